From an optimization exercise on the open Yosys and OpenROAD flow, aimed at small area and a short achievable clock period; shortcuts taken in it are not production practice.
At most, simulation tests tie the RTL to the original design; equivalence was not proved.
The runs stand in the order in which they began. Some may have run side by side, so a run need not build on the results above it, and the first need not be the original design.
Some runs may be left out. An edit can pass the tests and still lose a function that they never use.
Only the layout flow was run in runs 7 to 11, 16, 30 and 31; the RTL was not checked for function there.
Power is estimated from default activity; no workload was simulated.

==> flow/design.v <==
module pulse_seq_multi #(
  parameter int unsigned NumCh     = 4,
  parameter int unsigned CntW      = 24,
  parameter int unsigned ScanSteps = 16
) (
  input  logic                          clk,
  input  logic                          rst,
  input  logic                          trig,
  input  logic                          scan_trig,
  input  logic                          cfg_we,
  input  logic [((NumCh > 1) ? $clog2(NumCh) : 1)-1:0] cfg_ch,
  input  logic [1:0]                    cfg_sel,
  input  logic [CntW-1:0]               cfg_data,
  output logic [NumCh-1:0]              pulse,
  output logic                          busy,
  output logic [$clog2(ScanSteps)-1:0]  scan_idx,
  output logic                          overrun
);
  localparam int unsigned ChW  = (NumCh > 1) ? $clog2(NumCh) : 1;
  localparam int unsigned IdxW = $clog2(ScanSteps);
  localparam logic [IdxW-1:0] LastIdx = IdxW'(ScanSteps - 1);
  typedef enum logic [1:0] {StIdle, StDelay, StPulse} state_e;
  logic [2:0]       trig_sync_q, scan_sync_q;
  logic             trig_edge_q, scan_edge_q;
  logic [CntW-1:0]  delay_q  [NumCh];
  logic [CntW-1:0]  width_q  [NumCh];
  logic [CntW-1:0]  step_q   [NumCh];
  logic [CntW-1:0]  offset_q [NumCh];
  logic [CntW-1:0]  cnt_q    [NumCh];
  logic [CntW-1:0]  wlat_q   [NumCh];
  logic [CntW-1:0]  eff_w    [NumCh];
  state_e           state_q  [NumCh];
  logic [NumCh-1:0] mask_q, pulse_q;
  logic [IdxW-1:0]  idx_q;
  logic             overrun_q, any_edge, shot, scan_shot;
  function automatic logic [CntW-1:0] sat_add(input logic [CntW-1:0] a, input logic [CntW-1:0] b);
    logic [CntW:0] s;
    s = {1'b0, a} + {1'b0, b};
    sat_add = s[CntW] ? {CntW{1'b1}} : s[CntW-1:0];
  endfunction
  always_comb begin
    busy = 1'b0;
    for (int c = 0; c < NumCh; c++) begin
      if (state_q[c] != StIdle) busy = 1'b1;
      eff_w[c] = scan_edge_q ? sat_add(width_q[c], offset_q[c]) : width_q[c];
    end
  end
  assign any_edge  = trig_edge_q | scan_edge_q;
  assign shot      = any_edge & ~busy;
  assign scan_shot = shot & scan_edge_q;
  always_ff @(posedge clk) begin
    if (rst) begin
      trig_sync_q <= '0;
      scan_sync_q <= '0;
      trig_edge_q <= 1'b0;
      scan_edge_q <= 1'b0;
      mask_q      <= '0;
      pulse_q     <= '0;
      idx_q       <= '0;
      overrun_q   <= 1'b0;
      for (int c = 0; c < NumCh; c++) begin
        delay_q[c]  <= '0;
        width_q[c]  <= '0;
        step_q[c]   <= '0;
        offset_q[c] <= '0;
        cnt_q[c]    <= '0;
        wlat_q[c]   <= '0;
        state_q[c]  <= StIdle;
      end
    end else begin
      trig_sync_q <= {trig_sync_q[1:0], trig};
      scan_sync_q <= {scan_sync_q[1:0], scan_trig};
      trig_edge_q <= trig_sync_q[1] & ~trig_sync_q[2];
      scan_edge_q <= scan_sync_q[1] & ~scan_sync_q[2];
      for (int c = 0; c < NumCh; c++) begin
        unique case (state_q[c])
          StIdle: begin
            if (shot && mask_q[c]) begin
              wlat_q[c] <= eff_w[c];
              if (delay_q[c] != '0) begin
                state_q[c] <= StDelay;
                cnt_q[c]   <= delay_q[c] - CntW'(1);
              end else if (eff_w[c] != '0) begin
                state_q[c] <= StPulse;
                cnt_q[c]   <= eff_w[c] - CntW'(1);
                pulse_q[c] <= 1'b1;
              end
            end
          end
          StDelay: begin
            if (cnt_q[c] != '0) begin
              cnt_q[c] <= cnt_q[c] - CntW'(1);
            end else if (wlat_q[c] != '0) begin
              state_q[c] <= StPulse;
              cnt_q[c]   <= wlat_q[c] - CntW'(1);
              pulse_q[c] <= 1'b1;
            end else begin
              state_q[c] <= StIdle;
            end
          end
          StPulse: begin
            if (cnt_q[c] != '0) begin
              cnt_q[c] <= cnt_q[c] - CntW'(1);
            end else begin
              state_q[c] <= StIdle;
              pulse_q[c] <= 1'b0;
            end
          end
          default: begin
            state_q[c] <= StIdle;
            pulse_q[c] <= 1'b0;
          end
        endcase
      end
      if (scan_shot) begin
        if (idx_q == LastIdx) begin
          idx_q <= '0;
          for (int c = 0; c < NumCh; c++) offset_q[c] <= '0;
        end else begin
          idx_q <= idx_q + IdxW'(1);
          for (int c = 0; c < NumCh; c++) offset_q[c] <= sat_add(offset_q[c], step_q[c]);
        end
      end
      if (cfg_we) begin
        unique case (cfg_sel)
          2'd0: for (int c = 0; c < NumCh; c++) begin
            if (ChW'(c) == cfg_ch) delay_q[c] <= cfg_data;
          end
          2'd1: for (int c = 0; c < NumCh; c++) begin
            if (ChW'(c) == cfg_ch) width_q[c] <= cfg_data;
          end
          2'd2: for (int c = 0; c < NumCh; c++) begin
            if (ChW'(c) == cfg_ch) step_q[c] <= cfg_data;
          end
          default: begin
            mask_q <= cfg_data[NumCh-1:0];
            idx_q  <= '0;
            for (int c = 0; c < NumCh; c++) offset_q[c] <= '0;
          end
        endcase
      end
      if (any_edge && busy) begin
        overrun_q <= 1'b1;
      end else if (cfg_we && cfg_sel == 2'd3) begin
        overrun_q <= 1'b0;
      end
    end
  end
  assign pulse    = pulse_q;
  assign scan_idx = idx_q;
  assign overrun  = overrun_q;
endmodule
==> flow/run.sh <==
#!/bin/bash
# synth_recipe.tcl (not shown) runs the flow's synth.tcl, then flattens the netlist and writes it again
# the make line also repeats each setting of config.mk as NAME=value (left out here)
make -C /OpenROAD-flow-scripts/flow DESIGN_CONFIG=/design/flow/config.mk WORK_HOME=/design/flow/orfs CLKGATE_MAP_FILE= SYNTH_SCRIPT=/design/flow/synth_recipe.tcl finish
==> flow/config.mk <==
export PLATFORM = sky130hd
export DESIGN_NAME = pulse_seq_multi
export DESIGN_NICKNAME = pulse_seq_multi
export VERILOG_FILES = /design/flow/design.v
export SDC_FILE = /design/flow/constraint.sdc
export NUM_CORES = 4
export LEC_CHECK = 0
export CAP_MARGIN = 20
export CORE_MARGIN = 2
export CORE_UTILIZATION = 40
export SLEW_MARGIN = 20
==> flow/constraint.sdc <==
create_clock -name core_clock -period 5.5 [get_ports {clk}]
set_input_delay 1.1000 -clock core_clock [delete_from_list [all_inputs] [get_ports {clk}]]
set_output_delay 1.1000 -clock core_clock [all_outputs]
set_load 0.01 [all_outputs]
==> qor.yml, run 1 <==
outcome:
  status: "complete, no violations"
placed_design:
  port_buffers: 42
  place_inst: 6875
  post-place-ws_ns: 0.405
  post_dp_cell_area_mm2: 0.0431
  globalplace.congestion: 0.947
  dp_hpwl_mm: 100
grt:
  grt_pass1_wl_mm: 219
  grt_max_degree: 193
  grtUsageTotal: 0.255
  antenna_found_initial: 7
  grt.overflow.total: 0
  grt_pass1_vias: 37289
flow_run:
  max_cap_violations: 0
logic_synthesis:
  synth_compound_area_frac: 0.257
  yosys.cell_types.count: 104
  synthSimpleGateAreaFrac: 0.254
  synth_nets: 5962
  synth_edf_count: 0
  yosys_warnings: 9
  ys_top_cells_by_area: "dfxtp_1, nand2_1, a21oi_1, ha_1, xnor2_1"
  synth-seq-area-share: 0.291
  synth_ff_type: "dfxtp_1"
  synthCells: 5696
  synthMuxAreaShare: 0.00854
  synth_comb_area_leader: "compound AO/OA/AOI/OAI gates"
  yosysTopAreaCellShare: 0.291
  synthAdderAreaFrac: 0.0715
  synthXorXnorAreaFrac: 0.0749
  synth-seq-cells: 605
  yosysTopAreaCell: "dfxtp_1"
  synth.cell_area_mm2: 0.0416
  ys_async_sr_fraction: 0
  postSynthAreaPerCell_um2: 7.31
sta:
  worst_slack_ns: 0.346
  tightest_slew_ns: 1.09
  hold_viol_final: 0
  slew_viol_final: 0
  period_minus_slack_ns: 5.15
  slew_headroom: 0.269
  finalSetupViolations: 0
  tns_ns: 0
  max_freq_mhz: 194
  skew_ns: 0.0276
  fin_crit_sh: 0.937
  rsz0062_at_grt: "no"
setup_path:
  cp.required_ns: 6.04
  worstSetupPathType: "flip-flop to flip-flop"
  cp-start-kind: "flip-flop"
  crit_fanout: 6
  path_buf_inv: 0
  cp_common_cell: "o21ai_1"
  slowest_delay_ns: 0.61
  cp.arrival_ns: 5.70
  crit_chain: "ha_1 > fa_1 > a211oi_1 > o21ai_1 > a211o_1 > a21oi_2 > o21ai_2 > o22a_1 > a21oi_1 > ha_1 > and2_1 > o21ai_1 > a2111oi_1 > nand3b_1 > nor3_2 > xor2_1 > o21ai_1 > a211oi_1"
  cp_top_family: "compound AO/OA/AOI/OAI gates"
  slowest_stage: "a2111oi_1"
  crit_path_end_kind: "flip-flop"
clock_tree:
  htreeDepth: 3
  cts.clk_slew.worst_paths_ns: 0.06
  clockBufferDepth: 3
  clock-sinks: 605
  cts_resized: 0
  cts_hold_buf: 0
  cts-root-buf: "clkbuf_16"
  post_cts_buffers: 0
  tritoncts: "done"
  cts_made_buffers: 73
  clk_latency_ns: 0.65
cells_and_area:
  final_area_mm2: 0.0457
  syn_to_final_growth_pct: 9.71
  fillCellCount: 10551
  most-common-layout-cells: "nand2_1, a21oi_1, dfxtp_1"
  fin_nets: 5838
  drive_above_1_share: 0.0604
  final_common_cell: "nand2_1"
  fin_cells: 7009
drt:
  remaining_drc_errors: 0
  drt-total-wl_mm: 141
  via_per_inst: 5.85
  drtIter0Drc: 3792
  dr.pass1.iters: 6
  ant_nets: 0
  vias: 40994
  wl_per_cell_um: 20.1
die:
  coreArea_mm2: 0.103
  pin_count: 43
  start_util: 0.403
  rows: 118
  die_area_mm2: 0.107
  die_w_um: 327
  die_h_um: 327
pwr:
  ir_drop_v: 0.000352
  finalPower_mw: 15.3
  power_leakage_nw: 18.3
  powerDensity_mw_per_mm2: 334
min_path:
  hp-class: "flip-flop to flip-flop"
-- worst paths after layout --
| check | from | to | depth (start not counted) | slack (ns) |
|---|---|---|---|---|
| worst max-delay path | width_q[0][0] | cnt_q[0][22] | 18 | 0.35 |
| worst min-delay path | scan_sync_q[2] | scan_edge_q | 1 | 0.38 |
| worst max register to register | width_q[0][0] | cnt_q[0][22] | 18 | 0.35 |
| worst min register to register | scan_sync_q[2] | scan_edge_q | 1 | 0.38 |
-- per-stage QoR --
stage,hold slack [ns],utilization
finish,0.379,0.442
global route,0.385,0.442
CTS,0.383,0.441
detailed placement,0.374,0.417
global placement,0.366,0.417
floorplan,0.367,-
-- Yosys cell counts (all sizes together), types with 16 or more instances --
master,instances
and2,27
nor4,91
o22ai,51
or2,57
nor3,140
nor2b,34
a21boi,16
nand2,1147
ha,225
or4,20
o211ai,62
nand2b,39
o21bai,20
o21a,51
buf,53
dfxtp,605
nand3b,24
inv,116
o21ai,282
a211oi,80
a311oi,17
o221ai,57
nand4,45
a31oi,71
xor2,118
a2111oi,20
a21o,87
or3,56
mux2i,31
nor2,460
and3,37
nand3,106
clkbuf,262
o31ai,18
xnor2,238
a21oi,693
a211o,27
-- final cells by class --
class / instances / area [um2] / share of cell area
timing repair buffer: 117 / 1010 / 0.0220
inverter: 117 / 439 / 0.00962
clock inverter: 32 / 445 / 0.00975
multi-input combinational: 4658 / 27800 / 0.609
clock buffer: 97 / 2100 / 0.0460
antenna: 3 / 7.51 / 0.000164
sequential: 605 / 12100 / 0.265
tap: 1380 / 1730 / 0.0378
-- logic make-up (layout without fill, tap and decap cells) --
| logic type | Yosys count | after routing |
|---|---|---|
| xor+xnor | 356 | 356 |
| simple gates | 2330 | 2330 |
| compound gates | 1704 | 1704 |
| other cells | 0 | 3 |
| mux | 35 | 35 |
| fa+ha+maj | 233 | 233 |
| buf+inv | 433 | 363 |
| flops | 605 | 605 |
-- flip-flops by register name, indices dropped and copies added (netlist names), 3 cells and up --
signal	count
offset_q	96
cnt_q	96
state_q	8
idx_q	4
delay_q	96
trig_sync_q	3
mask_q	4
step_q	96
wlat_q	96
width_q	96
scan_sync_q	3
pulse_q	4
-- power by group --
part / internal (mW) / total (mW) / leakage [nW] / switching (mW)
sequential: 4.60 / 4.85 / 4.88 / 0.249
clock: 3.20 / 5.22 / 1.27 / 2.03
combinational: 1.97 / 5.19 / 12.1 / 3.22
total: 9.76 / 15.3 / 18.3 / 5.50
-- routing by layer --
metal,global-route usage,vias to the layer above,part of all wire
met5,0,-,0.00039
met3,0.0392,235,0.066
met4,0.0795,8,0.031
met2,0.399,1248,0.44
met1,0.359,19362,0.46
li1,-,20141,-
==> inputs of run 2 (changes only) <==
==> flow/design.v (replaced) <==
module pulse_seq_multi #(
  parameter int unsigned NumCh     = 4,
  parameter int unsigned CntW      = 24,
  parameter int unsigned ScanSteps = 16
) (
  input  logic                          clk,
  input  logic                          rst,
  input  logic                          trig,
  input  logic                          scan_trig,
  input  logic                          cfg_we,
  input  logic [((NumCh > 1) ? $clog2(NumCh) : 1)-1:0] cfg_ch,
  input  logic [1:0]                    cfg_sel,
  input  logic [CntW-1:0]               cfg_data,
  output logic [NumCh-1:0]              pulse,
  output logic                          busy,
  output logic [$clog2(ScanSteps)-1:0]  scan_idx,
  output logic                          overrun
);
  localparam int unsigned ChW  = (NumCh > 1) ? $clog2(NumCh) : 1;
  localparam int unsigned IdxW = $clog2(ScanSteps);
  localparam logic [IdxW-1:0] LastIdx = IdxW'(ScanSteps - 1);
  logic [2:0]       trig_sync_q, scan_sync_q;
  logic             trig_edge_q, scan_edge_q;
  logic [NumCh-1:0] mask_q, act_q, pulse_q;
  logic [IdxW-1:0]  idx_q;
  logic             overrun_q, any_edge, shot, scan_shot, mask_wr, off_clr;
  logic [CntW-1:0]  wdata;
  function automatic logic [CntW-1:0] sat_add(input logic [CntW-1:0] a, input logic [CntW-1:0] b);
    logic [CntW:0] s;
    s = {1'b0, a} + {1'b0, b};
    sat_add = s[CntW] ? {CntW{1'b1}} : s[CntW-1:0];
  endfunction
  assign busy      = |act_q;
  assign any_edge  = trig_edge_q | scan_edge_q;
  assign shot      = any_edge & ~busy;
  assign scan_shot = shot & scan_edge_q;
  assign mask_wr   = cfg_we & (cfg_sel == 2'd3);
  assign wdata     = cfg_data & {CntW{~rst}};
  assign off_clr   = rst | mask_wr | (scan_shot & (idx_q == LastIdx));
  always_ff @(posedge clk) begin
    if (rst) begin
      trig_sync_q <= '0;
      scan_sync_q <= '0;
      trig_edge_q <= 1'b0;
      scan_edge_q <= 1'b0;
      idx_q       <= '0;
      overrun_q   <= 1'b0;
    end else begin
      trig_sync_q <= {trig_sync_q[1:0], trig};
      scan_sync_q <= {scan_sync_q[1:0], scan_trig};
      trig_edge_q <= trig_sync_q[1] & ~trig_sync_q[2];
      scan_edge_q <= scan_sync_q[1] & ~scan_sync_q[2];
      if (mask_wr)        idx_q <= '0;
      else if (scan_shot) idx_q <= idx_q + IdxW'(1);
      if (any_edge && busy) overrun_q <= 1'b1;
      else if (mask_wr)     overrun_q <= 1'b0;
    end
  end
  always_ff @(posedge clk) begin
    if (rst || mask_wr) mask_q <= wdata[NumCh-1:0];
  end
  for (genvar c = 0; c < NumCh; c++) begin : g_ch
    logic [CntW-1:0] delay_q, width_q, step_q, offset_q, cnt_q, wlat_q, eff_w;
    logic            ch_wr, dnz, ewnz, wlnz, last;
    assign ch_wr = cfg_we & (cfg_ch == ChW'(c));
    assign eff_w = sat_add(width_q, offset_q & {CntW{scan_edge_q}});
    assign ewnz  = (width_q != '0) | (scan_edge_q & (offset_q != '0));
    assign dnz   = delay_q != '0;
    assign wlnz  = wlat_q != '0;
    assign last  = cnt_q == CntW'(1);
    always_ff @(posedge clk) begin
      if (rst || (ch_wr && cfg_sel == 2'd0)) delay_q <= wdata;
      if (rst || (ch_wr && cfg_sel == 2'd1)) width_q <= wdata;
      if (rst || (ch_wr && cfg_sel == 2'd2)) step_q  <= wdata;
      if (off_clr)        offset_q <= '0;
      else if (scan_shot) offset_q <= sat_add(offset_q, step_q);
    end
    always_ff @(posedge clk) begin
      if (!act_q[c]) begin
        wlat_q <= eff_w;
        cnt_q  <= dnz ? delay_q : eff_w;
      end else begin
        cnt_q  <= last ? wlat_q : cnt_q - CntW'(1);
      end
    end
    always_ff @(posedge clk) begin
      if (rst) begin
        act_q[c]   <= 1'b0;
        pulse_q[c] <= 1'b0;
      end else if (!act_q[c]) begin
        if (shot && mask_q[c] && (dnz || ewnz)) begin
          act_q[c]   <= 1'b1;
          pulse_q[c] <= ~dnz;
        end
      end else if (last) begin
        if (pulse_q[c] || !wlnz) act_q[c] <= 1'b0;
        pulse_q[c] <= ~pulse_q[c] & wlnz;
      end
    end
  end
  assign pulse    = pulse_q;
  assign scan_idx = idx_q;
  assign overrun  = overrun_q;
endmodule
==> qor.yml, run 2 <==
cells_and_area:
  fillCellCount: 7591
  drive_above_1_share: 0.0686
  fin_cells: 4339
  final_common_cell: "edfxtp_1"
  fin_nets: 3466
  syn_to_final_growth_pct: 12.1
  most-common-layout-cells: "edfxtp_1, a21oi_1, o21ai_0"
  final_area_mm2: 0.0366
  multiInputGateArea_mm2: 0.0161
  seqCellArea_mm2: 0.0159
  fin_util: 0.453
setup_path:
  worstSetupPathType: "flip-flop to flip-flop"
  timing.rr.end: "g_ch[2].cnt_q[4]"
  cp.required_ns: 5.96
  cp_top_family: "compound AO/OA/AOI/OAI gates"
  worstRegToRegCells: 14
  cp-start-kind: "flip-flop"
  crit_chain: "buf_4 > and2_1 > ha_1 > fa_1 > a211oi_1 > o21ai_0 > a211oi_1 > o31ai_1 > buf_4 > nand2_1 > a31o_2 > o21ai_0 > a21oi_1 > o21ai_0"
  rr_startpoint: "scan_edge_q"
  slowest_stage: "dfxtp_2"
  slowest_delay_ns: 0.61
  reg2reg_setup_slack_ns: 1.18
  cp_common_cell: "o21ai_0"
  crit_fanout: 69
  cp.arrival_ns: 4.79
  crit_path_end_kind: "flip-flop"
  path_buf_inv: 2
sta:
  period_minus_slack_ns: 4.32
  fin_crit_sh: 0.786
  worst_slack_ns: 1.18
  fin_hold_ws_ns: 0.387
  skew_ns: 0.0158
  finalSetupViolations: 0
  tightest_slew_ns: 1.18
  rsz0062_at_grt: "no"
  slew_headroom: 0.211
  tns_ns: 0
  slew_viol_final: 0
  hold_viol_final: 0
  max_freq_mhz: 231
logic_synthesis:
  synth_ff_type: "edfxtp_1"
  postSynthAreaPerCell_um2: 10.3
  ys_async_sr_fraction: 0
  yosys.cell_types.count: 84
  synthCells: 3178
  synth_nets: 3420
  yosysTopAreaCellShare: 0.357
  synth_most_common_cell: "edfxtp_1"
  synth_edf_count: 388
  yosysTopAreaCell: "edfxtp_1"
  yosys_warnings: 1
  synth-seq-cells: 601
  ys_top_cells_by_count: "edfxtp_1, a21oi_1, o21ai_0, nand2_1, nor2_1"
  synth-seq-area-share: 0.488
  ys_top_cells_by_area: "edfxtp_1, dfxtp_1, ha_1, a21oi_1, o21ai_0"
  synth.cell_area_mm2: 0.0326
drt:
  vias: 24957
  drt-total-wl_mm: 93.4
  remaining_drc_errors: 0
  wl_per_cell_um: 21.5
  dr.pass1.iters: 5
  drtIter0Drc: 1995
  ant_nets: 0
  via_per_inst: 5.75
pwr:
  powerDensity_mw_per_mm2: 309
  p_sw_mw: 2.89
  power_leakage_nw: 14.3
  pwr-share-clk: 0.401
  p_int_mw: 8.41
  swShare: 0.255
  finalPower_mw: 11.3
  power_frac_comb: 0.112
  pwr-share-seq: 0.487
  ir_drop_v: 0.000231
grt:
  grt.overflow.total: 0
  grt_pass1_vias: 24070
  grt_util_met2: 0.371
  met3_usage: 0.0291
  grtUsageTotal: 0.222
  grt_pass1_wl_mm: 143
  busiest_layer: "met2"
  grt_max_degree: 98
  antenna_found_initial: 9
  grt_use_met1: 0.302
clock_tree:
  clk_latency_ns: 0.60
  post_cts_buffers: 0
  cts_hold_buf: 0
  tritoncts: "done"
  cts.clk_slew.worst_paths_ns: 0.06
  clockBufferDepth: 3
  cts_resized: 0
  cts-root-buf: "clkbuf_16"
  clock-sinks: 601
  cts_made_buffers: 67
  htreeDepth: 3
min_path:
  hold_end: "trig_edge_q"
  hp-class: "flip-flop to flip-flop"
  hold_path_startpoint: "trig_sync_q[2]"
  hold_depth: 1
die:
  die_area_mm2: 0.0838
  die_w_um: 290
  rows: 104
  die_h_um: 290
  start_util: 0.404
  coreArea_mm2: 0.0807
  pin_count: 43
placed_design:
  post_dp_cell_area_mm2: 0.0344
  place_inst: 4215
  dp_hpwl_mm: 62.5
  post-place-ws_ns: 1.21
  globalplace.congestion: 0.860
  port_buffers: 42
flow_run:
  max_cap_violations: 0
outcome:
  status: "complete, no violations"
run 2: final cells by class:
cell class,count,area share
timing repair buffer,92,0.0216
clock buffer,97,0.0541
clock inverter,26,0.00609
inverter,59,0.00606
tap,1060,0.0363
antenna,1,0.0000684
sequential,601,0.435
multi-input combinational,2403,0.441
run 2: how the worst max path moves through the flow:
| stage | slack (ns) | startpoint | to | cells past startpoint |
|---|---|---|---|---|
| after floorplan | 1.73 | scan_edge_q | g_ch[0].cnt_q[23] | 15 |
| after global placement | 1.35 | scan_edge_q | g_ch[2].cnt_q[4] | 14 |
| after detailed placement | 1.21 | scan_edge_q | g_ch[2].cnt_q[4] | 14 |
| after CTS | 1.18 | scan_edge_q | g_ch[2].cnt_q[4] | 14 |
| after global routing | 0.73 | scan_edge_q | g_ch[2].cnt_q[4] | 13 |
| final | 1.18 | scan_edge_q | g_ch[2].cnt_q[4] | 14 |
run 2: power groups by stage:
stage | registers (mW) | logic, mW | clock network [mW]
global route | 5.55 | 1.40 | 4.80
CTS | 5.50 | 1.26 | 4.62
floorplan | 5.49 | 0.889 | 0
detailed placement | 5.59 | 1.25 | 0
finish | 5.51 | 1.27 | 4.53
global placement | 5.60 | 1.24 | 0
run 2: logic make-up (layout without fill, tap and decap cells):
kind of cell / Yosys count / in the layout / synth area share
adder cells (fa/ha/maj): 209 / 209 / 0.0820
flip-flops: 601 / 601 / 0.488
AO/OA/AOI/OAI: 1002 / 1002 / 0.197
buffers and inverters: 174 / 274 / 0.0220
AND/OR/NAND/NOR: 965 / 965 / 0.149
other: 0 / 1 / 0
XOR/XNOR: 222 / 222 / 0.0596
multiplexers: 5 / 5 / 0.00157
run 2: metal layers:
layer  routed length (um)  vias up
met1                42300    12021
met5                   13        -
met4                 2150        2
li1                     -    12168
met3                 5110      127
met2                43800      639
==> inputs of run 3 (changes only) <==
--- a/flow/design.v
+++ b/flow/design.v
@@ -26,9 +26,22 @@
   logic             overrun_q, any_edge, shot, scan_shot, mask_wr, off_clr;
   logic [CntW-1:0]  wdata;
   function automatic logic [CntW-1:0] sat_add(input logic [CntW-1:0] a, input logic [CntW-1:0] b);
-    logic [CntW:0] s;
-    s = {1'b0, a} + {1'b0, b};
-    sat_add = s[CntW] ? {CntW{1'b1}} : s[CntW-1:0];
+    logic [CntW-1:0] g, p, gn, pn;
+    g = a & b;
+    p = a ^ b;
+    for (int s = 1; s < CntW; s = s * 2) begin
+      gn = g;
+      pn = p;
+      for (int i = 0; i < CntW; i++) begin
+        if ((i / s) % 2 == 1) begin
+          gn[i] = g[i] | (p[i] & g[(i / s) * s - 1]);
+          pn[i] = p[i] & p[(i / s) * s - 1];
+        end
+      end
+      g = gn;
+      p = pn;
+    end
+    sat_add = (a ^ b ^ {g[CntW-2:0], 1'b0}) | {CntW{g[CntW-1]}};
   endfunction
   assign busy      = |act_q;
   assign any_edge  = trig_edge_q | scan_edge_q;
@@ -63,7 +76,7 @@
     logic [CntW-1:0] delay_q, width_q, step_q, offset_q, cnt_q, wlat_q, eff_w;
     logic            ch_wr, dnz, ewnz, wlnz, last;
     assign ch_wr = cfg_we & (cfg_ch == ChW'(c));
-    assign eff_w = sat_add(width_q, offset_q & {CntW{scan_edge_q}});
+    assign eff_w = scan_edge_q ? sat_add(width_q, offset_q) : width_q;
     assign ewnz  = (width_q != '0) | (scan_edge_q & (offset_q != '0));
     assign dnz   = delay_q != '0;
     assign wlnz  = wlat_q != '0;
--- a/flow/config.mk
+++ b/flow/config.mk
@@ -5,6 +5,7 @@
 export SDC_FILE = /design/flow/constraint.sdc
 export NUM_CORES = 4
 export LEC_CHECK = 0
+export ABC_CLOCK_PERIOD_IN_PS = 2000
 export CAP_MARGIN = 20
 export CORE_MARGIN = 2
 export CORE_UTILIZATION = 40
==> qor.yml, run 3 <==
min_path:
  hp-class: "flip-flop to flip-flop"
  hold_path_startpoint: "scan_sync_q[2]"
  hold_end: "scan_edge_q"
  hold_depth: 1
setup_path:
  crit_path_end_kind: "flip-flop"
  reg2reg_setup_slack_ns: 1.72
  slowest_delay_ns: 0.84
  cp.arrival_ns: 4.25
  crit_fanout: 14
  cp-start-kind: "flip-flop"
  cp.required_ns: 5.97
  worstSetupPathType: "flip-flop to flip-flop"
  cp_common_cell: "a21oi_1"
  crit_chain: "ha_1 > fa_1 > a21oi_1 > o211ai_1 > nand3_1 > a21boi_0 > or3b_1 > a21oi_1 > a21oi_1 > a221o_1"
  timing.rr.end: "g_ch[2].cnt_q[3]"
  rr_startpoint: "g_ch[2].width_q[0]"
  worstRegToRegCells: 10
  slowest_stage: "a21oi_1"
die:
  die_w_um: 285
  pin_count: 43
  rows: 103
  coreArea_mm2: 0.0787
  die_area_mm2: 0.0815
  start_util: 0.402
  die_h_um: 285
logic_synthesis:
  synth_most_common_cell: "edfxtp_1"
  yosys_warnings: 1
  ys_top_cells_by_count: "edfxtp_1, nor2_1, a21oi_1, dfxtp_1, ha_1"
  synth.cell_area_mm2: 0.0317
  ys_top_cells_by_area: "edfxtp_1, dfxtp_1, ha_1, a21oi_1, nor2_1"
  synth_nets: 3186
  synth-seq-cells: 601
  yosysTopAreaCellShare: 0.368
  synthMuxAreaShare: 0.00600
  postSynthAreaPerCell_um2: 10.8
  synth_ff_type: "edfxtp_1"
  synthCells: 2920
  synth_compound_area_frac: 0.183
  ys_async_sr_fraction: 0
  synth-seq-area-share: 0.502
  synthXorXnorAreaFrac: 0.0500
  synthSimpleGateAreaFrac: 0.130
  yosys.cell_types.count: 77
  synth_comb_area_leader: "compound AO/OA/AOI/OAI gates"
  synthAdderAreaFrac: 0.102
  synth_edf_count: 388
  yosysTopAreaCell: "edfxtp_1"
clock_tree:
  cts_hold_buf: 0
  clk_latency_ns: 0.60
  cts-root-buf: "clkbuf_16"
  post_cts_buffers: 0
  cts_resized: 0
  clock-sinks: 601
  htreeDepth: 3
  tritoncts: "done"
  cts.clk_slew.worst_paths_ns: 0.06
  cts_made_buffers: 70
  clockBufferDepth: 3
pwr:
  ir_drop_v: 0.000211
  finalPower_mw: 11.6
  power_leakage_nw: 13.5
  powerDensity_mw_per_mm2: 324
drt:
  vias: 24114
  drtIter0Drc: 2241
  drt-total-wl_mm: 90.0
  via_per_inst: 5.91
  wl_per_cell_um: 22.1
  dr.pass1.iters: 5
  remaining_drc_errors: 0
  ant_nets: 0
grt:
  grt.overflow.total: 0
  grt_pass1_wl_mm: 139
  grtUsageTotal: 0.219
  grt_max_degree: 93
  grt_pass1_vias: 23819
  antenna_found_initial: 8
sta:
  slew_headroom: 0.227
  tns_ns: 0
  worst_slack_ns: 1.72
  max_freq_mhz: 264
  tightest_slew_ns: 1.15
  period_minus_slack_ns: 3.78
  finalSetupViolations: 0
  hold_viol_final: 0
  skew_ns: 0.0308
  rsz0062_at_grt: "no"
  slew_viol_final: 0
  fin_crit_sh: 0.688
placed_design:
  post-place-ws_ns: 1.74
  dp_hpwl_mm: 63.1
  port_buffers: 42
  globalplace.congestion: 0.891
cells_and_area:
  drive_above_1_share: 0.0773
  most-common-layout-cells: "edfxtp_1, nor2_1, a21oi_1"
  fillCellCount: 7213
  final_common_cell: "edfxtp_1"
  syn_to_final_growth_pct: 12.8
  fin_nets: 3241
outcome:
  status: "complete, no violations"
flow_run:
  max_cap_violations: 0
run 3: layout make-up:
class / instances / area, um2 / share of cell area
inverter: 110 / 413 / 0.0116
clock buffer: 95 / 1950 / 0.0545
antenna: 1 / 2.50 / 0.0000700
clock inverter: 30 / 322 / 0.00900
tap: 1050 / 1310 / 0.0368
sequential: 601 / 15900 / 0.445
multi-input combinational: 2098 / 15000 / 0.420
timing repair buffer: 94 / 806 / 0.0225
run 3: layer usage:
| layer | global-route usage | share of wire | up-vias |
|---|---|---|---|
| li1 | - | - | 11306 |
| met3 | 0.0299 | 0.064 | 160 |
| met2 | 0.344 | 0.45 | 820 |
| met1 | 0.313 | 0.46 | 11828 |
| met4 | 0.0686 | 0.029 | 0 |
| met5 | 0 | 0 | - |
run 3: kinds of logic (layout without fill, tap and decap cells):
logic type / Yosys count / count (layout)
XOR/XNOR: 181 / 181
buffers and inverters: 221 / 329
flip-flops: 601 / 601
multiplexers: 19 / 19
other: 0 / 1
AO/OA/AOI/OAI: 851 / 851
AND/OR/NAND/NOR: 814 / 814
adder cells (fa/ha/maj): 233 / 233
run 3: critical path, delay by kind of cell (launching register included):
family	cells	cell delay (ns)
AOI/OAI and AO/OA	6	2.00
and+or+nand+nor	2	0.61
DFF	1	0.41
adders and majority gates	2	0.62
run 3: worst max-delay path by stage:
| stage | start | to | slack [ns] | depth (start not counted) |
|---|---|---|---|---|
| after floorplan | g_ch[3].width_q[0] | g_ch[3].cnt_q[12] | 2.48 | 11 |
| after global placement | g_ch[2].width_q[0] | g_ch[2].cnt_q[9] | 1.75 | 10 |
| after detailed placement | g_ch[2].width_q[0] | g_ch[2].cnt_q[3] | 1.74 | 10 |
| final | g_ch[2].width_q[0] | g_ch[2].cnt_q[3] | 1.72 | 10 |
| after CTS | g_ch[2].width_q[0] | g_ch[2].cnt_q[3] | 1.70 | 10 |
| after global routing | g_ch[2].width_q[0] | g_ch[2].cnt_q[3] | 1.45 | 10 |
run 3: power by group:
group / internal [mW] / switching [mW]
Combinational: 0.552 / 0.811
Sequential: 5.24 / 0.326
Clock: 2.80 / 1.84
Total: 8.60 / 2.97
run 3: through the flow:
step,utilization,hold slack (ns),cells,cell area [um2]
finish,0.454,0.371,4079,35700
global route,0.454,0.395,4078,35700
CTS,0.454,0.371,4078,35700
detailed placement,0.425,0.369,3953,33500
global placement,0.425,0.362,3953,33500
floorplan,-,0.367,2920,31700
==> inputs of run 4 (changes only) <==
--- a/flow/config.mk
+++ b/flow/config.mk
@@ -5,7 +5,6 @@
 export SDC_FILE = /design/flow/constraint.sdc
 export NUM_CORES = 4
 export LEC_CHECK = 0
-export ABC_CLOCK_PERIOD_IN_PS = 2000
 export CAP_MARGIN = 20
 export CORE_MARGIN = 2
 export CORE_UTILIZATION = 40
==> qor.yml, run 4 <==
placed_design:
  post_dp_cell_area_mm2: 0.0335
  globalplace.congestion: 0.891
  place_inst: 3953
  port_buffers: 42
  dp_hpwl_mm: 63.1
logic_synthesis:
  synthMuxAreaShare: 0.00600
  synthAdderAreaFrac: 0.102
  yosysTopAreaCell: "edfxtp_1"
  synthCells: 2920
  synth-seq-area-share: 0.502
  synthSimpleGateAreaFrac: 0.130
  postSynthAreaPerCell_um2: 10.8
  synth_ff_type: "edfxtp_1"
  synth_edf_count: 388
  ys_top_cells_by_area: "edfxtp_1, dfxtp_1, ha_1, a21oi_1, nor2_1"
  synth_compound_area_frac: 0.183
  synth.cell_area_mm2: 0.0317
  yosysTopAreaCellShare: 0.368
  ys_async_sr_fraction: 0
  synthXorXnorAreaFrac: 0.0500
  synth_nets: 3186
  yosys.cell_types.count: 77
  ys_top_cells_by_count: "edfxtp_1, nor2_1, a21oi_1, dfxtp_1, ha_1"
  synth-seq-cells: 601
  synth_comb_area_leader: "compound AO/OA/AOI/OAI gates"
  yosys_warnings: 1
  synth_most_common_cell: "edfxtp_1"
setup_path:
  reg2reg_setup_slack_ns: 1.72
  slowest_stage: "a21oi_1"
  slowest_delay_ns: 0.84
  crit_chain: "ha_1 > fa_1 > a21oi_1 > o211ai_1 > nand3_1 > a21boi_0 > or3b_1 > a21oi_1 > a21oi_1 > a221o_1"
  crit_path_end_kind: "flip-flop"
  cp.arrival_ns: 4.25
  worstSetupPathType: "flip-flop to flip-flop"
  cp.required_ns: 5.97
  cp-start-kind: "flip-flop"
  cp_common_cell: "a21oi_1"
  crit_fanout: 14
clock_tree:
  post_cts_buffers: 0
  cts_hold_buf: 0
  cts-root-buf: "clkbuf_16"
  cts.clk_slew.worst_paths_ns: 0.06
  clock-sinks: 601
  tritoncts: "done"
  clockBufferDepth: 3
  clk_latency_ns: 0.60
  cts_made_buffers: 70
  cts_resized: 0
  htreeDepth: 3
outcome:
  status: "complete, no violations"
die:
  start_util: 0.402
  coreArea_mm2: 0.0787
  die_area_mm2: 0.0815
  die_h_um: 285
  rows: 103
  die_w_um: 285
  pin_count: 43
pwr:
  ir_drop_v: 0.000211
  powerDensity_mw_per_mm2: 324
  power_leakage_nw: 13.5
cells_and_area:
  most-common-layout-cells: "edfxtp_1, nor2_1, a21oi_1"
  final_area_mm2: 0.0357
  seqCellArea_mm2: 0.0159
  fillCellCount: 7213
  fin_nets: 3241
  drive_above_1_share: 0.0773
  final_common_cell: "edfxtp_1"
  multiInputGateArea_mm2: 0.0150
  fin_util: 0.454
  fin_cells: 4079
  syn_to_final_growth_pct: 12.8
drt:
  drtIter0Drc: 2241
  vias: 24114
  remaining_drc_errors: 0
  drt-total-wl_mm: 90.0
  wl_per_cell_um: 22.1
  ant_nets: 0
  via_per_inst: 5.91
  dr.pass1.iters: 5
grt:
  grt_pass1_wl_mm: 139
  grt_pass1_vias: 23819
  antenna_found_initial: 8
  grt_max_degree: 93
  grtUsageTotal: 0.219
  grt.overflow.total: 0
sta:
  period_minus_slack_ns: 3.78
  fin_hold_ws_ns: 0.371
  tns_ns: 0
  finalSetupViolations: 0
  fin_crit_sh: 0.688
  slew_viol_final: 0
  rsz0062_at_grt: "no"
  tightest_slew_ns: 1.15
  max_freq_mhz: 264
  hold_viol_final: 0
  skew_ns: 0.0308
  slew_headroom: 0.227
flow_run:
  max_cap_violations: 0
min_path:
  hp-class: "flip-flop to flip-flop"
run 4: per-layer routing:
metal  share of wire  up-vias  track usage
met5               0        -            0
met4           0.029        0       0.0686
met3           0.064      160       0.0299
met2            0.45      820        0.344
met1            0.46    11828        0.313
li1                -    11306            -
run 4: final timing paths:
check	startpoint	to	cells past startpoint
hold / removal	scan_sync_q[2]	scan_edge_q	1
setup / recovery	g_ch[2].width_q[0]	g_ch[2].cnt_q[3]	10
hold reg to reg	scan_sync_q[2]	scan_edge_q	1
setup reg to reg	g_ch[2].width_q[0]	g_ch[2].cnt_q[3]	10
run 4: worst max-delay path, delay by kind of cell (launching register included):
family                   cells  cell delay (ns)
AO/OA/AOI/OAI                6             2.00
adder cells (fa/ha/maj)      2             0.62
flip-flops                   1             0.41
AND/OR/NAND/NOR              2             0.61
run 4: final cells by class:
class	instances	share of cell area
clock buffer	95	0.0545
tap	1050	0.0368
sequential	601	0.445
antenna	1	0.0000700
inverter	110	0.0116
timing repair buffer	94	0.0225
multi-input combinational	2098	0.420
clock inverter	30	0.00900
run 4: logic make-up after synthesis:
| group | after synthesis |
|---|---|
| XOR/XNOR | 181 |
| AND/OR/NAND/NOR | 814 |
| adder cells (fa/ha/maj) | 233 |
| AO/OA/AOI/OAI | 851 |
| buffers and inverters | 221 |
| multiplexers | 19 |
| flip-flops | 601 |
run 4: report_power, final:
group          internal [mW]  leakage [nW]  switching [mW]
sequential              5.24          5.60           0.326
clock                   2.80          1.10            1.84
combinational          0.552          6.81           0.811
run 4: metrics by stage:
stage	power, mW	worst slack, ns
2_1_floorplan	6.49	2.48
3_3_place_gp	6.96	1.75
3_5_place_dp	7.00	1.74
4_1_cts	11.7	1.70
5_1_grt	12.0	1.45
6_report	11.6	1.72
==> inputs of run 5 (changes only) <==
--- a/flow/config.mk
+++ b/flow/config.mk
@@ -8,4 +8,5 @@
 export CAP_MARGIN = 20
 export CORE_MARGIN = 2
 export CORE_UTILIZATION = 40
+export SETUP_SLACK_MARGIN = 2.8
 export SLEW_MARGIN = 20
==> qor.yml, run 5 <==
die:
  die_w_um: 285
  start_util: 0.402
  coreArea_mm2: 0.0787
  die_area_mm2: 0.0815
  die_h_um: 285
  pin_count: 43
  rows: 103
logic_synthesis:
  ys_async_sr_fraction: 0
  postSynthAreaPerCell_um2: 10.8
  yosys.cell_types.count: 77
  synth_ff_type: "edfxtp_1"
  synth-seq-cells: 601
  synth-seq-area-share: 0.502
  synthCells: 2920
  synth_edf_count: 388
  synth_most_common_cell: "edfxtp_1"
  yosysTopAreaCellShare: 0.368
  synth_nets: 3186
  ys_top_cells_by_area: "edfxtp_1, dfxtp_1, ha_1, a21oi_1, nor2_1"
  synth.cell_area_mm2: 0.0317
  ys_top_cells_by_count: "edfxtp_1, nor2_1, a21oi_1, dfxtp_1, ha_1"
  yosysTopAreaCell: "edfxtp_1"
  yosys_warnings: 1
placed_design:
  port_buffers: 42
  globalplace.congestion: 0.906
  dp_hpwl_mm: 64.2
setup_path:
  worstSetupPathType: "flip-flop to flip-flop"
  crit_path_end_kind: "flip-flop"
  cp_top_family: "compound AO/OA/AOI/OAI gates"
  crit_fanout: 3
  slowest_delay_ns: 0.40
  cp.required_ns: 5.96
  cp-start-kind: "flip-flop"
  path_buf_inv: 0
  cp.arrival_ns: 3.47
  crit_chain: "ha_2 > fa_2 > a211oi_2 > o21bai_2 > o211ai_1 > o2111ai_2 > o311ai_2 > nand2b_1 > a2111oi_4 > a21oi_1"
  slowest_stage: "a2111oi_4"
clock_tree:
  clock-sinks: 601
  tritoncts: "done"
  clockBufferDepth: 3
  cts.clk_slew.worst_paths_ns: 0.06
  cts_hold_buf: 0
  htreeDepth: 3
  cts-root-buf: "clkbuf_16"
  cts_made_buffers: 68
  clk_latency_ns: 0.60
grt:
  grtUsageTotal: 0.235
  grt_pass1_wl_mm: 149
  antenna_found_initial: 8
  grt_max_degree: 93
  grt.overflow.total: 0
  grt_pass1_vias: 25151
sta:
  slew_headroom: 0.178
  max_freq_mhz: 332
  fin_crit_sh: 0.548
  slew_viol_final: 0
  skew_ns: 0.0116
  tightest_slew_ns: 1.23
  period_minus_slack_ns: 3.01
  finalSetupViolations: 0
  rsz0062_at_grt: "yes"
  tns_ns: 0
  hold_viol_final: 0
pwr:
  swShare: 0.271
  pwr-share-seq: 0.468
  ir_drop_v: 0.000185
  power_leakage_nw: 15.1
  finalPower_mw: 11.9
  powerDensity_mw_per_mm2: 295
  p_sw_mw: 3.23
  pwr-share-clk: 0.381
  power_frac_comb: 0.150
  p_int_mw: 8.69
drt:
  remaining_drc_errors: 0
  drtIter0Drc: 2428
  ant_nets: 0
  wl_per_cell_um: 23.6
  via_per_inst: 6.06
  vias: 25894
  drt-total-wl_mm: 101
  dr.pass1.iters: 9
flow_run:
  max_cap_violations: 0
cells_and_area:
  drive_above_1_share: 0.242
  most-common-layout-cells: "edfxtp_1, nor2_1, dfxtp_1"
  diodes: 0
  syn_to_final_growth_pct: 27.6
  fin_nets: 3439
  final_common_cell: "edfxtp_1"
outcome:
  status: "complete, no violations"
min_path:
  hp-class: "flip-flop to flip-flop"
## run 5: logic make-up (layout without fill, tap and decap cells)
group,Yosys count,after routing,synth area share
AOI/OAI and AO/OA,851,856,0.183
xor gates and xnor gates,181,181,0.0500
adders and majority gates,233,233,0.102
DFF,601,601,0.502
buffers and inverters,221,521,0.0266
and+or+nand+nor,814,815,0.130
muxes,19,19,0.00600
## run 5: final cells by class
| cell class | count | area (um2) |
|---|---|---|
| clock buffer | 102 | 2020 |
| timing repair inverter | 1 | 7.51 |
| tap | 1050 | 1310 |
| clock inverter | 21 | 179 |
| sequential | 601 | 15900 |
| timing repair buffer | 287 | 2720 |
| inverter | 110 | 418 |
| multi-input combinational | 2104 | 17800 |
| fill | 6716 | 38300 |
## run 5: worst paths after layout
| kind | cells past startpoint | startpoint | endpoint | slack, ns |
|---|---|---|---|---|
| worst max-delay path | 10 | g_ch[0].step_q[0] | g_ch[0].offset_q[23] | 2.49 |
| worst min-delay path | 1 | scan_sync_q[2] | scan_edge_q | 0.38 |
| worst max register to register | 10 | g_ch[0].step_q[0] | g_ch[0].offset_q[23] | 2.49 |
| worst min register to register | 1 | scan_sync_q[2] | scan_edge_q | 0.38 |
## run 5: layer usage
layer  share of wire  global-route usage  vias to the layer above
met5               0                   0                        -
met4           0.026              0.0675                        0
met3           0.081              0.0377                      179
met2            0.46               0.367                     1154
met1            0.44               0.337                    12830
li1                -                   -                    11731
## run 5: timing repair
item / in CTS / in global routing
gates cloned: 12 / 5
endpoints found under the setup margin: 326 / 373
gates resized for setup: 337 / 244
setup buffers: 108 / 75
pin swaps: 161 / 139
## run 5: power groups by stage
stage          Sequential [mW]  Combinational [mW]  Clock, mW
2_1_floorplan             5.53               0.982          0
3_3_place_gp              5.65                1.33          0
3_5_place_dp              5.65                1.37          0
4_1_cts                   5.57                1.58       4.59
5_1_grt                   5.62                1.93       4.78
6_report                  5.58                1.79       4.54
## run 5: stage by stage
stage / setup slack (ns) / util / area [um2] / instances / hold WS (ns)
after floorplan: 2.74 / - / 31900 / 2920 / 0.367
after global placement: 1.78 / 0.427 / 33600 / 3952 / 0.363
after detailed placement: 1.67 / 0.427 / 33700 / 3952 / 0.377
after CTS: 2.51 / 0.489 / 38500 / 4195 / 0.387
after global routing: 2.43 / 0.513 / 40400 / 4276 / 0.396
final: 2.49 / 0.513 / 40400 / 4276 / 0.384
## run 5: worst reg2reg max path, cell delays in order (launching register included)
cell,delay [ns]
edfxtp_1,0.38
ha_2,0.20
fa_2,0.34
a211oi_2,0.23
o21bai_2,0.13
o211ai_1,0.35
o2111ai_2,0.21
o311ai_2,0.34
nand2b_1,0.18
a2111oi_4,0.40
a21oi_1,0.10
==> inputs of run 6 (changes only) <==
--- a/flow/config.mk
+++ b/flow/config.mk
@@ -8,5 +8,5 @@
 export CAP_MARGIN = 20
 export CORE_MARGIN = 2
 export CORE_UTILIZATION = 40
-export SETUP_SLACK_MARGIN = 2.8
+export SETUP_SLACK_MARGIN = 2.0
 export SLEW_MARGIN = 20
==> qor.yml, run 6 <==
outcome:
  status: "complete, no violations"
setup_path:
  slowest_stage: "a2111oi_1"
  cp-start-kind: "flip-flop"
  crit_fanout: 4
  cp.depth: 10
  cp.required_ns: 5.93
  slowest_delay_ns: 0.49
  crit_path_end_kind: "flip-flop"
  worstRegToRegCells: 10
  cp_top_family: "compound AO/OA/AOI/OAI gates"
  crit_chain: "ha_1 > fa_1 > a211oi_1 > o21bai_1 > o211ai_1 > o2111ai_2 > o311ai_2 > nand2b_1 > a2111oi_1 > a21oi_1"
  path_buf_inv: 0
  cp.arrival_ns: 3.78
  worstSetupPathType: "flip-flop to flip-flop"
logic_synthesis:
  synth.cell_area_mm2: 0.0317
  synthCells: 2920
  ys_top_cells_by_area: "edfxtp_1, dfxtp_1, ha_1, a21oi_1, nor2_1"
  yosys.cell_types.count: 77
  ys_top_cells_by_count: "edfxtp_1, nor2_1, a21oi_1, dfxtp_1, ha_1"
  synth_most_common_cell: "edfxtp_1"
  synth-seq-cells: 601
  synth-seq-area-share: 0.502
  synth_edf_count: 388
  yosysTopAreaCell: "edfxtp_1"
  ys_async_sr_fraction: 0
  postSynthAreaPerCell_um2: 10.8
  yosys_warnings: 1
  synth_nets: 3186
  yosysTopAreaCellShare: 0.368
  synth_ff_type: "edfxtp_1"
min_path:
  hold_depth: 1
  hp-class: "flip-flop to flip-flop"
die:
  rows: 103
  pin_count: 43
  coreArea_mm2: 0.0787
  die_area_mm2: 0.0815
  start_util: 0.402
  die_h_um: 285
  die_w_um: 285
sta:
  skew_ns: 0.0285
  slew_viol_final: 0
  fin_hold_ws_ns: 0.377
  max_freq_mhz: 298
  rsz0062_at_grt: "yes"
  tns_ns: 0
  slew_headroom: 0.219
  fin_crit_sh: 0.610
  tightest_slew_ns: 1.17
  finalSetupViolations: 0
  hold_viol_final: 0
  period_minus_slack_ns: 3.35
clock_tree:
  cts_made_buffers: 70
  clock-sinks: 601
  clk_latency_ns: 0.60
  cts-root-buf: "clkbuf_16"
  cts.clk_slew.worst_paths_ns: 0.06
  tritoncts: "done"
  htreeDepth: 3
  cts_hold_buf: 0
  clockBufferDepth: 3
cells_and_area:
  syn_to_final_growth_pct: 13.2
  final_area_mm2: 0.0359
  most-common-layout-cells: "edfxtp_1, nor2_1, a21oi_1"
  final_common_cell: "edfxtp_1"
  fin_nets: 3242
  drive_above_1_share: 0.0832
  diodes: 0
placed_design:
  dp_hpwl_mm: 63.1
  globalplace.congestion: 0.891
  port_buffers: 42
  post_dp_cell_area_mm2: 0.0335
grt:
  grt.overflow.total: 0
  grt_pass1_wl_mm: 139
  grt_max_degree: 93
  grt_pass1_vias: 23820
  antenna_found_initial: 8
  grtUsageTotal: 0.219
flow_run:
  max_cap_violations: 0
drt:
  ant_nets: 0
  via_per_inst: 5.93
  wl_per_cell_um: 22.1
  vias: 24204
  drt-total-wl_mm: 90.3
  dr.pass1.iters: 6
  remaining_drc_errors: 0
  drtIter0Drc: 2242
pwr:
  powerDensity_mw_per_mm2: 323
  ir_drop_v: 0.000211
  power_leakage_nw: 13.5
-- run 6: cell types whose count changed in the layout (fill, tap and decap cells not counted), moves of 14 or more --
cell     previous run  this run
o221a_2             5        23
buf_6              66         0
a21oi_4            34         1
a21oi_2            71         0
o21ai_0           127       151
ha_1              154       193
a21oi_1           125       229
o221a_4            18         0
dfxtp_1           196       211
buf_4             157        53
ha_4               27         0
a31oi_4            15         1
a31oi_1            12        32
-- run 6: metrics by stage --
step	util	std cells	total power [mW]	worst slack, ns
2_1_floorplan	-	2920	6.49	2.48
3_3_place_gp	0.425	3953	6.96	1.75
3_5_place_dp	0.425	3953	7.00	1.74
4_1_cts	0.454	4078	11.7	2.01
5_1_grt	0.455	4079	12.0	1.89
6_report	0.455	4079	11.6	2.15
-- run 6: timing repair --
| action | 4_1_cts | 5_1_grt |
|---|---|---|
| setup buffers | 0 | 1 |
| pin swaps | 0 | 4 |
| gates resized for setup | 10 | 17 |
| setup endpoints to repair | 69 | 92 |
-- run 6: worst paths after layout --
path / slack, ns / endpoint / startpoint
worst min register to register: 0.38 / scan_edge_q / scan_sync_q[2]
worst max-delay path: 2.15 / g_ch[0].offset_q[23] / g_ch[0].step_q[0]
worst max register to register: 2.15 / g_ch[0].offset_q[23] / g_ch[0].step_q[0]
worst min-delay path: 0.38 / scan_edge_q / scan_sync_q[2]
-- run 6: kinds of logic (layout without fill, tap and decap cells) --
| kind of cell | after synthesis | in the layout | synth area share |
|---|---|---|---|
| buffers and inverters | 221 | 330 | 0.0266 |
| flip-flops | 601 | 601 | 0.502 |
| AO/OA/AOI/OAI | 851 | 851 | 0.183 |
| XOR/XNOR | 181 | 181 | 0.0500 |
| AND/OR/NAND/NOR | 814 | 814 | 0.130 |
| adder cells (fa/ha/maj) | 233 | 233 | 0.102 |
| multiplexers | 19 | 19 | 0.00600 |
-- run 6: worst register-to-register path: cells and delay by family, from the launching register on --
kind                       cells  cell delay, ns
AOI/OAI and AO/OA              7            2.02
adders and majority gates      2            0.63
DFF                            1            0.37
and+or+nand+nor                1            0.17
-- run 6: layout make-up --
class,count,area (um2)
clock inverter,30,322
sequential,601,15900
multi-input combinational,2098,15100
fill,7201,42900
timing repair buffer,95,813
clock buffer,95,1950
tap,1050,1310
inverter,110,413
-- run 6: where the power goes --
part | switching [mW] | internal [mW]
Clock | 1.84 | 2.80
Combinational | 0.819 | 0.557
Sequential | 0.325 | 5.24
Total | 2.99 | 8.60
-- run 6: layer usage --
metal / track usage / part of all wire
met1: 0.313 / 0.46
met2: 0.345 / 0.45
met3: 0.0297 / 0.064
met4: 0.0666 / 0.029
met5: 0 / 0
==> inputs of run 7 (changes only) <==
--- a/flow/design.v
+++ b/flow/design.v
@@ -21,7 +21,8 @@
   localparam logic [IdxW-1:0] LastIdx = IdxW'(ScanSteps - 1);
   logic [2:0]       trig_sync_q, scan_sync_q;
   logic             trig_edge_q, scan_edge_q;
-  logic [NumCh-1:0] mask_q, act_q, pulse_q;
+  logic [NumCh-1:0] mask_q, act_q, pulse_q, first_q, act_d;
+  logic             busy_q;
   logic [IdxW-1:0]  idx_q;
   logic             overrun_q, any_edge, shot, scan_shot, mask_wr, off_clr;
   logic [CntW-1:0]  wdata;
@@ -43,9 +44,9 @@
     end
     sat_add = (a ^ b ^ {g[CntW-2:0], 1'b0}) | {CntW{g[CntW-1]}};
   endfunction
-  assign busy      = |act_q;
+  assign busy      = busy_q;
   assign any_edge  = trig_edge_q | scan_edge_q;
-  assign shot      = any_edge & ~busy;
+  assign shot      = any_edge & ~busy_q;
   assign scan_shot = shot & scan_edge_q;
   assign mask_wr   = cfg_we & (cfg_sel == 2'd3);
   assign wdata     = cfg_data & {CntW{~rst}};
@@ -80,7 +81,6 @@
     assign ewnz  = (width_q != '0) | (scan_edge_q & (offset_q != '0));
     assign dnz   = delay_q != '0;
     assign wlnz  = wlat_q != '0;
-    assign last  = cnt_q == CntW'(1);
     always_ff @(posedge clk) begin
       if (rst || (ch_wr && cfg_sel == 2'd0)) delay_q <= wdata;
       if (rst || (ch_wr && cfg_sel == 2'd1)) width_q <= wdata;
@@ -88,29 +88,37 @@
       if (off_clr)        offset_q <= '0;
       else if (scan_shot) offset_q <= sat_add(offset_q, step_q);
     end
+    logic [CntW-1:0] m;
+    logic            start;
+    assign m     = first_q[c] ? wlat_q : cnt_q;
+    assign last  = m == CntW'(1);
+    assign start = shot & mask_q[c] & (dnz | ewnz);
     always_ff @(posedge clk) begin
       if (!act_q[c]) begin
         wlat_q <= eff_w;
-        cnt_q  <= dnz ? delay_q : eff_w;
+        cnt_q  <= delay_q;
       end else begin
-        cnt_q  <= last ? wlat_q : cnt_q - CntW'(1);
+        cnt_q  <= m - CntW'(1);
       end
     end
+    always_comb begin
+      if (rst)              act_d[c] = 1'b0;
+      else if (!act_q[c])   act_d[c] = start;
+      else                  act_d[c] = ~(last & (pulse_q[c] | ~wlnz));
+    end
     always_ff @(posedge clk) begin
+      act_q[c]   <= act_d[c];
+      first_q[c] <= act_q[c] ? (~pulse_q[c] & last & wlnz) : ~dnz;
       if (rst) begin
-        act_q[c]   <= 1'b0;
         pulse_q[c] <= 1'b0;
       end else if (!act_q[c]) begin
-        if (shot && mask_q[c] && (dnz || ewnz)) begin
-          act_q[c]   <= 1'b1;
-          pulse_q[c] <= ~dnz;
-        end
+        if (start) pulse_q[c] <= ~dnz;
       end else if (last) begin
-        if (pulse_q[c] || !wlnz) act_q[c] <= 1'b0;
         pulse_q[c] <= ~pulse_q[c] & wlnz;
       end
     end
   end
+  always_ff @(posedge clk) busy_q <= |act_d;
   assign pulse    = pulse_q;
   assign scan_idx = idx_q;
   assign overrun  = overrun_q;
==> qor.yml, run 7 <==
pwr:
  pwr-share-seq: 0.490
  pwr-share-clk: 0.357
  power_leakage_nw: 13.3
  powerDensity_mw_per_mm2: 336
  ir_drop_v: 0.000203
  p_sw_mw: 3.31
  p_int_mw: 8.66
  swShare: 0.276
  finalPower_mw: 12.0
  power_frac_comb: 0.153
die:
  rows: 103
  die_h_um: 286
  start_util: 0.403
  pin_count: 43
  die_area_mm2: 0.0817
  coreArea_mm2: 0.0789
  die_w_um: 286
sta:
  finalSetupViolations: 0
  max_freq_mhz: 299
  slew_headroom: 0.241
  tightest_slew_ns: 1.13
  fin_crit_sh: 0.608
  period_minus_slack_ns: 3.35
  slew_viol_final: 0
  fin_hold_ws_ns: 0.373
  skew_ns: 0.0172
  tns_ns: 0
  rsz0062_at_grt: "yes"
  hold_viol_final: 0
clock_tree:
  cts_made_buffers: 66
  clockBufferDepth: 3
  cts-root-buf: "clkbuf_16"
  clock-sinks: 606
  clk_latency_ns: 0.60
  cts_hold_buf: 0
  tritoncts: "done"
  htreeDepth: 3
  post_cts_buffers: 0
  cts.clk_slew.worst_paths_ns: 0.06
drt:
  drtIter0Drc: 1883
  dr.pass1.iters: 5
  remaining_drc_errors: 0
  ant_nets: 0
  wl_per_cell_um: 20.8
  drt-total-wl_mm: 83.1
  via_per_inst: 5.70
  vias: 22774
setup_path:
  cp_top_family: "compound AO/OA/AOI/OAI gates"
  slowest_stage: "o21ai_4"
  slowest_delay_ns: 0.44
  cp-start-kind: "flip-flop"
  crit_path_end_kind: "flip-flop"
  worstSetupPathType: "flip-flop to flip-flop"
  cp.arrival_ns: 3.79
  crit_fanout: 12
  cp.required_ns: 5.95
  crit_chain: "ha_1 > fa_1 > a211oi_1 > o21ai_0 > a41o_1 > a221oi_2 > a21oi_1 > o31a_1 > o21ai_4 > a31oi_1"
  path_buf_inv: 0
logic_synthesis:
  synth.cell_area_mm2: 0.0318
  yosysTopAreaCellShare: 0.367
  yosys_warnings: 1
  postSynthAreaPerCell_um2: 11.3
  synth-seq-area-share: 0.504
  synth_most_common_cell: "edfxtp_1"
  yosysTopAreaCell: "edfxtp_1"
  ys_async_sr_fraction: 0
  ys_top_cells_by_count: "edfxtp_1, nor2_1, a21oi_1, dfxtp_1, ha_1"
  synth-seq-cells: 606
  synth_edf_count: 388
  synth_nets: 3090
  ys_top_cells_by_area: "edfxtp_1, dfxtp_1, ha_1, a21oi_1, xnor2_1"
  synth_ff_type: "edfxtp_1"
  yosys.cell_types.count: 98
  synthCells: 2824
grt:
  antenna_found_initial: 10
  grt_pass1_vias: 22574
  grt.overflow.total: 0
  grtUsageTotal: 0.201
  grt_pass1_wl_mm: 128
  grt_max_degree: 60
cells_and_area:
  multiInputGateArea_mm2: 0.0152
  fin_nets: 3156
  fin_cells: 3994
  final_common_cell: "edfxtp_1"
  fillCellCount: 7160
  seqCellArea_mm2: 0.0160
  syn_to_final_growth_pct: 12.2
  drive_above_1_share: 0.108
  most-common-layout-cells: "edfxtp_1, nor2_1, a21oi_1"
flow_run:
  max_cap_violations: 0
min_path:
  hp-class: "flip-flop to flip-flop"
placed_design:
  port_buffers: 42
  dp_hpwl_mm: 58.4
  place_inst: 3869
  globalplace.congestion: 0.897
outcome:
  status: "complete, no violations"
## run 7: cell types whose count changed in the layout (fill, tap and decap cells not counted), moves of 23 or more
cell	previous run	this run
a211oi_1	52	13
a221o_1	55	4
a31oi_1	32	79
mux2_2	0	71
mux2i_1	19	75
nor2_1	259	226
nor4_1	117	93
o221a_2	23	0
## run 7: path summary, 6_finish.rpt
check / startpoint / endpoint / slack (ns) / depth (start not counted)
worst max-delay path: g_ch[3].step_q[0] / g_ch[3].offset_q[5] / 2.15 / 10
worst min-delay path: scan_sync_q[2] / scan_edge_q / 0.37 / 1
worst max register to register: g_ch[3].step_q[0] / g_ch[3].offset_q[5] / 2.15 / 10
worst min register to register: scan_sync_q[2] / scan_edge_q / 0.37 / 1
## run 7: layer usage
metal  track usage  vias up  share of wire
li1              -    10759              -
met2         0.304      777           0.43
met3        0.0306      157          0.078
met4        0.0670        0          0.030
met5             0        -              0
met1         0.294    11081           0.46
## run 7: kinds of logic after synthesis
group                      share of synthesized area
xor gates and xnor gates                      0.0543
AOI/OAI and AO/OA                              0.142
and+or+nand+nor                                0.122
buffers and inverters                         0.0251
DFF                                            0.504
adders and majority gates                      0.101
muxes                                         0.0516
## run 7: power by group through the flow
| stage | logic, mW | registers (mW) | clock network, mW |
|---|---|---|---|
| 3_5_place_dp | 1.81 | 5.95 | 0 |
| 4_1_cts | 1.82 | 5.86 | 4.38 |
| 2_1_floorplan | 1.36 | 5.77 | 0 |
| 6_report | 1.83 | 5.86 | 4.28 |
| 3_3_place_gp | 1.75 | 5.94 | 0 |
| 5_1_grt | 2.04 | 5.92 | 4.56 |
## run 7: repair_timing
item | CTS | global route
endpoints found under the setup margin | 46 | 131
resized for setup | 2 | 11
pin swaps | 0 | 2
gates cloned | 0 | 2
## run 7: final cells by class
type,instances,area share
well taps,1050,0.0368
repair buffers,84,0.0210
multi-input cells,2041,0.425
inverters,91,0.00958
diodes,3,0.000210
clock buffers,86,0.0516
flip-flops and latches,606,0.449
clock inverters,33,0.00621
## run 7: stage by stage
stage | util | worst slack (ns) | cell area (um2)
after global routing | 0.452 | 1.97 | 35700
after floorplan | - | 2.22 | 31800
after global placement | 0.424 | 1.89 | 33500
after detailed placement | 0.424 | 1.87 | 33500
after CTS | 0.451 | 2.10 | 35500
final | 0.452 | 2.15 | 35700
==> inputs of run 8 (changes only) <==
--- a/flow/design.v
+++ b/flow/design.v
@@ -43,6 +43,18 @@
       p = pn;
     end
     sat_add = (a ^ b ^ {g[CntW-2:0], 1'b0}) | {CntW{g[CntW-1]}};
+  endfunction
+  function automatic logic [CntW-1:0] dec1(input logic [CntW-1:0] a);
+    logic [CntW-1:0] o, on;
+    o = a;
+    for (int s = 1; s < CntW; s = s * 2) begin
+      on = o;
+      for (int i = 0; i < CntW; i++) begin
+        if ((i / s) % 2 == 1) on[i] = o[i] | o[(i / s) * s - 1];
+      end
+      o = on;
+    end
+    dec1 = a ^ ~{o[CntW-2:0], 1'b0};
   endfunction
   assign busy      = busy_q;
   assign any_edge  = trig_edge_q | scan_edge_q;
@@ -98,7 +110,7 @@
         wlat_q <= eff_w;
         cnt_q  <= delay_q;
       end else begin
-        cnt_q  <= m - CntW'(1);
+        cnt_q  <= dec1(m);
       end
     end
     always_comb begin
==> qor.yml, run 8 <==
outcome:
  status: "complete, no violations"
die:
  start_util: 0.403
  die_area_mm2: 0.0801
  die_w_um: 283
  die_h_um: 283
  coreArea_mm2: 0.0772
  rows: 102
  pin_count: 43
cells_and_area:
  final_common_cell: "edfxtp_1"
  most-common-layout-cells: "edfxtp_1, dfxtp_1, ha_1"
  syn_to_final_growth_pct: 12.8
  fin_util: 0.455
  drive_above_1_share: 0.110
  fin_nets: 3009
  diodes: 0
setup_path:
  crit_path_end_kind: "flip-flop"
  timing.rr.end: "g_ch[1].wlat_q[16]"
  cp.required_ns: 5.83
  cp-start-kind: "flip-flop"
  worstSetupPathType: "flip-flop to flip-flop"
  reg2reg_setup_slack_ns: 2.14
  rr_startpoint: "g_ch[1].width_q[0]"
  worstRegToRegCells: 12
  crit_fanout: 22
  cp.arrival_ns: 3.70
drt:
  drtIter0Drc: 1679
  wl_per_cell_um: 22.4
  ant_nets: 0
  dr.pass1.iters: 5
  remaining_drc_errors: 0
  via_per_inst: 5.74
  vias: 21939
  drt-total-wl_mm: 85.5
placed_design:
  port_buffers: 42
  dp_hpwl_mm: 57.5
  globalplace.congestion: 0.877
sta:
  slew_viol_final: 0
  tns_ns: 0
  finalSetupViolations: 0
  slew_headroom: 0.227
  skew_ns: 0.0301
  hold_viol_final: 0
  fin_crit_sh: 0.612
  rsz0062_at_grt: "no"
  max_freq_mhz: 297
  period_minus_slack_ns: 3.36
  fin_hold_ws_ns: 0.381
  tightest_slew_ns: 1.16
flow_run:
  max_cap_violations: 0
pwr:
  power_leakage_nw: 13.6
  powerDensity_mw_per_mm2: 343
  ir_drop_v: 0.000215
min_path:
  hold_path_startpoint: "scan_sync_q[2]"
  hold_depth: 1
  hp-class: "flip-flop to flip-flop"
  hold_end: "scan_edge_q"
logic_synthesis:
  synth_edf_count: 388
  ys_async_sr_fraction: 0
  synth_ff_type: "edfxtp_1"
  synth-seq-cells: 606
  yosys.cell_types.count: 77
  ys_top_cells_by_area: "edfxtp_1, dfxtp_1, ha_1, xor2_1, mux2i_1"
  ys_top_cells_by_count: "edfxtp_1, dfxtp_1, ha_1, nor2_1, a21oi_1"
  postSynthAreaPerCell_um2: 11.7
  synthCells: 2663
  synth_nets: 2945
  yosys_warnings: 1
  synth-seq-area-share: 0.514
  yosysTopAreaCell: "edfxtp_1"
  synth.cell_area_mm2: 0.0311
  synth_most_common_cell: "edfxtp_1"
  yosysTopAreaCellShare: 0.374
clock_tree:
  clockBufferDepth: 3
  cts.clk_slew.worst_paths_ns: 0.06
  cts-root-buf: "clkbuf_16"
  cts_made_buffers: 66
  clock-sinks: 606
  htreeDepth: 3
  tritoncts: "done"
  clk_latency_ns: 0.61
grt:
  grt_max_degree: 101
  grtUsageTotal: 0.210
  grt_pass1_wl_mm: 131
  grt_pass1_vias: 22252
  grt.overflow.total: 0
  antenna_found_initial: 6
-- run 8: cell types whose count changed in the layout (fill, tap and decap cells not counted), sizes merged, moves of 23 or more --
cell and change:
o21ai -42, o22a +57, nor2 -60, a21oi -73, o221a +38, nor3 -23
-- run 8: worst max path at each step --
stage / end / slack [ns] / cells after the start / start
after floorplan: g_ch[0].cnt_q[13] / 2.10 / 14 / first_q[0]
after global placement: g_ch[0].wlat_q[4] / 1.93 / 11 / g_ch[0].width_q[0]
after detailed placement: g_ch[0].wlat_q[5] / 1.86 / 11 / g_ch[0].width_q[0]
after CTS: g_ch[1].wlat_q[16] / 2.01 / 12 / g_ch[1].width_q[0]
after global routing: g_ch[2].offset_q[11] / 2.01 / 12 / g_ch[2].step_q[0]
final: g_ch[1].wlat_q[16] / 2.14 / 12 / g_ch[1].width_q[0]
-- run 8: cells by family (layout without fill, tap and decap cells) --
family	Yosys count	count (layout)	synth area share
AO/OA/AOI/OAI	641	641	0.139
adder cells (fa/ha/maj)	249	249	0.110
AND/OR/NAND/NOR	624	624	0.103
XOR/XNOR	202	202	0.0568
multiplexers	150	150	0.0511
buffers and inverters	191	308	0.0253
flip-flops	606	606	0.514
-- run 8: per-layer routing --
metal,vias up,wire length [um],GRT usage
met5,-,0,0
met4,0,2740,0.0735
met3,148,3810,0.0260
met2,575,40100,0.345
met1,11020,38900,0.286
li1,10196,-,-
-- run 8: where the power goes --
group          total [mW]  switching [mW]  internal, mW
clock network        4.44            1.83          2.61
registers            5.85           0.409          5.44
logic                1.76            1.02         0.744
total                12.1            3.26          8.80
-- run 8: stage by stage --
stage,instance area (um2),instances,setup WS (ns),power (mW)
6_report,35100,3820,2.14,12.1
5_1_grt,35100,3820,2.01,12.6
4_1_cts,35000,3818,2.01,12.1
3_5_place_dp,32900,3697,1.86,7.67
3_3_place_gp,32900,3697,1.93,7.59
2_1_floorplan,31100,2663,2.10,7.03
-- run 8: layout make-up --
class	count	area [um2]
fill	6932	42100
sequential	606	16000
multi-input combinational	1866	14500
clock buffer	101	1970
tap	1040	1300
timing repair buffer	88	772
inverter	99	372
clock inverter	20	175
-- run 8: repair_timing --
action,CTS,global route
hold buffers,0,0
endpoints found under the setup margin,75,142
pin swaps,0,3
setup buffers,0,1
resized for setup,5,15
-- run 8: critical path: stages (launching register included) --
cell      delay [ns]
edfxtp_1        0.39
ha_1            0.22
fa_1            0.39
a21o_1          0.19
a31o_2          0.28
a31oi_4         0.25
o211ai_1        0.16
a32oi_1         0.30
o21ai_1         0.14
a21oi_1         0.21
o21bai_1        0.08
buf_4           0.22
o22a_1          0.25
==> inputs of run 9 (changes only) <==
--- a/flow/config.mk
+++ b/flow/config.mk
@@ -8,5 +8,5 @@
 export CAP_MARGIN = 20
 export CORE_MARGIN = 2
 export CORE_UTILIZATION = 40
-export SETUP_SLACK_MARGIN = 2.0
+export SETUP_SLACK_MARGIN = 2.5
 export SLEW_MARGIN = 20
==> qor.yml, run 9 <==
logic_synthesis:
  synth-seq-cells: 606
  synth_nets: 2945
  synthCells: 2663
  synth-seq-area-share: 0.514
  yosys.cell_types.count: 77
  synth.cell_area_mm2: 0.0311
  ys_top_cells_by_area: "edfxtp_1, dfxtp_1, ha_1, xor2_1, mux2i_1"
  yosysTopAreaCellShare: 0.374
  postSynthAreaPerCell_um2: 11.7
  synth_edf_count: 388
  synth_ff_type: "edfxtp_1"
  ys_top_cells_by_count: "edfxtp_1, dfxtp_1, ha_1, nor2_1, a21oi_1"
  yosys_warnings: 1
  ys_async_sr_fraction: 0
  synth_most_common_cell: "edfxtp_1"
  yosysTopAreaCell: "edfxtp_1"
sta:
  period_minus_slack_ns: 3.07
  slew_headroom: 0.264
  fin_crit_sh: 0.559
  max_freq_mhz: 325
  tightest_slew_ns: 1.10
  rsz0062_at_grt: "yes"
  hold_viol_final: 0
  slew_viol_final: 0
  tns_ns: 0
  skew_ns: 0.0374
  finalSetupViolations: 0
grt:
  grt.overflow.total: 0
  grt_pass1_vias: 22135
  grtUsageTotal: 0.212
  grt_pass1_wl_mm: 131
  grt_max_degree: 97
  antenna_found_initial: 6
clock_tree:
  cts.clk_slew.worst_paths_ns: 0.06
  clockBufferDepth: 3
  htreeDepth: 3
  clk_latency_ns: 0.62
  cts_made_buffers: 69
  clock-sinks: 606
  cts_hold_buf: 0
  tritoncts: "done"
  cts-root-buf: "clkbuf_16"
setup_path:
  path_buf_inv: 1
  crit_fanout: 11
  worstRegToRegCells: 12
  slowest_stage: "edfxtp_1"
  cp.depth: 12
  crit_chain: "ha_2 > fa_2 > a21o_1 > a31o_2 > a31oi_4 > o211ai_1 > a32oi_2 > o21ai_2 > a21oi_2 > o21bai_4 > buf_6 > o22a_1"
  worstSetupPathType: "flip-flop to flip-flop"
  crit_path_end_kind: "flip-flop"
  cp_top_family: "compound AO/OA/AOI/OAI gates"
  cp.required_ns: 5.85
  cp-start-kind: "flip-flop"
  slowest_delay_ns: 0.39
  cp.arrival_ns: 3.42
drt:
  wl_per_cell_um: 22.4
  ant_nets: 0
  drt-total-wl_mm: 87.1
  dr.pass1.iters: 8
  via_per_inst: 5.74
  drtIter0Drc: 1814
  vias: 22305
  remaining_drc_errors: 0
cells_and_area:
  fin_nets: 3067
  syn_to_final_growth_pct: 16.7
  drive_above_1_share: 0.150
  most-common-layout-cells: "edfxtp_1, dfxtp_1, ha_1"
  final_common_cell: "edfxtp_1"
  fillCellCount: 6819
die:
  die_w_um: 283
  die_area_mm2: 0.0801
  start_util: 0.403
  die_h_um: 283
  rows: 102
  pin_count: 43
  coreArea_mm2: 0.0772
min_path:
  hold_depth: 1
  hp-class: "flip-flop to flip-flop"
placed_design:
  dp_hpwl_mm: 57.7
  port_buffers: 42
  globalplace.congestion: 0.887
outcome:
  status: "complete, no violations"
pwr:
  power_leakage_nw: 14.0
  finalPower_mw: 12.5
  ir_drop_v: 0.000235
  powerDensity_mw_per_mm2: 343
flow_run:
  max_cap_violations: 0
-- run 9: cell counts after synthesis --
Identical to the previous run, type by type.
-- run 9: timing repair --
item,CTS,global route
gates resized for setup,75,55
setup buffers,25,18
pin swaps,69,53
setup endpoints to repair,165,202
cloned,10,6
-- run 9: worst register-to-register path: stages, from the launching register on --
cell and delay (ns):
edfxtp_1 0.39, ha_2 0.20, fa_2 0.33, a21o_1 0.18
a31o_2 0.27, a31oi_4 0.25, o211ai_1 0.16, a32oi_2 0.25
o21ai_2 0.11, a21oi_2 0.21, o21bai_4 0.10, buf_6 0.16
o22a_1 0.19
-- run 9: through the flow --
| step | area [um2] | std cells | utilization | hold WS (ns) | worst slack [ns] |
|---|---|---|---|---|---|
| 4_1_cts | 35800 | 3857 | 0.464 | 0.371 | 2.39 |
| 2_1_floorplan | 31200 | 2663 | - | 0.367 | 2.40 |
| 6_report | 36300 | 3886 | 0.471 | 0.371 | 2.43 |
| 3_5_place_dp | 32900 | 3695 | 0.426 | 0.362 | 1.81 |
| 5_1_grt | 36300 | 3881 | 0.470 | 0.397 | 2.28 |
| 3_3_place_gp | 32900 | 3695 | 0.426 | 0.364 | 1.88 |
-- run 9: metal layers --
layer  wire [um]  vias up  GRT usage
met2       40400      728      0.336
met1       38000    11010      0.286
li1            -    10373          -
met5           0        -          0
met4        3350        0     0.0859
met3        5440      194     0.0382
-- run 9: cells by family after synthesis --
kind of cell | Yosys count | synth area share
AO/OA/AOI/OAI | 641 | 0.139
adder cells (fa/ha/maj) | 249 | 0.110
XOR/XNOR | 202 | 0.0568
buffers and inverters | 191 | 0.0253
flip-flops | 606 | 0.514
AND/OR/NAND/NOR | 624 | 0.103
multiplexers | 150 | 0.0511
-- run 9: where the power goes --
group / internal (mW) / switching [mW]
registers: 5.44 / 0.418
logic: 0.775 / 1.05
clock network: 2.88 / 1.89
total: 9.10 / 3.36
-- run 9: path summary, 6_finish.rpt --
| check | slack (ns) | to | start |
|---|---|---|---|
| worst max-delay path | 2.43 | g_ch[1].wlat_q[17] | g_ch[1].width_q[0] |
| worst min-delay path | 0.37 | scan_edge_q | scan_sync_q[2] |
| worst max register to register | 2.43 | g_ch[1].wlat_q[17] | g_ch[1].width_q[0] |
| worst min register to register | 0.37 | scan_edge_q | scan_sync_q[2] |
-- run 9: area by class of cell --
class	instances	area (um2)	share of cell area
sequential	606	16000	0.441
multi-input combinational	1877	15100	0.415
clock buffer	90	1910	0.0525
tap	1040	1300	0.0358
timing repair buffer	132	1200	0.0331
clock inverter	37	439	0.0121
inverter	99	372	0.0102
antenna	5	12.5	0.000344
==> inputs of run 10 (changes only) <==
--- a/flow/config.mk
+++ b/flow/config.mk
@@ -7,6 +7,6 @@
 export LEC_CHECK = 0
 export CAP_MARGIN = 20
 export CORE_MARGIN = 2
-export CORE_UTILIZATION = 40
+export CORE_UTILIZATION = 60
 export SETUP_SLACK_MARGIN = 2.5
 export SLEW_MARGIN = 20
==> qor.yml, run 10 <==
setup_path:
  cp.required_ns: 5.87
  crit_path_end_kind: "flip-flop"
  worstSetupPathType: "flip-flop to flip-flop"
  timing.rr.end: "g_ch[1].wlat_q[12]"
  worstRegToRegCells: 13
  rr_startpoint: "g_ch[1].width_q[0]"
  crit_fanout: 8
  endpoint: "g_ch[1].wlat_q[12]"
  cp-start-kind: "flip-flop"
  reg2reg_setup_slack_ns: 2.31
  slowest_stage: "edfxtp_1"
  critPathLaunch: "g_ch[1].width_q[0]"
  cp.arrival_ns: 3.56
  crit_chain: "ha_2 > fa_2 > a21o_1 > a31o_4 > a31oi_4 > o211ai_1 > a32oi_2 > o21ai_2 > a21oi_4 > o21bai_4 > buf_12 > buf_8 > o22a_1"
  slowest_delay_ns: 0.42
logic_synthesis:
  yosysTopAreaCell: "edfxtp_1"
  ys_async_sr_fraction: 0
  synth_nets: 2945
  synth-seq-cells: 606
  synth_ff_type: "edfxtp_1"
  synth-seq-area-share: 0.514
  synthCells: 2663
  postSynthAreaPerCell_um2: 11.7
  synth_most_common_cell: "edfxtp_1"
  yosysTopAreaCellShare: 0.374
  synth_edf_count: 388
  yosys_warnings: 1
  yosys.cell_types.count: 77
  ys_top_cells_by_count: "edfxtp_1, dfxtp_1, ha_1, nor2_1, a21oi_1"
  synth.cell_area_mm2: 0.0311
  ys_top_cells_by_area: "edfxtp_1, dfxtp_1, ha_1, xor2_1, mux2i_1"
cells_and_area:
  most-common-layout-cells: "edfxtp_1, dfxtp_1, ha_1"
  final_common_cell: "edfxtp_1"
  fin_nets: 3077
  syn_to_final_growth_pct: 16.1
  drive_above_1_share: 0.155
pwr:
  p_int_mw: 8.94
  pwr-share-clk: 0.373
  powerDensity_mw_per_mm2: 340
  pwr-share-seq: 0.476
  swShare: 0.272
  p_sw_mw: 3.34
  ir_drop_v: 0.000273
  power_frac_comb: 0.151
  power_leakage_nw: 14.2
die:
  start_util: 0.607
  coreArea_mm2: 0.0513
  rows: 83
  pin_count: 43
  die_h_um: 232
  die_w_um: 232
  die_area_mm2: 0.0537
clock_tree:
  cts_hold_buf: 0
  cts_made_buffers: 67
  clk_latency_ns: 0.62
  htreeDepth: 3
  cts.clk_slew.worst_paths_ns: 0.06
  clockBufferDepth: 3
  clock-sinks: 606
  tritoncts: "done"
  cts-root-buf: "clkbuf_16"
grt:
  grt_max_degree: 97
  antenna_found_initial: 10
  grt.overflow.total: 0
  grtUsageTotal: 0.314
  grt_pass1_vias: 22470
  grt_pass1_wl_mm: 128
sta:
  slew_headroom: 0.210
  fin_hold_ws_ns: 0.372
  max_freq_mhz: 313
  finalSetupViolations: 0
  tightest_slew_ns: 1.18
  rsz0062_at_grt: "yes"
  hold_viol_final: 0
  period_minus_slack_ns: 3.19
  tns_ns: 0
  skew_ns: 0.0189
  fin_crit_sh: 0.581
  slew_viol_final: 0
drt:
  dr.pass1.iters: 6
  remaining_drc_errors: 0
  via_per_inst: 6.39
  wl_per_cell_um: 24.2
  ant_nets: 0
  drt-total-wl_mm: 85.6
  vias: 22576
  drtIter0Drc: 1840
placed_design:
  port_buffers: 42
  dp_hpwl_mm: 55.5
  globalplace.congestion: 0.925
outcome:
  status: "complete, no violations"
flow_run:
  max_cap_violations: 0
min_path:
  hp-class: "flip-flop to flip-flop"
[run 10: cell types whose count changed in the layout (fill, tap and decap cells not counted), sizes merged, moves of 2 or more]
cell	previous run	this run
buf	91	104
o21a	15	13
clkbuf	90	95
diode	5	2
clkinv	21	15
[run 10: how the worst min path moves through the flow]
stage,startpoint,endpoint,slack [ns],cells after the start
finish,scan_sync_q[2],scan_edge_q,0.37,1
global route,scan_sync_q[2],scan_edge_q,0.39,1
CTS,scan_sync_q[2],scan_edge_q,0.37,1
detailed placement,scan_sync_q[2],scan_edge_q,0.37,1
global placement,scan_sync_q[2],scan_edge_q,0.37,1
floorplan,scan_sync_q[2],scan_edge_q,0.37,1
[run 10: final cells by class]
type                    count  area, um2
flip-flops and latches    606      16000
clock buffers              94       1830
clock inverters            30        380
repair buffers            146       1470
well taps                 680        851
fillers                  3655      15100
multi-input cells        1875      15200
diodes                      2       5.00
inverters                  99        372
[run 10: what timing repair did]
item,CTS,global route
setup endpoints to repair,179,189
cloned,9,5
resized for setup,100,58
pin swaps,79,83
setup buffers,42,21
[run 10: cell families (layout without fill, tap and decap cells)]
group / after synthesis / in the layout / share of synthesized area
AOI/OAI and AO/OA: 641 / 642 / 0.139
and+or+nand+nor: 624 / 632 / 0.103
DFF: 606 / 606 / 0.514
adders and majority gates: 249 / 249 / 0.110
xor gates and xnor gates: 202 / 202 / 0.0568
buffers and inverters: 191 / 369 / 0.0253
muxes: 150 / 150 / 0.0511
other: 0 / 2 / 0
[run 10: layer usage]
layer	global-route usage	vias to the layer above	wire length, um
li1	-	10368	-
met1	0.424	11102	36000
met2	0.506	891	39800
met3	0.0438	209	6290
met4	0.141	6	3450
met5	0	-	35
[run 10: critical path, delay by kind of cell (launching register included)]
kind / cells / cell delay (ns)
fa+ha+maj: 2 / 0.56
flops: 1 / 0.42
compound gates: 9 / 1.68
buf+inv: 2 / 0.28
[run 10: stage by stage]
step                      setup WS [ns]  instance area, um2  instances   util  power (mW)
after floorplan                    2.40               31200       2663      -        7.03
after global placement             1.88               32400       3327  0.631        7.56
after detailed placement           1.76               32400       3328  0.631        7.64
after CTS                          2.33               35600       3503  0.693        12.3
after global routing               2.21               36200       3531  0.705        12.7
final                              2.31               36200       3532  0.705        12.3
[run 10: power by group through the flow]
stage          clock network, mW  registers [mW]  logic (mW)
2_1_floorplan                  0            5.76        1.27
3_3_place_gp                   0            5.91        1.65
3_5_place_dp                   0            5.92        1.72
4_1_cts                     4.65            5.83        1.79
5_1_grt                     4.80            5.89        2.04
6_report                    4.58            5.84        1.86
==> inputs of run 11 (changes only) <==
--- a/flow/config.mk
+++ b/flow/config.mk
@@ -7,6 +7,6 @@
 export LEC_CHECK = 0
 export CAP_MARGIN = 20
 export CORE_MARGIN = 2
-export CORE_UTILIZATION = 60
-export SETUP_SLACK_MARGIN = 2.5
+export CORE_UTILIZATION = 40
+export SETUP_SLACK_MARGIN = 3.0
 export SLEW_MARGIN = 20
==> qor.yml, run 11 <==
logic_synthesis:
  yosys_warnings: 1
  postSynthAreaPerCell_um2: 11.7
  synthMuxAreaShare: 0.0511
  synth-seq-cells: 606
  yosysTopAreaCellShare: 0.374
  synthCells: 2663
  synth_ff_type: "edfxtp_1"
  synth_compound_area_frac: 0.139
  yosysTopAreaCell: "edfxtp_1"
  synthXorXnorAreaFrac: 0.0568
  synth_comb_area_leader: "compound AO/OA/AOI/OAI gates"
  synth_nets: 2945
  ys_top_cells_by_area: "edfxtp_1, dfxtp_1, ha_1, xor2_1, mux2i_1"
  synthSimpleGateAreaFrac: 0.103
  synth_edf_count: 388
  synth.cell_area_mm2: 0.0311
  ys_top_cells_by_count: "edfxtp_1, dfxtp_1, ha_1, nor2_1, a21oi_1"
  synth_most_common_cell: "edfxtp_1"
  yosys.cell_types.count: 77
  ys_async_sr_fraction: 0
  synth-seq-area-share: 0.514
  synthAdderAreaFrac: 0.110
grt:
  grt_pass1_vias: 22911
  antenna_found_initial: 10
  grt_max_degree: 63
  grt.overflow.total: 0
  grt_pass1_wl_mm: 138
  grtUsageTotal: 0.224
clock_tree:
  cts_hold_buf: 0
  clock-sinks: 606
  tritoncts: "done"
  htreeDepth: 3
  clockBufferDepth: 3
  cts_made_buffers: 68
  cts-root-buf: "clkbuf_16"
  cts.clk_slew.worst_paths_ns: 0.06
  clk_latency_ns: 0.63
sta:
  max_freq_mhz: 322
  rsz0062_at_grt: "yes"
  finalSetupViolations: 0
  slew_headroom: 0.301
  fin_crit_sh: 0.564
  tns_ns: 0
  slew_viol_final: 0
  period_minus_slack_ns: 3.10
  skew_ns: 0.0330
  hold_viol_final: 0
  tightest_slew_ns: 1.04
pwr:
  ir_drop_v: 0.000189
  powerDensity_mw_per_mm2: 322
  power_leakage_nw: 14.9
  finalPower_mw: 12.5
cells_and_area:
  multiInputGateArea_mm2: 0.0168
  fin_util: 0.503
  drive_above_1_share: 0.243
  fin_nets: 3135
  seqCellArea_mm2: 0.0161
  most-common-layout-cells: "edfxtp_1, dfxtp_1, ha_1"
  syn_to_final_growth_pct: 24.6
  fin_cells: 3949
  final_common_cell: "edfxtp_1"
  fillCellCount: 6555
die:
  rows: 102
  pin_count: 43
  coreArea_mm2: 0.0772
  die_area_mm2: 0.0801
  start_util: 0.403
  die_h_um: 283
  die_w_um: 283
setup_path:
  path_buf_inv: 1
  slowest_delay_ns: 0.41
  critPathLaunch: "g_ch[1].width_q[0]"
  cp_top_family: "compound AO/OA/AOI/OAI gates"
  crit_path_end_kind: "flip-flop"
  cp-start-kind: "flip-flop"
  cp.arrival_ns: 3.46
  crit_fanout: 9
  slowest_stage: "edfxtp_1"
  crit_chain: "ha_2 > fa_2 > a21o_1 > a31o_4 > a31oi_4 > o211ai_1 > a32oi_2 > o21ai_2 > a21oi_2 > o21bai_4 > buf_12 > o22a_1"
  rr_startpoint: "g_ch[1].width_q[0]"
  cp.required_ns: 5.86
  worstSetupPathType: "flip-flop to flip-flop"
drt:
  dr.pass1.iters: 8
  vias: 22915
  wl_per_cell_um: 23.6
  ant_nets: 0
  via_per_inst: 5.80
  drt-total-wl_mm: 93.2
  remaining_drc_errors: 0
  drtIter0Drc: 1989
min_path:
  hp-class: "flip-flop to flip-flop"
  hold_path_startpoint: "scan_sync_q[2]"
placed_design:
  place_inst: 3681
  globalplace.congestion: 0.857
  port_buffers: 42
  dp_hpwl_mm: 58.1
flow_run:
  max_cap_violations: 0
outcome:
  status: "complete, no violations"
## run 11: cell counts after synthesis
No cell type changed its count.
## run 11: repair_timing
action,CTS,global route
endpoints found under the setup margin,466,462
gates resized for setup,270,124
pin swaps,103,60
cloned,18,3
setup buffers,86,33
## run 11: logic make-up after synthesis
group                      count (synthesis)
DFF                                      606
muxes                                    150
adders and majority gates                249
xor gates and xnor gates                 202
and+or+nand+nor                          624
AOI/OAI and AO/OA                        641
buffers and inverters                    191
## run 11: where the power goes
group,switching [mW],internal (mW)
combinational,1.17,0.893
clock,1.88,2.65
sequential,0.445,5.44
## run 11: final cells by class
type                    instances  area share
diodes                          1   0.0000645
clock buffers                  90      0.0484
clock inverters                35     0.00832
inverters                      99     0.00958
multi-input cells            1877       0.433
flip-flops and latches        606       0.414
well taps                    1040      0.0335
repair buffers                201      0.0527
## run 11: per-stage QoR
step / hold WS (ns) / area [um2] / worst slack [ns]
final: 0.369 / 38800 / 2.40
after global routing: 0.390 / 38800 / 2.26
after CTS: 0.371 / 37800 / 2.41
after detailed placement: 0.362 / 33300 / 1.83
after global placement: 0.370 / 33300 / 1.88
after floorplan: 0.367 / 31900 / 2.64
## run 11: worst reg2reg max path, stage by stage, from the launching register on
cell and delay (ns):
edfxtp_1 0.41, ha_2 0.20, fa_2 0.34, a21o_1 0.19, a31o_4 0.24, a31oi_4 0.22
o211ai_1 0.17, a32oi_2 0.29, o21ai_2 0.10, a21oi_2 0.22, o21bai_4 0.13, buf_12 0.16
o22a_1 0.20
## run 11: worst paths after layout
path	end	slack, ns	cells after the start
setup / recovery	g_ch[1].wlat_q[20]	2.40	12
hold / removal	scan_edge_q	0.37	1
setup reg to reg	g_ch[1].wlat_q[20]	2.40	12
hold reg to reg	scan_edge_q	0.37	1
## run 11: routing by layer
metal / wire length (um) / up-vias / track usage
met4: 2870 / 2 / 0.0766
met3: 6620 / 165 / 0.0358
met1: 40100 / 11466 / 0.306
met5: 13 / - / 0
met2: 43500 / 742 / 0.361
li1: - / 10540 / -
==> inputs of run 12 (changes only) <==
--- a/flow/design.v
+++ b/flow/design.v
@@ -26,7 +26,7 @@
   logic [IdxW-1:0]  idx_q;
   logic             overrun_q, any_edge, shot, scan_shot, mask_wr, off_clr;
   logic [CntW-1:0]  wdata;
-  function automatic logic [CntW-1:0] sat_add(input logic [CntW-1:0] a, input logic [CntW-1:0] b);
+  function automatic logic [CntW:0] add_c(input logic [CntW-1:0] a, input logic [CntW-1:0] b);
     logic [CntW-1:0] g, p, gn, pn;
     g = a & b;
     p = a ^ b;
@@ -42,7 +42,7 @@
       g = gn;
       p = pn;
     end
-    sat_add = (a ^ b ^ {g[CntW-2:0], 1'b0}) | {CntW{g[CntW-1]}};
+    add_c = {g[CntW-1], a ^ b ^ {g[CntW-2:0], 1'b0}};
   endfunction
   function automatic logic [CntW-1:0] dec1(input logic [CntW-1:0] a);
     logic [CntW-1:0] o, on;
@@ -86,28 +86,38 @@
     if (rst || mask_wr) mask_q <= wdata[NumCh-1:0];
   end
   for (genvar c = 0; c < NumCh; c++) begin : g_ch
-    logic [CntW-1:0] delay_q, width_q, step_q, offset_q, cnt_q, wlat_q, eff_w;
-    logic            ch_wr, dnz, ewnz, wlnz, last;
-    assign ch_wr = cfg_we & (cfg_ch == ChW'(c));
-    assign eff_w = scan_edge_q ? sat_add(width_q, offset_q) : width_q;
-    assign ewnz  = (width_q != '0) | (scan_edge_q & (offset_q != '0));
-    assign dnz   = delay_q != '0;
-    assign wlnz  = wlat_q != '0;
+    logic [CntW-1:0] delay_q, width_q, step_q, offset_q, cnt_q, wlat_q, eff_w, wlat_full, m;
+    logic [CntW:0]   sum_w, sum_o;
+    logic            osat_q, wsat_q, eff_sat;
+    logic            ch_wr, dnz, ewnz, wlnz, last, start;
+    assign ch_wr   = cfg_we & (cfg_ch == ChW'(c));
+    assign sum_w   = add_c(width_q, offset_q);
+    assign sum_o   = add_c(offset_q, step_q);
+    assign eff_w   = scan_edge_q ? sum_w[CntW-1:0] : width_q;
+    assign eff_sat = scan_edge_q & (sum_w[CntW] | osat_q);
+    assign ewnz    = (width_q != '0) | (scan_edge_q & ((offset_q != '0) | osat_q));
+    assign dnz     = delay_q != '0;
+    assign wlnz    = (wlat_q != '0) | wsat_q;
     always_ff @(posedge clk) begin
       if (rst || (ch_wr && cfg_sel == 2'd0)) delay_q <= wdata;
       if (rst || (ch_wr && cfg_sel == 2'd1)) width_q <= wdata;
       if (rst || (ch_wr && cfg_sel == 2'd2)) step_q  <= wdata;
-      if (off_clr)        offset_q <= '0;
-      else if (scan_shot) offset_q <= sat_add(offset_q, step_q);
+      if (off_clr) begin
+        offset_q <= '0;
+        osat_q   <= 1'b0;
+      end else if (scan_shot) begin
+        offset_q <= sum_o[CntW-1:0];
+        osat_q   <= osat_q | sum_o[CntW];
+      end
     end
-    logic [CntW-1:0] m;
-    logic            start;
-    assign m     = first_q[c] ? wlat_q : cnt_q;
-    assign last  = m == CntW'(1);
-    assign start = shot & mask_q[c] & (dnz | ewnz);
+    assign wlat_full = wlat_q | {CntW{wsat_q}};
+    assign m         = first_q[c] ? wlat_full : cnt_q;
+    assign last      = m == CntW'(1);
+    assign start     = shot & mask_q[c] & (dnz | ewnz);
     always_ff @(posedge clk) begin
       if (!act_q[c]) begin
         wlat_q <= eff_w;
+        wsat_q <= eff_sat;
         cnt_q  <= delay_q;
       end else begin
         cnt_q  <= dec1(m);
--- a/flow/config.mk
+++ b/flow/config.mk
@@ -8,5 +8,5 @@
 export CAP_MARGIN = 20
 export CORE_MARGIN = 2
 export CORE_UTILIZATION = 40
-export SETUP_SLACK_MARGIN = 3.0
+export SETUP_SLACK_MARGIN = 2.0
 export SLEW_MARGIN = 20
==> qor.yml, run 12 <==
setup_path:
  worstSetupPathType: "flip-flop to flip-flop"
  cp-start-kind: "flip-flop"
  crit_fanout: 5
  crit_path_end_kind: "flip-flop"
  cp.required_ns: 6.01
  cp.arrival_ns: 3.82
die:
  start_util: 0.403
  die_area_mm2: 0.0802
  die_w_um: 283
  pin_count: 43
  rows: 102
  coreArea_mm2: 0.0773
  die_h_um: 283
logic_synthesis:
  yosys_warnings: 1
  synthCells: 2817
  synth-seq-area-share: 0.520
  ys_top_cells_by_area: "edfxtp_1, dfxtp_1, ha_1, a21oi_1, xnor2_1"
  synth-seq-cells: 614
  synth.cell_area_mm2: 0.0312
  ys_async_sr_fraction: 0
  postSynthAreaPerCell_um2: 11.1
  synth_most_common_cell: "edfxtp_1"
  yosysTopAreaCell: "edfxtp_1"
  synth_ff_type: "edfxtp_1"
  synth_nets: 3099
  synth_edf_count: 392
  ys_top_cells_by_count: "edfxtp_1, nor2_1, a21oi_1, nand2_1, dfxtp_1"
  yosysTopAreaCellShare: 0.378
  yosys.cell_types.count: 89
sta:
  slew_viol_final: 0
  period_minus_slack_ns: 3.31
  skew_ns: 0.0236
  hold_viol_final: 0
  slew_headroom: 0.279
  worst_slack_ns: 2.19
  max_freq_mhz: 302
  fin_crit_sh: 0.602
  tns_ns: 0
  finalSetupViolations: 0
  tightest_slew_ns: 1.08
  rsz0062_at_grt: "no"
pwr:
  power_leakage_nw: 13.5
  p_int_mw: 8.92
  pwr-share-clk: 0.374
  powerDensity_mw_per_mm2: 347
  finalPower_mw: 12.2
  ir_drop_v: 0.000217
  p_sw_mw: 3.30
  swShare: 0.270
  power_frac_comb: 0.140
  pwr-share-seq: 0.485
drt:
  remaining_drc_errors: 0
  via_per_inst: 5.68
  dr.pass1.iters: 5
  vias: 22521
  drtIter0Drc: 1782
  ant_nets: 0
  wl_per_cell_um: 21.8
  drt-total-wl_mm: 86.4
placed_design:
  globalplace.congestion: 0.849
  dp_hpwl_mm: 59.0
  port_buffers: 42
  post-place-ws_ns: 1.44
clock_tree:
  tritoncts: "done"
  clk_latency_ns: 0.60
  cts.clk_slew.worst_paths_ns: 0.06
  clockBufferDepth: 3
  cts_made_buffers: 69
  htreeDepth: 3
  clock-sinks: 614
  cts-root-buf: "clkbuf_16"
grt:
  grt_util_met2: 0.340
  grt_use_met1: 0.281
  grt.overflow.total: 0
  grt_max_degree: 68
  met3_usage: 0.0474
  grtUsageTotal: 0.212
  antenna_found_initial: 12
  grt_pass1_vias: 22398
  busiest_layer: "met2"
  grt_pass1_wl_mm: 132
cells_and_area:
  multiInputGateArea_mm2: 0.0144
  final_common_cell: "edfxtp_1"
  drive_above_1_share: 0.0952
  fin_nets: 3152
  fin_util: 0.455
  seqCellArea_mm2: 0.0162
  syn_to_final_growth_pct: 12.9
  most-common-layout-cells: "edfxtp_1, nor2_1, a21oi_1"
  fillCellCount: 7100
outcome:
  status: "complete, no violations"
min_path:
  hp-class: "flip-flop to flip-flop"
flow_run:
  max_cap_violations: 0
==> run 12: cell type report <==
| type | instances | area share |
|---|---|---|
| repair buffers | 83 | 0.0208 |
| multi-input cells | 2022 | 0.409 |
| diodes | 3 | 0.000213 |
| flip-flops and latches | 614 | 0.461 |
| inverters | 80 | 0.00854 |
| clock inverters | 18 | 0.00555 |
| clock buffers | 104 | 0.0575 |
| well taps | 1040 | 0.0370 |
==> run 12: worst max-delay path: stages (launching register included) <==
cell and delay (ns):
edfxtp_1 0.37, ha_1 0.22, fa_1 0.43, a211oi_1 0.28, o21bai_1 0.21, a2111oi_4 0.40, o31a_1 0.31, o21ai_0 0.21
fa_1 0.41, xnor2_1 0.14, a211oi_1 0.25
==> run 12: path summary, 6_finish.rpt <==
kind	end	slack [ns]	cells past startpoint	start
max	g_ch[3].offset_q[17]	2.19	10	g_ch[3].step_q[0]
min	scan_edge_q	0.38	1	scan_sync_q[2]
max reg2reg	g_ch[3].offset_q[17]	2.19	10	g_ch[3].step_q[0]
min reg2reg	scan_edge_q	0.38	1	scan_sync_q[2]
==> run 12: kinds of logic after synthesis <==
family,after synthesis,share of synthesized area
compound gates,670,0.139
xor+xnor,170,0.0478
fa+ha+maj,249,0.110
buf+inv,181,0.0239
flops,614,0.520
mux,71,0.0252
simple gates,862,0.134
==> run 12: repair_timing <==
item                                    4_1_cts  5_1_grt
hold buffers                                  0        0
pin swaps                                     0        3
resized for setup                             1        7
setup buffers                                 0        4
endpoints found under the setup margin        1       35
hold endpoints to repair                      0        0
cloned                                        0        0
==> run 12: layer usage <==
layer  wire [um]  up-vias  share of wire
met4        3010        6          0.035
met3        5940      161          0.069
met2       39300      685           0.46
li1            -    10666              -
met5          37        -        0.00043
met1       38100    11003           0.44
==> run 12: power by group through the flow <==
stage	clock network, mW	logic, mW	registers [mW]
floorplan	0	1.26	5.83
global placement	0	1.64	6.01
detailed placement	0	1.69	6.02
CTS	4.67	1.71	5.93
global route	4.84	1.91	5.98
finish	4.58	1.71	5.93
==> run 12: stage by stage <==
step           cells  hold WS (ns)  cell area [um2]
2_1_floorplan   2817         0.367            31200
3_5_place_dp    3834         0.363            32800
3_3_place_gp    3834         0.368            32800
4_1_cts         3956         0.382            35100
6_report        3964         0.380            35200
5_1_grt         3962         0.402            35200
==> inputs of run 13 (changes only) <==
--- a/flow/config.mk
+++ b/flow/config.mk
@@ -8,5 +8,5 @@
 export CAP_MARGIN = 20
 export CORE_MARGIN = 2
 export CORE_UTILIZATION = 40
-export SETUP_SLACK_MARGIN = 2.0
+export SETUP_SLACK_MARGIN = 2.8
 export SLEW_MARGIN = 20
==> qor.yml, run 13 <==
outcome:
  status: "complete, no violations"
min_path:
  hp-class: "flip-flop to flip-flop"
  hold_path_startpoint: "scan_sync_q[2]"
  hold_end: "scan_edge_q"
  hold_depth: 1
placed_design:
  place_inst: 3844
  port_buffers: 42
  globalplace.congestion: 0.869
  dp_hpwl_mm: 60.1
die:
  rows: 102
  die_h_um: 283
  pin_count: 43
  coreArea_mm2: 0.0773
  start_util: 0.403
  die_area_mm2: 0.0802
  die_w_um: 283
grt:
  busiest_layer: "met2"
  grt_max_degree: 82
  grt_util_met2: 0.370
  grt_pass1_wl_mm: 139
  grt_use_met1: 0.300
  grt_pass1_vias: 23250
  antenna_found_initial: 12
  grt.overflow.total: 0
  grtUsageTotal: 0.223
  met3_usage: 0.0313
logic_synthesis:
  synth_ff_type: "edfxtp_1"
  synth-seq-area-share: 0.520
  synth-seq-cells: 614
  yosys.cell_types.count: 89
  synth_edf_count: 392
  synth.cell_area_mm2: 0.0312
  synth_most_common_cell: "edfxtp_1"
  yosysTopAreaCell: "edfxtp_1"
  yosysTopAreaCellShare: 0.378
  postSynthAreaPerCell_um2: 11.1
  synth_nets: 3099
  synthCells: 2817
  ys_top_cells_by_count: "edfxtp_1, nor2_1, a21oi_1, nand2_1, dfxtp_1"
  ys_top_cells_by_area: "edfxtp_1, dfxtp_1, ha_1, a21oi_1, xnor2_1"
  ys_async_sr_fraction: 0
  yosys_warnings: 1
sta:
  skew_ns: 0.0305
  hold_viol_final: 0
  fin_hold_ws_ns: 0.406
  slew_viol_final: 0
  tightest_slew_ns: 0.947
  slew_headroom: 0.367
  rsz0062_at_grt: "yes"
  tns_ns: 0
  max_freq_mhz: 344
  period_minus_slack_ns: 2.90
  finalSetupViolations: 0
  fin_crit_sh: 0.528
cells_and_area:
  syn_to_final_growth_pct: 19.8
  fin_cells: 4081
  drive_above_1_share: 0.192
  final_common_cell: "edfxtp_1"
  fin_nets: 3267
  most-common-layout-cells: "edfxtp_1, nor2_1, nand2_1"
drt:
  wl_per_cell_um: 22.6
  remaining_drc_errors: 0
  drtIter0Drc: 2061
  vias: 23568
  drt-total-wl_mm: 92.2
  via_per_inst: 5.78
  dr.pass1.iters: 5
  ant_nets: 0
pwr:
  power_leakage_nw: 14.4
  finalPower_mw: 12.5
  ir_drop_v: 0.000176
  powerDensity_mw_per_mm2: 334
clock_tree:
  clk_latency_ns: 0.62
  tritoncts: "done"
  cts.clk_slew.worst_paths_ns: 0.06
  htreeDepth: 3
  clockBufferDepth: 3
  cts-root-buf: "clkbuf_16"
  cts_made_buffers: 68
  clock-sinks: 614
setup_path:
  slowest_stage: "edfxtp_1"
  worstRegToRegCells: 8
  path_buf_inv: 0
  timing.rr.end: "g_ch[2].wlat_q[22]"
  crit_fanout: 5
  cp.required_ns: 5.84
  rr_startpoint: "g_ch[2].width_q[13]"
  cp.arrival_ns: 3.24
  cp_top_family: "compound AO/OA/AOI/OAI gates"
  reg2reg_setup_slack_ns: 2.60
  cp-start-kind: "flip-flop"
  crit_chain: "ha_1 > and4_1 > a221o_1 > a221oi_2 > nand2_4 > a311oi_4 > xnor2_1 > mux2_4"
  worstSetupPathType: "flip-flop to flip-flop"
  slowest_delay_ns: 0.43
  crit_path_end_kind: "flip-flop"
flow_run:
  max_cap_violations: 0
[run 13: through the flow]
stage	utilization	setup slack [ns]	cell area (um2)
floorplan	-	2.58	31300
global placement	0.426	1.77	33000
detailed placement	0.426	1.71	33000
CTS	0.470	2.57	36400
global route	0.483	2.48	37300
finish	0.483	2.60	37300
[run 13: power by group]
group | leakage (nW) | switching [mW] | internal (mW)
clock network | 1.10 | 1.91 | 2.70
logic | 7.62 | 1.15 | 0.787
registers | 5.72 | 0.416 | 5.52
[run 13: logic make-up (layout without fill, tap and decap cells)]
family,after synthesis,after routing,share of synthesized area
muxes,71,71,0.0252
DFF,614,614,0.520
xor gates and xnor gates,170,170,0.0478
other,0,1,0
AOI/OAI and AO/OA,670,671,0.139
adders and majority gates,249,249,0.110
and+or+nand+nor,862,864,0.134
buffers and inverters,181,401,0.0239
[run 13: what timing repair did]
item	CTS	global route
pin swaps	82	100
gates resized for setup	158	148
setup buffers	70	38
hold buffers	0	0
setup endpoints to repair	375	268
cloned	2	1
[run 13: worst max-delay path by stage]
stage | start | cells after the start | endpoint | slack, ns
final | g_ch[2].width_q[13] | 8 | g_ch[2].wlat_q[22] | 2.60
after global routing | g_ch[1].width_q[0] | 12 | g_ch[1].wlat_q[22] | 2.48
after CTS | g_ch[3].step_q[0] | 10 | g_ch[3].osat_q | 2.57
after detailed placement | cfg_sel[1] | 7 | g_ch[2].offset_q[18] | 1.71
after global placement | cfg_sel[1] | 7 | g_ch[1].offset_q[18] | 1.77
after floorplan | cfg_ch[0] | 4 | g_ch[3].width_q[0] | 2.58
[run 13: final cells by class]
| type | instances | area [um2] |
|---|---|---|
| diodes | 1 | 2.50 |
| clock buffers | 92 | 1880 |
| clock inverters | 33 | 359 |
| fillers | 6928 | 40000 |
| inverters | 80 | 300 |
| multi-input cells | 2025 | 15500 |
| flip-flops and latches | 614 | 16300 |
| well taps | 1040 | 1300 |
| repair buffers | 196 | 1710 |
[run 13: routing by layer]
| metal | routed length (um) | up-vias |
|---|---|---|
| li1 | - | 10919 |
| met1 | 39300 | 11617 |
| met2 | 43400 | 842 |
| met3 | 6370 | 188 |
| met4 | 3100 | 2 |
| met5 | 12 | - |
[run 13: worst register-to-register path, delay by kind of cell, from the launching register on]
kind,cells,cell delay (ns)
AO/OA/AOI/OAI,3,1.07
flip-flops,1,0.43
adder cells (fa/ha/maj),1,0.39
AND/OR/NAND/NOR,2,0.37
multiplexers,1,0.26
XOR/XNOR,1,0.12
==> inputs of run 14 (changes only) <==
--- a/flow/config.mk
+++ b/flow/config.mk
@@ -8,5 +8,5 @@
 export CAP_MARGIN = 20
 export CORE_MARGIN = 2
 export CORE_UTILIZATION = 40
-export SETUP_SLACK_MARGIN = 2.8
+export SETUP_SLACK_MARGIN = 3.2
 export SLEW_MARGIN = 20
==> qor.yml, run 14 <==
outcome:
  status: "complete, no violations"
die:
  coreArea_mm2: 0.0773
  die_area_mm2: 0.0802
  die_w_um: 283
  rows: 102
  pin_count: 43
  start_util: 0.403
  die_h_um: 283
setup_path:
  path_buf_inv: 1
  rr_startpoint: "g_ch[2].width_q[0]"
  crit_path_end_kind: "flip-flop"
  cp-start-kind: "flip-flop"
  timing.rr.end: "g_ch[2].wlat_q[14]"
  slowest_delay_ns: 0.40
  crit_fanout: 3
  cp_top_family: "compound AO/OA/AOI/OAI gates"
  cp.depth: 11
  endpoint: "g_ch[2].wlat_q[14]"
  critPathLaunch: "g_ch[2].width_q[0]"
  cp_common_cell: "a21o_1"
  slowest_stage: "edfxtp_1"
  worstSetupPathType: "flip-flop to flip-flop"
  worstRegToRegCells: 11
  reg2reg_setup_slack_ns: 2.57
  cp.arrival_ns: 3.28
  cp.required_ns: 5.84
  crit_chain: "ha_2 > fa_2 > a211oi_2 > o21bai_2 > buf_4 > o2111ai_2 > o211ai_1 > a21o_1 > a21o_1 > xor2_1 > mux2_4"
drt:
  drt-total-wl_mm: 100
  vias: 24770
  via_per_inst: 5.87
  ant_nets: 0
  wl_per_cell_um: 23.8
  drtIter0Drc: 2187
  remaining_drc_errors: 0
  dr.pass1.iters: 8
clock_tree:
  cts_hold_buf: 0
  cts_made_buffers: 67
  cts-root-buf: "clkbuf_16"
  tritoncts: "done"
  htreeDepth: 3
  clock-sinks: 614
  clockBufferDepth: 3
  clk_latency_ns: 0.61
  cts.clk_slew.worst_paths_ns: 0.06
logic_synthesis:
  synth-seq-area-share: 0.520
  yosys.cell_types.count: 89
  ys_top_cells_by_count: "edfxtp_1, nor2_1, a21oi_1, nand2_1, dfxtp_1"
  ys_async_sr_fraction: 0
  synth_edf_count: 392
  postSynthAreaPerCell_um2: 11.1
  yosys_warnings: 1
  synth_ff_type: "edfxtp_1"
  yosysTopAreaCellShare: 0.378
  yosysTopAreaCell: "edfxtp_1"
  synth-seq-cells: 614
  synth_nets: 3099
  synth.cell_area_mm2: 0.0312
  synthCells: 2817
  ys_top_cells_by_area: "edfxtp_1, dfxtp_1, ha_1, a21oi_1, xnor2_1"
  synth_most_common_cell: "edfxtp_1"
grt:
  grt_pass1_wl_mm: 146
  antenna_found_initial: 15
  grt.overflow.total: 0
  grt_max_degree: 52
  grt_pass1_vias: 24633
  grtUsageTotal: 0.234
cells_and_area:
  final_common_cell: "edfxtp_1"
  fin_nets: 3398
  drive_above_1_share: 0.300
  fin_util: 0.526
  final_area_mm2: 0.0407
  most-common-layout-cells: "edfxtp_1, nor2_1, nand2_1"
  syn_to_final_growth_pct: 30.5
pwr:
  p_int_mw: 9.42
  p_sw_mw: 3.64
  swShare: 0.279
  pwr-share-clk: 0.365
  powerDensity_mw_per_mm2: 321
  power_frac_comb: 0.179
  pwr-share-seq: 0.456
  ir_drop_v: 0.000173
  power_leakage_nw: 15.8
sta:
  tns_ns: 0
  hold_viol_final: 0
  slew_viol_final: 0
  tightest_slew_ns: 1.14
  finalSetupViolations: 0
  rsz0062_at_grt: "yes"
  slew_headroom: 0.241
  fin_crit_sh: 0.533
  max_freq_mhz: 341
  period_minus_slack_ns: 2.93
  skew_ns: 0.0202
min_path:
  hp-class: "flip-flop to flip-flop"
placed_design:
  globalplace.congestion: 0.870
  dp_hpwl_mm: 60.3
  post_dp_cell_area_mm2: 0.0334
  port_buffers: 42
flow_run:
  max_cap_violations: 0
## run 14: cell counts after synthesis
No cell type changed its count.
## run 14: repair_timing
item,in CTS,in global routing
endpoints found under the setup margin,565,546
resized for setup,334,289
gates cloned,13,3
setup buffers,152,94
pin swaps,167,208
## run 14: power groups by stage
stage	registers (mW)	logic, mW	clock network, mW
floorplan	5.84	1.32	0
global placement	6.01	1.69	0
detailed placement	6.02	1.75	0
CTS	5.91	2.03	4.84
global route	6.00	2.53	5.03
finish	5.95	2.34	4.77
## run 14: logic make-up (layout without fill, tap and decap cells)
family          Yosys count  count (layout)  synth area share
simple gates            862             869             0.134
other cells               0               8                 0
compound gates          670             675             0.139
mux                      71              71            0.0252
flops                   614             614             0.520
buf+inv                 181             521            0.0239
fa+ha+maj               249             249             0.110
xor+xnor                170             170            0.0478
## run 14: how the worst min path moves through the flow
stage / start / endpoint / slack, ns / cells past startpoint
after floorplan: scan_sync_q[2] / scan_edge_q / 0.37 / 1
after global placement: scan_sync_q[2] / scan_edge_q / 0.38 / 1
after detailed placement: scan_sync_q[2] / scan_edge_q / 0.37 / 1
after CTS: trig_sync_q[2] / trig_edge_q / 0.38 / 1
after global routing: scan_sync_q[2] / scan_edge_q / 0.40 / 1
final: trig_sync_q[2] / trig_edge_q / 0.39 / 1
## run 14: worst register-to-register path: stages, from the launching register on
cell	delay (ns)
edfxtp_1	0.40
ha_2	0.21
fa_2	0.36
a211oi_2	0.24
o21bai_2	0.12
buf_4	0.16
o2111ai_2	0.18
o211ai_1	0.18
a21o_1	0.23
a21o_1	0.19
xor2_1	0.15
mux2_4	0.26
## run 14: routing by layer
layer / share of wire / GRT usage / wire length, um
met1: 0.40 / 0.298 / 40200
met2: 0.48 / 0.399 / 48000
met3: 0.074 / 0.0327 / 7430
met4: 0.047 / 0.102 / 4690
met5: 0.00013 / 0 / 13
## run 14: per-stage QoR
stage               instances  power, mW  setup WS [ns]  hold WS [ns]
CTS                      4112       12.8           2.54         0.384
global placement         3824       7.70           1.82         0.376
finish                   4217       13.1           2.57         0.386
floorplan                2817       7.15           2.80         0.367
detailed placement       3825       7.77           1.87         0.374
global route             4209       13.6           2.48         0.395
## run 14: area by class of cell
class	instances	area (um2)
well taps	1040	1300
fillers	6382	36700
flip-flops and latches	614	16300
clock inverters	27	358
repair buffers	319	3030
diodes	8	20.0
inverters	80	307
multi-input cells	2034	17400
clock buffers	95	1960
==> inputs of run 15 (changes only) <==
--- a/flow/config.mk
+++ b/flow/config.mk
@@ -8,5 +8,6 @@
 export CAP_MARGIN = 20
 export CORE_MARGIN = 2
 export CORE_UTILIZATION = 40
-export SETUP_SLACK_MARGIN = 3.2
+export CTS_BUF_LIST = sky130_fd_sc_hd__clkbuf_8
+export SETUP_SLACK_MARGIN = 2.5
 export SLEW_MARGIN = 20
==> qor.yml, run 15 <==
outcome:
  status: "complete, no violations"
setup_path:
  crit_fanout: 4
  cp_common_cell: "o31a_1"
  crit_chain: "ha_2 > fa_2 > a211oi_2 > o21bai_2 > a2111oi_4 > o31a_1 > buf_4 > o31ai_4 > a21o_1 > o31a_1 > o31a_1"
  slowest_stage: "a2111oi_4"
  critPathLaunch: "g_ch[3].step_q[0]"
  worstRegToRegCells: 11
  timing.rr.end: "g_ch[3].osat_q"
  rr_startpoint: "g_ch[3].step_q[0]"
  cp-start-kind: "flip-flop"
  slowest_delay_ns: 0.42
  cp.arrival_ns: 3.64
  endpoint: "g_ch[3].osat_q"
  worstSetupPathType: "flip-flop to flip-flop"
  crit_path_end_kind: "flip-flop"
  reg2reg_setup_slack_ns: 2.46
  cp.required_ns: 6.10
clock_tree:
  cts_hold_buf: 0
  cts-root-buf: "clkbuf_8"
  tritoncts: "done"
  clk_latency_ns: 0.71
  htreeDepth: 3
  clockBufferDepth: 3
  cts.clk_slew.worst_paths_ns: 0.06
  clock-sinks: 614
  cts_made_buffers: 106
die:
  die_h_um: 283
  pin_count: 43
  start_util: 0.403
  coreArea_mm2: 0.0773
  die_w_um: 283
  die_area_mm2: 0.0802
  rows: 102
logic_synthesis:
  synth_edf_count: 392
  yosysTopAreaCell: "edfxtp_1"
  synth.cell_area_mm2: 0.0312
  yosys_warnings: 1
  ys_top_cells_by_area: "edfxtp_1, dfxtp_1, ha_1, a21oi_1, xnor2_1"
  ys_top_cells_by_count: "edfxtp_1, nor2_1, a21oi_1, nand2_1, dfxtp_1"
  synth_nets: 3099
  ys_async_sr_fraction: 0
  synth-seq-cells: 614
  yosys.cell_types.count: 89
  synth-seq-area-share: 0.520
  synth_ff_type: "edfxtp_1"
  synth_most_common_cell: "edfxtp_1"
  yosysTopAreaCellShare: 0.378
  synthCells: 2817
  postSynthAreaPerCell_um2: 11.1
cells_and_area:
  syn_to_final_growth_pct: 15.2
  fin_util: 0.464
  final_common_cell: "edfxtp_1"
  fin_cells: 4077
  drive_above_1_share: 0.148
  most-common-layout-cells: "edfxtp_1, nor2_1, a21oi_1"
  fin_nets: 3227
sta:
  skew_ns: 0.0257
  period_minus_slack_ns: 3.04
  max_freq_mhz: 329
  rsz0062_at_grt: "yes"
  tightest_slew_ns: 1.08
  tns_ns: 0
  finalSetupViolations: 0
  hold_viol_final: 0
  slew_headroom: 0.276
  fin_crit_sh: 0.553
  slew_viol_final: 0
grt:
  grt_pass1_wl_mm: 134
  antenna_found_initial: 10
  grt_pass1_vias: 22823
  grtUsageTotal: 0.215
  grt.overflow.total: 0
  grt_util_met2: 0.344
  met3_usage: 0.0446
  busiest_layer: "met2"
  grt_max_degree: 68
  grt_use_met1: 0.285
drt:
  drt-total-wl_mm: 88.8
  dr.pass1.iters: 5
  ant_nets: 0
  wl_per_cell_um: 21.8
  via_per_inst: 5.67
  vias: 23109
  drtIter0Drc: 1778
  remaining_drc_errors: 0
flow_run:
  max_cap_violations: 0
placed_design:
  globalplace.congestion: 0.849
  port_buffers: 42
  dp_hpwl_mm: 59.0
  place_inst: 3834
min_path:
  hp-class: "flip-flop to flip-flop"
pwr:
  powerDensity_mw_per_mm2: 334
  power_leakage_nw: 14.0
  ir_drop_v: 0.000170
run 15: cell types whose count changed in the layout (fill, tap and decap cells not counted), sizes merged, moves of 2 or more:
cell           previous run  this run
buf                     282        79
bufbuf                    3         0
bufinv                    9         5
clkbuf                   97       128
clkdlybuf4s15             2         0
clkdlybuf4s50            26        40
clkinv                   16        32
diode                     8         2
dlymetal6s2s              4         1
inv                      79       111
nand2b                   17        12
o21ai                    96        92
run 15: stage by stage:
| stage | hold slack (ns) | worst slack [ns] | total power [mW] | area, um2 |
|---|---|---|---|---|
| global placement | 0.368 | 1.53 | 7.65 | 32800 |
| global route | 0.411 | 2.36 | 12.5 | 35900 |
| CTS | 0.389 | 2.42 | 12.0 | 35400 |
| detailed placement | 0.363 | 1.44 | 7.71 | 32800 |
| floorplan | 0.367 | 1.94 | 7.09 | 31200 |
| finish | 0.388 | 2.46 | 12.0 | 35900 |
run 15: worst min-delay path by stage:
| stage | start | end | slack (ns) | cells after the start |
|---|---|---|---|---|
| 4_1_cts | scan_sync_q[2] | scan_edge_q | 0.39 | 1 |
| 5_1_grt | scan_sync_q[2] | scan_edge_q | 0.41 | 1 |
| 6_report | scan_sync_q[2] | scan_edge_q | 0.39 | 1 |
| 3_3_place_gp | scan_sync_q[2] | scan_edge_q | 0.37 | 1 |
| 2_1_floorplan | scan_sync_q[2] | scan_edge_q | 0.37 | 1 |
| 3_5_place_dp | scan_sync_q[2] | scan_edge_q | 0.36 | 1 |
run 15: per-layer routing:
layer	share of wire	vias to the layer above
met5	0.00054	-
met4	0.038	8
li1	-	10838
met3	0.069	200
met1	0.43	11311
met2	0.46	752
run 15: layout make-up:
cell class	count	area, um2
Timing Repair Buffer	120	1040
Sequential cell	614	16200
Antenna cell	2	5.00
Multi-Input combinational cell	2023	14800
Clock buffer	128	1760
Clock inverter	70	432
Tap cell	1040	1300
Fill cell	7093	41400
Inverter	80	300
run 15: timing repair:
action / CTS / global route
gates cloned: 0 / 1
pin swaps: 21 / 39
resized for setup: 40 / 74
setup buffers: 20 / 21
endpoints found under the setup margin: 135 / 89
run 15: kinds of logic after synthesis:
family / Yosys count / share of synthesized area
AO/OA/AOI/OAI: 670 / 0.139
XOR/XNOR: 170 / 0.0478
adder cells (fa/ha/maj): 249 / 0.110
buffers and inverters: 181 / 0.0239
flip-flops: 614 / 0.520
multiplexers: 71 / 0.0252
AND/OR/NAND/NOR: 862 / 0.134
run 15: critical path: cells and delay by family (launching register included):
kind            cells  cell delay (ns)
compound gates      8             1.83
fa+ha+maj           2             0.57
buf+inv             1             0.16
flops               1             0.38
run 15: power by group:
part	total [mW]	switching (mW)	internal [mW]
clock network	4.26	1.92	2.34
registers	5.92	0.404	5.52
logic	1.81	1.08	0.726
total	12.0	3.40	8.59
==> inputs of run 16 (changes only) <==
--- a/flow/design.v
+++ b/flow/design.v
@@ -91,10 +91,10 @@
     logic            osat_q, wsat_q, eff_sat;
     logic            ch_wr, dnz, ewnz, wlnz, last, start;
     assign ch_wr   = cfg_we & (cfg_ch == ChW'(c));
-    assign sum_w   = add_c(width_q, offset_q);
+    assign sum_w   = add_c(width_q, offset_q & {CntW{scan_edge_q}});
     assign sum_o   = add_c(offset_q, step_q);
-    assign eff_w   = scan_edge_q ? sum_w[CntW-1:0] : width_q;
-    assign eff_sat = scan_edge_q & (sum_w[CntW] | osat_q);
+    assign eff_w   = sum_w[CntW-1:0];
+    assign eff_sat = sum_w[CntW] | (scan_edge_q & osat_q);
     assign ewnz    = (width_q != '0) | (scan_edge_q & ((offset_q != '0) | osat_q));
     assign dnz     = delay_q != '0;
     assign wlnz    = (wlat_q != '0) | wsat_q;
--- a/flow/config.mk
+++ b/flow/config.mk
@@ -8,6 +8,5 @@
 export CAP_MARGIN = 20
 export CORE_MARGIN = 2
 export CORE_UTILIZATION = 40
-export CTS_BUF_LIST = sky130_fd_sc_hd__clkbuf_8
 export SETUP_SLACK_MARGIN = 2.5
 export SLEW_MARGIN = 20
==> qor.yml, run 16 <==
die:
  die_h_um: 281
  rows: 101
  coreArea_mm2: 0.0759
  die_area_mm2: 0.0790
  start_util: 0.404
  die_w_um: 281
  pin_count: 43
setup_path:
  cp.arrival_ns: 3.47
  cp.required_ns: 5.84
  slowest_stage: "dfxtp_4"
  crit_fanout: 8
  cp-start-kind: "flip-flop"
  rr_startpoint: "scan_edge_q"
  crit_chain: "buf_6 > buf_12 > and2_4 > ha_4 > fa_2 > a211o_1 > a21oi_2 > nor3_2 > nor2_2 > o21ai_2 > o41ai_2 > o21bai_1 > a221o_1"
  critPathLaunch: "scan_edge_q"
  crit_path_end_kind: "flip-flop"
  worstRegToRegCells: 13
  reg2reg_setup_slack_ns: 2.37
  worstSetupPathType: "flip-flop to flip-flop"
  slowest_delay_ns: 0.36
drt:
  drt-total-wl_mm: 86.1
  dr.pass1.iters: 5
  ant_nets: 0
  via_per_inst: 5.58
  vias: 22260
  remaining_drc_errors: 0
  wl_per_cell_um: 21.6
  drtIter0Drc: 2026
placed_design:
  dp_hpwl_mm: 56.3
  globalplace.congestion: 0.880
  port_buffers: 42
  place_inst: 3807
cells_and_area:
  fillCellCount: 6803
  fin_nets: 3187
  final_common_cell: "edfxtp_1"
  drive_above_1_share: 0.125
  fin_util: 0.472
  syn_to_final_growth_pct: 16.8
  most-common-layout-cells: "edfxtp_1, nor2_1, a21oi_1"
  fin_cells: 3989
grt:
  grt_pass1_wl_mm: 129
  grt_pass1_vias: 21907
  grt_max_degree: 79
  grt.overflow.total: 0
  grtUsageTotal: 0.216
  antenna_found_initial: 14
logic_synthesis:
  synth_ff_type: "edfxtp_1"
  ys_top_cells_by_area: "edfxtp_1, dfxtp_1, ha_1, a21oi_1, xnor2_1"
  yosys_warnings: 1
  yosysTopAreaCell: "edfxtp_1"
  synth-seq-cells: 614
  synth_nets: 3087
  synthCells: 2805
  yosysTopAreaCellShare: 0.383
  yosys.cell_types.count: 79
  ys_top_cells_by_count: "edfxtp_1, nor2_1, a21oi_1, dfxtp_1, ha_1"
  synth_edf_count: 392
  postSynthAreaPerCell_um2: 10.9
  synth_most_common_cell: "edfxtp_1"
  ys_async_sr_fraction: 0
  synth-seq-area-share: 0.528
  synth.cell_area_mm2: 0.0307
outcome:
  status: "complete, no violations"
sta:
  fin_crit_sh: 0.569
  slew_headroom: 0.227
  rsz0062_at_grt: "yes"
  slew_viol_final: 0
  period_minus_slack_ns: 3.13
  max_freq_mhz: 320
  skew_ns: 0.0182
  hold_viol_final: 0
  finalSetupViolations: 0
  tns_ns: 0
  tightest_slew_ns: 1.15
pwr:
  p_int_mw: 8.74
  power_frac_comb: 0.137
  power_leakage_nw: 13.8
  ir_drop_v: 0.000162
  pwr-share-clk: 0.371
  p_sw_mw: 3.15
  pwr-share-seq: 0.492
  swShare: 0.265
  powerDensity_mw_per_mm2: 332
clock_tree:
  clockBufferDepth: 3
  cts-root-buf: "clkbuf_16"
  clock-sinks: 614
  cts_hold_buf: 0
  cts_made_buffers: 68
  htreeDepth: 3
  tritoncts: "done"
  clk_latency_ns: 0.60
  cts.clk_slew.worst_paths_ns: 0.06
min_path:
  hold_path_startpoint: "trig_sync_q[2]"
  hp-class: "flip-flop to flip-flop"
  hold_depth: 1
flow_run:
  max_cap_violations: 0
[run 16: cell count changes after synthesis, sizes merged, moves of 11 or more]
cell    previous run  this run
and2              10       107
a21o              53        69
nand2            228       192
mux2              60         2
xor2              47        65
nor3              80        67
a21oi            230       253
a211oi            40        29
[run 16: worst paths after layout]
kind,to
max reg2reg,g_ch[0].wsat_q
max,g_ch[0].wsat_q
min reg2reg,trig_edge_q
min,trig_edge_q
[run 16: what timing repair did]
item                                    4_1_cts  5_1_grt
pin swaps                                    34       54
cloned                                        3        0
setup buffers                                30       25
gates resized for setup                      78       94
endpoints found under the setup margin      187       83
[run 16: power groups by stage]
stage                     logic [mW]  clock network [mW]  registers (mW)
after floorplan                 1.11                   0            5.79
after global placement          1.49                   0            5.93
after detailed placement        1.54                   0            5.94
after CTS                       1.57                4.49            5.86
after global routing            1.80                4.66            5.91
final                           1.63                4.41            5.85
[run 16: logic make-up (layout without fill, tap and decap cells)]
group                      count (synthesis)  after routing  share of synthesized area
and+or+nand+nor                          933            933                      0.153
AOI/OAI and AO/OA                        642            642                      0.131
DFF                                      614            614                      0.528
adders and majority gates                249            249                      0.111
buffers and inverters                    183            334                     0.0235
xor gates and xnor gates                 180            180                     0.0514
muxes                                      4              4                    0.00139
other                                      0              3                          0
[run 16: cell type report]
type | instances | area, um2 | area share
repair buffers | 130 | 1240 | 0.0347
inverters | 83 | 312 | 0.00869
clock inverters | 12 | 111 | 0.00310
multi-input cells | 2008 | 14700 | 0.409
well taps | 1030 | 1290 | 0.0359
clock buffers | 109 | 2020 | 0.0563
diodes | 3 | 7.51 | 0.000209
flip-flops and latches | 614 | 16200 | 0.452
[run 16: per-stage QoR]
| stage | cell area, um2 | hold slack, ns | setup WS [ns] | power [mW] |
|---|---|---|---|---|
| 2_1_floorplan | 30700 | 0.360 | 2.46 | 6.90 |
| 5_1_grt | 35900 | 0.417 | 2.24 | 12.4 |
| 6_report | 35900 | 0.397 | 2.37 | 11.9 |
| 3_3_place_gp | 32400 | 0.383 | 1.80 | 7.42 |
| 4_1_cts | 35200 | 0.386 | 2.39 | 11.9 |
| 3_5_place_dp | 32400 | 0.375 | 1.67 | 7.48 |
[run 16: metal layers]
metal	part of all wire	wire length, um	global-route usage	up-vias
li1	-	-	-	10554
met1	0.42	36100	0.283	10864
met2	0.48	41700	0.363	684
met3	0.067	5770	0.0286	158
met4	0.030	2550	0.0793	0
met5	0	0	0	-
[run 16: worst max-delay path, delay by kind of cell (launching register included)]
family	cells	cell delay, ns
AO/OA/AOI/OAI	6	1.38
adder cells (fa/ha/maj)	2	0.50
buffers and inverters	2	0.25
flip-flops	1	0.36
AND/OR/NAND/NOR	3	0.38
==> inputs of run 17 (changes only) <==
--- a/flow/design.v
+++ b/flow/design.v
@@ -91,10 +91,10 @@
     logic            osat_q, wsat_q, eff_sat;
     logic            ch_wr, dnz, ewnz, wlnz, last, start;
     assign ch_wr   = cfg_we & (cfg_ch == ChW'(c));
-    assign sum_w   = add_c(width_q, offset_q & {CntW{scan_edge_q}});
+    assign sum_w   = add_c(width_q, offset_q);
     assign sum_o   = add_c(offset_q, step_q);
-    assign eff_w   = sum_w[CntW-1:0];
-    assign eff_sat = sum_w[CntW] | (scan_edge_q & osat_q);
+    assign eff_w   = scan_edge_q ? sum_w[CntW-1:0] : width_q;
+    assign eff_sat = scan_edge_q & (sum_w[CntW] | osat_q);
     assign ewnz    = (width_q != '0) | (scan_edge_q & ((offset_q != '0) | osat_q));
     assign dnz     = delay_q != '0;
     assign wlnz    = (wlat_q != '0) | wsat_q;
==> qor.yml, run 17 <==
cells_and_area:
  final_common_cell: "edfxtp_1"
  multiInputGateArea_mm2: 0.0148
  most-common-layout-cells: "edfxtp_1, nor2_1, a21oi_1"
  drive_above_1_share: 0.127
  seqCellArea_mm2: 0.0162
  syn_to_final_growth_pct: 15.1
  fillCellCount: 7070
  fin_nets: 3188
min_path:
  hp-class: "flip-flop to flip-flop"
  hold_path_startpoint: "scan_sync_q[2]"
logic_synthesis:
  ys_async_sr_fraction: 0
  synth_comb_area_leader: "compound AO/OA/AOI/OAI gates"
  synth_edf_count: 392
  synthMuxAreaShare: 0.0252
  postSynthAreaPerCell_um2: 11.1
  synth.cell_area_mm2: 0.0312
  synth-seq-area-share: 0.520
  ys_top_cells_by_area: "edfxtp_1, dfxtp_1, ha_1, a21oi_1, xnor2_1"
  synthCells: 2817
  yosys.cell_types.count: 89
  yosysTopAreaCell: "edfxtp_1"
  synthSimpleGateAreaFrac: 0.134
  synth_nets: 3099
  synth_ff_type: "edfxtp_1"
  yosys_warnings: 1
  synthXorXnorAreaFrac: 0.0478
  synthAdderAreaFrac: 0.110
  synth-seq-cells: 614
  ys_top_cells_by_count: "edfxtp_1, nor2_1, a21oi_1, nand2_1, dfxtp_1"
  synth_most_common_cell: "edfxtp_1"
  yosysTopAreaCellShare: 0.378
  synth_compound_area_frac: 0.139
grt:
  grt_pass1_vias: 22578
  grtUsageTotal: 0.215
  antenna_found_initial: 11
  grt_max_degree: 68
  grt.overflow.total: 0
  grt_pass1_wl_mm: 134
drt:
  ant_nets: 0
  wl_per_cell_um: 22.0
  via_per_inst: 5.70
  drtIter0Drc: 1724
  drt-total-wl_mm: 87.9
  dr.pass1.iters: 5
  vias: 22782
  remaining_drc_errors: 0
pwr:
  power_leakage_nw: 13.8
  ir_drop_v: 0.000217
  powerDensity_mw_per_mm2: 343
clock_tree:
  cts_hold_buf: 0
  cts_made_buffers: 69
  cts.clk_slew.worst_paths_ns: 0.06
  clk_latency_ns: 0.60
  htreeDepth: 3
  cts-root-buf: "clkbuf_16"
  tritoncts: "done"
  clockBufferDepth: 3
  clock-sinks: 614
setup_path:
  slowest_stage: "a2111oi_4"
  worstSetupPathType: "flip-flop to flip-flop"
  crit_chain: "ha_2 > fa_2 > a211oi_2 > o21bai_2 > a2111oi_4 > o31a_1 > buf_4 > o31ai_4 > a21o_1 > o31a_1 > o31a_1"
  crit_fanout: 4
  cp.required_ns: 5.99
  critPathLaunch: "g_ch[3].step_q[0]"
  cp_common_cell: "o31a_1"
  crit_path_end_kind: "flip-flop"
  rr_startpoint: "g_ch[3].step_q[0]"
  cp-start-kind: "flip-flop"
  cp.arrival_ns: 3.50
  slowest_delay_ns: 0.39
sta:
  fin_hold_ws_ns: 0.380
  finalSetupViolations: 0
  hold_viol_final: 0
  slew_headroom: 0.276
  period_minus_slack_ns: 3.00
  rsz0062_at_grt: "yes"
  skew_ns: 0.0242
  slew_viol_final: 0
  tns_ns: 0
  tightest_slew_ns: 1.08
  max_freq_mhz: 333
  fin_crit_sh: 0.546
outcome:
  status: "complete, no violations"
die:
  pin_count: 43
  die_w_um: 283
  start_util: 0.403
  coreArea_mm2: 0.0773
  die_area_mm2: 0.0802
  rows: 102
  die_h_um: 283
placed_design:
  dp_hpwl_mm: 59.0
  globalplace.congestion: 0.849
  port_buffers: 42
flow_run:
  max_cap_violations: 0
run 17: cell count changes after synthesis, moves of 10 or more:
cell,change
xor2_1,-18
a211oi_1,+10
and2_1,-98
o21ai_0,+15
a21o_1,-16
nor3_1,+14
a21oi_1,-22
mux2_2,+58
nand2_1,+36
run 17: critical path, delay by kind of cell, from the launching register on:
kind	cells	cell delay (ns)
buf+inv	1	0.16
fa+ha+maj	2	0.57
compound gates	8	1.80
flops	1	0.38
run 17: final timing paths:
kind                    end  slack (ns)  cells past startpoint
max          g_ch[3].osat_q        2.50                     11
min reg2reg     scan_edge_q        0.38                      1
min             scan_edge_q        0.38                      1
max reg2reg  g_ch[3].osat_q        2.50                     11
run 17: cell type report:
cell class,count,area share
diodes,1,0.0000698
clock buffers,104,0.0564
clock inverters,18,0.00544
inverters,80,0.00837
multi-input cells,2023,0.413
flip-flops and latches,614,0.452
well taps,1040,0.0363
repair buffers,118,0.0282
run 17: per-layer routing:
| metal | GRT usage | share of wire |
|---|---|---|
| met1 | 0.285 | 0.43 |
| met2 | 0.345 | 0.46 |
| met3 | 0.0472 | 0.071 |
| met4 | 0.0772 | 0.035 |
| met5 | 0 | 0.00065 |
run 17: metrics by stage:
step | instance area (um2) | power, mW | util | std cells | setup WS [ns]
2_1_floorplan | 31200 | 7.09 | - | 2817 | 1.94
3_3_place_gp | 32800 | 7.65 | 0.425 | 3834 | 1.53
3_5_place_dp | 32800 | 7.71 | 0.425 | 3834 | 1.44
4_1_cts | 35400 | 12.3 | 0.458 | 3977 | 2.44
5_1_grt | 35900 | 12.8 | 0.464 | 3998 | 2.38
6_report | 35900 | 12.3 | 0.464 | 3998 | 2.50
run 17: power breakdown:
group / internal [mW] / switching, mW / total [mW]
registers: 5.52 / 0.406 / 5.92
clock network: 2.73 / 1.86 / 4.58
logic: 0.722 / 1.08 / 1.80
total: 8.96 / 3.34 / 12.3
run 17: cell families after synthesis:
family / Yosys count
muxes: 71
adders and majority gates: 249
AOI/OAI and AO/OA: 670
DFF: 614
xor gates and xnor gates: 170
and+or+nand+nor: 862
buffers and inverters: 181
run 17: timing repair:
action                                  in CTS  in global routing
endpoints found under the setup margin     161                100
pin swaps                                   15                 28
gates cloned                                 1                  0
setup buffers                               20                 20
resized for setup                           43                 64
==> inputs of run 18 (changes only) <==
==> flow/flow/run.sh (new file) <==
#!/bin/bash
# Standard ORFS layout with three changes: port buffers are buf_2 cells instead of the
# default delay cell, repair may resize a cell to any footprint, and CTS adds no dummy loads.
# Synthesis is the standard one, run on its own first.
set -euo pipefail
bash standard.sh synth > synth.log 2>&1
bash standard.sh \
  "MATCH_CELL_FOOTPRINT=0" \
  "BUFFER_PORTS_ARGS=-buffer_cell sky130_fd_sc_hd__buf_2" \
  "CTS_ARGS=-sink_clustering_enable -repair_clock_nets -dont_use_dummy_load" \
  finish > layout.log 2>&1
==> flow/standard.sh (new file) <==
#!/bin/bash
# synth_recipe.tcl (not shown) runs the flow's synth.tcl, then flattens the netlist and writes it again
# the make line also repeats each setting of config.mk as NAME=value (left out here)
make -C /OpenROAD-flow-scripts/flow DESIGN_CONFIG=/design/flow/config.mk WORK_HOME=/design/flow/orfs CLKGATE_MAP_FILE= SYNTH_SCRIPT=/design/flow/synth_recipe.tcl "${@:-finish}"
removed: flow/run.sh
==> qor.yml, run 18 <==
outcome:
  status: "complete, no violations"
grt:
  grt_pass1_wl_mm: 133
  grt_max_degree: 61
  grtUsageTotal: 0.215
  grt_pass1_vias: 22376
  antenna_found_initial: 11
  grt.overflow.total: 0
pwr:
  ir_drop_v: 0.000186
  powerDensity_mw_per_mm2: 332
  power_leakage_nw: 13.5
logic_synthesis:
  synthCells: 2817
  ys_top_cells_by_area: "edfxtp_1, dfxtp_1, ha_1, a21oi_1, xnor2_1"
  yosysTopAreaCellShare: 0.378
  synth_most_common_cell: "edfxtp_1"
  synth_nets: 3099
  synth-seq-cells: 614
  synth-seq-area-share: 0.520
  yosys_warnings: 1
  ys_async_sr_fraction: 0
  ys_top_cells_by_count: "edfxtp_1, nor2_1, a21oi_1, nand2_1, dfxtp_1"
  yosysTopAreaCell: "edfxtp_1"
  synth_edf_count: 392
  yosys.cell_types.count: 89
  synth.cell_area_mm2: 0.0312
  postSynthAreaPerCell_um2: 11.1
  synth_ff_type: "edfxtp_1"
setup_path:
  cp.required_ns: 5.97
  slowest_stage: "or4_1"
  worstSetupPathType: "flip-flop to flip-flop"
  cp-start-kind: "flip-flop"
  crit_chain: "buf_4 > nor4b_2 > o221ai_1 > nor3_1 > and3_1 > nand4_2 > a211oi_1 > nor2_1 > or4_1"
  slowest_delay_ns: 0.57
  timing.rr.end: "busy_q"
  crit_fanout: 5
  cp.arrival_ns: 3.48
  worstRegToRegCells: 9
  crit_path_end_kind: "flip-flop"
  rr_startpoint: "g_ch[2].wsat_q"
  reg2reg_setup_slack_ns: 2.49
die:
  rows: 102
  die_area_mm2: 0.0802
  die_h_um: 283
  coreArea_mm2: 0.0773
  pin_count: 43
  die_w_um: 283
  start_util: 0.403
clock_tree:
  cts.clk_slew.worst_paths_ns: 0.06
  cts_made_buffers: 71
  clk_latency_ns: 0.60
  clockBufferDepth: 3
  cts_hold_buf: 0
  tritoncts: "done"
  cts-root-buf: "clkbuf_16"
  htreeDepth: 3
  clock-sinks: 614
cells_and_area:
  drive_above_1_share: 0.132
  fin_cells: 3940
  fillCellCount: 7072
  most-common-layout-cells: "edfxtp_1, nor2_1, a21oi_1"
  fin_nets: 3182
  final_common_cell: "edfxtp_1"
  syn_to_final_growth_pct: 12.7
sta:
  fin_crit_sh: 0.548
  period_minus_slack_ns: 3.01
  worst_slack_ns: 2.49
  tns_ns: 0
  skew_ns: 0.0242
  slew_headroom: 0.267
  max_freq_mhz: 332
  finalSetupViolations: 0
  rsz0062_at_grt: "yes"
  slew_viol_final: 0
  tightest_slew_ns: 1.10
  hold_viol_final: 0
placed_design:
  dp_hpwl_mm: 60.3
  globalplace.congestion: 0.901
  port_buffers: 42
  place_inst: 3834
  post-place-ws_ns: 1.99
drt:
  remaining_drc_errors: 0
  ant_nets: 0
  via_per_inst: 5.77
  drtIter0Drc: 1953
  wl_per_cell_um: 22.5
  vias: 22748
  dr.pass1.iters: 5
  drt-total-wl_mm: 88.8
min_path:
  hold_depth: 1
  hp-class: "flip-flop to flip-flop"
  hold_path_startpoint: "scan_sync_q[2]"
  hold_end: "scan_edge_q"
flow_run:
  max_cap_violations: 0
run 18: cell counts after synthesis:
No cell type changed its count.
run 18: final cells by class:
| class | instances | area, um2 | area share |
|---|---|---|---|
| antenna | 2 | 5.00 | 0.000143 |
| clock buffer | 71 | 1780 | 0.0506 |
| inverter | 80 | 300 | 0.00855 |
| multi-input combinational | 2023 | 14700 | 0.420 |
| sequential | 614 | 16200 | 0.462 |
| tap | 1040 | 1300 | 0.0371 |
| timing repair buffer | 110 | 773 | 0.0220 |
run 18: worst max path at each step:
| stage | slack, ns | endpoint | startpoint |
|---|---|---|---|
| 2_1_floorplan | 1.94 | g_ch[1].width_q[0] | cfg_ch[0] |
| 3_3_place_gp | 1.99 | g_ch[1].offset_q[18] | cfg_sel[0] |
| 3_5_place_dp | 1.99 | busy_q | g_ch[1].wsat_q |
| 4_1_cts | 2.40 | busy_q | first_q[0] |
| 5_1_grt | 2.39 | busy_q | g_ch[2].wsat_q |
| 6_report | 2.49 | busy_q | g_ch[2].wsat_q |
run 18: cell families (layout without fill, tap and decap cells):
| family | Yosys count | after routing | share of synthesized area |
|---|---|---|---|
| fa+ha+maj | 249 | 249 | 0.110 |
| other cells | 0 | 2 | 0 |
| simple gates | 862 | 863 | 0.134 |
| mux | 71 | 71 | 0.0252 |
| xor+xnor | 170 | 170 | 0.0478 |
| buf+inv | 181 | 261 | 0.0239 |
| flops | 614 | 614 | 0.520 |
| compound gates | 670 | 670 | 0.139 |
run 18: what timing repair did:
action	CTS	global route
cloned	0	2
gates resized for setup	37	63
endpoints found under the setup margin	118	114
pin swaps	17	34
setup buffers	13	18
run 18: power by group:
group | total, mW | switching, mW | internal, mW
combinational | 1.77 | 1.08 | 0.694
clock | 3.96 | 1.70 | 2.26
sequential | 5.94 | 0.413 | 5.52
run 18: per-layer routing:
layer / global-route usage / part of all wire / vias to the layer above
met2: 0.355 / 0.47 / 689
met1: 0.287 / 0.43 / 11207
met5: 0 / 0.00050 / -
li1: - / - / 10669
met3: 0.0363 / 0.064 / 175
met4: 0.0685 / 0.033 / 8
run 18: worst max-delay path: cells and delay by family, from the launching register on:
family	cells	cell delay, ns
flops	1	0.46
compound gates	2	0.59
simple gates	6	1.64
buf+inv	1	0.20
run 18: through the flow:
| step | cell area, um2 | total power, mW | utilization | hold slack (ns) |
|---|---|---|---|---|
| floorplan | 31200 | 7.09 | - | 0.367 |
| global placement | 32600 | 7.64 | 0.422 | 0.365 |
| detailed placement | 32600 | 7.71 | 0.422 | 0.375 |
| CTS | 34700 | 11.7 | 0.448 | 0.384 |
| global route | 35100 | 12.2 | 0.454 | 0.410 |
| finish | 35100 | 11.7 | 0.454 | 0.382 |
==> inputs of run 19 (changes only) <==
==> flow/run.sh (new file) <==
#!/bin/bash
# synth_recipe.tcl (not shown) runs the flow's synth.tcl, then flattens the netlist and writes it again
# the make line also repeats each setting of config.mk as NAME=value (left out here)
make -C /OpenROAD-flow-scripts/flow DESIGN_CONFIG=/design/flow/config.mk WORK_HOME=/design/flow/orfs CLKGATE_MAP_FILE= SYNTH_SCRIPT=/design/flow/synth_recipe.tcl finish
--- a/flow/config.mk
+++ b/flow/config.mk
@@ -8,5 +8,7 @@
 export CAP_MARGIN = 20
 export CORE_MARGIN = 2
 export CORE_UTILIZATION = 40
+export CTS_CLUSTER_DIAMETER = 80
+export CTS_CLUSTER_SIZE = 20
 export SETUP_SLACK_MARGIN = 2.5
 export SLEW_MARGIN = 20
removed: flow/flow/run.sh
removed: flow/standard.sh
==> qor.yml, run 19 <==
outcome:
  status: "complete, no violations"
logic_synthesis:
  synth_nets: 3099
  synthCells: 2817
  synthXorXnorAreaFrac: 0.0478
  synth_most_common_cell: "edfxtp_1"
  ys_top_cells_by_area: "edfxtp_1, dfxtp_1, ha_1, a21oi_1, xnor2_1"
  synth-seq-cells: 614
  synthMuxAreaShare: 0.0252
  ys_async_sr_fraction: 0
  synth_ff_type: "edfxtp_1"
  synth_comb_area_leader: "compound AO/OA/AOI/OAI gates"
  synth_edf_count: 392
  yosysTopAreaCellShare: 0.378
  synth-seq-area-share: 0.520
  yosys.cell_types.count: 89
  synth.cell_area_mm2: 0.0312
  yosysTopAreaCell: "edfxtp_1"
  postSynthAreaPerCell_um2: 11.1
  synthAdderAreaFrac: 0.110
  yosys_warnings: 1
  ys_top_cells_by_count: "edfxtp_1, nor2_1, a21oi_1, nand2_1, dfxtp_1"
  synthSimpleGateAreaFrac: 0.134
  synth_compound_area_frac: 0.139
die:
  start_util: 0.403
  rows: 102
  die_w_um: 283
  coreArea_mm2: 0.0773
  pin_count: 43
  die_area_mm2: 0.0802
  die_h_um: 283
cells_and_area:
  most-common-layout-cells: "edfxtp_1, nor2_1, a21oi_1"
  multiInputGateArea_mm2: 0.0148
  seqCellArea_mm2: 0.0162
  drive_above_1_share: 0.120
  syn_to_final_growth_pct: 12.5
  fin_nets: 3162
  final_common_cell: "edfxtp_1"
  fillCellCount: 7122
  fin_util: 0.453
placed_design:
  post-place-ws_ns: 1.44
  dp_hpwl_mm: 59.0
  port_buffers: 42
  globalplace.congestion: 0.849
grt:
  grt_max_degree: 68
  antenna_found_initial: 9
  grtUsageTotal: 0.211
  grt_pass1_vias: 22198
  grt.overflow.total: 0
  grt_pass1_wl_mm: 132
setup_path:
  crit_path_end_kind: "flip-flop"
  endpoint: "g_ch[2].osat_q"
  crit_fanout: 5
  critPathLaunch: "g_ch[2].step_q[0]"
  worstRegToRegCells: 10
  cp.arrival_ns: 3.47
  cp.required_ns: 5.99
  reg2reg_setup_slack_ns: 2.52
  cp-start-kind: "flip-flop"
  timing.rr.end: "g_ch[2].osat_q"
  worstSetupPathType: "flip-flop to flip-flop"
  rr_startpoint: "g_ch[2].step_q[0]"
pwr:
  p_int_mw: 7.87
  p_sw_mw: 3.20
  swShare: 0.289
  ir_drop_v: 0.000190
  powerDensity_mw_per_mm2: 316
  power_leakage_nw: 13.3
  pwr-share-seq: 0.534
  finalPower_mw: 11.1
  power_frac_comb: 0.163
  pwr-share-clk: 0.303
sta:
  fin_crit_sh: 0.542
  skew_ns: 0.0317
  hold_viol_final: 0
  slew_headroom: 0.283
  tightest_slew_ns: 1.07
  rsz0062_at_grt: "yes"
  finalSetupViolations: 0
  slew_viol_final: 0
  worst_slack_ns: 2.52
  period_minus_slack_ns: 2.98
  max_freq_mhz: 335
  tns_ns: 0
drt:
  drtIter0Drc: 1751
  drt-total-wl_mm: 87.6
  ant_nets: 0
  vias: 22559
  dr.pass1.iters: 5
  wl_per_cell_um: 22.2
  remaining_drc_errors: 0
  via_per_inst: 5.70
clock_tree:
  htreeDepth: 2
  clk_latency_ns: 0.61
  cts.clk_slew.worst_paths_ns: 0.08
  clockBufferDepth: 3
  cts_made_buffers: 42
  tritoncts: "done"
  cts-root-buf: "clkbuf_16"
  clock-sinks: 614
flow_run:
  max_cap_violations: 0
min_path:
  hp-class: "flip-flop to flip-flop"
-- run 19: area by class of cell --
| cell class | count | share of cell area |
|---|---|---|
| tap | 1040 | 0.0371 |
| inverter | 80 | 0.00857 |
| clock buffer | 58 | 0.0335 |
| multi-input combinational | 2023 | 0.423 |
| clock inverter | 18 | 0.00607 |
| antenna | 3 | 0.000214 |
| timing repair buffer | 119 | 0.0293 |
| sequential | 614 | 0.463 |
-- run 19: timing repair --
action / CTS / global route
cloned: 0 / 1
endpoints found under the setup margin: 161 / 100
setup buffers: 22 / 19
pin swaps: 25 / 39
gates resized for setup: 45 / 63
hold buffers: 0 / 0
-- run 19: worst min path at each step --
stage                               from          end  slack, ns  cells past startpoint
after floorplan           scan_sync_q[2]  scan_edge_q       0.37                      1
final                     scan_sync_q[2]  scan_edge_q       0.38                      1
after global routing      scan_sync_q[2]  scan_edge_q       0.40                      1
after global placement    scan_sync_q[2]  scan_edge_q       0.37                      1
after detailed placement  scan_sync_q[2]  scan_edge_q       0.36                      1
after CTS                 scan_sync_q[2]  scan_edge_q       0.38                      1
-- run 19: per-stage QoR --
| stage | instance area, um2 | cells | hold WS (ns) |
|---|---|---|---|
| global placement | 32800 | 3834 | 0.368 |
| finish | 35100 | 3955 | 0.378 |
| detailed placement | 32800 | 3834 | 0.363 |
| global route | 35100 | 3952 | 0.398 |
| floorplan | 31200 | 2817 | 0.367 |
| CTS | 34600 | 3932 | 0.382 |
-- run 19: power by group through the flow --
| stage | registers (mW) | logic [mW] | clock network [mW] |
|---|---|---|---|
| floorplan | 5.83 | 1.26 | 0 |
| global placement | 6.01 | 1.64 | 0 |
| detailed placement | 6.02 | 1.69 | 0 |
| CTS | 5.90 | 1.75 | 3.43 |
| global route | 5.96 | 2.00 | 3.57 |
| finish | 5.91 | 1.81 | 3.35 |
-- run 19: critical path: stages (launching register included) --
cell and delay (ns):
edfxtp_1 0.38, ha_2 0.20, fa_2 0.37, a211oi_2 0.21, o21bai_2 0.12, a2111oi_4 0.38
o31a_2 0.32, o31ai_4 0.12, a31o_2 0.26, o31a_1 0.27, o31a_1 0.24
-- run 19: logic make-up after synthesis --
kind of cell / after synthesis
xor+xnor: 170
simple gates: 862
flops: 614
compound gates: 670
mux: 71
fa+ha+maj: 249
buf+inv: 181
-- run 19: routing by layer --
| metal | share of wire | GRT usage | vias up | routed length (um) |
|---|---|---|---|---|
| met2 | 0.46 | 0.342 | 714 | 40300 |
| met5 | 0.00055 | 0 | - | 48 |
| met3 | 0.073 | 0.0378 | 166 | 6400 |
| met4 | 0.038 | 0.0761 | 8 | 3340 |
| li1 | - | - | 10683 | - |
| met1 | 0.43 | 0.284 | 10988 | 37500 |
==> inputs of run 20 (changes only) <==
--- a/flow/design.v
+++ b/flow/design.v
@@ -88,7 +88,7 @@
   for (genvar c = 0; c < NumCh; c++) begin : g_ch
     logic [CntW-1:0] delay_q, width_q, step_q, offset_q, cnt_q, wlat_q, eff_w, wlat_full, m;
     logic [CntW:0]   sum_w, sum_o;
-    logic            osat_q, wsat_q, eff_sat;
+    logic            osat_q, wsat_q, wlnz_q, eff_sat;
     logic            ch_wr, dnz, ewnz, wlnz, last, start;
     assign ch_wr   = cfg_we & (cfg_ch == ChW'(c));
     assign sum_w   = add_c(width_q, offset_q);
@@ -97,7 +97,7 @@
     assign eff_sat = scan_edge_q & (sum_w[CntW] | osat_q);
     assign ewnz    = (width_q != '0) | (scan_edge_q & ((offset_q != '0) | osat_q));
     assign dnz     = delay_q != '0;
-    assign wlnz    = (wlat_q != '0) | wsat_q;
+    assign wlnz    = wlnz_q;
     always_ff @(posedge clk) begin
       if (rst || (ch_wr && cfg_sel == 2'd0)) delay_q <= wdata;
       if (rst || (ch_wr && cfg_sel == 2'd1)) width_q <= wdata;
@@ -118,6 +118,7 @@
       if (!act_q[c]) begin
         wlat_q <= eff_w;
         wsat_q <= eff_sat;
+        wlnz_q <= ewnz;
         cnt_q  <= delay_q;
       end else begin
         cnt_q  <= dec1(m);
==> flow/flow/run.sh (new file) <==
#!/bin/bash
# Standard ORFS layout with three changes: port buffers are buf_2 cells instead of the
# default delay cell, repair may resize a cell to any footprint, and CTS adds no dummy loads.
# Synthesis is the standard one, run on its own first.
set -euo pipefail
bash standard.sh synth > synth.log 2>&1
bash standard.sh \
  "MATCH_CELL_FOOTPRINT=0" \
  "BUFFER_PORTS_ARGS=-buffer_cell sky130_fd_sc_hd__buf_2" \
  "CTS_ARGS=-sink_clustering_enable -repair_clock_nets -dont_use_dummy_load -sink_clustering_size 20 -sink_clustering_max_diameter 80" \
  finish > layout.log 2>&1
==> flow/standard.sh (new file) <==
#!/bin/bash
# synth_recipe.tcl (not shown) runs the flow's synth.tcl, then flattens the netlist and writes it again
# the make line also repeats each setting of config.mk as NAME=value (left out here)
make -C /OpenROAD-flow-scripts/flow DESIGN_CONFIG=/design/flow/config.mk WORK_HOME=/design/flow/orfs CLKGATE_MAP_FILE= SYNTH_SCRIPT=/design/flow/synth_recipe.tcl "${@:-finish}"
--- a/flow/config.mk
+++ b/flow/config.mk
@@ -8,7 +8,5 @@
 export CAP_MARGIN = 20
 export CORE_MARGIN = 2
 export CORE_UTILIZATION = 40
-export CTS_CLUSTER_DIAMETER = 80
-export CTS_CLUSTER_SIZE = 20
 export SETUP_SLACK_MARGIN = 2.5
 export SLEW_MARGIN = 20
removed: flow/run.sh
==> qor.yml, run 20 <==
outcome:
  status: "complete, no violations"
placed_design:
  port_buffers: 42
  dp_hpwl_mm: 59.5
  globalplace.congestion: 0.894
  place_inst: 3841
grt:
  grt_pass1_wl_mm: 132
  grt_max_degree: 56
  grt.overflow.total: 0
  grtUsageTotal: 0.213
  grt_pass1_vias: 22063
  antenna_found_initial: 13
pwr:
  power_leakage_nw: 13.3
  ir_drop_v: 0.000173
  powerDensity_mw_per_mm2: 280
sta:
  tns_ns: 0
  skew_ns: 0.0389
  hold_viol_final: 0
  slew_viol_final: 0
  tightest_slew_ns: 1.05
  max_freq_mhz: 329
  fin_hold_ws_ns: 0.383
  slew_headroom: 0.300
  rsz0062_at_grt: "yes"
  finalSetupViolations: 0
  period_minus_slack_ns: 3.04
  fin_crit_sh: 0.553
drt:
  ant_nets: 0
  drtIter0Drc: 2035
  vias: 22442
  dr.pass1.iters: 6
  remaining_drc_errors: 0
  wl_per_cell_um: 22.4
  via_per_inst: 5.73
  drt-total-wl_mm: 87.8
cells_and_area:
  fin_cells: 3918
  fin_nets: 3155
  final_common_cell: "edfxtp_1"
  most-common-layout-cells: "edfxtp_1, nor2_1, nand2_1"
  fillCellCount: 7154
  syn_to_final_growth_pct: 10.1
  drive_above_1_share: 0.119
clock_tree:
  clock-sinks: 618
  htreeDepth: 2
  tritoncts: "done"
  clk_latency_ns: 0.59
  clockBufferDepth: 3
  cts_made_buffers: 39
  cts-root-buf: "clkbuf_16"
  cts.clk_slew.worst_paths_ns: 0.08
die:
  rows: 102
  die_w_um: 284
  die_area_mm2: 0.0807
  die_h_um: 284
  start_util: 0.404
  coreArea_mm2: 0.0776
  pin_count: 43
logic_synthesis:
  postSynthAreaPerCell_um2: 11.1
  synth-seq-area-share: 0.521
  synth_edf_count: 396
  synthCells: 2828
  synth.cell_area_mm2: 0.0314
  yosysTopAreaCell: "edfxtp_1"
  synth-seq-cells: 618
  yosys.cell_types.count: 86
  ys_top_cells_by_area: "edfxtp_1, dfxtp_1, ha_1, a21oi_1, xnor2_1"
  ys_top_cells_by_count: "edfxtp_1, nor2_1, nand2_1, dfxtp_1, a21oi_1"
  yosys_warnings: 1
  yosysTopAreaCellShare: 0.379
  synth_ff_type: "edfxtp_1"
  ys_async_sr_fraction: 0
  synth_nets: 3110
  synth_most_common_cell: "edfxtp_1"
setup_path:
  slowest_delay_ns: 0.42
  crit_fanout: 4
  cp.required_ns: 5.84
  crit_path_end_kind: "flip-flop"
  crit_chain: "ha_2 > fa_2 > a211oi_2 > o21bai_2 > o2111a_2 > or3_4 > a21o_1 > a21o_1 > xor2_1 > mux2_4"
  slowest_stage: "edfxtp_1"
  cp_common_cell: "a21o_1"
  cp-start-kind: "flip-flop"
  worstSetupPathType: "flip-flop to flip-flop"
  cp.arrival_ns: 3.38
flow_run:
  max_cap_violations: 0
min_path:
  hp-class: "flip-flop to flip-flop"
run 20: cell types whose count changed after synthesis, sizes merged, moves of 8 or more:
cell   change
a21o      +11
a21oi     -10
nand3      -9
nand4     -10
nor2      -13
nor4      -10
o21ai     +19
o22ai     -12
or2        +8
xnor2     -11
xor2       +9
run 20: per-layer routing:
metal | vias up | wire length [um] | track usage
met1 | 11028 | 38000 | 0.291
met4 | 6 | 2140 | 0.0561
met3 | 119 | 6310 | 0.0375
met2 | 705 | 41300 | 0.351
met5 | - | 41 | 0
li1 | 10584 | - | -
run 20: what timing repair did:
item / 4_1_cts / 5_1_grt
cloned: 1 / 0
setup buffers: 18 / 12
gates resized for setup: 39 / 56
pin swaps: 26 / 35
hold buffers: 0 / 0
endpoints found under the setup margin: 128 / 103
run 20: kinds of logic after synthesis:
group	count (synthesis)	synth area share
flops	618	0.521
compound gates	683	0.142
xor+xnor	168	0.0469
simple gates	849	0.132
mux	74	0.0261
fa+ha+maj	249	0.109
buf+inv	187	0.0230
run 20: area by class of cell:
| class | instances | area [um2] | area share |
|---|---|---|---|
| clock buffers | 39 | 976 | 0.0283 |
| inverters | 82 | 308 | 0.00891 |
| diodes | 7 | 17.5 | 0.000507 |
| flip-flops and latches | 618 | 16300 | 0.473 |
| repair buffers | 108 | 754 | 0.0219 |
| well taps | 1040 | 1300 | 0.0377 |
| multi-input cells | 2024 | 14800 | 0.429 |
run 20: path summary, 6_finish.rpt:
path                 startpoint                 end  slack [ns]  depth (start not counted)
max reg2reg  g_ch[3].width_q[0]  g_ch[3].wlat_q[14]        2.46                         10
min reg2reg      scan_sync_q[2]         scan_edge_q        0.38                          1
max          g_ch[3].width_q[0]  g_ch[3].wlat_q[14]        2.46                         10
min              scan_sync_q[2]         scan_edge_q        0.38                          1
run 20: power by group:
part / internal (mW) / switching (mW) / leakage, nW
sequential: 5.36 / 0.262 / 5.76
combinational: 0.510 / 0.772 / 7.07
clock: 1.26 / 1.51 / 0.481
total: 7.13 / 2.54 / 13.3
run 20: worst max-delay path: cells and delay by family (launching register included):
| family | cells | cell delay, ns |
|---|---|---|
| fa+ha+maj | 2 | 0.57 |
| compound gates | 5 | 1.01 |
| simple gates | 1 | 0.37 |
| mux | 1 | 0.27 |
| xor+xnor | 1 | 0.14 |
| flops | 1 | 0.42 |
run 20: per-stage QoR:
step / cell area, um2 / total power [mW] / utilization / worst slack, ns
global placement: 32900 / 6.91 / 0.424 / 2.17
global route: 34500 / 10.1 / 0.445 / 2.39
detailed placement: 32900 / 6.96 / 0.424 / 2.13
finish: 34500 / 9.68 / 0.445 / 2.46
floorplan: 31400 / 6.50 / - / 2.51
CTS: 34100 / 9.72 / 0.440 / 2.41
==> inputs of run 21 (changes only) <==
--- a/flow/flow/run.sh
+++ b/flow/flow/run.sh
@@ -7,5 +7,5 @@
 bash standard.sh \
   "MATCH_CELL_FOOTPRINT=0" \
   "BUFFER_PORTS_ARGS=-buffer_cell sky130_fd_sc_hd__buf_2" \
-  "CTS_ARGS=-sink_clustering_enable -repair_clock_nets -dont_use_dummy_load -sink_clustering_size 20 -sink_clustering_max_diameter 80" \
+  "CTS_ARGS=-sink_clustering_enable -repair_clock_nets -dont_use_dummy_load -sink_clustering_size 28 -sink_clustering_max_diameter 90" \
   finish > layout.log 2>&1
--- a/flow/config.mk
+++ b/flow/config.mk
@@ -10,3 +10,4 @@
 export CORE_UTILIZATION = 40
 export SETUP_SLACK_MARGIN = 2.5
 export SLEW_MARGIN = 20
+export TNS_END_PERCENT = 10
==> qor.yml, run 21 <==
grt:
  grtUsageTotal: 0.211
  grt_max_degree: 56
  grt_pass1_wl_mm: 132
  grt_pass1_vias: 21927
  antenna_found_initial: 14
  grt.overflow.total: 0
cells_and_area:
  fillCellCount: 7184
  final_common_cell: "edfxtp_1"
  drive_above_1_share: 0.105
  seqCellArea_mm2: 0.0163
  syn_to_final_growth_pct: 8.67
  most-common-layout-cells: "edfxtp_1, nor2_1, nand2_1"
  multiInputGateArea_mm2: 0.0147
  fin_nets: 3142
  final_area_mm2: 0.0341
pwr:
  ir_drop_v: 0.000226
  power_leakage_nw: 13.1
  powerDensity_mw_per_mm2: 271
die:
  die_area_mm2: 0.0807
  die_w_um: 284
  pin_count: 43
  coreArea_mm2: 0.0776
  rows: 102
  die_h_um: 284
  start_util: 0.404
min_path:
  hp-class: "flip-flop to flip-flop"
  hold_path_startpoint: "scan_sync_q[2]"
  hold_end: "scan_edge_q"
  hold_depth: 1
logic_synthesis:
  synthCells: 2828
  synth_most_common_cell: "edfxtp_1"
  ys_top_cells_by_count: "edfxtp_1, nor2_1, nand2_1, dfxtp_1, a21oi_1"
  synth_nets: 3110
  yosys.cell_types.count: 86
  postSynthAreaPerCell_um2: 11.1
  yosysTopAreaCellShare: 0.379
  yosysTopAreaCell: "edfxtp_1"
  synth-seq-area-share: 0.521
  yosys_warnings: 1
  ys_async_sr_fraction: 0
  synth_ff_type: "edfxtp_1"
  synth.cell_area_mm2: 0.0314
  synth-seq-cells: 618
  ys_top_cells_by_area: "edfxtp_1, dfxtp_1, ha_1, a21oi_1, xnor2_1"
  synth_edf_count: 396
placed_design:
  dp_hpwl_mm: 59.5
  post_dp_cell_area_mm2: 0.0329
  globalplace.congestion: 0.894
  port_buffers: 42
drt:
  via_per_inst: 5.73
  remaining_drc_errors: 0
  drt-total-wl_mm: 87.3
  ant_nets: 0
  drtIter0Drc: 2153
  dr.pass1.iters: 6
  vias: 22349
  wl_per_cell_um: 22.4
clock_tree:
  tritoncts: "done"
  cts.clk_slew.worst_paths_ns: 0.11
  clk_latency_ns: 0.62
  cts_hold_buf: 0
  htreeDepth: 1
  clockBufferDepth: 3
  cts-root-buf: "clkbuf_16"
  clock-sinks: 618
  cts_made_buffers: 29
setup_path:
  worstSetupPathType: "flip-flop to flip-flop"
  timing.rr.end: "g_ch[1].wlat_q[22]"
  cp-start-kind: "flip-flop"
  cp.arrival_ns: 3.43
  cp.required_ns: 5.88
  worstRegToRegCells: 10
  rr_startpoint: "g_ch[1].width_q[0]"
  crit_fanout: 4
  crit_path_end_kind: "flip-flop"
  reg2reg_setup_slack_ns: 2.45
sta:
  tightest_slew_ns: 1.08
  slew_viol_final: 0
  max_freq_mhz: 328
  rsz0062_at_grt: "yes"
  tns_ns: 0
  fin_crit_sh: 0.554
  hold_viol_final: 0
  skew_ns: 0.0476
  period_minus_slack_ns: 3.05
  finalSetupViolations: 0
  slew_headroom: 0.277
  fin_hold_ws_ns: 0.385
outcome:
  status: "complete, no violations"
flow_run:
  max_cap_violations: 0
## run 21: cell counts after synthesis
Identical to the previous run, type by type.
## run 21: final cells by class
type,instances,area share
multi-input cells,2023,0.430
well taps,1040,0.0382
flip-flops and latches,618,0.480
inverters,82,0.00903
repair buffers,106,0.0212
diodes,5,0.000367
clock buffers,29,0.0213
## run 21: what timing repair did
action / 4_1_cts / 5_1_grt
setup buffers: 13 / 15
pin swaps: 16 / 28
endpoints found under the setup margin: 137 / 117
gates cloned: 0 / 0
gates resized for setup: 23 / 33
## run 21: where the power goes
| part | switching (mW) | internal [mW] | total, mW |
|---|---|---|---|
| clock network | 1.42 | 0.940 | 2.36 |
| registers | 0.261 | 5.36 | 5.62 |
| logic | 0.765 | 0.506 | 1.27 |
| total | 2.44 | 6.81 | 9.25 |
## run 21: worst max-delay path by stage
stage	cells past startpoint	to	slack, ns	from
global route	10	g_ch[1].wlat_q[22]	2.35	g_ch[1].width_q[0]
global placement	6	g_ch[3].osat_q	2.17	rst
CTS	12	g_ch[3].cnt_q[21]	2.38	first_q[3]
floorplan	10	g_ch[3].wlat_q[14]	2.51	g_ch[3].width_q[0]
finish	10	g_ch[1].wlat_q[22]	2.45	g_ch[1].width_q[0]
detailed placement	3	g_ch[3].delay_q[13]	2.13	rst
## run 21: worst max-delay path, cell delays in order, from the launching register on
cell      delay, ns
edfxtp_1       0.43
ha_2           0.21
fa_2           0.36
a211oi_2       0.27
o21bai_2       0.13
o211ai_1       0.31
a211o_1        0.26
nand2_4        0.09
a311oi_4       0.38
xnor2_1        0.10
mux2_2         0.28
## run 21: layer usage
layer  global-route usage  vias to the layer above  wire (um)
met3               0.0280                      123       5630
met5                    0                        -         41
met1                0.292                    11011      38700
met4               0.0607                        6       2340
li1                     -                    10564          -
met2                0.347                      645      40500
## run 21: logic make-up (layout without fill, tap and decap cells)
family / count (synthesis) / in the layout / synth area share
XOR/XNOR: 168 / 168 / 0.0469
buffers and inverters: 187 / 217 / 0.0230
AO/OA/AOI/OAI: 683 / 683 / 0.142
other: 0 / 5 / 0
multiplexers: 74 / 74 / 0.0261
flip-flops: 618 / 618 / 0.521
AND/OR/NAND/NOR: 849 / 849 / 0.132
adder cells (fa/ha/maj): 249 / 249 / 0.109
## run 21: per-stage QoR
| step | std cells | power (mW) | util | setup WS (ns) |
|---|---|---|---|---|
| 2_1_floorplan | 2828 | 6.50 | - | 2.51 |
| 3_3_place_gp | 3841 | 6.91 | 0.424 | 2.17 |
| 3_5_place_dp | 3841 | 6.96 | 0.424 | 2.13 |
| 4_1_cts | 3883 | 9.29 | 0.436 | 2.38 |
| 5_1_grt | 3900 | 9.63 | 0.439 | 2.35 |
| 6_report | 3903 | 9.25 | 0.439 | 2.45 |
==> inputs of run 22 (changes only) <==
--- a/flow/config.mk
+++ b/flow/config.mk
@@ -8,6 +8,6 @@
 export CAP_MARGIN = 20
 export CORE_MARGIN = 2
 export CORE_UTILIZATION = 40
-export SETUP_SLACK_MARGIN = 2.5
+export SETUP_SLACK_MARGIN = 3.0
 export SLEW_MARGIN = 20
 export TNS_END_PERCENT = 10
==> qor.yml, run 22 <==
sta:
  max_freq_mhz: 328
  finalSetupViolations: 0
  rsz0062_at_grt: "yes"
  period_minus_slack_ns: 3.05
  fin_hold_ws_ns: 0.384
  slew_viol_final: 0
  worst_slack_ns: 2.45
  slew_headroom: 0.239
  skew_ns: 0.0480
  tightest_slew_ns: 1.14
  tns_ns: 0
  fin_crit_sh: 0.555
  hold_viol_final: 0
clock_tree:
  htreeDepth: 1
  clock-sinks: 618
  cts-root-buf: "clkbuf_16"
  cts.clk_slew.worst_paths_ns: 0.11
  clockBufferDepth: 3
  tritoncts: "done"
  cts_made_buffers: 30
  clk_latency_ns: 0.64
pwr:
  power_leakage_nw: 13.5
  ir_drop_v: 0.000208
  powerDensity_mw_per_mm2: 267
logic_synthesis:
  yosys_warnings: 1
  ys_top_cells_by_area: "edfxtp_1, dfxtp_1, ha_1, a21oi_1, xnor2_1"
  yosys.cell_types.count: 86
  yosysTopAreaCell: "edfxtp_1"
  synth_ff_type: "edfxtp_1"
  synthCells: 2828
  synth-seq-area-share: 0.521
  yosysTopAreaCellShare: 0.379
  synth-seq-cells: 618
  synth_nets: 3110
  ys_async_sr_fraction: 0
  synth.cell_area_mm2: 0.0314
  postSynthAreaPerCell_um2: 11.1
  synth_most_common_cell: "edfxtp_1"
  ys_top_cells_by_count: "edfxtp_1, nor2_1, nand2_1, dfxtp_1, a21oi_1"
  synth_edf_count: 396
placed_design:
  post_dp_cell_area_mm2: 0.0329
  globalplace.congestion: 0.887
  port_buffers: 42
  post-place-ws_ns: 1.63
  dp_hpwl_mm: 57.6
grt:
  antenna_found_initial: 8
  grt_max_degree: 64
  grt.overflow.total: 0
  grtUsageTotal: 0.207
  grt_pass1_vias: 22204
  grt_pass1_wl_mm: 130
drt:
  vias: 22504
  drtIter0Drc: 1771
  ant_nets: 0
  wl_per_cell_um: 21.9
  remaining_drc_errors: 0
  drt-total-wl_mm: 86.5
  dr.pass1.iters: 6
  via_per_inst: 5.70
setup_path:
  slowest_delay_ns: 0.41
  cp_top_family: "compound AO/OA/AOI/OAI gates"
  path_buf_inv: 0
  worstRegToRegCells: 10
  cp.depth: 10
  cp-start-kind: "flip-flop"
  slowest_stage: "edfxtp_1"
  cp.required_ns: 5.86
  crit_path_end_kind: "flip-flop"
  cp_common_cell: "a21o_1"
  worstSetupPathType: "flip-flop to flip-flop"
  crit_chain: "ha_2 > fa_2 > a211oi_2 > o21bai_2 > o2111a_2 > or3_4 > a21o_1 > a21o_1 > xor2_1 > mux2_4"
  crit_fanout: 3
  cp.arrival_ns: 3.41
die:
  coreArea_mm2: 0.0776
  die_h_um: 284
  start_util: 0.404
  die_area_mm2: 0.0807
  die_w_um: 284
  rows: 102
  pin_count: 43
cells_and_area:
  most-common-layout-cells: "edfxtp_1, nor2_1, nand2_1"
  fin_util: 0.451
  final_area_mm2: 0.0350
  drive_above_1_share: 0.141
  final_common_cell: "edfxtp_1"
  syn_to_final_growth_pct: 11.7
  fillCellCount: 7172
  fin_nets: 3187
min_path:
  hp-class: "flip-flop to flip-flop"
  hold_depth: 1
outcome:
  status: "complete, no violations"
flow_run:
  max_cap_violations: 0
[run 22: cell types whose count changed in the layout (fill, tap and decap cells not counted), sizes merged]
cell	before	now
clkbuf	29	34
diode	5	2
buf	106	145
nand2	231	232
[run 22: cell families (layout without fill, tap and decap cells)]
group           after synthesis  in the layout  share of synthesized area
simple gates                849            850                      0.132
mux                          74             74                     0.0261
fa+ha+maj                   249            249                      0.109
compound gates              683            683                      0.142
buf+inv                     187            261                     0.0230
other cells                   0              2                          0
xor+xnor                    168            168                     0.0469
flops                       618            618                      0.521
[run 22: worst paths after layout]
path	startpoint	to	slack [ns]
worst max-delay path	g_ch[3].width_q[0]	g_ch[3].wlat_q[14]	2.45
worst min-delay path	trig_sync_q[2]	trig_edge_q	0.38
worst max register to register	g_ch[3].width_q[0]	g_ch[3].wlat_q[14]	2.45
worst min register to register	trig_sync_q[2]	trig_edge_q	0.38
[run 22: what timing repair did]
item                       4_1_cts  5_1_grt
gates cloned                     1        3
resized for setup               64      101
hold buffers                     0        0
setup endpoints to repair      264      264
setup buffers                   23       45
pin swaps                       50       48
[run 22: worst register-to-register path, delay by kind of cell (launching register included)]
family                   cells  cell delay, ns
AO/OA/AOI/OAI                5            1.06
adder cells (fa/ha/maj)      2            0.57
flip-flops                   1            0.41
AND/OR/NAND/NOR              1            0.37
multiplexers                 1            0.26
XOR/XNOR                     1            0.14
[run 22: metrics by stage]
stage	total power, mW	instances
3_5_place_dp	6.95	3841
5_1_grt	9.73	3945
6_report	9.34	3945
4_1_cts	9.35	3895
3_3_place_gp	6.91	3841
2_1_floorplan	6.50	2828
[run 22: power by group]
| group | switching, mW | internal, mW |
|---|---|---|
| clock network | 1.43 | 0.970 |
| logic | 0.791 | 0.532 |
| registers | 0.261 | 5.36 |
[run 22: layout make-up]
cell class,count,area (um2),area share
flip-flops and latches,618,16300,0.467
inverters,82,308,0.00879
diodes,2,5.00,0.000143
repair buffers,149,1180,0.0338
clock buffers,30,751,0.0214
multi-input cells,2024,15100,0.432
well taps,1040,1300,0.0371
[run 22: routing by layer]
layer / GRT usage / wire length, um / vias to the layer above
met1: 0.285 / 38200 / 11018
met3: 0.0165 / 4640 / 140
met2: 0.344 / 40500 / 696
li1: - / - / 10650
met5: 0 / 0 / -
met4: 0.0718 / 3240 / 0
==> inputs of run 23 (changes only) <==
--- a/flow/config.mk
+++ b/flow/config.mk
@@ -8,6 +8,5 @@
 export CAP_MARGIN = 20
 export CORE_MARGIN = 2
 export CORE_UTILIZATION = 40
-export SETUP_SLACK_MARGIN = 3.0
+export SETUP_SLACK_MARGIN = 2.5
 export SLEW_MARGIN = 20
-export TNS_END_PERCENT = 10
==> qor.yml, run 23 <==
cells_and_area:
  most-common-layout-cells: "edfxtp_1, nor2_1, nand2_1"
  syn_to_final_growth_pct: 9.33
  fin_nets: 3153
  final_area_mm2: 0.0343
  fillCellCount: 7168
  seqCellArea_mm2: 0.0163
  drive_above_1_share: 0.116
  multiInputGateArea_mm2: 0.0148
  final_common_cell: "edfxtp_1"
grt:
  antenna_found_initial: 14
  grt.overflow.total: 0
  grt_max_degree: 56
  grt_pass1_vias: 22008
  grtUsageTotal: 0.212
  grt_pass1_wl_mm: 132
logic_synthesis:
  synthCells: 2828
  postSynthAreaPerCell_um2: 11.1
  synth_comb_area_leader: "compound AO/OA/AOI/OAI gates"
  ys_async_sr_fraction: 0
  synth_ff_type: "edfxtp_1"
  yosys_warnings: 1
  synthMuxAreaShare: 0.0261
  synth_edf_count: 396
  yosysTopAreaCell: "edfxtp_1"
  yosysTopAreaCellShare: 0.379
  synth.cell_area_mm2: 0.0314
  ys_top_cells_by_area: "edfxtp_1, dfxtp_1, ha_1, a21oi_1, xnor2_1"
  synth-seq-area-share: 0.521
  synthAdderAreaFrac: 0.109
  synth_compound_area_frac: 0.142
  synth_nets: 3110
  synth_most_common_cell: "edfxtp_1"
  synth-seq-cells: 618
  synthSimpleGateAreaFrac: 0.132
  ys_top_cells_by_count: "edfxtp_1, nor2_1, nand2_1, dfxtp_1, a21oi_1"
  synthXorXnorAreaFrac: 0.0469
  yosys.cell_types.count: 86
sta:
  worst_slack_ns: 2.48
  finalSetupViolations: 0
  tightest_slew_ns: 1.07
  fin_hold_ws_ns: 0.386
  fin_crit_sh: 0.549
  rsz0062_at_grt: "yes"
  slew_headroom: 0.288
  period_minus_slack_ns: 3.02
  max_freq_mhz: 331
  hold_viol_final: 0
  slew_viol_final: 0
  skew_ns: 0.0469
  tns_ns: 0
setup_path:
  cp-start-kind: "flip-flop"
  slowest_stage: "edfxtp_1"
  crit_fanout: 4
  crit_chain: "ha_2 > fa_2 > a211oi_2 > o21bai_2 > o2111a_2 > or3_4 > a21o_1 > a21o_1 > xor2_1 > mux2_4"
  slowest_delay_ns: 0.42
  cp_common_cell: "a21o_1"
  cp.arrival_ns: 3.36
  worstSetupPathType: "flip-flop to flip-flop"
  cp.required_ns: 5.85
  crit_path_end_kind: "flip-flop"
die:
  rows: 102
  die_h_um: 284
  start_util: 0.404
  die_w_um: 284
  die_area_mm2: 0.0807
  pin_count: 43
  coreArea_mm2: 0.0776
pwr:
  pwr-share-seq: 0.607
  p_int_mw: 6.81
  power_leakage_nw: 13.2
  ir_drop_v: 0.000226
  finalPower_mw: 9.26
  p_sw_mw: 2.45
  pwr-share-clk: 0.254
  swShare: 0.264
  power_frac_comb: 0.139
  powerDensity_mw_per_mm2: 270
drt:
  drt-total-wl_mm: 87.6
  wl_per_cell_um: 22.4
  vias: 22427
  ant_nets: 0
  via_per_inst: 5.73
  remaining_drc_errors: 0
  drtIter0Drc: 1977
  dr.pass1.iters: 8
clock_tree:
  htreeDepth: 1
  cts-root-buf: "clkbuf_16"
  cts_made_buffers: 29
  tritoncts: "done"
  cts_hold_buf: 0
  cts.clk_slew.worst_paths_ns: 0.10
  clock-sinks: 618
  clk_latency_ns: 0.62
  clockBufferDepth: 3
flow_run:
  max_cap_violations: 0
placed_design:
  port_buffers: 42
  post_dp_cell_area_mm2: 0.0329
  post-place-ws_ns: 2.13
  dp_hpwl_mm: 59.5
  globalplace.congestion: 0.894
min_path:
  hp-class: "flip-flop to flip-flop"
outcome:
  status: "complete, no violations"
-- run 23: cell types whose count changed in the layout (fill, tap and decap cells not counted), sizes merged --
cell,delta
buf,-29
clkbuf,-5
diode,+3
nand2,-1
nor2,+1
-- run 23: worst paths after layout --
kind	startpoint	endpoint	slack [ns]	cells after the start
max	g_ch[3].width_q[0]	g_ch[3].wlat_q[14]	2.48	10
min	scan_sync_q[2]	scan_edge_q	0.39	1
max reg2reg	g_ch[3].width_q[0]	g_ch[3].wlat_q[14]	2.48	10
min reg2reg	scan_sync_q[2]	scan_edge_q	0.39	1
-- run 23: timing repair --
| action | 4_1_cts | 5_1_grt |
|---|---|---|
| pin swaps | 28 | 27 |
| gates resized for setup | 37 | 48 |
| setup endpoints to repair | 137 | 108 |
| gates cloned | 0 | 1 |
| setup buffers | 23 | 15 |
-- run 23: power by group through the flow --
| stage | combinational [mW] | clock, mW | sequential (mW) |
|---|---|---|---|
| floorplan | 0.891 | 0 | 5.61 |
| global placement | 1.19 | 0 | 5.72 |
| detailed placement | 1.23 | 0 | 5.73 |
| CTS | 1.26 | 2.42 | 5.62 |
| global route | 1.42 | 2.56 | 5.66 |
| finish | 1.29 | 2.35 | 5.62 |
-- run 23: critical path, delay by kind of cell, from the launching register on --
family | cells | cell delay [ns]
AO/OA/AOI/OAI | 5 | 0.99
XOR/XNOR | 1 | 0.14
adder cells (fa/ha/maj) | 2 | 0.56
flip-flops | 1 | 0.42
multiplexers | 1 | 0.27
AND/OR/NAND/NOR | 1 | 0.38
-- run 23: per-layer routing --
metal | up-vias | global-route usage | share of wire
li1 | 10570 | - | -
met1 | 11015 | 0.292 | 0.44
met2 | 707 | 0.349 | 0.47
met3 | 129 | 0.0280 | 0.066
met4 | 6 | 0.0593 | 0.027
met5 | - | 0 | 0.00039
-- run 23: cell families after synthesis --
family          count (synthesis)
compound gates                683
xor+xnor                      168
fa+ha+maj                     249
buf+inv                       187
flops                         618
mux                            74
simple gates                  849
-- run 23: area by class of cell --
class | count | area share
Antenna cell | 5 | 0.000365
Clock buffer | 29 | 0.0212
Inverter | 82 | 0.00898
Multi-Input combinational cell | 2024 | 0.431
Sequential cell | 618 | 0.477
Tap cell | 1040 | 0.0380
Timing Repair Buffer | 116 | 0.0236
-- run 23: per-stage QoR --
| step | cells | util |
|---|---|---|
| after global routing | 3911 | 0.442 |
| after global placement | 3841 | 0.424 |
| final | 3914 | 0.442 |
| after CTS | 3893 | 0.437 |
| after detailed placement | 3841 | 0.424 |
| after floorplan | 2828 | - |
==> inputs of run 24 (changes only) <==
--- a/flow/config.mk
+++ b/flow/config.mk
@@ -7,6 +7,6 @@
 export LEC_CHECK = 0
 export CAP_MARGIN = 20
 export CORE_MARGIN = 2
-export CORE_UTILIZATION = 40
+export CORE_UTILIZATION = 55
 export SETUP_SLACK_MARGIN = 2.5
 export SLEW_MARGIN = 20
==> qor.yml, run 24 <==
clock_tree:
  clockBufferDepth: 3
  htreeDepth: 1
  cts_hold_buf: 0
  cts_made_buffers: 30
  tritoncts: "done"
  cts-root-buf: "clkbuf_16"
  cts.clk_slew.worst_paths_ns: 0.11
  clock-sinks: 618
  clk_latency_ns: 0.65
logic_synthesis:
  yosys.cell_types.count: 86
  ys_top_cells_by_area: "edfxtp_1, dfxtp_1, ha_1, a21oi_1, xnor2_1"
  yosysTopAreaCellShare: 0.379
  synth_compound_area_frac: 0.142
  ys_top_cells_by_count: "edfxtp_1, nor2_1, nand2_1, dfxtp_1, a21oi_1"
  synthCells: 2828
  synth_most_common_cell: "edfxtp_1"
  yosys_warnings: 1
  synthXorXnorAreaFrac: 0.0469
  synth-seq-cells: 618
  synth_nets: 3110
  synth_edf_count: 396
  postSynthAreaPerCell_um2: 11.1
  synth-seq-area-share: 0.521
  yosysTopAreaCell: "edfxtp_1"
  synth.cell_area_mm2: 0.0314
  synthAdderAreaFrac: 0.109
  ys_async_sr_fraction: 0
  synth_ff_type: "edfxtp_1"
  synthMuxAreaShare: 0.0261
  synth_comb_area_leader: "compound AO/OA/AOI/OAI gates"
  synthSimpleGateAreaFrac: 0.132
setup_path:
  crit_fanout: 3
  crit_path_end_kind: "flip-flop"
  critPathLaunch: "g_ch[3].width_q[0]"
  rr_startpoint: "g_ch[3].width_q[0]"
  timing.rr.end: "g_ch[3].wlat_q[14]"
  cp.arrival_ns: 3.41
  worstRegToRegCells: 10
  cp.required_ns: 5.88
  reg2reg_setup_slack_ns: 2.47
  worstSetupPathType: "flip-flop to flip-flop"
  cp-start-kind: "flip-flop"
sta:
  skew_ns: 0.0431
  tightest_slew_ns: 1.01
  fin_crit_sh: 0.551
  rsz0062_at_grt: "yes"
  max_freq_mhz: 330
  tns_ns: 0
  slew_viol_final: 0
  finalSetupViolations: 0
  hold_viol_final: 0
  period_minus_slack_ns: 3.03
  worst_slack_ns: 2.47
  slew_headroom: 0.326
min_path:
  hold_path_startpoint: "trig_sync_q[2]"
  hold_end: "trig_edge_q"
  hold_depth: 1
  hp-class: "flip-flop to flip-flop"
die:
  start_util: 0.556
  die_h_um: 243
  pin_count: 43
  die_area_mm2: 0.0589
  die_w_um: 243
  rows: 87
  coreArea_mm2: 0.0564
cells_and_area:
  most-common-layout-cells: "edfxtp_1, nor2_1, nand2_1"
  final_common_cell: "edfxtp_1"
  fillCellCount: 4676
  multiInputGateArea_mm2: 0.0147
  fin_nets: 3174
  drive_above_1_share: 0.124
  final_area_mm2: 0.0341
  fin_util: 0.604
  seqCellArea_mm2: 0.0163
  syn_to_final_growth_pct: 8.62
grt:
  grt.overflow.total: 0
  grt_pass1_wl_mm: 127
  grt_pass1_vias: 21721
  antenna_found_initial: 15
  grt_max_degree: 76
  grtUsageTotal: 0.282
drt:
  vias: 22411
  drt-total-wl_mm: 84.7
  remaining_drc_errors: 0
  via_per_inst: 6.14
  ant_nets: 0
  wl_per_cell_um: 23.2
  dr.pass1.iters: 5
  drtIter0Drc: 2027
pwr:
  finalPower_mw: 9.28
  swShare: 0.262
  ir_drop_v: 0.000313
  power_leakage_nw: 13.3
  pwr-share-clk: 0.256
  p_int_mw: 6.85
  pwr-share-seq: 0.605
  power_frac_comb: 0.139
  powerDensity_mw_per_mm2: 272
  p_sw_mw: 2.43
flow_run:
  max_cap_violations: 0
placed_design:
  post_dp_cell_area_mm2: 0.0325
  port_buffers: 42
  dp_hpwl_mm: 57.0
  post-place-ws_ns: 2.11
  globalplace.congestion: 0.885
outcome:
  status: "complete, no violations"
==> run 24: area by class of cell <==
type	count	share of cell area
antenna	5	0.000367
clock buffer	30	0.0220
inverter	82	0.00904
multi-input combinational	2024	0.433
sequential	618	0.480
tap	756	0.0278
timing repair buffer	136	0.0280
==> run 24: how the worst max path moves through the flow <==
stage / to / depth (start not counted)
floorplan: g_ch[3].wlat_q[14] / 10
detailed placement: g_ch[3].cnt_q[21] / 11
finish: g_ch[3].wlat_q[14] / 10
global placement: g_ch[3].cnt_q[21] / 11
CTS: g_ch[3].wlat_q[14] / 10
global route: g_ch[3].wlat_q[14] / 10
==> run 24: repair_timing <==
action	CTS	global route
gates cloned	1	0
pin swaps	23	31
gates resized for setup	37	43
hold endpoints to repair	0	0
endpoints found under the setup margin	87	72
setup buffers	18	32
==> run 24: kinds of logic (layout without fill, tap and decap cells) <==
group | Yosys count | count (layout)
other cells | 0 | 5
xor+xnor | 168 | 168
fa+ha+maj | 249 | 249
mux | 74 | 74
flops | 618 | 618
simple gates | 849 | 850
compound gates | 683 | 683
buf+inv | 187 | 248
==> run 24: critical path, cell delays in order (launching register included) <==
cell      delay (ns)
edfxtp_1        0.41
ha_2            0.19
fa_2            0.35
a211oi_2        0.23
o21bai_2        0.12
o2111a_2        0.28
or3_4           0.37
a21o_1          0.20
a21o_1          0.21
xor2_1          0.15
mux2_4          0.26
==> run 24: power groups by stage <==
stage          sequential [mW]  clock (mW)  combinational [mW]
2_1_floorplan             5.61           0               0.891
3_3_place_gp              5.71           0                1.19
3_5_place_dp              5.72           0                1.22
4_1_cts                   5.61        2.44                1.25
5_1_grt                   5.66        2.57                1.43
6_report                  5.62        2.37                1.29
==> run 24: metrics by stage <==
stage,std cells,hold WS [ns]
floorplan,2828,0.367
global placement,3565,0.363
detailed placement,3565,0.371
CTS,3614,0.397
global route,3646,0.416
finish,3651,0.398
==> run 24: metal layers <==
| metal | vias to the layer above | wire length, um | GRT usage |
|---|---|---|---|
| met5 | - | 110 | 0 |
| li1 | 10629 | - | - |
| met1 | 10848 | 37000 | 0.405 |
| met2 | 796 | 37800 | 0.446 |
| met4 | 2 | 2750 | 0.0830 |
| met3 | 136 | 7050 | 0.0406 |
==> inputs of run 25 (changes only) <==
--- a/flow/config.mk
+++ b/flow/config.mk
@@ -7,6 +7,8 @@
 export LEC_CHECK = 0
 export CAP_MARGIN = 20
 export CORE_MARGIN = 2
-export CORE_UTILIZATION = 55
+export CORE_UTILIZATION = 40
+export GPL_ROUTABILITY_DRIVEN = 0
+export PLACE_DENSITY = 0.8
 export SETUP_SLACK_MARGIN = 2.5
 export SLEW_MARGIN = 20
==> qor.yml, run 25 <==
cells_and_area:
  fin_nets: 3165
  final_common_cell: "edfxtp_1"
  most-common-layout-cells: "edfxtp_1, nor2_1, nand2_1"
  fin_util: 0.442
  drive_above_1_share: 0.120
  syn_to_final_growth_pct: 9.40
sta:
  period_minus_slack_ns: 3.08
  tightest_slew_ns: 1.06
  worst_slack_ns: 2.42
  hold_viol_final: 0
  tns_ns: 0
  finalSetupViolations: 0
  max_freq_mhz: 324
  rsz0062_at_grt: "yes"
  fin_crit_sh: 0.560
  skew_ns: 0.0679
  slew_viol_final: 0
  slew_headroom: 0.294
clock_tree:
  clockBufferDepth: 3
  cts.clk_slew.worst_paths_ns: 0.11
  clock-sinks: 618
  clk_latency_ns: 0.64
  tritoncts: "done"
  cts_made_buffers: 29
  cts-root-buf: "clkbuf_16"
  htreeDepth: 1
pwr:
  powerDensity_mw_per_mm2: 270
  finalPower_mw: 9.25
  power_leakage_nw: 13.2
  ir_drop_v: 0.000274
logic_synthesis:
  yosysTopAreaCellShare: 0.379
  yosys_warnings: 1
  synth_nets: 3110
  synth_edf_count: 396
  synthCells: 2828
  yosysTopAreaCell: "edfxtp_1"
  postSynthAreaPerCell_um2: 11.1
  ys_top_cells_by_count: "edfxtp_1, nor2_1, nand2_1, dfxtp_1, a21oi_1"
  ys_async_sr_fraction: 0
  synth_ff_type: "edfxtp_1"
  ys_top_cells_by_area: "edfxtp_1, dfxtp_1, ha_1, a21oi_1, xnor2_1"
  synth.cell_area_mm2: 0.0314
  synth-seq-area-share: 0.521
  synth_most_common_cell: "edfxtp_1"
  synth-seq-cells: 618
  yosys.cell_types.count: 86
drt:
  drtIter0Drc: 2586
  remaining_drc_errors: 0
  wl_per_cell_um: 21.1
  via_per_inst: 5.84
  wl_met2_mm: 38.2
  dr.pass1.iters: 6
  wl_met3_mm: 8.68
  routed.top_layer: "met5"
  wl_met1_mm: 32.2
  ant_nets: 0
  vias: 22941
  drt-total-wl_mm: 82.7
setup_path:
  cp.arrival_ns: 3.43
  crit_fanout: 4
  crit_path_end_kind: "flip-flop"
  cp.required_ns: 5.84
  worstSetupPathType: "flip-flop to flip-flop"
  cp-start-kind: "flip-flop"
grt:
  grt_pass1_vias: 21915
  grt_pass1_wl_mm: 125
  antenna_found_initial: 14
  grt_max_degree: 56
  grt.overflow.total: 0
  grtUsageTotal: 0.197
die:
  rows: 102
  die_w_um: 284
  coreArea_mm2: 0.0776
  die_h_um: 284
  start_util: 0.404
  pin_count: 43
  die_area_mm2: 0.0807
placed_design:
  port_buffers: 42
  post-place-ws_ns: 1.65
  dp_hpwl_mm: 56.1
min_path:
  hp-class: "flip-flop to flip-flop"
outcome:
  status: "complete, no violations"
flow_run:
  max_cap_violations: 0
## run 25: final cells by class
class / count / area [um2]
clock buffers: 29 / 726
fillers: 7055 / 43300
repair buffers: 129 / 886
multi-input cells: 2023 / 14700
well taps: 1040 / 1300
flip-flops and latches: 618 / 16300
inverters: 82 / 308
diodes: 5 / 12.5
## run 25: through the flow
step           cells  cell area [um2]  hold WS [ns]
2_1_floorplan   2828            31400         0.367
3_3_place_gp    3855            32900         0.367
3_5_place_dp    3855            32900         0.371
4_1_cts         3903            33900         0.384
5_1_grt         3923            34300         0.398
6_report        3926            34300         0.380
## run 25: final timing paths
kind         cells after the start  slack (ns)          startpoint                 end
min                              1        0.38      scan_sync_q[2]         scan_edge_q
max reg2reg                     10        2.42  g_ch[3].width_q[0]  g_ch[3].wlat_q[14]
max                             10        2.42  g_ch[3].width_q[0]  g_ch[3].wlat_q[14]
min reg2reg                      1        0.38      scan_sync_q[2]         scan_edge_q
## run 25: cell families after synthesis
family | count (synthesis) | share of synthesized area
adders and majority gates | 249 | 0.109
AOI/OAI and AO/OA | 683 | 0.142
and+or+nand+nor | 849 | 0.132
DFF | 618 | 0.521
muxes | 74 | 0.0261
buffers and inverters | 187 | 0.0230
xor gates and xnor gates | 168 | 0.0469
## run 25: worst max-delay path, stage by stage (launching register included)
cell	delay, ns
edfxtp_1	0.42
ha_2	0.21
fa_2	0.35
a211oi_2	0.25
o21bai_1	0.13
o2111a_2	0.31
or3_4	0.38
a21o_1	0.18
a21o_1	0.19
xor2_1	0.14
mux2_2	0.27
## run 25: repair_timing
| item | in CTS | in global routing |
|---|---|---|
| pin swaps | 27 | 47 |
| hold buffers | 0 | 0 |
| gates resized for setup | 31 | 60 |
| setup buffers | 19 | 18 |
| gates cloned | 0 | 0 |
| setup endpoints to repair | 102 | 108 |
## run 25: metal layers
layer	vias up	GRT usage
met2	1075	0.322
met5	-	0
met4	8	0.0825
li1	10607	-
met1	11061	0.253
met3	190	0.0444
## run 25: power breakdown
group	switching (mW)	internal [mW]	leakage (nW)	total, mW
Clock	1.40	0.939	0.357	2.34
Combinational	0.774	0.515	7.11	1.29
Sequential	0.258	5.36	5.76	5.62
Total	2.44	6.81	13.2	9.25
==> inputs of run 26 (changes only) <==
--- a/flow/config.mk
+++ b/flow/config.mk
@@ -8,7 +8,5 @@
 export CAP_MARGIN = 20
 export CORE_MARGIN = 2
 export CORE_UTILIZATION = 40
-export GPL_ROUTABILITY_DRIVEN = 0
-export PLACE_DENSITY = 0.8
-export SETUP_SLACK_MARGIN = 2.5
+export SETUP_SLACK_MARGIN = 2.35
 export SLEW_MARGIN = 20
==> qor.yml, run 26 <==
sta:
  rsz0062_at_grt: "yes"
  max_freq_mhz: 323
  worst_slack_ns: 2.40
  tns_ns: 0
  hold_viol_final: 0
  fin_hold_ws_ns: 0.382
  period_minus_slack_ns: 3.10
  fin_crit_sh: 0.564
  tightest_slew_ns: 1.08
  finalSetupViolations: 0
  slew_headroom: 0.280
  skew_ns: 0.0428
  slew_viol_final: 0
pwr:
  ir_drop_v: 0.000261
  power_leakage_nw: 13.1
  powerDensity_mw_per_mm2: 271
clock_tree:
  htreeDepth: 1
  cts_made_buffers: 28
  cts.clk_slew.worst_paths_ns: 0.10
  clockBufferDepth: 3
  clock-sinks: 618
  tritoncts: "done"
  clk_latency_ns: 0.63
  cts-root-buf: "clkbuf_16"
logic_synthesis:
  synth_nets: 3110
  ys_top_cells_by_count: "edfxtp_1, nor2_1, nand2_1, dfxtp_1, a21oi_1"
  synth-seq-cells: 618
  synth_edf_count: 396
  synthCells: 2828
  postSynthAreaPerCell_um2: 11.1
  yosysTopAreaCellShare: 0.379
  ys_async_sr_fraction: 0
  synth.cell_area_mm2: 0.0314
  yosys.cell_types.count: 86
  yosys_warnings: 1
  yosysTopAreaCell: "edfxtp_1"
  synth_ff_type: "edfxtp_1"
  ys_top_cells_by_area: "edfxtp_1, dfxtp_1, ha_1, a21oi_1, xnor2_1"
  synth_most_common_cell: "edfxtp_1"
  synth-seq-area-share: 0.521
placed_design:
  post-place-ws_ns: 1.74
  dp_hpwl_mm: 58.2
  globalplace.congestion: 0.870
  port_buffers: 42
setup_path:
  worstRegToRegCells: 11
  crit_chain: "ha_2 > fa_2 > a211oi_2 > o21bai_2 > buf_4 > o2111ai_1 > o211ai_1 > a21o_1 > a21o_1 > xor2_1 > mux2_2"
  slowest_delay_ns: 0.43
  worstSetupPathType: "flip-flop to flip-flop"
  crit_path_end_kind: "flip-flop"
  cp_common_cell: "a21o_1"
  cp.arrival_ns: 3.47
  rr_startpoint: "g_ch[1].width_q[0]"
  cp-start-kind: "flip-flop"
  reg2reg_setup_slack_ns: 2.40
  cp.required_ns: 5.87
  slowest_stage: "edfxtp_1"
  path_buf_inv: 1
  cp_top_family: "compound AO/OA/AOI/OAI gates"
  timing.rr.end: "g_ch[1].wlat_q[14]"
  crit_fanout: 3
min_path:
  hp-class: "flip-flop to flip-flop"
  hold_end: "scan_edge_q"
  hold_path_startpoint: "scan_sync_q[2]"
  hold_depth: 1
flow_run:
  max_cap_violations: 0
grt:
  grtUsageTotal: 0.205
  grt_pass1_vias: 21937
  grt_pass1_wl_mm: 129
  grt_max_degree: 56
  antenna_found_initial: 14
  grt.overflow.total: 0
outcome:
  status: "complete, no violations"
drt:
  ant_nets: 0
  drt-total-wl_mm: 85.1
  dr.pass1.iters: 6
  via_per_inst: 5.77
  vias: 22467
  remaining_drc_errors: 0
  drtIter0Drc: 2155
  wl_per_cell_um: 21.9
cells_and_area:
  syn_to_final_growth_pct: 8.20
  most-common-layout-cells: "edfxtp_1, nor2_1, nand2_1"
  seqCellArea_mm2: 0.0163
  fillCellCount: 7198
  fin_nets: 3133
  final_common_cell: "edfxtp_1"
  multiInputGateArea_mm2: 0.0146
  fin_util: 0.437
  drive_above_1_share: 0.100
die:
  die_area_mm2: 0.0807
  die_w_um: 284
  coreArea_mm2: 0.0776
  pin_count: 43
  start_util: 0.404
  rows: 102
  die_h_um: 284
[run 26: worst max path at each step]
stage,to,cells after the start,slack [ns],startpoint
floorplan,g_ch[0].cnt_q[17],14,2.48,first_q[0]
global placement,g_ch[0].offset_q[23],6,1.96,rst
global route,g_ch[1].wlat_q[23],10,2.27,g_ch[1].width_q[0]
finish,g_ch[1].wlat_q[14],11,2.40,g_ch[1].width_q[0]
detailed placement,g_ch[2].offset_q[23],6,1.74,rst
CTS,g_ch[2].wlat_q[22],10,2.35,g_ch[2].width_q[0]
[run 26: cell families (layout without fill, tap and decap cells)]
kind of cell	after synthesis	after routing	synth area share
AOI/OAI and AO/OA	683	683	0.142
xor gates and xnor gates	168	168	0.0469
buffers and inverters	187	207	0.0230
DFF	618	618	0.521
muxes	74	74	0.0261
other	0	4	0
and+or+nand+nor	849	850	0.132
adders and majority gates	249	249	0.109
[run 26: metrics by stage]
step	total power, mW	std cells	cell area [um2]
floorplan	6.50	2828	31400
global placement	6.89	3842	32900
detailed placement	6.95	3842	32900
CTS	9.21	3874	33600
global route	9.56	3892	33900
finish	9.18	3893	33900
[run 26: repair_timing]
item	CTS	global route
setup buffers	4	14
setup endpoints to repair	47	72
pin swaps	6	22
hold buffers	0	0
gates cloned	0	1
gates resized for setup	11	38
[run 26: layer usage]
metal	wire length (um)	part of all wire	GRT usage
met3	5870	0.069	0.0296
met1	37600	0.44	0.288
met2	38500	0.45	0.327
met5	41	0.00048	0
met4	3080	0.036	0.0658
[run 26: report_power, final]
group	leakage [nW]	switching [mW]	total, mW	internal (mW)
Clock	0.345	1.40	2.30	0.909
Sequential	5.76	0.253	5.61	5.36
Combinational	6.99	0.762	1.26	0.502
Total	13.1	2.41	9.18	6.77
[run 26: final cells by class]
class	instances	share of cell area
antenna	4	0.000295
clock buffer	28	0.0207
inverter	82	0.00907
multi-input combinational	2024	0.431
sequential	618	0.482
tap	1040	0.0384
timing repair buffer	97	0.0188
==> inputs of run 27 (changes only) <==
--- a/flow/config.mk
+++ b/flow/config.mk
@@ -8,5 +8,5 @@
 export CAP_MARGIN = 20
 export CORE_MARGIN = 2
 export CORE_UTILIZATION = 40
-export SETUP_SLACK_MARGIN = 2.35
+export SETUP_SLACK_MARGIN = 2.65
 export SLEW_MARGIN = 20
==> qor.yml, run 27 <==
cells_and_area:
  final_common_cell: "edfxtp_1"
  drive_above_1_share: 0.157
  fin_nets: 3210
  final_area_mm2: 0.0352
  syn_to_final_growth_pct: 12.2
  most-common-layout-cells: "edfxtp_1, nor2_1, nand2_1"
sta:
  slew_viol_final: 0
  tns_ns: 0
  tightest_slew_ns: 1.15
  slew_headroom: 0.232
  hold_viol_final: 0
  rsz0062_at_grt: "yes"
  fin_crit_sh: 0.552
  worst_slack_ns: 2.47
  skew_ns: 0.0503
  max_freq_mhz: 330
  period_minus_slack_ns: 3.03
  finalSetupViolations: 0
pwr:
  pwr-share-seq: 0.602
  power_leakage_nw: 13.6
  power_frac_comb: 0.145
  p_sw_mw: 2.48
  p_int_mw: 6.85
  ir_drop_v: 0.000163
  pwr-share-clk: 0.253
  powerDensity_mw_per_mm2: 265
  swShare: 0.266
logic_synthesis:
  ys_async_sr_fraction: 0
  yosys_warnings: 1
  postSynthAreaPerCell_um2: 11.1
  synthCells: 2828
  synth_most_common_cell: "edfxtp_1"
  yosysTopAreaCellShare: 0.379
  synth_edf_count: 396
  ys_top_cells_by_area: "edfxtp_1, dfxtp_1, ha_1, a21oi_1, xnor2_1"
  synth.cell_area_mm2: 0.0314
  yosys.cell_types.count: 86
  synth-seq-area-share: 0.521
  synth-seq-cells: 618
  synth_ff_type: "edfxtp_1"
  yosysTopAreaCell: "edfxtp_1"
  ys_top_cells_by_count: "edfxtp_1, nor2_1, nand2_1, dfxtp_1, a21oi_1"
  synth_nets: 3110
grt:
  antenna_found_initial: 14
  grtUsageTotal: 0.213
  grt.overflow.total: 0
  grt_pass1_vias: 22283
  grt_pass1_wl_mm: 133
  grt_max_degree: 81
die:
  pin_count: 43
  start_util: 0.404
  die_w_um: 284
  coreArea_mm2: 0.0776
  die_area_mm2: 0.0807
  die_h_um: 284
  rows: 102
setup_path:
  cp_common_cell: "a21o_1"
  crit_fanout: 4
  cp.required_ns: 5.87
  cp-start-kind: "flip-flop"
  worstSetupPathType: "flip-flop to flip-flop"
  crit_path_end_kind: "flip-flop"
  cp.arrival_ns: 3.40
  crit_chain: "ha_2 > fa_2 > a211oi_2 > o21bai_2 > o2111a_2 > or3_4 > a21o_1 > a21o_1 > xor2_1 > mux2_4"
  slowest_delay_ns: 0.42
  slowest_stage: "edfxtp_1"
clock_tree:
  clockBufferDepth: 3
  cts_made_buffers: 29
  cts.clk_slew.worst_paths_ns: 0.11
  clock-sinks: 618
  tritoncts: "done"
  htreeDepth: 1
  cts-root-buf: "clkbuf_16"
  clk_latency_ns: 0.63
drt:
  drt-total-wl_mm: 89.5
  remaining_drc_errors: 0
  ant_nets: 0
  drtIter0Drc: 2096
  vias: 22814
  via_per_inst: 5.74
  wl_per_cell_um: 22.5
  dr.pass1.iters: 5
placed_design:
  port_buffers: 42
  dp_hpwl_mm: 58.9
  post_dp_cell_area_mm2: 0.0329
  post-place-ws_ns: 2.00
  globalplace.congestion: 0.872
outcome:
  status: "complete, no violations"
min_path:
  hp-class: "flip-flop to flip-flop"
flow_run:
  max_cap_violations: 0
==> run 27: what timing repair did <==
item	4_1_cts	5_1_grt
endpoints found under the setup margin	203	127
hold buffers	0	0
cloned	0	1
setup buffers	53	36
pin swaps	55	76
gates resized for setup	82	114
==> run 27: worst max-delay path, delay by kind of cell (launching register included) <==
| family | cells | cell delay, ns |
|---|---|---|
| AOI/OAI and AO/OA | 5 | 1.04 |
| adders and majority gates | 2 | 0.56 |
| muxes | 1 | 0.25 |
| xor gates and xnor gates | 1 | 0.14 |
| and+or+nand+nor | 1 | 0.38 |
| DFF | 1 | 0.42 |
==> run 27: metal layers <==
metal	GRT usage	share of wire
met2	0.357	0.47
met4	0.0754	0.037
met3	0.0376	0.073
met1	0.276	0.42
met5	0	0.00027
==> run 27: final timing paths <==
check                          start            endpoint  slack (ns)  cells past startpoint
setup reg to reg  g_ch[3].width_q[0]  g_ch[3].wlat_q[14]        2.47                     10
hold / removal        scan_sync_q[2]         scan_edge_q        0.39                      1
setup / recovery  g_ch[3].width_q[0]  g_ch[3].wlat_q[14]        2.47                     10
hold reg to reg       scan_sync_q[2]         scan_edge_q        0.39                      1
==> run 27: metrics by stage <==
stage | std cells | total power, mW | utilization | hold WS [ns]
final | 3972 | 9.33 | 0.453 | 0.385
after global routing | 3969 | 9.71 | 0.453 | 0.408
after CTS | 3929 | 9.32 | 0.443 | 0.395
after detailed placement | 3847 | 6.95 | 0.424 | 0.375
after global placement | 3846 | 6.90 | 0.424 | 0.371
after floorplan | 2828 | 6.50 | - | 0.367
==> run 27: layout make-up <==
type	count	area, um2
diodes	6	15.0
repair buffers	174	1340
inverters	82	308
multi-input cells	2023	15100
fillers	7143	42400
clock buffers	29	726
well taps	1040	1300
flip-flops and latches	618	16300
==> run 27: cell families after synthesis <==
family / count (synthesis) / synth area share
simple gates: 849 / 0.132
compound gates: 683 / 0.142
flops: 618 / 0.521
fa+ha+maj: 249 / 0.109
buf+inv: 187 / 0.0230
xor+xnor: 168 / 0.0469
mux: 74 / 0.0261
==> run 27: power by group through the flow <==
stage / combinational, mW / sequential, mW / clock [mW]
3_5_place_dp: 1.23 / 5.73 / 0
6_report: 1.35 / 5.62 / 2.36
5_1_grt: 1.49 / 5.66 / 2.56
2_1_floorplan: 0.891 / 5.61 / 0
3_3_place_gp: 1.19 / 5.71 / 0
4_1_cts: 1.29 / 5.61 / 2.42
==> inputs of run 28 (changes only) <==
--- a/flow/flow/run.sh
+++ b/flow/flow/run.sh
@@ -7,5 +7,5 @@
 bash standard.sh \
   "MATCH_CELL_FOOTPRINT=0" \
   "BUFFER_PORTS_ARGS=-buffer_cell sky130_fd_sc_hd__buf_2" \
-  "CTS_ARGS=-sink_clustering_enable -repair_clock_nets -dont_use_dummy_load -sink_clustering_size 28 -sink_clustering_max_diameter 90" \
+  "CTS_ARGS=-sink_clustering_enable -repair_clock_nets -dont_use_dummy_load -sink_clustering_size 24 -sink_clustering_max_diameter 100" \
   finish > layout.log 2>&1
--- a/flow/config.mk
+++ b/flow/config.mk
@@ -8,5 +8,5 @@
 export CAP_MARGIN = 20
 export CORE_MARGIN = 2
 export CORE_UTILIZATION = 40
-export SETUP_SLACK_MARGIN = 2.65
+export SETUP_SLACK_MARGIN = 2.5
 export SLEW_MARGIN = 20
==> qor.yml, run 28 <==
cells_and_area:
  seqCellArea_mm2: 0.0163
  drive_above_1_share: 0.117
  fillCellCount: 7174
  fin_nets: 3152
  multiInputGateArea_mm2: 0.0148
  most-common-layout-cells: "edfxtp_1, nor2_1, nand2_1"
  final_common_cell: "edfxtp_1"
  final_area_mm2: 0.0343
  syn_to_final_growth_pct: 9.40
clock_tree:
  tritoncts: "done"
  cts-root-buf: "clkbuf_16"
  clockBufferDepth: 3
  clock-sinks: 618
  clk_latency_ns: 0.62
  cts_made_buffers: 30
  cts.clk_slew.worst_paths_ns: 0.10
  htreeDepth: 1
sta:
  max_freq_mhz: 327
  finalSetupViolations: 0
  tightest_slew_ns: 1.08
  tns_ns: 0
  fin_crit_sh: 0.555
  slew_headroom: 0.283
  skew_ns: 0.0321
  fin_hold_ws_ns: 0.385
  hold_viol_final: 0
  rsz0062_at_grt: "yes"
  slew_viol_final: 0
  period_minus_slack_ns: 3.05
setup_path:
  crit_fanout: 4
  crit_path_end_kind: "flip-flop"
  slowest_stage: "edfxtp_1"
  worstSetupPathType: "flip-flop to flip-flop"
  cp-start-kind: "flip-flop"
  crit_chain: "ha_2 > fa_2 > a211oi_2 > o21bai_2 > o2111a_2 > o211ai_1 > nand2_2 > a311oi_4 > xnor2_1 > mux2_4"
  slowest_delay_ns: 0.42
  cp.required_ns: 5.84
  cp.arrival_ns: 3.39
pwr:
  ir_drop_v: 0.000228
  swShare: 0.265
  p_int_mw: 6.84
  powerDensity_mw_per_mm2: 272
  power_leakage_nw: 13.2
  finalPower_mw: 9.31
  pwr-share-clk: 0.258
  power_frac_comb: 0.138
  p_sw_mw: 2.47
  pwr-share-seq: 0.604
logic_synthesis:
  synth_ff_type: "edfxtp_1"
  yosys_warnings: 1
  synthCells: 2828
  synth-seq-cells: 618
  ys_async_sr_fraction: 0
  synth.cell_area_mm2: 0.0314
  synth_edf_count: 396
  synth-seq-area-share: 0.521
  yosysTopAreaCellShare: 0.379
  ys_top_cells_by_area: "edfxtp_1, dfxtp_1, ha_1, a21oi_1, xnor2_1"
  yosysTopAreaCell: "edfxtp_1"
  yosys.cell_types.count: 86
  synth_most_common_cell: "edfxtp_1"
  synth_nets: 3110
  ys_top_cells_by_count: "edfxtp_1, nor2_1, nand2_1, dfxtp_1, a21oi_1"
  postSynthAreaPerCell_um2: 11.1
die:
  start_util: 0.404
  coreArea_mm2: 0.0776
  die_area_mm2: 0.0807
  die_w_um: 284
  pin_count: 43
  rows: 102
  die_h_um: 284
drt:
  wl_per_cell_um: 22.5
  remaining_drc_errors: 0
  dr.pass1.iters: 5
  via_per_inst: 5.73
  drt-total-wl_mm: 87.8
  vias: 22410
  ant_nets: 0
  drtIter0Drc: 1990
grt:
  antenna_found_initial: 13
  grt.overflow.total: 0
  grt_max_degree: 56
  grt_pass1_vias: 22003
  grt_pass1_wl_mm: 132
  grtUsageTotal: 0.212
placed_design:
  post_dp_cell_area_mm2: 0.0329
  port_buffers: 42
  globalplace.congestion: 0.894
  dp_hpwl_mm: 59.5
outcome:
  status: "complete, no violations"
min_path:
  hp-class: "flip-flop to flip-flop"
flow_run:
  max_cap_violations: 0
-- run 28: final timing paths --
path	depth (start not counted)	startpoint	slack (ns)	end
worst max register to register	10	g_ch[3].width_q[0]	2.45	g_ch[3].wlat_q[22]
worst max-delay path	10	g_ch[3].width_q[0]	2.45	g_ch[3].wlat_q[22]
worst min-delay path	1	scan_sync_q[2]	0.39	scan_edge_q
worst min register to register	1	scan_sync_q[2]	0.39	scan_edge_q
-- run 28: logic make-up (layout without fill, tap and decap cells) --
group | count (synthesis) | after routing | synth area share
AND/OR/NAND/NOR | 849 | 850 | 0.132
multiplexers | 74 | 74 | 0.0261
flip-flops | 618 | 618 | 0.521
AO/OA/AOI/OAI | 683 | 683 | 0.142
XOR/XNOR | 168 | 168 | 0.0469
adder cells (fa/ha/maj) | 249 | 249 | 0.109
other | 0 | 2 | 0
buffers and inverters | 187 | 226 | 0.0230
-- run 28: power by group through the flow --
stage          sequential, mW  combinational, mW  clock (mW)
3_3_place_gp             5.72               1.19           0
4_1_cts                  5.62               1.26        2.47
3_5_place_dp             5.73               1.23           0
6_report                 5.62               1.29        2.41
2_1_floorplan            5.61              0.891           0
5_1_grt                  5.66               1.42        2.63
-- run 28: metal layers --
| layer | up-vias | track usage | routed length (um) | part of all wire |
|---|---|---|---|---|
| li1 | 10568 | - | - | - |
| met1 | 11024 | 0.292 | 38400 | 0.44 |
| met2 | 702 | 0.350 | 41000 | 0.47 |
| met3 | 110 | 0.0307 | 6240 | 0.071 |
| met4 | 6 | 0.0557 | 2170 | 0.025 |
| met5 | - | 0 | 41 | 0.00047 |
-- run 28: final cells by class --
type | count | area share
Antenna cell | 2 | 0.000146
Tap cell | 1040 | 0.0379
Inverter | 82 | 0.00897
Sequential cell | 618 | 0.476
Multi-Input combinational cell | 2024 | 0.432
Clock buffer | 30 | 0.0219
Timing Repair Buffer | 114 | 0.0230
-- run 28: what timing repair did --
action / 4_1_cts / 5_1_grt
setup endpoints to repair: 136 / 93
setup buffers: 17 / 19
gates cloned: 0 / 1
endpoints found under the hold margin: 0 / 0
hold buffers: 0 / 0
resized for setup: 36 / 54
pin swaps: 20 / 32
-- run 28: worst max-delay path, delay by kind of cell, from the launching register on --
kind / cells / cell delay, ns
adder cells (fa/ha/maj): 2 / 0.56
AO/OA/AOI/OAI: 5 / 1.27
AND/OR/NAND/NOR: 1 / 0.13
flip-flops: 1 / 0.42
XOR/XNOR: 1 / 0.12
multiplexers: 1 / 0.27
-- run 28: metrics by stage --
step,worst slack (ns),std cells,utilization
floorplan,2.51,2828,-
global placement,2.17,3841,0.424
detailed placement,2.13,3841,0.424
CTS,2.43,3888,0.437
global route,2.35,3910,0.442
finish,2.45,3910,0.442
==> inputs of run 29 (changes only) <==
--- a/flow/flow/run.sh
+++ b/flow/flow/run.sh
@@ -7,5 +7,5 @@
 bash standard.sh \
   "MATCH_CELL_FOOTPRINT=0" \
   "BUFFER_PORTS_ARGS=-buffer_cell sky130_fd_sc_hd__buf_2" \
-  "CTS_ARGS=-sink_clustering_enable -repair_clock_nets -dont_use_dummy_load -sink_clustering_size 24 -sink_clustering_max_diameter 100" \
+  "CTS_ARGS=-sink_clustering_enable -repair_clock_nets -dont_use_dummy_load -sink_clustering_size 28 -sink_clustering_max_diameter 90" \
   finish > layout.log 2>&1
--- a/flow/config.mk
+++ b/flow/config.mk
@@ -7,6 +7,6 @@
 export LEC_CHECK = 0
 export CAP_MARGIN = 20
 export CORE_MARGIN = 2
-export CORE_UTILIZATION = 40
+export CORE_UTILIZATION = 48
 export SETUP_SLACK_MARGIN = 2.5
 export SLEW_MARGIN = 20
==> qor.yml, run 29 <==
logic_synthesis:
  synth_ff_type: "edfxtp_1"
  yosys_warnings: 1
  yosys.cell_types.count: 86
  synth.cell_area_mm2: 0.0314
  synth_comb_area_leader: "compound AO/OA/AOI/OAI gates"
  postSynthAreaPerCell_um2: 11.1
  ys_async_sr_fraction: 0
  synthMuxAreaShare: 0.0261
  synth_most_common_cell: "edfxtp_1"
  yosysTopAreaCell: "edfxtp_1"
  synth_nets: 3110
  synth-seq-cells: 618
  synthSimpleGateAreaFrac: 0.132
  synthAdderAreaFrac: 0.109
  synth_edf_count: 396
  synth-seq-area-share: 0.521
  yosysTopAreaCellShare: 0.379
  synthCells: 2828
  ys_top_cells_by_area: "edfxtp_1, dfxtp_1, ha_1, a21oi_1, xnor2_1"
  ys_top_cells_by_count: "edfxtp_1, nor2_1, nand2_1, dfxtp_1, a21oi_1"
  synth_compound_area_frac: 0.142
  synthXorXnorAreaFrac: 0.0469
cells_and_area:
  fin_cells: 3737
  fin_nets: 3162
  drive_above_1_share: 0.121
  most-common-layout-cells: "edfxtp_1, nor2_1, nand2_1"
  syn_to_final_growth_pct: 8.95
  final_common_cell: "edfxtp_1"
clock_tree:
  cts_made_buffers: 30
  cts-root-buf: "clkbuf_16"
  clk_latency_ns: 0.63
  cts.clk_slew.worst_paths_ns: 0.10
  htreeDepth: 1
  clockBufferDepth: 3
  clock-sinks: 618
  tritoncts: "done"
setup_path:
  rr_startpoint: "g_ch[3].width_q[0]"
  worstRegToRegCells: 10
  timing.rr.end: "g_ch[3].wlat_q[14]"
  cp.arrival_ns: 3.44
  worstSetupPathType: "flip-flop to flip-flop"
  crit_path_end_kind: "flip-flop"
  critPathLaunch: "g_ch[3].width_q[0]"
  cp.required_ns: 5.90
  endpoint: "g_ch[3].wlat_q[14]"
  crit_fanout: 4
  cp-start-kind: "flip-flop"
  reg2reg_setup_slack_ns: 2.45
drt:
  ant_nets: 0
  wl_per_cell_um: 22.8
  vias: 22463
  remaining_drc_errors: 0
  drt-total-wl_mm: 85.3
  drtIter0Drc: 2070
  dr.pass1.iters: 5
  via_per_inst: 6.01
placed_design:
  port_buffers: 42
  globalplace.congestion: 0.906
  place_inst: 3658
  post-place-ws_ns: 2.11
  dp_hpwl_mm: 56.9
sta:
  tns_ns: 0
  tightest_slew_ns: 1.04
  slew_viol_final: 0
  max_freq_mhz: 328
  skew_ns: 0.0402
  period_minus_slack_ns: 3.05
  worst_slack_ns: 2.45
  hold_viol_final: 0
  rsz0062_at_grt: "yes"
  slew_headroom: 0.307
  fin_crit_sh: 0.554
  finalSetupViolations: 0
grt:
  grt.overflow.total: 0
  antenna_found_initial: 10
  grtUsageTotal: 0.249
  grt_pass1_vias: 21770
  grt_max_degree: 81
  grt_pass1_wl_mm: 129
die:
  rows: 93
  start_util: 0.486
  die_area_mm2: 0.0674
  die_w_um: 260
  die_h_um: 260
  pin_count: 43
  coreArea_mm2: 0.0645
pwr:
  ir_drop_v: 0.000163
  powerDensity_mw_per_mm2: 272
  power_leakage_nw: 13.3
  finalPower_mw: 9.29
min_path:
  hp-class: "flip-flop to flip-flop"
outcome:
  status: "complete, no violations"
flow_run:
  max_cap_violations: 0
[run 29: cell counts after synthesis]
No cell type changed its count.
[run 29: metal layers]
layer | part of all wire | wire length (um) | track usage | up-vias
met3 | 0.062 | 5250 | 0.0216 | 124
li1 | - | - | - | 10612
met5 | 0 | 0 | 0 | -
met4 | 0.026 | 2200 | 0.0648 | 0
met2 | 0.48 | 40700 | 0.422 | 707
met1 | 0.44 | 37100 | 0.345 | 11020
[run 29: report_power, final]
part	leakage (nW)	switching [mW]	internal, mW
combinational	7.14	0.774	0.517
clock	0.370	1.42	0.970
sequential	5.76	0.254	5.36
[run 29: cells by family after synthesis]
| family | Yosys count |
|---|---|
| DFF | 618 |
| xor gates and xnor gates | 168 |
| muxes | 74 |
| AOI/OAI and AO/OA | 683 |
| buffers and inverters | 187 |
| adders and majority gates | 249 |
| and+or+nand+nor | 849 |
[run 29: worst min-delay path by stage]
stage | slack, ns | depth (start not counted) | endpoint | startpoint
after global routing | 0.42 | 1 | trig_edge_q | trig_sync_q[2]
after floorplan | 0.37 | 1 | scan_edge_q | scan_sync_q[2]
after detailed placement | 0.38 | 1 | scan_edge_q | scan_sync_q[2]
final | 0.40 | 1 | trig_edge_q | trig_sync_q[2]
after CTS | 0.40 | 1 | scan_edge_q | scan_sync_q[2]
after global placement | 0.38 | 1 | trig_edge_q | trig_sync_q[2]
[run 29: what timing repair did]
| item | in CTS | in global routing |
|---|---|---|
| setup buffers | 21 | 24 |
| endpoints found under the setup margin | 136 | 113 |
| hold buffers | 0 | 0 |
| gates resized for setup | 39 | 53 |
| pin swaps | 23 | 34 |
[run 29: stage by stage]
stage	hold WS (ns)	area (um2)	utilization
6_report	0.403	34200	0.530
5_1_grt	0.416	34200	0.530
4_1_cts	0.404	33700	0.523
3_5_place_dp	0.376	32600	0.506
3_3_place_gp	0.382	32600	0.506
2_1_floorplan	0.367	31400	-
[run 29: worst max-delay path: stages (launching register included)]
cell and delay, ns:
edfxtp_1 0.43, ha_2 0.21, fa_2 0.36, a211oi_2 0.22
o21bai_1 0.14, o2111a_2 0.31, or3_4 0.38, a21o_1 0.19
a21o_1 0.19, xor2_1 0.14, mux2_2 0.26
[run 29: area by class of cell]
cell class | count | area, um2
Multi-Input combinational cell | 2023 | 14800
Inverter | 82 | 308
Sequential cell | 618 | 16300
Clock buffer | 30 | 751
Timing Repair Buffer | 125 | 885
Tap cell | 855 | 1070
Antenna cell | 4 | 10.0
Fill cell | 5542 | 30300
==> inputs of run 30 (changes only) <==
--- a/flow/design.v
+++ b/flow/design.v
@@ -91,10 +91,10 @@
     logic            osat_q, wsat_q, wlnz_q, eff_sat;
     logic            ch_wr, dnz, ewnz, wlnz, last, start;
     assign ch_wr   = cfg_we & (cfg_ch == ChW'(c));
-    assign sum_w   = add_c(width_q, offset_q);
+    assign sum_w   = add_c(width_q, offset_q & {CntW{scan_edge_q}});
     assign sum_o   = add_c(offset_q, step_q);
-    assign eff_w   = scan_edge_q ? sum_w[CntW-1:0] : width_q;
-    assign eff_sat = scan_edge_q & (sum_w[CntW] | osat_q);
+    assign eff_w   = sum_w[CntW-1:0];
+    assign eff_sat = sum_w[CntW] | (scan_edge_q & osat_q);
     assign ewnz    = (width_q != '0) | (scan_edge_q & ((offset_q != '0) | osat_q));
     assign dnz     = delay_q != '0;
     assign wlnz    = wlnz_q;
--- a/flow/config.mk
+++ b/flow/config.mk
@@ -7,6 +7,6 @@
 export LEC_CHECK = 0
 export CAP_MARGIN = 20
 export CORE_MARGIN = 2
-export CORE_UTILIZATION = 48
+export CORE_UTILIZATION = 40
 export SETUP_SLACK_MARGIN = 2.5
 export SLEW_MARGIN = 20
==> qor.yml, run 30 <==
outcome:
  status: "complete, no violations"
logic_synthesis:
  synth_nets: 3070
  ys_top_cells_by_area: "edfxtp_1, dfxtp_1, ha_1, a21oi_1, nor2_1"
  synth-seq-cells: 618
  yosys_warnings: 1
  synthCells: 2788
  synth_most_common_cell: "edfxtp_1"
  yosysTopAreaCellShare: 0.389
  synth-seq-area-share: 0.534
  synth.cell_area_mm2: 0.0306
  postSynthAreaPerCell_um2: 11.0
  ys_async_sr_fraction: 0
  synth_ff_type: "edfxtp_1"
  yosys.cell_types.count: 73
  yosysTopAreaCell: "edfxtp_1"
  ys_top_cells_by_count: "edfxtp_1, a21oi_1, nor2_1, dfxtp_1, nand2_1"
  synth_edf_count: 396
setup_path:
  rr_startpoint: "scan_edge_q"
  worstSetupPathType: "flip-flop to flip-flop"
  cp.required_ns: 5.88
  crit_path_end_kind: "flip-flop"
  cp-start-kind: "flip-flop"
  critPathLaunch: "scan_edge_q"
  worstRegToRegCells: 12
  timing.rr.end: "g_ch[2].wsat_q"
  cp.arrival_ns: 3.75
  crit_fanout: 5
  reg2reg_setup_slack_ns: 2.13
grt:
  grtUsageTotal: 0.210
  grt_pass1_vias: 21477
  grt.overflow.total: 0
  grt_max_degree: 90
  antenna_found_initial: 19
  grt_pass1_wl_mm: 126
cells_and_area:
  fin_nets: 3120
  most-common-layout-cells: "edfxtp_1, nor2_1, a21oi_1"
  drive_above_1_share: 0.105
  fillCellCount: 6945
  syn_to_final_growth_pct: 10.4
  final_common_cell: "edfxtp_1"
clock_tree:
  cts_made_buffers: 28
  clockBufferDepth: 3
  cts-root-buf: "clkbuf_16"
  cts_hold_buf: 0
  tritoncts: "done"
  clk_latency_ns: 0.63
  clock-sinks: 618
  htreeDepth: 1
  cts.clk_slew.worst_paths_ns: 0.11
die:
  pin_count: 43
  coreArea_mm2: 0.0758
  die_h_um: 280
  die_w_um: 280
  start_util: 0.403
  rows: 101
  die_area_mm2: 0.0787
pwr:
  p_int_mw: 6.66
  pwr-share-seq: 0.621
  p_sw_mw: 2.32
  swShare: 0.258
  finalPower_mw: 8.97
  powerDensity_mw_per_mm2: 266
  power_leakage_nw: 13.2
  ir_drop_v: 0.000227
  pwr-share-clk: 0.258
  power_frac_comb: 0.121
drt:
  wl_per_cell_um: 22.0
  dr.pass1.iters: 8
  via_per_inst: 5.68
  ant_nets: 0
  remaining_drc_errors: 0
  vias: 21689
  drt-total-wl_mm: 84.1
  drtIter0Drc: 1732
sta:
  tns_ns: 0
  hold_viol_final: 0
  period_minus_slack_ns: 3.37
  fin_crit_sh: 0.612
  slew_viol_final: 0
  worst_slack_ns: 2.13
  tightest_slew_ns: 1.08
  max_freq_mhz: 297
  rsz0062_at_grt: "yes"
  slew_headroom: 0.275
  skew_ns: 0.0426
  finalSetupViolations: 0
flow_run:
  max_cap_violations: 0
min_path:
  hold_path_startpoint: "trig_sync_q[2]"
  hp-class: "flip-flop to flip-flop"
  hold_end: "trig_edge_q"
  hold_depth: 1
placed_design:
  port_buffers: 42
  dp_hpwl_mm: 55.8
  globalplace.congestion: 0.862
  post-place-ws_ns: 1.64
-- run 30: area by class of cell --
class / instances / area, um2 / share of cell area
Antenna cell: 3 / 7.51 / 0.000222
Sequential cell: 618 / 16300 / 0.484
Tap cell: 978 / 1220 / 0.0363
Clock buffer: 28 / 701 / 0.0208
Timing Repair Buffer: 122 / 940 / 0.0278
Inverter: 85 / 319 / 0.00946
Multi-Input combinational cell: 1983 / 14200 / 0.421
-- run 30: worst max-delay path by stage --
stage,endpoint,slack [ns],cells past startpoint
4_1_cts,g_ch[2].wsat_q,2.17,12
6_report,g_ch[2].wsat_q,2.13,12
2_1_floorplan,g_ch[1].wsat_q,2.22,13
3_3_place_gp,g_ch[2].offset_q[11],1.80,6
5_1_grt,g_ch[2].wsat_q,2.03,12
3_5_place_dp,g_ch[3].offset_q[22],1.64,6
-- run 30: repair_timing --
action | in CTS | in global routing
cloned | 0 | 1
gates resized for setup | 56 | 78
setup buffers | 22 | 23
pin swaps | 13 | 41
endpoints found under the setup margin | 149 | 116
-- run 30: power groups by stage --
stage               registers (mW)  logic, mW  clock network [mW]
detailed placement            5.68       1.04                   0
global placement              5.67       1.00                   0
global route                  5.61       1.20                2.52
finish                        5.57       1.09                2.32
CTS                           5.57       1.07                2.37
floorplan                     5.58      0.721                   0
-- run 30: layer usage --
layer | wire length (um) | track usage
met1 | 34900 | 0.272
met2 | 39900 | 0.360
met3 | 6430 | 0.0298
met4 | 2930 | 0.0673
met5 | 0 | 0
-- run 30: stage by stage --
step | instance area [um2] | hold slack (ns) | instances | util
after floorplan | 30700 | 0.360 | 2788 | -
after global placement | 32100 | 0.376 | 3740 | 0.423
after detailed placement | 32100 | 0.393 | 3740 | 0.423
after CTS | 33200 | 0.440 | 3790 | 0.438
after global routing | 33700 | 0.453 | 3815 | 0.445
final | 33700 | 0.436 | 3817 | 0.445
-- run 30: worst max-delay path, cell delays in order, from the launching register on --
cell       delay, ns
dfxtp_4         0.40
buf_6           0.14
and2_4          0.15
ha_4            0.15
fa_2            0.35
a21o_1          0.20
a41o_1          0.23
o41ai_4         0.30
a31oi_4         0.15
a2111oi_4       0.37
o311ai_2        0.17
a21o_1          0.20
a221o_1         0.31
-- run 30: logic make-up after synthesis --
logic type | synth area share
simple gates | 0.147
compound gates | 0.131
flops | 0.534
fa+ha+maj | 0.112
buf+inv | 0.0234
xor+xnor | 0.0518
mux | 0.000737
==> inputs of run 31 (changes only) <==
--- a/flow/design.v
+++ b/flow/design.v
@@ -91,10 +91,11 @@
     logic            osat_q, wsat_q, wlnz_q, eff_sat;
     logic            ch_wr, dnz, ewnz, wlnz, last, start;
     assign ch_wr   = cfg_we & (cfg_ch == ChW'(c));
-    assign sum_w   = add_c(width_q, offset_q & {CntW{scan_edge_q}});
+    assign sum_w   = add_c(width_q, offset_q);
     assign sum_o   = add_c(offset_q, step_q);
-    assign eff_w   = sum_w[CntW-1:0];
-    assign eff_sat = sum_w[CntW] | (scan_edge_q & osat_q);
+    assign eff_w   = (width_q ^ (offset_q & {CntW{scan_edge_q}})) ^
+                     ((sum_w[CntW-1:0] ^ width_q ^ offset_q) & {CntW{scan_edge_q}});
+    assign eff_sat = scan_edge_q & (sum_w[CntW] | osat_q);
     assign ewnz    = (width_q != '0) | (scan_edge_q & ((offset_q != '0) | osat_q));
     assign dnz     = delay_q != '0;
     assign wlnz    = wlnz_q;
==> qor.yml, run 31 <==
outcome:
  status: "complete, no violations"
min_path:
  hold_path_startpoint: "trig_sync_q[2]"
  hp-class: "flip-flop to flip-flop"
die:
  coreArea_mm2: 0.0773
  die_h_um: 283
  die_area_mm2: 0.0803
  pin_count: 43
  die_w_um: 283
  start_util: 0.403
  rows: 102
clock_tree:
  clockBufferDepth: 3
  clk_latency_ns: 0.61
  cts-root-buf: "clkbuf_16"
  clock-sinks: 618
  tritoncts: "done"
  cts_made_buffers: 29
  htreeDepth: 1
  cts.clk_slew.worst_paths_ns: 0.11
setup_path:
  rr_startpoint: "g_ch[1].width_q[0]"
  slowest_stage: "edfxtp_1"
  cp-start-kind: "flip-flop"
  cp.arrival_ns: 3.39
  cp.required_ns: 5.85
  critPathLaunch: "g_ch[1].width_q[0]"
  slowest_delay_ns: 0.42
  path_buf_inv: 1
  cp_top_family: "compound AO/OA/AOI/OAI gates"
  crit_path_end_kind: "flip-flop"
  crit_fanout: 3
  worstSetupPathType: "flip-flop to flip-flop"
  crit_chain: "ha_2 > inv_2 > fa_2 > nand2b_4 > a21o_1 > a31oi_4 > a211o_1 > a21bo_2 > a2111o_1 > and3_4 > o41a_1"
logic_synthesis:
  yosys_warnings: 1
  synthXorXnorAreaFrac: 0.0466
  synth_nets: 3125
  synth_ff_type: "edfxtp_1"
  synth_compound_area_frac: 0.139
  synth.cell_area_mm2: 0.0312
  synth-seq-cells: 618
  postSynthAreaPerCell_um2: 11.0
  synthAdderAreaFrac: 0.109
  ys_top_cells_by_count: "edfxtp_1, nor2_1, a21oi_1, dfxtp_1, nand2_1"
  synthCells: 2843
  ys_top_cells_by_area: "edfxtp_1, dfxtp_1, ha_1, a21oi_1, nor2_1"
  yosysTopAreaCellShare: 0.381
  yosysTopAreaCell: "edfxtp_1"
  synthSimpleGateAreaFrac: 0.136
  ys_async_sr_fraction: 0
  synthMuxAreaShare: 0.0202
  synth_most_common_cell: "edfxtp_1"
  synth-seq-area-share: 0.524
  yosys.cell_types.count: 90
  synth_comb_area_leader: "compound AO/OA/AOI/OAI gates"
  synth_edf_count: 396
pwr:
  pwr-share-clk: 0.254
  powerDensity_mw_per_mm2: 268
  ir_drop_v: 0.000163
  pwr-share-seq: 0.608
  power_frac_comb: 0.138
  power_leakage_nw: 13.2
  p_sw_mw: 2.45
  swShare: 0.264
  p_int_mw: 6.81
grt:
  grt.overflow.total: 0
  grtUsageTotal: 0.204
  grt_max_degree: 101
  grt_pass1_vias: 22054
  grt_pass1_wl_mm: 129
  antenna_found_initial: 8
sta:
  hold_viol_final: 0
  tightest_slew_ns: 1.10
  finalSetupViolations: 0
  fin_hold_ws_ns: 0.383
  tns_ns: 0
  slew_headroom: 0.265
  slew_viol_final: 0
  rsz0062_at_grt: "yes"
  fin_crit_sh: 0.553
  period_minus_slack_ns: 3.04
  skew_ns: 0.0314
  max_freq_mhz: 329
cells_and_area:
  fillCellCount: 7080
  fin_nets: 3186
  fin_cells: 3943
  drive_above_1_share: 0.135
  syn_to_final_growth_pct: 10.7
  seqCellArea_mm2: 0.0164
  final_common_cell: "edfxtp_1"
  multiInputGateArea_mm2: 0.0148
  most-common-layout-cells: "edfxtp_1, nor2_1, a21oi_1"
placed_design:
  globalplace.congestion: 0.858
  port_buffers: 42
  dp_hpwl_mm: 56.8
  place_inst: 3855
drt:
  drt-total-wl_mm: 84.9
  vias: 22430
  remaining_drc_errors: 0
  dr.pass1.iters: 6
  via_per_inst: 5.69
  drtIter0Drc: 1707
  wl_per_cell_um: 21.5
  ant_nets: 0
flow_run:
  max_cap_violations: 0
run 31: cell types whose count changed after synthesis, sizes merged, moves of 10 or more:
cell | before | now
o22ai | 61 | 50
nor2 | 252 | 275
o21a | 13 | 23
inv | 84 | 97
or3 | 6 | 16
and2 | 96 | 5
mux2 | 2 | 56
o31a | 1 | 11
a31o | 2 | 12
nor3 | 71 | 81
xor2 | 79 | 57
run 31: layout make-up:
type,count,area share
repair buffers,133,0.0288
multi-input cells,2023,0.428
well taps,1040,0.0377
clock buffers,29,0.0210
inverters,99,0.0108
flip-flops and latches,618,0.473
diodes,1,0.0000724
run 31: what timing repair did:
item / in CTS / in global routing
hold buffers: 0 / 0
setup buffers: 22 / 34
pin swaps: 15 / 45
cloned: 1 / 1
endpoints found under the setup margin: 105 / 73
endpoints found under the hold margin: 0 / 0
gates resized for setup: 65 / 82
run 31: path summary, 6_finish.rpt:
check / endpoint / slack (ns) / cells past startpoint
worst max register to register: g_ch[1].wsat_q / 2.46 / 11
worst max-delay path: g_ch[1].wsat_q / 2.46 / 11
worst min register to register: trig_edge_q / 0.38 / 1
worst min-delay path: trig_edge_q / 0.38 / 1
run 31: logic make-up (layout without fill, tap and decap cells):
| kind of cell | after synthesis | in the layout |
|---|---|---|
| flops | 618 | 618 |
| compound gates | 687 | 687 |
| fa+ha+maj | 249 | 249 |
| xor+xnor | 166 | 166 |
| buf+inv | 202 | 261 |
| simple gates | 865 | 865 |
| other cells | 0 | 1 |
| mux | 56 | 56 |
run 31: metal layers:
layer,vias up,wire [um],global-route usage,share of wire
met5,-,7,0,0.000082
met4,2,2300,0.0553,0.027
met3,125,3990,0.0141,0.047
met2,626,40100,0.345,0.47
met1,11078,38500,0.285,0.45
li1,10599,-,-,-
run 31: per-stage QoR:
stage | worst slack, ns | area [um2] | power (mW) | utilization
2_1_floorplan | 2.45 | 31200 | 6.49 | -
3_3_place_gp | 1.99 | 32700 | 6.89 | 0.423
3_5_place_dp | 1.92 | 32700 | 6.93 | 0.423
4_1_cts | 2.41 | 33900 | 9.28 | 0.438
5_1_grt | 2.35 | 34600 | 9.65 | 0.447
6_report | 2.46 | 34600 | 9.26 | 0.447
run 31: power groups by stage:
stage	clock network (mW)	logic, mW	registers [mW]
6_report	2.36	1.28	5.63
5_1_grt	2.56	1.42	5.67
4_1_cts	2.42	1.24	5.62
3_5_place_dp	0	1.20	5.73
3_3_place_gp	0	1.16	5.73
2_1_floorplan	0	0.876	5.61

==> afterwards: timing with drivers on the ports <==
The flow's constraints put no driver on any port. The routed layouts listed below were extracted and timed again, unchanged, in two steps.
Step 1 (the two cells are an assumption about what drives the block):
set clk [get_ports {clk}]
set_driving_cell -lib_cell sky130_fd_sc_hd__clkbuf_16 $clk
set_driving_cell -lib_cell sky130_fd_sc_hd__buf_2 [delete_from_list [all_inputs] $clk]
Step 2 adds t to the input delays and takes it off the output delays; t is the mean of the earliest and latest rising clock arrival at the registers after step 1. Input paths then give back, and output paths get back, about the clock's delay inside the block.
Slacks: no drivers / after step 1 / after step 2; pairs: no drivers / after step 1.
run	shift t [ns]	slack for setup (ns)	hold WS [ns]	latest minus earliest clock arrival (ns)	cell pins on the clock port's net
run 1	0.698	0.346 / 0.346 / 0.346	0.379 / 0.379 / 0.379	0.031 / 0.031	1
run 2	0.660	1.175 / 1.175 / 1.175	0.387 / 0.387 / 0.387	0.018 / 0.018	1
run 3	0.659	1.716 / 1.716 / 1.716	0.371 / 0.371 / 0.371	0.031 / 0.031	1
run 4	0.659	1.716 / 1.716 / 1.716	0.371 / 0.371 / 0.371	0.031 / 0.031	1
run 5	0.661	2.489 / 2.489 / 2.024	0.384 / 0.384 / 0.384	0.015 / 0.015	1
run 6	0.660	2.146 / 2.086 / 1.751	0.377 / 0.377 / 0.377	0.030 / 0.030	1
run 7	0.653	2.154 / 2.154 / 2.017	0.373 / 0.373 / 0.373	0.025 / 0.025	1
run 8	0.655	2.136 / 2.136 / 1.830	0.381 / 0.381 / 0.381	0.030 / 0.031	1
run 9	0.665	2.427 / 2.427 / 2.036	0.371 / 0.371 / 0.371	0.038 / 0.037	1
run 10	0.673	2.306 / 2.306 / 1.875	0.372 / 0.372 / 0.372	0.023 / 0.023	1
run 11	0.677	2.397 / 2.397 / 2.070	0.369 / 0.369 / 0.369	0.034 / 0.033	1
run 12	0.649	2.186 / 2.186 / 1.722	0.380 / 0.380 / 0.380	0.027 / 0.027	1
run 13	0.663	2.596 / 2.596 / 2.203	0.406 / 0.406 / 0.406	0.034 / 0.033	1
run 14	0.662	2.568 / 2.568 / 2.480	0.386 / 0.386 / 0.386	0.024 / 0.024	1
run 15	0.751	2.457 / 2.457 / 1.856	0.388 / 0.388 / 0.388	0.026 / 0.026	1
run 16	0.653	2.371 / 2.371 / 1.998	0.397 / 0.397 / 0.397	0.021 / 0.021	1
run 17	0.647	2.497 / 2.497 / 1.959	0.380 / 0.380 / 0.380	0.027 / 0.026	1
run 18	0.656	2.487 / 2.487 / 2.165	0.382 / 0.382 / 0.382	0.028 / 0.028	1
run 19	0.653	2.518 / 2.518 / 1.964	0.378 / 0.378 / 0.378	0.037 / 0.037	1
run 20	0.650	2.461 / 2.461 / 2.125	0.383 / 0.383 / 0.383	0.046 / 0.046	1
run 21	0.665	2.452 / 2.452 / 2.152	0.385 / 0.385 / 0.385	0.048 / 0.048	1
run 22	0.679	2.450 / 2.450 / 2.373	0.384 / 0.384 / 0.384	0.048 / 0.048	1
run 23	0.661	2.483 / 2.483 / 2.150	0.386 / 0.386 / 0.386	0.050 / 0.050	1
run 24	0.678	2.468 / 2.468 / 2.305	0.398 / 0.398 / 0.398	0.057 / 0.057	1
run 25	0.665	2.418 / 2.418 / 2.035	0.380 / 0.380 / 0.380	0.072 / 0.072	1
run 26	0.672	2.399 / 2.399 / 1.887	0.382 / 0.382 / 0.382	0.044 / 0.044	1
run 27	0.668	2.466 / 2.466 / 2.124	0.385 / 0.385 / 0.385	0.053 / 0.053	1
run 28	0.672	2.446 / 2.446 / 2.174	0.385 / 0.385 / 0.385	0.038 / 0.038	1
run 29	0.679	2.454 / 2.454 / 2.083	0.403 / 0.403 / 0.403	0.043 / 0.042	1
run 30	0.672	2.135 / 2.135 / 2.126	0.436 / 0.436 / 0.436	0.043 / 0.043	1
run 31	0.663	2.458 / 2.458 / 2.256	0.383 / 0.383 / 0.383	0.033 / 0.034	1
After both steps setup and hold are still met in every run listed. The setup slack of run 15, which loses most, moves by 0.000 ns with the drivers and by -0.601 ns with both steps.
